This is an optimization exercise on Yosys and OpenROAD, whose aim is small area, not a production implementation. At most, simulation tests tie the RTL to the original design; equivalence was not proved. Runs are listed by start time; runs that overlapped did not see each other's results, and the first one shown may already differ from the original design. The series may have gaps, and a smaller design here may also do less where the tests do not look. The RTL of runs 8, 13 and 15 was laid out without a check of its function.

File: flow/design.v
module sad_min_search #(
   parameter int PIX_W = 8,
   parameter int LANES = 32,
   parameter int BEATS = 32,
   parameter int IDX_W = 16,
   localparam int SAD_W = PIX_W + $clog2(LANES * BEATS)
) (
   input  logic                   Bus2IP_Clk,
   input  logic                   Bus2IP_Reset,
   input  logic                   clr,
   input  logic                   in_valid,
   input  logic [PIX_W*LANES-1:0] in_face,
   input  logic [PIX_W*LANES-1:0] in_group,
   output logic                   sad_valid,
   output logic [SAD_W-1:0]       sad_out,
   output logic [IDX_W-1:0]       sad_idx,
   output logic                   best_valid,
   output logic [SAD_W-1:0]       best_sad,
   output logic [IDX_W-1:0]       best_idx
);
   localparam int LV    = $clog2(LANES);
   localparam int ROW_W = PIX_W + LV;
   localparam int CNT_W = (BEATS > 1) ? $clog2(BEATS) : 1;
   localparam logic [CNT_W-1:0] CNT_ZERO  = {CNT_W{1'b0}};
   localparam logic [CNT_W-1:0] CNT_ONE   = CNT_W'(1'b1);
   localparam logic [CNT_W-1:0] LAST_BEAT = CNT_W'(BEATS - 1);
   localparam logic [SAD_W-1:0] SAD_ZERO  = {SAD_W{1'b0}};
   localparam logic [SAD_W-1:0] SAD_ONES  = {SAD_W{1'b1}};
   localparam logic [IDX_W-1:0] IDX_ZERO  = {IDX_W{1'b0}};
   localparam logic [IDX_W-1:0] IDX_ONE   = IDX_W'(1'b1);
   function automatic logic [PIX_W-1:0] abs_diff(input logic [PIX_W-1:0] a,
                                                 input logic [PIX_W-1:0] b);
      logic [PIX_W:0] d_ab;
      logic [PIX_W:0] d_ba;
      d_ab = {1'b0, a} - {1'b0, b};
      d_ba = {1'b0, b} - {1'b0, a};
      if (d_ab[PIX_W]) begin
         abs_diff = d_ba[PIX_W-1:0];
      end else begin
         abs_diff = d_ab[PIX_W-1:0];
      end
   endfunction
   logic [CNT_W-1:0] beat_cnt_q, beat_cnt_d;
   logic [PIX_W-1:0] abs_q [LANES];
   logic [PIX_W-1:0] abs_d [LANES];
   logic             s1_valid_q, s1_valid_d, s1_last_q, s1_last_d, s1_first_q, s1_first_d;
   logic [ROW_W-1:0] row_sum;
   logic [ROW_W-1:0] row_q, row_d;
   logic             s2_valid_q, s2_valid_d, s2_last_q, s2_last_d, s2_first_q, s2_first_d;
   logic [SAD_W-1:0] acc_q, acc_d;
   logic             done_q, done_d;
   logic [IDX_W-1:0] cand_q, cand_d;
   logic             sad_valid_q, sad_valid_d;
   logic [SAD_W-1:0] sad_out_q, sad_out_d;
   logic [IDX_W-1:0] sad_idx_q, sad_idx_d;
   logic             best_valid_q, best_valid_d;
   logic [SAD_W-1:0] best_sad_q, best_sad_d;
   logic [IDX_W-1:0] best_idx_q, best_idx_d;
   for (genvar l = 0; l <= LV; l++) begin : tree_g
      logic [PIX_W+l-1:0] node [LANES>>l];
      if (l == 0) begin : leaf_g
         for (genvar j = 0; j < LANES; j++) begin : lane_g
            assign node[j] = abs_q[j];
         end
      end else begin : sum_g
         for (genvar j = 0; j < (LANES >> l); j++) begin : pair_g
            assign node[j] = {1'b0, tree_g[l-1].node[2*j]} + {1'b0, tree_g[l-1].node[2*j+1]};
         end
      end
   end
   assign row_sum = tree_g[LV].node[0];
   always_comb begin
      beat_cnt_d   = beat_cnt_q;
      for (int k = 0; k < LANES; k++) begin
         abs_d[k] = abs_diff(in_face[k*PIX_W +: PIX_W], in_group[k*PIX_W +: PIX_W]);
      end
      s1_valid_d   = in_valid;
      s1_last_d    = (beat_cnt_q == LAST_BEAT);
      s1_first_d   = (beat_cnt_q == CNT_ZERO);
      row_d        = row_sum;
      s2_valid_d   = s1_valid_q;
      s2_last_d    = s1_last_q;
      s2_first_d   = s1_first_q;
      acc_d        = acc_q;
      done_d       = s2_valid_q & s2_last_q;
      cand_d       = cand_q;
      sad_valid_d  = done_q;
      sad_out_d    = sad_out_q;
      sad_idx_d    = sad_idx_q;
      best_valid_d = best_valid_q;
      best_sad_d   = best_sad_q;
      best_idx_d   = best_idx_q;
      if (clr) begin
         beat_cnt_d   = CNT_ZERO;
         s1_valid_d   = 1'b0;
         s2_valid_d   = 1'b0;
         done_d       = 1'b0;
         acc_d        = SAD_ZERO;
         cand_d       = IDX_ZERO;
         sad_valid_d  = 1'b0;
         best_valid_d = 1'b0;
         best_sad_d   = SAD_ONES;
         best_idx_d   = IDX_ZERO;
      end else begin
         if (in_valid) begin
            beat_cnt_d = s1_last_d ? CNT_ZERO : (beat_cnt_q + CNT_ONE);
         end else begin
            beat_cnt_d = beat_cnt_q;
         end
         if (s2_valid_q) begin
            acc_d = (s2_first_q ? SAD_ZERO : acc_q) + SAD_W'(row_q);
         end else begin
            acc_d = acc_q;
         end
         if (done_q) begin
            sad_out_d = acc_q;
            sad_idx_d = cand_q;
            cand_d    = cand_q + IDX_ONE;
            if (!best_valid_q || (acc_q < best_sad_q)) begin
               best_valid_d = 1'b1;
               best_sad_d   = acc_q;
               best_idx_d   = cand_q;
            end else begin
               best_valid_d = best_valid_q;
            end
         end else begin
            cand_d = cand_q;
         end
      end
   end
   always_ff @(posedge Bus2IP_Clk) begin
      if (Bus2IP_Reset) begin
         beat_cnt_q <= CNT_ZERO;
         for (int k = 0; k < LANES; k++) begin
            abs_q[k] <= {PIX_W{1'b0}};
         end
         s1_valid_q   <= 1'b0;
         s1_last_q    <= 1'b0;
         s1_first_q   <= 1'b0;
         row_q        <= {ROW_W{1'b0}};
         s2_valid_q   <= 1'b0;
         s2_last_q    <= 1'b0;
         s2_first_q   <= 1'b0;
         acc_q        <= SAD_ZERO;
         done_q       <= 1'b0;
         cand_q       <= IDX_ZERO;
         sad_valid_q  <= 1'b0;
         sad_out_q    <= SAD_ZERO;
         sad_idx_q    <= IDX_ZERO;
         best_valid_q <= 1'b0;
         best_sad_q   <= SAD_ONES;
         best_idx_q   <= IDX_ZERO;
      end else begin
         beat_cnt_q   <= beat_cnt_d;
         for (int k = 0; k < LANES; k++) begin
            abs_q[k] <= abs_d[k];
         end
         s1_valid_q   <= s1_valid_d;
         s1_last_q    <= s1_last_d;
         s1_first_q   <= s1_first_d;
         row_q        <= row_d;
         s2_valid_q   <= s2_valid_d;
         s2_last_q    <= s2_last_d;
         s2_first_q   <= s2_first_d;
         acc_q        <= acc_d;
         done_q       <= done_d;
         cand_q       <= cand_d;
         sad_valid_q  <= sad_valid_d;
         sad_out_q    <= sad_out_d;
         sad_idx_q    <= sad_idx_d;
         best_valid_q <= best_valid_d;
         best_sad_q   <= best_sad_d;
         best_idx_q   <= best_idx_d;
      end
   end
   assign sad_valid  = sad_valid_q;
   assign sad_out    = sad_out_q;
   assign sad_idx    = sad_idx_q;
   assign best_valid = best_valid_q;
   assign best_sad   = best_sad_q;
   assign best_idx   = best_idx_q;
endmodule
File: flow/run.sh
#!/bin/bash
# synth_recipe.tcl (not shown) runs the flow's synth.tcl, then flattens the netlist and writes it again
# the make line also repeats each setting of config.mk as NAME=value (left out here)
make -C /OpenROAD-flow-scripts/flow DESIGN_CONFIG=/design/flow/config.mk WORK_HOME=/design/flow/orfs CLKGATE_MAP_FILE= SYNTH_SCRIPT=/design/flow/synth_recipe.tcl finish
File: flow/config.mk
export PLATFORM = sky130hd
export DESIGN_NAME = sad_min_search
export DESIGN_NICKNAME = sad_min_search
export VERILOG_FILES = /design/flow/design.v
export SDC_FILE = /design/flow/constraint.sdc
export NUM_CORES = 4
export LEC_CHECK = 0
export CAP_MARGIN = 20
export CORE_MARGIN = 2
export CORE_UTILIZATION = 40
export PLACE_DENSITY = 0.6
export SLEW_MARGIN = 20
File: flow/constraint.sdc
create_clock -name core_clock -period 7.0 [get_ports {Bus2IP_Clk}]
set_input_delay 1.4000 -clock core_clock [delete_from_list [all_inputs] [get_ports {Bus2IP_Clk}]]
set_output_delay 1.4000 -clock core_clock [all_outputs]
set_load 0.01 [all_outputs]
==> flow_summary.yaml, run 1 <==
run_status:
  status: "no timing/DRC/antenna violations"
global_route:
  grt_start_max_net_pins: 139
  grt_pass1_wl_um: 181200
  grt_usage: 0.2199
  antenna_found_initial: 10
  grt_overflow_total: 0
  grt_pass1_vias: 33144
clocking:
  postCtsSetupBuffers: 0
  clkTransAtPathRegs_ps: 60
  cts_root_buf: "clkbuf_16"
  htree_levels: 2
  cts_tree: "built"
  cts_buffers: 46
  cts-resized-gates: 0
  cts_hold_buf: 0
  cts_buffer_depth: 3
  worstSkewPairLatency_ps: 600
  clock-sinks: 385
hold_path:
  min_from: "s1_valid_q$_SDFF_PP0_"
  whs_path_depth: 1
  min_to: "s2_valid_q$_SDFF_PP0_"
  min_path_type: "reg -> reg"
floorplan:
  dieArea_um2: 103600
  die_y_um: 321.8
  start_util: 0.4034
  num_rows: 116
  io_pins: 586
  dieWidth_um: 321.8
  core_area_um2: 100100
sta:
  slew_headroom: 0.3091
  rsz0062_at_grt: "false"
  tns_ps: 0
  holdWs_ps: 423.7
  final_hold_viol_count: 0
  worst_pin_slew_ps: 1036
  fin_crit_ps: 6404
  final-setup-viol-count: 0
  drv_slew: 0
  max_freq_ghz: 0.1561
  fin_crit_sh: 0.9149
  clock_skew_ps: 43.37
  worst_slack_ps: 595.7
cells_and_area:
  finish.instance_area_um2: 49120
  layout_common_cells: "inv_1 (924), clkdlybuf4s50_1 (584), ha_1 (551), dfxtp_1 (385), nor2_1 (372)"
  area_growth_pct: 21.58
  num-nets-final: 6633
  drive_above_1_share: 0.04454
  final_common_cell: "inv_1"
synth:
  ys_types: 72
  seq_area_frac_synth: 0.1908
  async_flop_share: 0
  synth_edf_count: 0
  synth_seq_cells: 385
  synth_flop_cell: "dfxtp_1"
  synth_nets: 6094
  syn_area_per_cell_um2: 8.544
  syn_area_um2: 40400
  synth_cells: 4728
  ys_warn_count: 9
route:
  first_iter_violations: 1259
  viasPerCell: 4.994
  vias: 32975
  final_antenna_net_count: 0
  drc_errors: 0
  firstDrtPassIters: 5
  wl_um: 114900
  wl_per_cell_um: 17.40
setup_path:
  r2r_start: "abs_q[24][2]$_SDFF_PP0_"
  r2r_setup_slack_ps: 600
  rr_endpoint: "row_q[12]$_SDFF_PP0_"
  critPathLaunchType: "register"
  endpoint_kind: "register"
  path_max_fanout: 3
  required_ps: 7460
  crit_type: "reg -> reg"
  worstPathArrival_ps: 6860
  reg2regPathDepth: 23
place:
  hpwl_um: 98570
  placed_area_um2: 47560
  place_congestion: 0.8781
  portBuffers: 585
  place_ws_ps: 566.9
job:
  max_cap_viol_count: 0
-- how the worst max path moves through the flow --
stage,slack (ps),end,depth (start not counted),from
finish,600,row_q[12]$_SDFF_PP0_,23,abs_q[24][2]$_SDFF_PP0_
global route,230,row_q[10]$_SDFF_PP0_,23,abs_q[24][2]$_SDFF_PP0_
CTS,560,row_q[12]$_SDFF_PP0_,23,abs_q[24][2]$_SDFF_PP0_
detailed placement,570,row_q[12]$_SDFF_PP0_,23,abs_q[24][2]$_SDFF_PP0_
global placement,700,row_q[12]$_SDFF_PP0_,23,abs_q[24][2]$_SDFF_PP0_
floorplan,1020,row_q[12]$_SDFF_PP0_,23,abs_q[24][2]$_SDFF_PP0_
-- final cells by class --
class | instances | area, µm²
timing repair buffer | 594 | 5941
multi-input combinational | 3315 | 28810
clock buffer | 63 | 1325
clock inverter | 17 | 220.2
antenna | 6 | 15.01
inverter | 925 | 3472
sequential | 385 | 7707
tap | 1298 | 1624
fill | 9686 | 51030
-- metrics by stage --
step | instances | util
floorplan | 4728 | -
global placement | 6517 | 0.4749
detailed placement | 6517 | 0.4749
CTS | 6597 | 0.4903
global route | 6602 | 0.4904
finish | 6603 | 0.4904
-- critical path: stages, from the launching register on --
cell and delay [ps]:
dfxtp_1 310, inv_1 50, fa_1 530, inv_1 50, fa_1 480, fa_1 540
inv_1 60, fa_1 470, inv_1 60, fa_1 510, inv_1 60, fa_1 550
fa_1 430, fa_1 490, inv_1 40, ha_1 200, inv_1 90, fa_1 190
nor2b_1 70, o31a_1 280, o41ai_1 390, o21ai_0 190, xor2_1 180, nor2_1 50
-- sequential cells by signal, indices dropped and copies added (netlist names), 13 cells and up --
register and flops:
abs_q 256, cand_q 16, row_q 13, sad_out_q 18
acc_q 18, sad_idx_q 16, best_idx_q 16, best_sad_q 18
-- cells by family after synthesis --
group / share of synthesized area
adder cells (fa/ha/maj): 0.3188
AO/OA/AOI/OAI: 0.1547
multiplexers: 0.07331
flip-flops: 0.1908
buffers and inverters: 0.09614
AND/OR/NAND/NOR: 0.1471
XOR/XNOR: 0.01908
-- layer usage --
layer  GRT usage  up-vias  part of all wire
met4     0.04247        8             0.017
li1            -    16685                 -
met1      0.2749    15590              0.44
met5           0        -           0.00051
met3     0.02804      103             0.039
met2      0.4032      589              0.51
-- Yosys cell counts, types with 39 or more instances --
cell type,instances,share of area
inv_1,924,0.086
ha_1,551,0.17
dfxtp_1,385,0.19
nor2_1,372,0.035
fa_1,299,0.15
a21oi_1,274,0.034
nor2b_1,186,0.029
o21ai_0,186,0.023
nand2_1,179,0.017
mux2i_1,153,0.038
a21o_1,115,0.021
nor3_1,104,0.013
clkbuf_1,76,0.0071
or3_1,68,0.011
mux2_2,62,0.017
mux2_1,61,0.017
nand2b_1,59,0.0091
o21bai_1,54,0.010
nand3_1,52,0.0064
xnor2_1,51,0.011
o211ai_1,45,0.0084
a211oi_1,39,0.0072
Power of run 1 is not shown: the default activity estimate is doubtful for this run.
--- run 2: outline of the changes from run 1 ---
flow/design.v: 182 -> 2260 lines; modules unchanged: 0
  sad_min_search: edited, 182 -> 2241 lines, shown in part
  sad_fa: new, 10 lines
  sad_ha: new, 9 lines
==> module sad_min_search as of run 2, first 67 of 2241 lines <==
module sad_min_search #(
   parameter int PIX_W = 8,
   parameter int LANES = 32,
   parameter int BEATS = 32,
   parameter int IDX_W = 16,
   localparam int SAD_W = PIX_W + $clog2(LANES * BEATS)
) (
   input  logic                   Bus2IP_Clk,
   input  logic                   Bus2IP_Reset,
   input  logic                   clr,
   input  logic                   in_valid,
   input  logic [PIX_W*LANES-1:0] in_face,
   input  logic [PIX_W*LANES-1:0] in_group,
   output logic                   sad_valid,
   output logic [SAD_W-1:0]       sad_out,
   output logic [IDX_W-1:0]       sad_idx,
   output logic                   best_valid,
   output logic [SAD_W-1:0]       best_sad,
   output logic [IDX_W-1:0]       best_idx
);
   localparam int CNT_W = (BEATS > 1) ? $clog2(BEATS) : 1;
   localparam int NR1   = 65;
   logic kill;
   assign kill = clr | Bus2IP_Reset;
   logic [CNT_W-1:0] cnt_q;
   logic             v1_q, f1_q, l1_q, d2_q, d3_q;
   logic [NR1-1:0]   r1_q;
   logic [SAD_W-1:0] acc_q, accg, hold_q, sum_a, sum_b;
   logic             sad_valid_q, best_valid_q;
   logic [IDX_W-1:0] cand_q, best_idx_q;
   logic [SAD_W-1:0] best_sad_q;
   logic             take;
   assign accg = f1_q ? '0 : acc_q;
   logic l0_d1;
   logic l0_c2;
   logic l0_s3;
   logic l0_c4;
   logic l0_s5;
   logic l0_c6;
   logic l0_s7;
   logic l0_c8;
   logic l0_s9;
   logic l0_c10;
   logic l0_s11;
   logic l0_c12;
   logic l0_s13;
   logic l0_c14;
   logic l0_s15;
   logic l0_c16;
   logic l0_x17;
   logic l0_x18;
   logic l0_x19;
   logic l0_x20;
   logic l0_x21;
   logic l0_x22;
   logic l0_x23;
   logic l0_k24;
   logic l1_d25;
   logic l1_c26;
   logic l1_s27;
   logic l1_c28;
   logic l1_s29;
   logic l1_c30;
   logic l1_s31;
   logic l1_c32;
   logic l1_s33;
   logic l1_c34;
==> module sad_fa as of run 2 <==
module sad_fa (
   input  logic a,
   input  logic b,
   input  logic ci,
   output logic s,
   output logic co
);
   assign s  = a ^ b ^ ci;
   assign co = (a & b) | (a & ci) | (b & ci);
endmodule
==> module sad_ha as of run 2 <==
module sad_ha (
   input  logic a,
   input  logic b,
   output logic s,
   output logic co
);
   assign s  = a ^ b;
   assign co = a & b;
endmodule
--- a/flow/config.mk
+++ b/flow/config.mk
@@ -10,3 +10,5 @@
 export CORE_UTILIZATION = 40
 export PLACE_DENSITY = 0.6
 export SLEW_MARGIN = 20
+export SYNTH_HIERARCHICAL = 1
+export SYNTH_MINIMUM_KEEP_SIZE = 0
==> flow_summary.yaml, run 2 <==
run_status:
  status: "no timing/DRC/antenna violations"
clocking:
  cts_buffer_depth: 2
  worstSkewPairLatency_ps: 440
  htree_levels: 4
  cts_buffers: 17
  clkTransAtPathRegs_ps: 70
  clock-sinks: 163
  cts_root_buf: "clkbuf_16"
  cts_hold_buf: 0
  cts_tree: "built"
synth:
  netlist_top_cells_area: "fa_1 (50%), edfxtp_1 (11%), xnor2_1 (10%)"
  seq_area_frac_synth: 0.1985
  synth_seq_cells: 163
  synthTopCellsByCount: "fa_1 (499), inv_1 (341), xnor2_1 (232)"
  muxShareOfSynthArea: 0.001504
  synth_comb_area_leader: "adder cells"
  synth_top_area_share: 0.5003
  syn_area_per_cell_um2: 12.35
  synth_flop_cell: "dfxtp_1"
  synthMostInstantiatedCell: "fa_1"
  async_flop_share: 0
  yosysTopAreaCell: "fa_1"
  ys_types: 57
  synth_compound_area_frac: 0.02600
  syn_area_um2: 19970
  synth_nets: 2711
  synth-adder-area-share: 0.5498
  ys_warn_count: 7
  yosys.area_share.simple: 0.04311
  synth_cells: 1617
  synth_xor_area_frac: 0.1079
  synth_edf_count: 70
route:
  final_antenna_net_count: 0
  drc_errors: 0
  wl_per_cell_um: 23.86
  viasPerCell: 4.634
  firstDrtPassIters: 5
  wl_um: 69250
  first_iter_violations: 461
  vias: 13447
sta:
  max_freq_ghz: 0.1446
  fin_crit_ps: 6918
  worst_slack_ps: 82.27
  final-setup-viol-count: 0
  clock_skew_ps: 20.01
  fin_crit_sh: 0.9882
  final_hold_viol_count: 0
  drv_slew: 0
  slew_headroom: 0.3530
  worst_pin_slew_ps: 969.2
  holdWs_ps: 445.4
setup_path:
  path_max_fanout: 8
  worstPathArrival_ps: 7230
  endpoint_kind: "register"
  critPathLaunchType: "input pin"
  crit_type: "in -> reg"
  reg2regPathDepth: 11
  required_ps: 7310
place:
  place_congestion: 0.9487
  hpwl_um: 65660
  place_ws_ps: -572.1
  dp.cells: 2858
  portBuffers: 585
hold_path:
  whs_path_depth: 0
  min_path_type: "reg -> reg"
floorplan:
  start_util: 0.4062
  dieArea_um2: 51720
  core_area_um2: 49150
  die_y_um: 227.4
  dieWidth_um: 227.4
  io_pins: 586
  num_rows: 81
cells_and_area:
  regMostFlops: "r1_q"
  final_common_cell: "clkdlybuf4s50_1"
  area_growth_pct: 43.78
  final_cell_count_no_fill: 2902
  largest_reg_flops: 65
  drive_above_1_share: 0.1251
  nFillCells: 4048
  layout_common_cells: "clkdlybuf4s50_1 (583), fa_1 (415), inv_1 (340), xnor2_1 (119), xnor2_2 (100)"
  num-nets-final: 3311
global_route:
  antenna_found_initial: 9
  grt_overflow_total: 0
  grt_pass1_wl_um: 99130
  grt_usage: 0.2723
  grt_start_max_net_pins: 35
  grt_pass1_vias: 15976
job:
  max_cap_viol_count: 0
==> run 2: changes by cell type after synthesis, sizes merged, moves of 126 or more <==
cell,previous run,this run
nor2b,186,15
fa,299,499
dfxtp,385,93
mux2i,153,3
inv,924,341
nand2,180,17
o21ai,189,13
xnor2,51,232
mux2,126,0
nor2,372,70
a21oi,274,14
ha,551,79
==> run 2: final cells by class <==
class / instances / area [µm²] / area share
antenna: 8 / 20.02 / 0.0006973
inverter: 341 / 1280 / 0.04458
clock inverter: 14 / 141.4 / 0.004925
timing repair buffer: 626 / 6260 / 0.2180
tap: 664 / 830.8 / 0.02894
multi-input combinational: 1068 / 15760 / 0.5491
clock buffer: 18 / 450.4 / 0.01569
sequential: 163 / 3964 / 0.1381
==> run 2: layer usage <==
layer	global-route usage	up-vias	part of all wire
met5	0	-	0.00038
met4	0.09825	4	0.037
met3	0.04517	90	0.047
met2	0.5014	452	0.54
met1	0.3187	6852	0.38
li1	-	6049	-
==> run 2: kinds of logic after synthesis <==
group                    count (synthesis)
flip-flops                             163
adder cells (fa/ha/maj)                578
AND/OR/NAND/NOR                        167
multiplexers                             3
XOR/XNOR                               246
AO/OA/AOI/OAI                           74
buffers and inverters                  386
==> run 2: critical path: stages <==
cell,delay (ps)
clkdlybuf4s50_1,460
ha_1,130
inv_1,40
fa_1,370
fa_1,380
fa_1,390
fa_1,390
fa_1,400
fa_1,400
fa_1,380
buf_4,200
xnor2_2,180
fa_2,510
fa_2,640
fa_1,490
fa_1,440
==> run 2: path summary, 6_finish.rpt <==
kind	startpoint	endpoint	slack, ps
worst min register to register	acc_q[5]$_DFFE_PP_	hold_q[5]$_DFFE_PP_	450
worst max-delay path	in_group[216]	r1_q[3]$_DFF_P_	80
worst max register to register	f1_q$_DFF_P_	acc_q[17]$_DFFE_PP_	2000
worst min-delay path	acc_q[5]$_DFFE_PP_	hold_q[5]$_DFFE_PP_	450
==> run 2: metrics by stage <==
step                area, µm²  setup TNS (ps)  utilization
global placement        26760          -19940       0.5445
global route            28710          -41.49       0.5840
finish                  28710               0       0.5841
floorplan               19970               0            -
CTS                     27530               0       0.5601
detailed placement      26760          -23270       0.5445
==> run 2: per-module statistics from Yosys, one instance, submodules excluded <==
module	cells	flip-flops and latches
sad_min_search	1107	163
sad_ha	1	0
sad_fa	1	0
==> run 2: timing repair <==
item	CTS	global route
setup endpoints to repair	22	49
pin swaps	5	56
setup buffers	0	3
gates resized for setup	33	202
Power of run 2 is not shown: the default activity estimate is doubtful for this run.
==> run 3, diff against run 2 <==
==> flow/flow/run.sh (new file) <==
#!/bin/bash
# The standard layout, with the port buffers that buffer_ports inserts set
# to the smallest plain buffer instead of the tool's default pick.
set -euo pipefail
bash standard.sh BUFFER_PORTS_ARGS="-buffer_cell sky130_fd_sc_hd__buf_1" finish > make_finish.log 2>&1
==> flow/standard.sh (new file) <==
#!/bin/bash
# synth_recipe.tcl (not shown) runs the flow's synth.tcl, then flattens the netlist and writes it again
# the make line also repeats each setting of config.mk as NAME=value (left out here)
make -C /OpenROAD-flow-scripts/flow DESIGN_CONFIG=/design/flow/config.mk WORK_HOME=/design/flow/orfs CLKGATE_MAP_FILE= SYNTH_SCRIPT=/design/flow/synth_recipe.tcl "${@:-finish}"
--- a/flow/config.mk
+++ b/flow/config.mk
@@ -8,6 +8,7 @@
 export CAP_MARGIN = 20
 export CORE_MARGIN = 2
 export CORE_UTILIZATION = 40
+export CTS_BUF_LIST = sky130_fd_sc_hd__clkbuf_4 sky130_fd_sc_hd__clkbuf_8
 export PLACE_DENSITY = 0.6
 export SLEW_MARGIN = 20
 export SYNTH_HIERARCHICAL = 1
removed: flow/run.sh
==> flow_summary.yaml, run 3 <==
floorplan:
  dieWidth_um: 227.4
  die_y_um: 227.4
  dieArea_um2: 51720
  start_util: 0.4062
  io_pins: 586
  num_rows: 81
  core_area_um2: 49150
setup_path:
  endpoint_kind: "register"
  r2r_start: "f1_q$_DFF_P_"
  crit_type: "in -> reg"
  required_ps: 7360
  r2r_setup_slack_ps: 2010
  critPathLaunchType: "input pin"
  reg2regPathDepth: 11
  path_max_fanout: 8
  rr_endpoint: "acc_q[17]$_DFFE_PP_"
  worstPathArrival_ps: 7200
synth:
  synthMostInstantiatedCell: "fa_1"
  ys_types: 57
  ys_warn_count: 7
  syn_area_per_cell_um2: 12.35
  synth_edf_count: 70
  seq_area_frac_synth: 0.1985
  netlist_top_cells_area: "fa_1 (50%), edfxtp_1 (11%), xnor2_1 (10%)"
  yosysTopAreaCell: "fa_1"
  syn_area_um2: 19970
  synthTopCellsByCount: "fa_1 (499), inv_1 (341), xnor2_1 (232)"
  synth_cells: 1617
  synth_nets: 2711
  synth_flop_cell: "dfxtp_1"
  synth_seq_cells: 163
  synth_top_area_share: 0.5003
  async_flop_share: 0
place:
  portBuffers: 585
  dp.cells: 2857
  place_ws_ps: -333.7
  hpwl_um: 60680
  place_congestion: 0.9960
clocking:
  clock-sinks: 163
  htree_levels: 4
  cts_root_buf: "clkbuf_8"
  cts_tree: "built"
  postCtsSetupBuffers: 0
  clkTransAtPathRegs_ps: 120
  worstSkewPairLatency_ps: 470
  cts_hold_buf: 0
  cts-resized-gates: 0
  cts_buffer_depth: 2
  cts_buffers: 17
cells_and_area:
  drive_above_1_share: 0.03369
  post-route-util: 0.4790
  largest_reg_flops: 65
  layout_common_cells: "buf_1 (585), fa_1 (499), inv_1 (341), xnor2_1 (232), dfxtp_1 (93)"
  nFillCells: 4588
  num-nets-final: 3307
  area_growth_pct: 17.92
  final_cell_count_no_fill: 2899
  regMostFlops: "r1_q"
  final_common_cell: "buf_1"
sta:
  clock_skew_ps: 28.27
  final-setup-viol-count: 0
  worst_slack_ps: 161.8
  fin_crit_ps: 6838
  drv_slew: 0
  holdWs_ps: 449.1
  final_hold_viol_count: 0
  slew_headroom: 0.4294
  rsz0062_at_grt: "false"
  max_freq_ghz: 0.1462
  fin_crit_sh: 0.9769
  worst_pin_slew_ps: 854.8
global_route:
  grt_usage: 0.2539
  grt_start_max_net_pins: 35
  grt_overflow_total: 0
  antenna_found_initial: 12
  grt_pass1_vias: 15720
  grt_pass1_wl_um: 94080
route:
  wl_per_cell_um: 22.32
  wl_um: 64700
  viasPerCell: 4.673
  vias: 13546
  firstDrtPassIters: 5
  first_iter_violations: 750
  final_antenna_net_count: 0
  drc_errors: 0
hold_path:
  min_from: "acc_q[11]$_DFFE_PP_"
  min_path_type: "reg -> reg"
  min_to: "hold_q[11]$_DFFE_PP_"
  whs_path_depth: 0
run_status:
  status: "no timing/DRC/antenna violations"
job:
  max_cap_viol_count: 0
-- run 3: cell counts after synthesis --
No cell type changed its count.
-- run 3: critical path: stages --
cell and delay [ps]:
buf_1 70, inv_1 60, ha_1 140, inv_1 50, fa_1 380, fa_1 430, fa_1 460, fa_1 420
fa_1 410, fa_1 410, fa_1 380, buf_4 200, xnor2_1 220, fa_1 470, fa_1 700, fa_1 510
fa_1 490
-- run 3: per-layer routing --
| metal | global-route usage | up-vias | wire (µm) |
|---|---|---|---|
| li1 | - | 6038 | - |
| met1 | 0.2969 | 7005 | 24420 |
| met2 | 0.4888 | 441 | 36040 |
| met3 | 0.02827 | 60 | 2613 |
| met4 | 0.06915 | 2 | 1615 |
| met5 | 0 | - | 13 |
-- run 3: worst max path at each step --
stage / slack [ps] / end / cells past startpoint / from
finish: 160 / r1_q[3]$_DFF_P_ / 17 / in_face[32]
global placement: -310 / r1_q[3]$_DFF_P_ / 17 / in_face[24]
global route: 30 / r1_q[10]$_DFF_P_ / 17 / in_face[32]
CTS: 180 / r1_q[3]$_DFF_P_ / 17 / in_face[32]
detailed placement: -330 / r1_q[3]$_DFF_P_ / 17 / in_face[32]
floorplan: 220 / r1_q[3]$_DFF_P_ / 16 / in_face[64]
-- run 3: per-stage QoR --
step | cell area, µm² | setup TNS, ps
6_report | 23550 | 0
3_5_place_dp | 23090 | -8549
4_1_cts | 23500 | 0
2_1_floorplan | 19970 | 0
3_3_place_gp | 23090 | -6583
5_1_grt | 23550 | 0
-- run 3: logic make-up (layout without fill, tap and decap cells) --
logic type | after synthesis | after routing | synth area share
and+or+nand+nor | 167 | 167 | 0.04311
buffers and inverters | 386 | 995 | 0.07319
adders and majority gates | 578 | 578 | 0.5498
DFF | 163 | 163 | 0.1985
other | 0 | 9 | 0
AOI/OAI and AO/OA | 74 | 74 | 0.02601
muxes | 3 | 3 | 0.001504
xor gates and xnor gates | 246 | 246 | 0.1079
-- run 3: Yosys stat by module (local to each module, per instance) --
module | flops+latches | cells inside | area, µm²
sad_ha | 0 | 1 | 12.51
sad_min_search | 163 | 1107 | 9848
sad_fa | 0 | 1 | 20.02
-- run 3: cell type report --
class / instances / area, µm² / share of cell area
repair buffers: 622 / 2494 / 0.1059
flip-flops and latches: 163 / 3964 / 0.1683
inverters: 341 / 1280 / 0.05436
clock buffers: 18 / 241.5 / 0.01026
diodes: 9 / 22.52 / 0.0009565
well taps: 664 / 830.8 / 0.03528
multi-input cells: 1068 / 14550 / 0.6181
clock inverters: 14 / 160.2 / 0.006802
Power of run 3 is left out: the tool's default activity adds up to more than one toggle a clock period on the data nets, which glitch-free logic cannot reach.
==> run 4, diff against run 3 <==
--- a/flow/config.mk
+++ b/flow/config.mk
@@ -8,7 +8,6 @@
 export CAP_MARGIN = 20
 export CORE_MARGIN = 2
 export CORE_UTILIZATION = 40
-export CTS_BUF_LIST = sky130_fd_sc_hd__clkbuf_4 sky130_fd_sc_hd__clkbuf_8
 export PLACE_DENSITY = 0.6
 export SLEW_MARGIN = 20
 export SYNTH_HIERARCHICAL = 1
==> flow_summary.yaml, run 4 <==
sta:
  worst_slack_ps: 159.5
  final-setup-viol-count: 0
  slew_headroom: 0.4320
  worst_pin_slew_ps: 850.8
  rsz0062_at_grt: "false"
  tns_ps: 0
  drv_slew: 0
  holdWs_ps: 448.3
  final_hold_viol_count: 0
  fin_crit_sh: 0.9772
  max_freq_ghz: 0.1462
  fin_crit_ps: 6840
  clock_skew_ps: 19.68
clocking:
  cts_buffers: 17
  cts_root_buf: "clkbuf_16"
  clkTransAtPathRegs_ps: 80
  cts_hold_buf: 0
  worstSkewPairLatency_ps: 440
  htree_levels: 4
  cts_tree: "built"
  clock-sinks: 163
  cts_buffer_depth: 2
route:
  final_antenna_net_count: 0
  viasPerCell: 4.692
  vias: 13608
  wl_per_cell_um: 22.32
  first_iter_violations: 672
  wl_um: 64730
  drc_errors: 0
  firstDrtPassIters: 4
synth:
  synthMostInstantiatedCell: "fa_1"
  yosysTopAreaCell: "fa_1"
  syn_area_um2: 19970
  synth_top_area_share: 0.5003
  ys_warn_count: 7
  synth_nets: 2711
  seq_area_frac_synth: 0.1985
  synth_edf_count: 70
  synthTopCellsByCount: "fa_1 (499), inv_1 (341), xnor2_1 (232)"
  async_flop_share: 0
  synth_flop_cell: "dfxtp_1"
  syn_area_per_cell_um2: 12.35
  netlist_top_cells_area: "fa_1 (50%), edfxtp_1 (11%), xnor2_1 (10%)"
  synth_cells: 1617
  ys_types: 57
  synth_seq_cells: 163
setup_path:
  endpoint_kind: "register"
  worstPathArrival_ps: 7160
  critPathLaunchType: "input pin"
  crit_type: "in -> reg"
  required_ps: 7320
  r2r_start: "r1_q[11]$_DFF_P_"
  crit_start: "in_face[24]"
  path_max_fanout: 3
place:
  portBuffers: 585
  hpwl_um: 60680
  place_congestion: 0.9960
  place_ws_ps: -333.7
floorplan:
  die_y_um: 227.4
  io_pins: 586
  dieWidth_um: 227.4
  num_rows: 81
  dieArea_um2: 51720
  start_util: 0.4062
  core_area_um2: 49150
job:
  max_cap_viol_count: 0
cells_and_area:
  drive_above_1_share: 0.03414
  largest_reg_flops: 65
  nFillCells: 4560
  num-nets-final: 3307
  layout_common_cells: "buf_1 (585), fa_1 (498), inv_1 (341), xnor2_1 (231), dfxtp_1 (93)"
  area_growth_pct: 18.92
  regMostFlops: "r1_q"
  final_common_cell: "buf_1"
  post-route-util: 0.4831
global_route:
  grt_pass1_wl_um: 93960
  grt_usage: 0.2537
  antenna_found_initial: 12
  grt_pass1_vias: 15730
  grt_overflow_total: 0
  grt_start_max_net_pins: 35
hold_path:
  min_from: "acc_q[11]$_DFFE_PP_"
  min_path_type: "reg -> reg"
run_status:
  status: "no timing/DRC/antenna violations"
==> run 4: logic make-up (layout without fill, tap and decap cells) <==
family                     after synthesis  in the layout  synth area share
adders and majority gates              578            578            0.5498
buffers and inverters                  386            995           0.07319
xor gates and xnor gates               246            246            0.1079
and+or+nand+nor                        167            167           0.04311
DFF                                    163            163            0.1985
AOI/OAI and AO/OA                       74             74           0.02601
muxes                                    3              3          0.001504
other                                    0             10                 0
==> run 4: path summary, 6_finish.rpt <==
kind	endpoint	slack (ps)	cells past startpoint
hold reg to reg	hold_q[11]$_DFFE_PP_	450	0
setup reg to reg	acc_q[17]$_DFFE_PP_	2010	11
hold / removal	hold_q[11]$_DFFE_PP_	450	0
setup / recovery	r1_q[10]$_DFF_P_	160	17
==> run 4: modules after synthesis (local to each module, per instance) <==
module          times used  flip-flops and latches
sad_ha                  12                       0
sad_fa                 498                       0
sad_min_search           1                     163
==> run 4: cell type report <==
cell class                 count  area, µm²  area share
antenna                       10      25.02    0.001054
clock buffer                  18      429.2     0.01807
clock inverter                14      160.2    0.006744
inverter                     341       1280     0.05390
multi-input combinational   1068      14560      0.6133
sequential                   163       3964      0.1669
tap                          664      830.8     0.03499
timing repair buffer         622       2494      0.1050
==> run 4: what timing repair did <==
item | 4_1_cts | 5_1_grt
endpoints found under the setup margin | 0 | 2
hold endpoints to repair | 0 | 0
setup buffers | 0 | 0
gates resized for setup | 0 | 2
==> run 4: metrics by stage <==
step	std cells	cell area, µm²
after floorplan	1617	19970
after detailed placement	2857	23090
after global placement	2857	23090
after CTS	2889	23680
after global routing	2899	23740
final	2900	23750
==> run 4: per-layer routing <==
| layer | vias to the layer above | GRT usage | part of all wire |
|---|---|---|---|
| met5 | - | 0 | 0.00020 |
| met1 | 7084 | 0.2986 | 0.38 |
| met4 | 2 | 0.07000 | 0.024 |
| met2 | 410 | 0.4866 | 0.56 |
| li1 | 6043 | - | - |
| met3 | 69 | 0.02710 | 0.035 |
==> run 4: worst max-delay path, stage by stage <==
cell     delay, ps
buf_1           80
inv_1           60
ha_1           130
inv_1           40
fa_1           370
fa_1           510
fa_1           430
fa_1           400
fa_1           390
fa_1           410
fa_1           450
buf_4          180
xnor2_1        210
fa_1           510
fa_1           630
fa_1           490
fa_1           470
Power of run 4 is left out for the same reason.
--- run 5: outline of the changes from run 4 ---
flow/design.v: 2260 -> 2270 lines; modules unchanged: 2
  sad_min_search: edited, 2241 -> 2244 lines, shown in part
  sad_ornot: new, 7 lines
==> module sad_min_search as of run 5, first 67 of 2244 lines <==
module sad_min_search #(
   parameter int PIX_W = 8,
   parameter int LANES = 32,
   parameter int BEATS = 32,
   parameter int IDX_W = 16,
   localparam int SAD_W = PIX_W + $clog2(LANES * BEATS)
) (
   input  logic                   Bus2IP_Clk,
   input  logic                   Bus2IP_Reset,
   input  logic                   clr,
   input  logic                   in_valid,
   input  logic [PIX_W*LANES-1:0] in_face,
   input  logic [PIX_W*LANES-1:0] in_group,
   output logic                   sad_valid,
   output logic [SAD_W-1:0]       sad_out,
   output logic [IDX_W-1:0]       sad_idx,
   output logic                   best_valid,
   output logic [SAD_W-1:0]       best_sad,
   output logic [IDX_W-1:0]       best_idx
);
   localparam int CNT_W = (BEATS > 1) ? $clog2(BEATS) : 1;
   localparam int NR1   = 60;
   logic kill;
   assign kill = clr | Bus2IP_Reset;
   logic [CNT_W-1:0] cnt_q;
   logic             v1_q, f1_q, l1_q, d2_q, d3_q;
   logic [NR1-1:0]   r1_q;
   logic [SAD_W-1:0] acc_q, accg, hold_q, sum_a, sum_b;
   logic             sad_valid_q, best_valid_q;
   logic [IDX_W-1:0] cand_q, best_idx_q;
   logic [SAD_W-1:0] best_sad_q;
   logic             take;
   assign accg = f1_q ? '0 : acc_q;
   logic l0_d1;
   logic l0_c2;
   logic l0_s3;
   logic l0_c4;
   logic l0_s5;
   logic l0_c6;
   logic l0_s7;
   logic l0_c8;
   logic l0_s9;
   logic l0_c10;
   logic l0_s11;
   logic l0_c12;
   logic l0_s13;
   logic l0_c14;
   logic l0_s15;
   logic l0_c16;
   logic l0_x17;
   logic l0_x18;
   logic l0_x19;
   logic l0_x20;
   logic l0_x21;
   logic l0_x22;
   logic l0_x23;
   logic l0_k24;
   logic l1_d25;
   logic l1_c26;
   logic l1_s27;
   logic l1_c28;
   logic l1_s29;
   logic l1_c30;
   logic l1_s31;
   logic l1_c32;
   logic l1_s33;
   logic l1_c34;
==> module sad_ornot as of run 5 <==
module sad_ornot (
   input  logic a,
   input  logic b,
   output logic y
);
   assign y = a | ~b;
endmodule
--- a/flow/config.mk
+++ b/flow/config.mk
@@ -8,6 +8,7 @@
 export CAP_MARGIN = 20
 export CORE_MARGIN = 2
 export CORE_UTILIZATION = 40
+export CTS_BUF_LIST = sky130_fd_sc_hd__clkbuf_4 sky130_fd_sc_hd__clkbuf_8
 export PLACE_DENSITY = 0.6
 export SLEW_MARGIN = 20
 export SYNTH_HIERARCHICAL = 1
==> flow_summary.yaml, run 5 <==
setup_path:
  worstPathArrival_ps: 7040
  crit_type: "in -> reg"
  path_max_fanout: 2
  required_ps: 7340
  endpoint_kind: "register"
  critPathLaunchType: "input pin"
  cp_top_family: "adder cells"
  crit_chain: "buf_1, xor2_1, fa_1, fa_1, fa_1, fa_1, fa_1, fa_1, fa_1, fa_1, fa_1, fa_1, fa_1"
  cp_slowest_cell: "fa_1"
  cp.buffers_inverters: 1
  timing.critical_path.mode_cell: "fa_1"
  cp_slowest_stage_delay_ps: 570
  critical_path_depth: 13
  reg2regPathDepth: 11
synth:
  yosysTopAreaCell: "fa_1"
  async_flop_share: 0
  ys_types: 51
  synth_cells: 1547
  synthTopCellsByCount: "fa_1 (499), inv_1 (247), xnor2_1 (233)"
  synthMostInstantiatedCell: "fa_1"
  netlist_top_cells_area: "fa_1 (51%), edfxtp_1 (11%), xnor2_1 (10%)"
  synth_nets: 2610
  ys_warn_count: 7
  synth_edf_count: 70
  synth_top_area_share: 0.5103
  seq_area_frac_synth: 0.1974
  syn_area_um2: 19580
  synth_flop_cell: "dfxtp_1"
  synth_seq_cells: 158
  syn_area_per_cell_um2: 12.65
sta:
  drv_slew: 0
  fin_crit_sh: 0.9564
  rsz0062_at_grt: "false"
  fin_crit_ps: 6695
  clock_skew_ps: 16.44
  max_freq_ghz: 0.1494
  slew_headroom: 0.4102
  holdWs_ps: 456.1
  final_hold_viol_count: 0
  worst_pin_slew_ps: 883.6
  tns_ps: 0
  final-setup-viol-count: 0
global_route:
  grt_start_max_net_pins: 35
  grt_overflow_total: 0
  grt_pass1_vias: 15538
  grt_usage: 0.2568
  antenna_found_initial: 7
  grt_pass1_wl_um: 93520
place:
  place_congestion: 0.9855
  hpwl_um: 59900
  portBuffers: 585
clocking:
  cts_buffer_depth: 2
  cts-resized-gates: 0
  cts_tree: "built"
  cts_hold_buf: 0
  cts_root_buf: "clkbuf_8"
  clkTransAtPathRegs_ps: 100
  clock-sinks: 158
  htree_levels: 4
  cts_buffers: 17
  worstSkewPairLatency_ps: 460
  postCtsSetupBuffers: 0
cells_and_area:
  drive_above_1_share: 0.05978
  regMostFlops: "r1_q"
  area_growth_pct: 19.96
  post-route-util: 0.4827
  num-nets-final: 3258
  final_common_cell: "buf_1"
  nFillCells: 4546
  largest_reg_flops: 60
  register_area_um2: 3864
  layout_common_cells: "buf_1 (585), fa_1 (499), inv_1 (247), xnor2_1 (233), dfxtp_1 (88)"
  multi_input_area_um2: 14630
floorplan:
  dieArea_um2: 50730
  num_rows: 81
  dieWidth_um: 225.2
  start_util: 0.4024
  core_area_um2: 48650
  die_y_um: 225.2
  io_pins: 586
route:
  wl_per_cell_um: 22.35
  vias: 13343
  firstDrtPassIters: 7
  drc_errors: 0
  viasPerCell: 4.710
  wl_um: 63310
  first_iter_violations: 539
  final_antenna_net_count: 0
run_status:
  status: "no timing/DRC/antenna violations"
job:
  max_cap_viol_count: 0
hold_path:
  min_path_type: "reg -> reg"
  whs_path_depth: 0
==> run 5: final timing paths <==
path,startpoint,endpoint,slack (ps)
max,in_face[112],r1_q[38]$_DFF_P_,310
min,acc_q[7]$_DFFE_PP_,hold_q[7]$_DFFE_PP_,460
max reg2reg,f1_q$_DFF_P_,acc_q[15]$_DFFE_PP_,2210
min reg2reg,acc_q[7]$_DFFE_PP_,hold_q[7]$_DFFE_PP_,460
==> run 5: kinds of logic (layout without fill, tap and decap cells) <==
| family | after synthesis | after routing | synth area share |
|---|---|---|---|
| DFF | 158 | 158 | 0.1974 |
| muxes | 4 | 4 | 0.002109 |
| AOI/OAI and AO/OA | 75 | 75 | 0.02582 |
| and+or+nand+nor | 194 | 194 | 0.05279 |
| adders and majority gates | 547 | 547 | 0.5410 |
| buffers and inverters | 289 | 950 | 0.05567 |
| other | 0 | 3 | 0 |
| xor gates and xnor gates | 280 | 280 | 0.1253 |
==> run 5: area by class of cell <==
cell class                 count  area share
antenna                        3   0.0003197
clock buffer                  18     0.01028
clock inverter                14    0.007246
inverter                     247     0.03948
multi-input combinational   1100      0.6232
sequential                   158      0.1645
tap                          622     0.03314
timing repair buffer         671      0.1218
==> run 5: metrics by stage <==
stage          area, µm²  cells  setup WS (ps)
2_1_floorplan      19580   1547          287.5
3_3_place_gp       23040   2797         -136.9
3_5_place_dp       23040   2797         -200.3
4_1_cts            23450   2829          307.6
5_1_grt            23480   2832          125.5
6_report           23480   2833          305.2
==> run 5: Yosys stat by module, one instance, submodules excluded <==
module,cells inside,cell area (µm²)
sad_min_search,1004,9244
sad_ha,1,12.51
sad_ornot,1,6.256
sad_fa,1,20.02
==> run 5: routing by layer <==
metal,GRT usage,share of wire,up-vias
met1,0.3069,0.39,6930
met3,0.02881,0.033,60
met4,0.04935,0.018,0
met2,0.4962,0.56,376
met5,0,0,-
li1,-,-,5977
Power of run 5 is not shown: the default activity estimate is doubtful for this run.
==> run 6, diff against run 5 <==
--- a/flow/config.mk
+++ b/flow/config.mk
@@ -9,6 +9,7 @@
 export CORE_MARGIN = 2
 export CORE_UTILIZATION = 40
 export CTS_BUF_LIST = sky130_fd_sc_hd__clkbuf_4 sky130_fd_sc_hd__clkbuf_8
+export GPL_TIMING_DRIVEN = 0
 export PLACE_DENSITY = 0.6
 export SLEW_MARGIN = 20
 export SYNTH_HIERARCHICAL = 1
==> flow_summary.yaml, run 6 <==
setup_path:
  critPathLaunchType: "input pin"
  endpoint_kind: "register"
  path_max_fanout: 8
  crit_chain: "buf_1, nand2b_1, fa_1, fa_1, fa_1, fa_1, fa_1, fa_1, fa_1, clkbuf_1, xnor2_2, fa_1, fa_1, fa_1, fa_1"
  crit_type: "in -> reg"
  timing.critical_path.mode_cell: "fa_1"
  worstPathArrival_ps: 7230
  cp_slowest_cell: "fa_1"
  cp_slowest_stage_delay_ps: 650
  required_ps: 7310
synth:
  synth_comb_area_leader: "adder cells"
  synth_compound_area_frac: 0.02582
  syn_area_per_cell_um2: 12.65
  synth_flop_cell: "dfxtp_1"
  synth_xor_area_frac: 0.1253
  syn_area_um2: 19580
  yosys.area_share.simple: 0.05279
  synth_seq_cells: 158
  ys_types: 51
  muxShareOfSynthArea: 0.002109
  seq_area_frac_synth: 0.1974
  synth_edf_count: 70
  synth_cells: 1547
  synth_nets: 2610
  synth_top_area_share: 0.5103
  yosysTopAreaCell: "fa_1"
  synthTopCellsByCount: "fa_1 (499), inv_1 (247), xnor2_1 (233)"
  synth-adder-area-share: 0.5410
  ys_warn_count: 7
  async_flop_share: 0
  synthMostInstantiatedCell: "fa_1"
  netlist_top_cells_area: "fa_1 (51%), edfxtp_1 (11%), xnor2_1 (10%)"
route:
  wl_per_cell_um: 22.23
  drc_errors: 0
  firstDrtPassIters: 5
  final_antenna_net_count: 0
  first_iter_violations: 524
  vias: 13076
  wl_um: 61980
  viasPerCell: 4.690
global_route:
  grt_start_max_net_pins: 26
  grt_pass1_vias: 15334
  grt_usage: 0.2513
  grt_overflow_total: 0
  antenna_found_initial: 10
  grt_pass1_wl_um: 91050
job:
  max_cap_viol_count: 0
place:
  placed_area_um2: 22590
  hpwl_um: 58570
  portBuffers: 584
  place_congestion: 1.007
  dp.cells: 2754
floorplan:
  start_util: 0.4024
  die_y_um: 225.2
  dieArea_um2: 50730
  num_rows: 81
  dieWidth_um: 225.2
  io_pins: 586
  core_area_um2: 48650
clocking:
  htree_levels: 4
  postCtsSetupBuffers: 0
  cts_hold_buf: 0
  cts_buffers: 17
  cts_root_buf: "clkbuf_8"
  cts_buffer_depth: 2
  worstSkewPairLatency_ps: 440
  clkTransAtPathRegs_ps: 80
  clock-sinks: 158
  cts-resized-gates: 1
  cts_tree: "built"
sta:
  max_freq_ghz: 0.1445
  fin_crit_sh: 0.9885
  fin_crit_ps: 6919
  worst_pin_slew_ps: 838.3
  drv_slew: 0
  clock_skew_ps: 19.00
  final-setup-viol-count: 0
  rsz0062_at_grt: "true"
  final_hold_viol_count: 0
  slew_headroom: 0.4403
cells_and_area:
  largest_reg_flops: 60
  post-route-util: 0.4736
  drive_above_1_share: 0.02453
  finish.instance_area_um2: 23040
  num-nets-final: 3211
  final_common_cell: "buf_1"
  final_cell_count_no_fill: 2788
  layout_common_cells: "buf_1 (584), fa_1 (499), inv_1 (247), xnor2_1 (229), dfxtp_1 (88)"
  regMostFlops: "r1_q"
  nFillCells: 4608
  area_growth_pct: 17.68
hold_path:
  min_path_type: "reg -> reg"
run_status:
  status: "no timing/DRC/antenna violations"
[run 6: cell counts after synthesis]
No cell type changed its count.
[run 6: cells by family (layout without fill, tap and decap cells)]
group / after synthesis / in the layout
fa+ha+maj: 547 / 547
buf+inv: 289 / 903
xor+xnor: 280 / 280
simple gates: 194 / 194
flops: 158 / 158
compound gates: 75 / 75
mux: 4 / 4
other cells: 0 / 5
[run 6: path summary, 6_finish.rpt]
path / startpoint / end / slack [ps] / depth (start not counted)
worst max-delay path: in_face[176] / r1_q[2]$_DFF_P_ / 80 / 15
worst min-delay path: acc_q[3]$_DFFE_PP_ / hold_q[3]$_DFFE_PP_ / 450 / 0
worst max register to register: f1_q$_DFF_P_ / acc_q[15]$_DFFE_PP_ / 1820 / 14
worst min register to register: acc_q[3]$_DFFE_PP_ / hold_q[3]$_DFFE_PP_ / 450 / 0
[run 6: layer usage]
metal	up-vias	GRT usage	wire length, µm
li1	5885	-	-
met1	6755	0.3005	24140
met2	369	0.4814	34360
met3	63	0.02256	1863
met4	4	0.06644	1586
met5	-	0	27
[run 6: per-stage QoR]
step	hold WS [ps]	TNS, ps	setup WS (ps)
floorplan	418.0	0	287.5
global placement	431.5	-7391	-424.0
detailed placement	429.5	-9197	-471.6
CTS	454.3	0	89.60
global route	472.4	-3.671	-3.671
finish	449.8	0	80.55
[run 6: final cells by class]
type	count	area, µm²	share of cell area
Clock inverter	14	180.2	0.007821
Sequential cell	158	3864	0.1677
Antenna cell	5	12.51	0.0005431
Inverter	247	927.1	0.04024
Multi-Input combinational cell	1100	14660	0.6365
Clock buffer	18	241.5	0.01048
Tap cell	622	778.2	0.03378
Timing Repair Buffer	585	2220	0.09635
Buffer	39	151.4	0.006571
[run 6: modules after synthesis, one instance, submodules excluded]
module | cells inside | area (µm²)
sad_ornot | 1 | 6.256
sad_ha | 1 | 12.51
sad_min_search | 1004 | 9244
sad_fa | 1 | 20.02
[run 6: worst max-delay path, delay by kind of cell]
kind | cells | cell delay, ps
adders and majority gates | 11 | 5030
and+or+nand+nor | 1 | 150
xor gates and xnor gates | 1 | 250
buffers and inverters | 2 | 400
Power of run 6 is not shown: the default activity estimate is doubtful for this run.
==> run 7, diff against run 6 <==
--- a/flow/config.mk
+++ b/flow/config.mk
@@ -7,10 +7,10 @@
 export LEC_CHECK = 0
 export CAP_MARGIN = 20
 export CORE_MARGIN = 2
-export CORE_UTILIZATION = 40
+export CORE_UTILIZATION = 55
 export CTS_BUF_LIST = sky130_fd_sc_hd__clkbuf_4 sky130_fd_sc_hd__clkbuf_8
 export GPL_TIMING_DRIVEN = 0
-export PLACE_DENSITY = 0.6
+export PLACE_DENSITY = 0.7
 export SLEW_MARGIN = 20
 export SYNTH_HIERARCHICAL = 1
 export SYNTH_MINIMUM_KEEP_SIZE = 0
==> flow_summary.yaml, run 7 <==
sta:
  max_freq_ghz: 0.1455
  final_hold_viol_count: 0
  holdWs_ps: 448.6
  slew_headroom: 0.4457
  worst_pin_slew_ps: 830.4
  rsz0062_at_grt: "true"
  fin_crit_ps: 6872
  final-setup-viol-count: 0
  clock_skew_ps: 22.12
  drv_slew: 0
  fin_crit_sh: 0.9817
synth:
  yosysTopAreaCell: "fa_1"
  synthMostInstantiatedCell: "fa_1"
  syn_area_um2: 19580
  synth_flop_cell: "dfxtp_1"
  ys_warn_count: 7
  synth_seq_cells: 158
  netlist_top_cells_area: "fa_1 (51%), edfxtp_1 (11%), xnor2_1 (10%)"
  synthTopCellsByCount: "fa_1 (499), inv_1 (247), xnor2_1 (233)"
  synth_edf_count: 70
  synth_nets: 2610
  syn_area_per_cell_um2: 12.65
  ys_types: 51
  seq_area_frac_synth: 0.1974
  async_flop_share: 0
  synth_top_area_share: 0.5103
  synth_cells: 1547
hold_path:
  min_from: "acc_q[0]$_DFFE_PP_"
  min_path_type: "reg -> reg"
  whs_path_depth: 0
  min_to: "hold_q[0]$_DFFE_PP_"
route:
  first_iter_violations: 710
  firstDrtPassIters: 5
  viasPerCell: 5.054
  wl_per_cell_um: 23.03
  drc_errors: 0
  final_antenna_net_count: 0
  wl_um: 60630
  vias: 13306
cells_and_area:
  drive_above_1_share: 0.02681
  post-route-util: 0.6488
  largest_reg_flops: 60
  regMostFlops: "r1_q"
  num-nets-final: 3213
  area_growth_pct: 17.03
  layout_common_cells: "buf_1 (584), fa_1 (499), inv_1 (247), xnor2_1 (224), dfxtp_1 (88)"
  final_common_cell: "buf_1"
floorplan:
  dieWidth_um: 192.7
  num_rows: 69
  dieArea_um2: 37120
  io_pins: 586
  die_y_um: 192.7
  core_area_um2: 35310
  start_util: 0.5544
setup_path:
  r2r_start: "f1_q$_DFF_P_"
  worstPathArrival_ps: 7210
  crit_type: "in -> reg"
  endpoint_kind: "register"
  cp_slowest_stage_delay_ps: 570
  rr_endpoint: "acc_q[15]$_DFFE_PP_"
  r2r_setup_slack_ps: 1870
  cp_slowest_cell: "fa_1"
  reg2regPathDepth: 14
  critPathLaunchType: "input pin"
  path_max_fanout: 8
  crit_chain: "buf_1, nand2b_1, fa_1, fa_1, fa_1, fa_1, fa_1, fa_1, fa_1, clkbuf_1, xnor2_2, fa_1, fa_1, fa_1, fa_1"
  required_ps: 7340
  timing.critical_path.mode_cell: "fa_1"
clocking:
  cts_buffers: 17
  cts_root_buf: "clkbuf_8"
  clkTransAtPathRegs_ps: 90
  cts_hold_buf: 0
  worstSkewPairLatency_ps: 470
  htree_levels: 4
  cts_buffer_depth: 2
  postCtsSetupBuffers: 0
  clock-sinks: 158
  cts-resized-gates: 0
  cts_tree: "built"
global_route:
  grt_pass1_vias: 14679
  antenna_found_initial: 14
  grt_pass1_wl_um: 85930
  grt_start_max_net_pins: 27
  grt_overflow_total: 0
  grt_usage: 0.3352
place:
  hpwl_um: 56630
  place_congestion: 1.013
  portBuffers: 584
run_status:
  status: "no timing/DRC/antenna violations"
job:
  max_cap_viol_count: 0
-- run 7: Yosys stat by module (local to each module, per instance) --
module / cells / flops+latches / cell area (µm²)
sad_ornot: 1 / 0 / 6.256
sad_ha: 1 / 0 / 12.51
sad_min_search: 1004 / 158 / 9244
sad_fa: 1 / 0 / 20.02
-- run 7: stage by stage --
stage | cell area, µm² | setup TNS (ps) | setup WS [ps] | instances
after floorplan | 19580 | 0 | 287.5 | 1547
after global placement | 22350 | -7780 | -380.3 | 2592
after detailed placement | 22380 | -9558 | -353.2 | 2593
after CTS | 22820 | 0 | 143.5 | 2625
after global routing | 22900 | -56.65 | -32.76 | 2631
final | 22910 | 0 | 128.0 | 2633
-- run 7: critical path: cells and delay by family --
family / cells / cell delay, ps
adder cells (fa/ha/maj): 11 / 4920
buffers and inverters: 2 / 510
XOR/XNOR: 1 / 270
AND/OR/NAND/NOR: 1 / 100
-- run 7: kinds of logic after synthesis --
kind of cell,count (synthesis),share of synthesized area
flops,158,0.1974
buf+inv,289,0.05567
simple gates,194,0.05279
xor+xnor,280,0.1253
compound gates,75,0.02582
fa+ha+maj,547,0.5410
mux,4,0.002109
-- run 7: per-layer routing --
metal	wire (µm)	GRT usage
met5	38	0
met4	1871	0.1198
met3	4217	0.07783
met2	31710	0.5791
met1	22790	0.4131
-- run 7: layout make-up --
| type | instances | area, µm² |
|---|---|---|
| antenna | 9 | 22.52 |
| buffer | 41 | 158.9 |
| clock buffer | 18 | 241.5 |
| clock inverter | 14 | 197.7 |
| fill | 2892 | 12400 |
| inverter | 247 | 927.1 |
| multi-input combinational | 1100 | 14700 |
| sequential | 158 | 3864 |
| tap | 461 | 576.8 |
| timing repair buffer | 585 | 2220 |
-- run 7: worst max path at each step --
stage | startpoint | endpoint | slack, ps | depth (start not counted)
global placement | in_face[40] | r1_q[14]$_DFF_P_ | -380 | 15
floorplan | in_face[80] | r1_q[2]$_DFF_P_ | 290 | 14
global route | in_group[128] | r1_q[2]$_DFF_P_ | -30 | 15
detailed placement | in_face[104] | r1_q[31]$_DFF_P_ | -350 | 15
CTS | in_face[104] | r1_q[31]$_DFF_P_ | 140 | 15
finish | in_group[128] | r1_q[14]$_DFF_P_ | 130 | 15
Power of run 7 is not shown: the default activity estimate is doubtful for this run.
==> run 8, diff against run 7 <==
--- a/flow/design.v
+++ b/flow/design.v
@@ -19,7 +19,7 @@
    output logic [IDX_W-1:0]       best_idx
 );
    localparam int CNT_W = (BEATS > 1) ? $clog2(BEATS) : 1;
-   localparam int NR1   = 60;
+   localparam int NR1   = 54;
    logic kill;
    assign kill = clr | Bus2IP_Reset;
    logic [CNT_W-1:0] cnt_q;
@@ -1255,124 +1255,122 @@
    logic a_c1222;
    logic a_s1223;
    logic a_c1224;
-   logic b0_s1225;
-   logic b0_c1226;
-   logic b0_s1227;
-   logic b0_c1228;
-   logic b1_s1229;
-   logic b1_c1230;
-   logic b1_s1231;
-   logic b1_c1232;
-   logic b1_s1233;
-   logic b1_c1234;
-   logic b1_s1235;
-   logic b1_c1236;
-   logic b1_s1237;
-   logic b1_c1238;
-   logic b1_s1239;
-   logic b1_c1240;
-   logic b1_s1241;
-   logic b1_c1242;
-   logic b1_s1243;
-   logic b1_c1244;
-   logic b1_s1245;
-   logic b1_c1246;
-   logic b1_s1247;
-   logic b1_c1248;
-   logic b1_s1249;
-   logic b1_c1250;
-   logic b1_s1251;
-   logic b1_c1252;
-   logic b1_s1253;
-   logic b1_c1254;
-   logic b1_s1255;
-   logic b1_c1256;
-   logic b1_s1257;
-   logic b1_c1258;
-   logic b1_s1259;
-   logic b1_c1260;
+   logic a_s1225;
+   logic a_c1226;
+   logic a_s1227;
+   logic a_c1228;
+   logic a_s1229;
+   logic a_c1230;
+   logic a_s1231;
+   logic a_c1232;
+   logic a_s1233;
+   logic a_c1234;
+   logic a_s1235;
+   logic a_c1236;
+   logic b0_s1237;
+   logic b0_c1238;
+   logic b0_s1239;
+   logic b0_c1240;
+   logic b0_s1241;
+   logic b0_c1242;
+   logic b0_s1243;
+   logic b0_c1244;
+   logic b0_s1245;
+   logic b0_c1246;
+   logic b0_s1247;
+   logic b0_c1248;
+   logic b0_s1249;
+   logic b0_c1250;
+   logic b0_s1251;
+   logic b0_c1252;
+   logic b0_s1253;
+   logic b0_c1254;
+   logic b0_s1255;
+   logic b0_c1256;
+   logic b0_s1257;
+   logic b0_c1258;
+   logic b0_s1259;
+   logic b0_c1260;
    logic b1_s1261;
    logic b1_c1262;
-   logic b2_s1263;
-   logic b2_c1264;
-   logic b2_s1265;
-   logic b2_c1266;
-   logic b2_s1267;
-   logic b2_c1268;
-   logic b2_s1269;
-   logic b2_c1270;
-   logic b2_s1271;
-   logic b2_c1272;
-   logic b2_s1273;
-   logic b2_c1274;
-   logic b2_s1275;
-   logic b2_c1276;
-   logic b2_s1277;
-   logic b2_c1278;
-   logic b2_s1279;
-   logic b2_c1280;
-   logic b2_s1281;
-   logic b2_c1282;
-   logic b2_s1283;
-   logic b2_c1284;
-   logic b2_s1285;
-   logic b2_c1286;
-   logic b2_s1287;
-   logic b2_c1288;
-   logic b2_s1289;
-   logic b2_c1290;
-   logic b2_s1291;
-   logic b2_c1292;
-   logic b2_s1293;
-   logic b2_c1294;
+   logic b1_s1263;
+   logic b1_c1264;
+   logic b1_s1265;
+   logic b1_c1266;
+   logic b1_s1267;
+   logic b1_c1268;
+   logic b1_s1269;
+   logic b1_c1270;
+   logic b1_s1271;
+   logic b1_c1272;
+   logic b1_s1273;
+   logic b1_c1274;
+   logic b1_s1275;
+   logic b1_c1276;
+   logic b1_s1277;
+   logic b1_c1278;
+   logic b1_s1279;
+   logic b1_c1280;
+   logic b1_s1281;
+   logic b1_c1282;
+   logic b1_s1283;
+   logic b1_c1284;
+   logic b1_s1285;
+   logic b1_c1286;
+   logic b1_s1287;
+   logic b1_c1288;
+   logic b1_s1289;
+   logic b1_c1290;
+   logic b1_s1291;
+   logic b1_c1292;
+   logic b1_s1293;
+   logic b1_c1294;
    logic b2_s1295;
    logic b2_c1296;
-   logic b3_s1297;
-   logic b3_c1298;
-   logic b3_s1299;
-   logic b3_c1300;
-   logic b3_s1301;
-   logic b3_c1302;
-   logic b3_s1303;
-   logic b3_c1304;
-   logic b3_s1305;
-   logic b3_c1306;
-   logic b3_s1307;
-   logic b3_c1308;
-   logic b3_s1309;
-   logic b3_c1310;
-   logic b3_s1311;
-   logic b3_c1312;
-   logic b3_s1313;
-   logic b3_c1314;
+   logic b2_s1297;
+   logic b2_c1298;
+   logic b2_s1299;
+   logic b2_c1300;
+   logic b2_s1301;
+   logic b2_c1302;
+   logic b2_s1303;
+   logic b2_c1304;
+   logic b2_s1305;
+   logic b2_c1306;
+   logic b2_s1307;
+   logic b2_c1308;
+   logic b2_s1309;
+   logic b2_c1310;
+   logic b2_s1311;
+   logic b2_c1312;
+   logic b2_s1313;
+   logic b2_c1314;
    logic b3_s1315;
    logic b3_c1316;
-   logic b4_s1317;
-   logic b4_c1318;
-   logic b4_s1319;
-   logic b4_c1320;
-   logic b4_s1321;
-   logic b4_c1322;
-   logic b4_s1323;
-   logic b4_c1324;
-   logic b4_s1325;
-   logic b4_c1326;
-   logic b4_s1327;
-   logic b4_c1328;
-   logic b4_s1329;
-   logic b4_c1330;
-   logic b4_s1331;
-   logic b4_c1332;
-   logic b4_s1333;
-   logic b4_c1334;
-   logic b4_s1335;
-   logic b4_c1336;
-   logic b4_s1337;
-   logic b4_c1338;
-   logic b4_s1339;
-   logic b4_c1340;
-   logic b4_s1341;
-   logic b4_c1342;
+   logic b3_s1317;
+   logic b3_c1318;
+   logic b3_s1319;
+   logic b3_c1320;
+   logic b3_s1321;
+   logic b3_c1322;
+   logic b3_s1323;
+   logic b3_c1324;
+   logic b3_s1325;
+   logic b3_c1326;
+   logic b3_s1327;
+   logic b3_c1328;
+   logic b3_s1329;
+   logic b3_c1330;
+   logic b3_s1331;
+   logic b3_c1332;
+   logic b3_s1333;
+   logic b3_c1334;
+   logic b3_s1335;
+   logic b3_c1336;
+   logic b3_s1337;
+   logic b3_c1338;
+   logic b3_s1339;
+   logic b3_c1340;
    assign l0_d1 = in_face[0] ^ in_group[0];
    sad_ornot u_l0_c2 (.a(in_face[0]), .b(in_group[0]), .y(l0_c2));
    sad_fa u_l0_s3 (.a(in_face[1]), .b(~in_group[1]), .ci(l0_c2), .s(l0_s3), .co(l0_c4));
@@ -2059,156 +2057,155 @@
    sad_fa u_a_s1047 (.a(a_c982), .b(a_c984), .ci(a_c986), .s(a_s1047), .co(a_c1048));
    sad_fa u_a_s1049 (.a(a_c988), .b(a_c990), .ci(a_s1037), .s(a_s1049), .co(a_c1050));
    sad_fa u_a_s1051 (.a(a_s1039), .b(a_c992), .ci(a_s1041), .s(a_s1051), .co(a_c1052));
-   sad_fa u_a_s1053 (.a(l0_x21), .b(l10_x261), .ci(l11_x285), .s(a_s1053), .co(a_c1054));
-   sad_fa u_a_s1055 (.a(l12_x309), .b(l13_x333), .ci(l14_x357), .s(a_s1055), .co(a_c1056));
-   sad_fa u_a_s1057 (.a(l15_x381), .b(l16_x405), .ci(l17_x429), .s(a_s1057), .co(a_c1058));
-   sad_fa u_a_s1059 (.a(l18_x453), .b(l19_x477), .ci(l1_x45), .s(a_s1059), .co(a_c1060));
-   sad_fa u_a_s1061 (.a(l20_x501), .b(l21_x525), .ci(l22_x549), .s(a_s1061), .co(a_c1062));
-   sad_fa u_a_s1063 (.a(l23_x573), .b(l24_x597), .ci(l25_x621), .s(a_s1063), .co(a_c1064));
-   sad_fa u_a_s1065 (.a(l26_x645), .b(l27_x669), .ci(l28_x693), .s(a_s1065), .co(a_c1066));
-   sad_fa u_a_s1067 (.a(l29_x717), .b(l2_x69), .ci(l30_x741), .s(a_s1067), .co(a_c1068));
-   sad_fa u_a_s1069 (.a(l31_x765), .b(l3_x93), .ci(l4_x117), .s(a_s1069), .co(a_c1070));
-   sad_fa u_a_s1071 (.a(l5_x141), .b(l6_x165), .ci(l7_x189), .s(a_s1071), .co(a_c1072));
-   sad_fa u_a_s1073 (.a(l8_x213), .b(l9_x237), .ci(a_c1002), .s(a_s1073), .co(a_c1074));
-   sad_fa u_a_s1075 (.a(a_c1004), .b(a_c1006), .ci(a_c1008), .s(a_s1075), .co(a_c1076));
-   sad_fa u_a_s1077 (.a(a_c1010), .b(a_c1012), .ci(a_c1014), .s(a_s1077), .co(a_c1078));
-   sad_fa u_a_s1079 (.a(a_c1016), .b(a_c1018), .ci(a_c1020), .s(a_s1079), .co(a_c1080));
-   sad_fa u_a_s1081 (.a(a_c1022), .b(a_s1053), .ci(a_s1055), .s(a_s1081), .co(a_c1082));
-   sad_fa u_a_s1083 (.a(a_s1057), .b(a_s1059), .ci(a_s1061), .s(a_s1083), .co(a_c1084));
-   sad_fa u_a_s1085 (.a(a_s1063), .b(a_s1065), .ci(a_s1067), .s(a_s1085), .co(a_c1086));
-   sad_fa u_a_s1087 (.a(a_s1069), .b(a_s1071), .ci(a_c1024), .s(a_s1087), .co(a_c1088));
-   sad_fa u_a_s1089 (.a(a_c1026), .b(a_c1028), .ci(a_s1073), .s(a_s1089), .co(a_c1090));
-   sad_fa u_a_s1091 (.a(a_c1030), .b(a_c1032), .ci(a_c1034), .s(a_s1091), .co(a_c1092));
-   sad_fa u_a_s1093 (.a(a_c1036), .b(a_s1075), .ci(a_s1077), .s(a_s1093), .co(a_c1094));
-   sad_fa u_a_s1095 (.a(a_s1079), .b(a_s1081), .ci(a_s1083), .s(a_s1095), .co(a_c1096));
-   sad_fa u_a_s1097 (.a(a_s1085), .b(a_c1038), .ci(a_s1087), .s(a_s1097), .co(a_c1098));
-   sad_fa u_a_s1099 (.a(a_c1040), .b(a_c1042), .ci(a_c1044), .s(a_s1099), .co(a_c1100));
-   sad_fa u_a_s1101 (.a(a_s1089), .b(a_c1046), .ci(a_s1091), .s(a_s1101), .co(a_c1102));
-   sad_fa u_a_s1103 (.a(l0_x22), .b(l10_x262), .ci(l11_x286), .s(a_s1103), .co(a_c1104));
-   sad_fa u_a_s1105 (.a(l12_x310), .b(l13_x334), .ci(l14_x358), .s(a_s1105), .co(a_c1106));
-   sad_fa u_a_s1107 (.a(l15_x382), .b(l16_x406), .ci(l17_x430), .s(a_s1107), .co(a_c1108));
-   sad_fa u_a_s1109 (.a(l18_x454), .b(l19_x478), .ci(l1_x46), .s(a_s1109), .co(a_c1110));
-   sad_fa u_a_s1111 (.a(l20_x502), .b(l21_x526), .ci(l22_x550), .s(a_s1111), .co(a_c1112));
-   sad_fa u_a_s1113 (.a(l23_x574), .b(l24_x598), .ci(l25_x622), .s(a_s1113), .co(a_c1114));
-   sad_fa u_a_s1115 (.a(l26_x646), .b(l27_x670), .ci(l28_x694), .s(a_s1115), .co(a_c1116));
-   sad_fa u_a_s1117 (.a(l29_x718), .b(l2_x70), .ci(l30_x742), .s(a_s1117), .co(a_c1118));
-   sad_fa u_a_s1119 (.a(l31_x766), .b(l3_x94), .ci(l4_x118), .s(a_s1119), .co(a_c1120));
-   sad_fa u_a_s1121 (.a(l5_x142), .b(l6_x166), .ci(l7_x190), .s(a_s1121), .co(a_c1122));
-   sad_fa u_a_s1123 (.a(l8_x214), .b(l9_x238), .ci(a_c1054), .s(a_s1123), .co(a_c1124));
-   sad_fa u_a_s1125 (.a(a_c1056), .b(a_c1058), .ci(a_c1060), .s(a_s1125), .co(a_c1126));
-   sad_fa u_a_s1127 (.a(a_c1062), .b(a_c1064), .ci(a_c1066), .s(a_s1127), .co(a_c1128));
-   sad_fa u_a_s1129 (.a(a_c1068), .b(a_c1070), .ci(a_c1072), .s(a_s1129), .co(a_c1130));
-   sad_fa u_a_s1131 (.a(a_s1103), .b(a_s1105), .ci(a_s1107), .s(a_s1131), .co(a_c1132));
-   sad_fa u_a_s1133 (.a(a_s1109), .b(a_s1111), .ci(a_s1113), .s(a_s1133), .co(a_c1134));
-   sad_fa u_a_s1135 (.a(a_s1115), .b(a_s1117), .ci(a_s1119), .s(a_s1135), .co(a_c1136));
-   sad_fa u_a_s1137 (.a(a_s1121), .b(a_c1074), .ci(a_c1076), .s(a_s1137), .co(a_c1138));
-   sad_fa u_a_s1139 (.a(a_c1078), .b(a_c1080), .ci(a_s1123), .s(a_s1139), .co(a_c1140));
-   sad_fa u_a_s1141 (.a(a_c1082), .b(a_c1084), .ci(a_c1086), .s(a_s1141), .co(a_c1142));
-   sad_fa u_a_s1143 (.a(a_s1125), .b(a_s1127), .ci(a_s1129), .s(a_s1143), .co(a_c1144));
-   sad_fa u_a_s1145 (.a(a_s1131), .b(a_s1133), .ci(a_s1135), .s(a_s1145), .co(a_c1146));
-   sad_fa u_a_s1147 (.a(a_c1088), .b(a_c1090), .ci(a_s1137), .s(a_s1147), .co(a_c1148));
-   sad_fa u_a_s1149 (.a(a_c1092), .b(a_c1094), .ci(a_s1139), .s(a_s1149), .co(a_c1150));
-   sad_fa u_a_s1151 (.a(a_c1096), .b(a_s1141), .ci(a_s1143), .s(a_s1151), .co(a_c1152));
-   sad_fa u_a_s1153 (.a(l0_x23), .b(l10_x263), .ci(l11_x287), .s(a_s1153), .co(a_c1154));
-   sad_fa u_a_s1155 (.a(l12_x311), .b(l13_x335), .ci(l14_x359), .s(a_s1155), .co(a_c1156));
-   sad_fa u_a_s1157 (.a(l15_x383), .b(l16_x407), .ci(l17_x431), .s(a_s1157), .co(a_c1158));
-   sad_fa u_a_s1159 (.a(l18_x455), .b(l19_x479), .ci(l1_x47), .s(a_s1159), .co(a_c1160));
-   sad_fa u_a_s1161 (.a(l20_x503), .b(l21_x527), .ci(l22_x551), .s(a_s1161), .co(a_c1162));
-   sad_fa u_a_s1163 (.a(l23_x575), .b(l24_x599), .ci(l25_x623), .s(a_s1163), .co(a_c1164));
-   sad_fa u_a_s1165 (.a(l26_x647), .b(l27_x671), .ci(l28_x695), .s(a_s1165), .co(a_c1166));
-   sad_fa u_a_s1167 (.a(l29_x719), .b(l2_x71), .ci(l30_x743), .s(a_s1167), .co(a_c1168));
-   sad_fa u_a_s1169 (.a(l31_x767), .b(l3_x95), .ci(l4_x119), .s(a_s1169), .co(a_c1170));
-   sad_fa u_a_s1171 (.a(l5_x143), .b(l6_x167), .ci(l7_x191), .s(a_s1171), .co(a_c1172));
-   sad_fa u_a_s1173 (.a(l8_x215), .b(l9_x239), .ci(a_c1104), .s(a_s1173), .co(a_c1174));
-   sad_fa u_a_s1175 (.a(a_c1106), .b(a_c1108), .ci(a_c1110), .s(a_s1175), .co(a_c1176));
-   sad_fa u_a_s1177 (.a(a_c1112), .b(a_c1114), .ci(a_c1116), .s(a_s1177), .co(a_c1178));
-   sad_fa u_a_s1179 (.a(a_c1118), .b(a_c1120), .ci(a_c1122), .s(a_s1179), .co(a_c1180));
-   sad_fa u_a_s1181 (.a(a_s1153), .b(a_s1155), .ci(a_s1157), .s(a_s1181), .co(a_c1182));
-   sad_fa u_a_s1183 (.a(a_s1159), .b(a_s1161), .ci(a_s1163), .s(a_s1183), .co(a_c1184));
-   sad_fa u_a_s1185 (.a(a_s1165), .b(a_s1167), .ci(a_s1169), .s(a_s1185), .co(a_c1186));
-   sad_fa u_a_s1187 (.a(a_s1171), .b(a_c1124), .ci(a_c1126), .s(a_s1187), .co(a_c1188));
-   sad_fa u_a_s1189 (.a(a_c1128), .b(a_c1130), .ci(a_s1173), .s(a_s1189), .co(a_c1190));
-   sad_fa u_a_s1191 (.a(a_c1132), .b(a_c1134), .ci(a_c1136), .s(a_s1191), .co(a_c1192));
-   sad_fa u_a_s1193 (.a(a_s1175), .b(a_s1177), .ci(a_s1179), .s(a_s1193), .co(a_c1194));
-   sad_fa u_a_s1195 (.a(a_s1181), .b(a_s1183), .ci(a_s1185), .s(a_s1195), .co(a_c1196));
-   sad_fa u_a_s1197 (.a(a_c1138), .b(a_c1140), .ci(a_s1187), .s(a_s1197), .co(a_c1198));
-   sad_fa u_a_s1199 (.a(a_c1142), .b(a_c1144), .ci(a_s1189), .s(a_s1199), .co(a_c1200));
-   sad_fa u_a_s1201 (.a(a_c1146), .b(a_s1191), .ci(a_s1193), .s(a_s1201), .co(a_c1202));
-   sad_fa u_a_s1203 (.a(a_c1154), .b(a_c1156), .ci(a_c1158), .s(a_s1203), .co(a_c1204));
-   sad_fa u_a_s1205 (.a(a_c1160), .b(a_c1162), .ci(a_c1164), .s(a_s1205), .co(a_c1206));
-   sad_fa u_a_s1207 (.a(a_c1166), .b(a_c1168), .ci(a_c1170), .s(a_s1207), .co(a_c1208));
-   sad_fa u_a_s1209 (.a(a_c1172), .b(a_c1174), .ci(a_c1176), .s(a_s1209), .co(a_c1210));
-   sad_fa u_a_s1211 (.a(a_c1178), .b(a_c1180), .ci(a_c1182), .s(a_s1211), .co(a_c1212));
-   sad_fa u_a_s1213 (.a(a_c1184), .b(a_c1186), .ci(a_s1203), .s(a_s1213), .co(a_c1214));
-   sad_fa u_a_s1215 (.a(a_s1205), .b(a_s1207), .ci(a_c1188), .s(a_s1215), .co(a_c1216));
-   sad_fa u_a_s1217 (.a(a_c1190), .b(a_s1209), .ci(a_c1192), .s(a_s1217), .co(a_c1218));
-   sad_fa u_a_s1219 (.a(a_c1194), .b(a_s1211), .ci(a_c1196), .s(a_s1219), .co(a_c1220));
-   sad_fa u_a_s1221 (.a(a_c1204), .b(a_c1206), .ci(a_c1208), .s(a_s1221), .co(a_c1222));
-   sad_fa u_a_s1223 (.a(a_c1210), .b(a_c1212), .ci(a_c1214), .s(a_s1223), .co(a_c1224));
-   sad_ha u_b0_s1225 (.a(r1_q[15]), .b(r1_q[16]), .s(b0_s1225), .co(b0_c1226));
-   sad_ha u_b0_s1227 (.a(r1_q[24]), .b(r1_q[25]), .s(b0_s1227), .co(b0_c1228));
-   sad_fa u_b1_s1229 (.a(r1_q[8]), .b(r1_q[9]), .ci(r1_q[10]), .s(b1_s1229), .co(b1_c1230));
-   sad_fa u_b1_s1231 (.a(b0_s1225), .b(r1_q[17]), .ci(r1_q[18]), .s(b1_s1231), .co(b1_c1232));
-   sad_fa u_b1_s1233 (.a(r1_q[19]), .b(r1_q[20]), .ci(r1_q[21]), .s(b1_s1233), .co(b1_c1234));
-   sad_fa u_b1_s1235 (.a(b0_c1226), .b(b0_s1227), .ci(r1_q[26]), .s(b1_s1235), .co(b1_c1236));
-   sad_fa u_b1_s1237 (.a(r1_q[27]), .b(r1_q[28]), .ci(r1_q[29]), .s(b1_s1237), .co(b1_c1238));
-   sad_ha u_b1_s1239 (.a(r1_q[30]), .b(r1_q[31]), .s(b1_s1239), .co(b1_c1240));
-   sad_fa u_b1_s1241 (.a(b0_c1228), .b(r1_q[32]), .ci(r1_q[33]), .s(b1_s1241), .co(b1_c1242));
-   sad_fa u_b1_s1243 (.a(r1_q[34]), .b(r1_q[35]), .ci(r1_q[36]), .s(b1_s1243), .co(b1_c1244));
-   sad_fa u_b1_s1245 (.a(r1_q[37]), .b(r1_q[38]), .ci(accg[6]), .s(b1_s1245), .co(b1_c1246));
-   sad_fa u_b1_s1247 (.a(r1_q[39]), .b(r1_q[40]), .ci(r1_q[41]), .s(b1_s1247), .co(b1_c1248));
-   sad_fa u_b1_s1249 (.a(r1_q[42]), .b(r1_q[43]), .ci(r1_q[44]), .s(b1_s1249), .co(b1_c1250));
-   sad_ha u_b1_s1251 (.a(r1_q[45]), .b(accg[7]), .s(b1_s1251), .co(b1_c1252));
-   sad_fa u_b1_s1253 (.a(r1_q[46]), .b(r1_q[47]), .ci(r1_q[48]), .s(b1_s1253), .co(b1_c1254));
-   sad_fa u_b1_s1255 (.a(r1_q[49]), .b(r1_q[50]), .ci(r1_q[51]), .s(b1_s1255), .co(b1_c1256));
-   sad_ha u_b1_s1257 (.a(r1_q[52]), .b(accg[8]), .s(b1_s1257), .co(b1_c1258));
-   sad_fa u_b1_s1259 (.a(r1_q[53]), .b(r1_q[54]), .ci(r1_q[55]), .s(b1_s1259), .co(b1_c1260));
-   sad_ha u_b1_s1261 (.a(r1_q[56]), .b(r1_q[57]), .s(b1_s1261), .co(b1_c1262));
-   sad_fa u_b2_s1263 (.a(r1_q[3]), .b(r1_q[4]), .ci(r1_q[5]), .s(b2_s1263), .co(b2_c1264));
-   sad_fa u_b2_s1265 (.a(b1_s1229), .b(r1_q[11]), .ci(r1_q[12]), .s(b2_s1265), .co(b2_c1266));
-   sad_ha u_b2_s1267 (.a(r1_q[13]), .b(r1_q[14]), .s(b2_s1267), .co(b2_c1268));
-   sad_fa u_b2_s1269 (.a(b1_c1230), .b(b1_s1231), .ci(b1_s1233), .s(b2_s1269), .co(b2_c1270));
-   sad_fa u_b2_s1271 (.a(r1_q[22]), .b(r1_q[23]), .ci(accg[4]), .s(b2_s1271), .co(b2_c1272));
-   sad_fa u_b2_s1273 (.a(b1_c1232), .b(b1_c1234), .ci(b1_s1235), .s(b2_s1273), .co(b2_c1274));
-   sad_fa u_b2_s1275 (.a(b1_s1237), .b(b1_s1239), .ci(accg[5]), .s(b2_s1275), .co(b2_c1276));
-   sad_fa u_b2_s1277 (.a(b1_c1236), .b(b1_c1238), .ci(b1_c1240), .s(b2_s1277), .co(b2_c1278));
-   sad_fa u_b2_s1279 (.a(b1_s1241), .b(b1_s1243), .ci(b1_s1245), .s(b2_s1279), .co(b2_c1280));
-   sad_fa u_b2_s1281 (.a(b1_c1242), .b(b1_c1244), .ci(b1_c1246), .s(b2_s1281), .co(b2_c1282));
-   sad_fa u_b2_s1283 (.a(b1_s1247), .b(b1_s1249), .ci(b1_s1251), .s(b2_s1283), .co(b2_c1284));
-   sad_fa u_b2_s1285 (.a(b1_c1248), .b(b1_c1250), .ci(b1_c1252), .s(b2_s1285), .co(b2_c1286));
-   sad_fa u_b2_s1287 (.a(b1_s1253), .b(b1_s1255), .ci(b1_s1257), .s(b2_s1287), .co(b2_c1288));
-   sad_fa u_b2_s1289 (.a(b1_c1254), .b(b1_c1256), .ci(b1_c1258), .s(b2_s1289), .co(b2_c1290));
-   sad_fa u_b2_s1291 (.a(b1_s1259), .b(b1_s1261), .ci(accg[9]), .s(b2_s1291), .co(b2_c1292));
-   sad_fa u_b2_s1293 (.a(b1_c1260), .b(b1_c1262), .ci(r1_q[58]), .s(b2_s1293), .co(b2_c1294));
-   sad_ha u_b2_s1295 (.a(r1_q[59]), .b(accg[10]), .s(b2_s1295), .co(b2_c1296));
-   sad_ha u_b3_s1297 (.a(b2_s1263), .b(r1_q[6]), .s(b3_s1297), .co(b3_c1298));
-   sad_fa u_b3_s1299 (.a(b2_c1264), .b(b2_s1265), .ci(b2_s1267), .s(b3_s1299), .co(b3_c1300));
-   sad_fa u_b3_s1301 (.a(b2_c1266), .b(b2_c1268), .ci(b2_s1269), .s(b3_s1301), .co(b3_c1302));
-   sad_fa u_b3_s1303 (.a(b2_c1270), .b(b2_c1272), .ci(b2_s1273), .s(b3_s1303), .co(b3_c1304));
-   sad_fa u_b3_s1305 (.a(b2_c1274), .b(b2_c1276), .ci(b2_s1277), .s(b3_s1305), .co(b3_c1306));
-   sad_fa u_b3_s1307 (.a(b2_c1278), .b(b2_c1280), .ci(b2_s1281), .s(b3_s1307), .co(b3_c1308));
-   sad_fa u_b3_s1309 (.a(b2_c1282), .b(b2_c1284), .ci(b2_s1285), .s(b3_s1309), .co(b3_c1310));
-   sad_fa u_b3_s1311 (.a(b2_c1286), .b(b2_c1288), .ci(b2_s1289), .s(b3_s1311), .co(b3_c1312));
-   sad_fa u_b3_s1313 (.a(b2_c1290), .b(b2_c1292), .ci(b2_s1293), .s(b3_s1313), .co(b3_c1314));
-   sad_ha u_b3_s1315 (.a(b2_c1294), .b(b2_c1296), .s(b3_s1315), .co(b3_c1316));
-   sad_ha u_b4_s1317 (.a(r1_q[0]), .b(r1_q[1]), .s(b4_s1317), .co(b4_c1318));
-   sad_ha u_b4_s1319 (.a(r1_q[2]), .b(accg[1]), .s(b4_s1319), .co(b4_c1320));
-   sad_fa u_b4_s1321 (.a(b3_s1297), .b(r1_q[7]), .ci(accg[2]), .s(b4_s1321), .co(b4_c1322));
-   sad_fa u_b4_s1323 (.a(b3_c1298), .b(b3_s1299), .ci(accg[3]), .s(b4_s1323), .co(b4_c1324));
-   sad_fa u_b4_s1325 (.a(b3_c1300), .b(b3_s1301), .ci(b2_s1271), .s(b4_s1325), .co(b4_c1326));
-   sad_fa u_b4_s1327 (.a(b3_c1302), .b(b3_s1303), .ci(b2_s1275), .s(b4_s1327), .co(b4_c1328));
-   sad_fa u_b4_s1329 (.a(b3_c1304), .b(b3_s1305), .ci(b2_s1279), .s(b4_s1329), .co(b4_c1330));
-   sad_fa u_b4_s1331 (.a(b3_c1306), .b(b3_s1307), .ci(b2_s1283), .s(b4_s1331), .co(b4_c1332));
-   sad_fa u_b4_s1333 (.a(b3_c1308), .b(b3_s1309), .ci(b2_s1287), .s(b4_s1333), .co(b4_c1334));
-   sad_fa u_b4_s1335 (.a(b3_c1310), .b(b3_s1311), .ci(b2_s1291), .s(b4_s1335), .co(b4_c1336));
-   sad_fa u_b4_s1337 (.a(b3_c1312), .b(b3_s1313), .ci(b2_s1295), .s(b4_s1337), .co(b4_c1338));
-   sad_fa u_b4_s1339 (.a(b3_c1314), .b(b3_s1315), .ci(accg[11]), .s(b4_s1339), .co(b4_c1340));
-   sad_ha u_b4_s1341 (.a(b3_c1316), .b(accg[12]), .s(b4_s1341), .co(b4_c1342));
-   assign sum_a = {accg[17], accg[16], accg[15], accg[14], b4_c1342, b4_c1340, b4_c1338, b4_c1336, b4_c1334, b4_c1332, b4_c1330, b4_c1328, b4_c1326, b4_c1324, b4_c1322, b4_c1320, b4_c1318, b4_s1317};
-   assign sum_b = {1'b0, 1'b0, 1'b0, 1'b0, accg[13], b4_s1341, b4_s1339, b4_s1337, b4_s1335, b4_s1333, b4_s1331, b4_s1329, b4_s1327, b4_s1325, b4_s1323, b4_s1321, b4_s1319, accg[0]};
+   sad_fa u_a_s1053 (.a(a_s1043), .b(a_s1045), .ci(a_c994), .s(a_s1053), .co(a_c1054));
+   sad_fa u_a_s1055 (.a(l0_x21), .b(l10_x261), .ci(l11_x285), .s(a_s1055), .co(a_c1056));
+   sad_fa u_a_s1057 (.a(l12_x309), .b(l13_x333), .ci(l14_x357), .s(a_s1057), .co(a_c1058));
+   sad_fa u_a_s1059 (.a(l15_x381), .b(l16_x405), .ci(l17_x429), .s(a_s1059), .co(a_c1060));
+   sad_fa u_a_s1061 (.a(l18_x453), .b(l19_x477), .ci(l1_x45), .s(a_s1061), .co(a_c1062));
+   sad_fa u_a_s1063 (.a(l20_x501), .b(l21_x525), .ci(l22_x549), .s(a_s1063), .co(a_c1064));
+   sad_fa u_a_s1065 (.a(l23_x573), .b(l24_x597), .ci(l25_x621), .s(a_s1065), .co(a_c1066));
+   sad_fa u_a_s1067 (.a(l26_x645), .b(l27_x669), .ci(l28_x693), .s(a_s1067), .co(a_c1068));
+   sad_fa u_a_s1069 (.a(l29_x717), .b(l2_x69), .ci(l30_x741), .s(a_s1069), .co(a_c1070));
+   sad_fa u_a_s1071 (.a(l31_x765), .b(l3_x93), .ci(l4_x117), .s(a_s1071), .co(a_c1072));
+   sad_fa u_a_s1073 (.a(l5_x141), .b(l6_x165), .ci(l7_x189), .s(a_s1073), .co(a_c1074));
+   sad_fa u_a_s1075 (.a(l8_x213), .b(l9_x237), .ci(a_c1002), .s(a_s1075), .co(a_c1076));
+   sad_fa u_a_s1077 (.a(a_c1004), .b(a_c1006), .ci(a_c1008), .s(a_s1077), .co(a_c1078));
+   sad_fa u_a_s1079 (.a(a_c1010), .b(a_c1012), .ci(a_c1014), .s(a_s1079), .co(a_c1080));
+   sad_fa u_a_s1081 (.a(a_c1016), .b(a_c1018), .ci(a_c1020), .s(a_s1081), .co(a_c1082));
+   sad_fa u_a_s1083 (.a(a_c1022), .b(a_s1055), .ci(a_s1057), .s(a_s1083), .co(a_c1084));
+   sad_fa u_a_s1085 (.a(a_s1059), .b(a_s1061), .ci(a_s1063), .s(a_s1085), .co(a_c1086));
+   sad_fa u_a_s1087 (.a(a_s1065), .b(a_s1067), .ci(a_s1069), .s(a_s1087), .co(a_c1088));
+   sad_fa u_a_s1089 (.a(a_s1071), .b(a_s1073), .ci(a_c1024), .s(a_s1089), .co(a_c1090));
+   sad_fa u_a_s1091 (.a(a_c1026), .b(a_c1028), .ci(a_s1075), .s(a_s1091), .co(a_c1092));
+   sad_fa u_a_s1093 (.a(a_c1030), .b(a_c1032), .ci(a_c1034), .s(a_s1093), .co(a_c1094));
+   sad_fa u_a_s1095 (.a(a_c1036), .b(a_s1077), .ci(a_s1079), .s(a_s1095), .co(a_c1096));
+   sad_fa u_a_s1097 (.a(a_s1081), .b(a_s1083), .ci(a_s1085), .s(a_s1097), .co(a_c1098));
+   sad_fa u_a_s1099 (.a(a_s1087), .b(a_c1038), .ci(a_s1089), .s(a_s1099), .co(a_c1100));
+   sad_fa u_a_s1101 (.a(a_c1040), .b(a_c1042), .ci(a_c1044), .s(a_s1101), .co(a_c1102));
+   sad_fa u_a_s1103 (.a(a_s1091), .b(a_c1046), .ci(a_s1093), .s(a_s1103), .co(a_c1104));
+   sad_fa u_a_s1105 (.a(a_s1095), .b(a_s1097), .ci(a_c1048), .s(a_s1105), .co(a_c1106));
+   sad_fa u_a_s1107 (.a(l0_x22), .b(l10_x262), .ci(l11_x286), .s(a_s1107), .co(a_c1108));
+   sad_fa u_a_s1109 (.a(l12_x310), .b(l13_x334), .ci(l14_x358), .s(a_s1109), .co(a_c1110));
+   sad_fa u_a_s1111 (.a(l15_x382), .b(l16_x406), .ci(l17_x430), .s(a_s1111), .co(a_c1112));
+   sad_fa u_a_s1113 (.a(l18_x454), .b(l19_x478), .ci(l1_x46), .s(a_s1113), .co(a_c1114));
+   sad_fa u_a_s1115 (.a(l20_x502), .b(l21_x526), .ci(l22_x550), .s(a_s1115), .co(a_c1116));
+   sad_fa u_a_s1117 (.a(l23_x574), .b(l24_x598), .ci(l25_x622), .s(a_s1117), .co(a_c1118));
+   sad_fa u_a_s1119 (.a(l26_x646), .b(l27_x670), .ci(l28_x694), .s(a_s1119), .co(a_c1120));
+   sad_fa u_a_s1121 (.a(l29_x718), .b(l2_x70), .ci(l30_x742), .s(a_s1121), .co(a_c1122));
+   sad_fa u_a_s1123 (.a(l31_x766), .b(l3_x94), .ci(l4_x118), .s(a_s1123), .co(a_c1124));
+   sad_fa u_a_s1125 (.a(l5_x142), .b(l6_x166), .ci(l7_x190), .s(a_s1125), .co(a_c1126));
+   sad_fa u_a_s1127 (.a(l8_x214), .b(l9_x238), .ci(a_c1056), .s(a_s1127), .co(a_c1128));
+   sad_fa u_a_s1129 (.a(a_c1058), .b(a_c1060), .ci(a_c1062), .s(a_s1129), .co(a_c1130));
+   sad_fa u_a_s1131 (.a(a_c1064), .b(a_c1066), .ci(a_c1068), .s(a_s1131), .co(a_c1132));
+   sad_fa u_a_s1133 (.a(a_c1070), .b(a_c1072), .ci(a_c1074), .s(a_s1133), .co(a_c1134));
+   sad_fa u_a_s1135 (.a(a_s1107), .b(a_s1109), .ci(a_s1111), .s(a_s1135), .co(a_c1136));
+   sad_fa u_a_s1137 (.a(a_s1113), .b(a_s1115), .ci(a_s1117), .s(a_s1137), .co(a_c1138));
+   sad_fa u_a_s1139 (.a(a_s1119), .b(a_s1121), .ci(a_s1123), .s(a_s1139), .co(a_c1140));
+   sad_fa u_a_s1141 (.a(a_s1125), .b(a_c1076), .ci(a_c1078), .s(a_s1141), .co(a_c1142));
+   sad_fa u_a_s1143 (.a(a_c1080), .b(a_c1082), .ci(a_s1127), .s(a_s1143), .co(a_c1144));
+   sad_fa u_a_s1145 (.a(a_c1084), .b(a_c1086), .ci(a_c1088), .s(a_s1145), .co(a_c1146));
+   sad_fa u_a_s1147 (.a(a_s1129), .b(a_s1131), .ci(a_s1133), .s(a_s1147), .co(a_c1148));
+   sad_fa u_a_s1149 (.a(a_s1135), .b(a_s1137), .ci(a_s1139), .s(a_s1149), .co(a_c1150));
+   sad_fa u_a_s1151 (.a(a_c1090), .b(a_c1092), .ci(a_s1141), .s(a_s1151), .co(a_c1152));
+   sad_fa u_a_s1153 (.a(a_c1094), .b(a_c1096), .ci(a_s1143), .s(a_s1153), .co(a_c1154));
+   sad_fa u_a_s1155 (.a(a_c1098), .b(a_s1145), .ci(a_s1147), .s(a_s1155), .co(a_c1156));
+   sad_fa u_a_s1157 (.a(a_s1149), .b(a_c1100), .ci(a_c1102), .s(a_s1157), .co(a_c1158));
+   sad_fa u_a_s1159 (.a(l0_x23), .b(l10_x263), .ci(l11_x287), .s(a_s1159), .co(a_c1160));
+   sad_fa u_a_s1161 (.a(l12_x311), .b(l13_x335), .ci(l14_x359), .s(a_s1161), .co(a_c1162));
+   sad_fa u_a_s1163 (.a(l15_x383), .b(l16_x407), .ci(l17_x431), .s(a_s1163), .co(a_c1164));
+   sad_fa u_a_s1165 (.a(l18_x455), .b(l19_x479), .ci(l1_x47), .s(a_s1165), .co(a_c1166));
+   sad_fa u_a_s1167 (.a(l20_x503), .b(l21_x527), .ci(l22_x551), .s(a_s1167), .co(a_c1168));
+   sad_fa u_a_s1169 (.a(l23_x575), .b(l24_x599), .ci(l25_x623), .s(a_s1169), .co(a_c1170));
+   sad_fa u_a_s1171 (.a(l26_x647), .b(l27_x671), .ci(l28_x695), .s(a_s1171), .co(a_c1172));
+   sad_fa u_a_s1173 (.a(l29_x719), .b(l2_x71), .ci(l30_x743), .s(a_s1173), .co(a_c1174));
+   sad_fa u_a_s1175 (.a(l31_x767), .b(l3_x95), .ci(l4_x119), .s(a_s1175), .co(a_c1176));
+   sad_fa u_a_s1177 (.a(l5_x143), .b(l6_x167), .ci(l7_x191), .s(a_s1177), .co(a_c1178));
+   sad_fa u_a_s1179 (.a(l8_x215), .b(l9_x239), .ci(a_c1108), .s(a_s1179), .co(a_c1180));
+   sad_fa u_a_s1181 (.a(a_c1110), .b(a_c1112), .ci(a_c1114), .s(a_s1181), .co(a_c1182));
+   sad_fa u_a_s1183 (.a(a_c1116), .b(a_c1118), .ci(a_c1120), .s(a_s1183), .co(a_c1184));
+   sad_fa u_a_s1185 (.a(a_c1122), .b(a_c1124), .ci(a_c1126), .s(a_s1185), .co(a_c1186));
+   sad_fa u_a_s1187 (.a(a_s1159), .b(a_s1161), .ci(a_s1163), .s(a_s1187), .co(a_c1188));
+   sad_fa u_a_s1189 (.a(a_s1165), .b(a_s1167), .ci(a_s1169), .s(a_s1189), .co(a_c1190));
+   sad_fa u_a_s1191 (.a(a_s1171), .b(a_s1173), .ci(a_s1175), .s(a_s1191), .co(a_c1192));
+   sad_fa u_a_s1193 (.a(a_s1177), .b(a_c1128), .ci(a_c1130), .s(a_s1193), .co(a_c1194));
+   sad_fa u_a_s1195 (.a(a_c1132), .b(a_c1134), .ci(a_s1179), .s(a_s1195), .co(a_c1196));
+   sad_fa u_a_s1197 (.a(a_c1136), .b(a_c1138), .ci(a_c1140), .s(a_s1197), .co(a_c1198));
+   sad_fa u_a_s1199 (.a(a_s1181), .b(a_s1183), .ci(a_s1185), .s(a_s1199), .co(a_c1200));
+   sad_fa u_a_s1201 (.a(a_s1187), .b(a_s1189), .ci(a_s1191), .s(a_s1201), .co(a_c1202));
+   sad_fa u_a_s1203 (.a(a_c1142), .b(a_c1144), .ci(a_s1193), .s(a_s1203), .co(a_c1204));
+   sad_fa u_a_s1205 (.a(a_c1146), .b(a_c1148), .ci(a_s1195), .s(a_s1205), .co(a_c1206));
+   sad_fa u_a_s1207 (.a(a_c1150), .b(a_s1197), .ci(a_s1199), .s(a_s1207), .co(a_c1208));
+   sad_fa u_a_s1209 (.a(a_s1201), .b(a_c1152), .ci(a_c1154), .s(a_s1209), .co(a_c1210));
+   sad_fa u_a_s1211 (.a(a_c1160), .b(a_c1162), .ci(a_c1164), .s(a_s1211), .co(a_c1212));
+   sad_fa u_a_s1213 (.a(a_c1166), .b(a_c1168), .ci(a_c1170), .s(a_s1213), .co(a_c1214));
+   sad_fa u_a_s1215 (.a(a_c1172), .b(a_c1174), .ci(a_c1176), .s(a_s1215), .co(a_c1216));
+   sad_fa u_a_s1217 (.a(a_c1178), .b(a_c1180), .ci(a_c1182), .s(a_s1217), .co(a_c1218));
+   sad_fa u_a_s1219 (.a(a_c1184), .b(a_c1186), .ci(a_c1188), .s(a_s1219), .co(a_c1220));
+   sad_fa u_a_s1221 (.a(a_c1190), .b(a_c1192), .ci(a_s1211), .s(a_s1221), .co(a_c1222));
+   sad_fa u_a_s1223 (.a(a_s1213), .b(a_s1215), .ci(a_c1194), .s(a_s1223), .co(a_c1224));
+   sad_fa u_a_s1225 (.a(a_c1196), .b(a_s1217), .ci(a_c1198), .s(a_s1225), .co(a_c1226));
+   sad_fa u_a_s1227 (.a(a_c1200), .b(a_s1219), .ci(a_c1202), .s(a_s1227), .co(a_c1228));
+   sad_fa u_a_s1229 (.a(a_s1221), .b(a_s1223), .ci(a_c1204), .s(a_s1229), .co(a_c1230));
+   sad_fa u_a_s1231 (.a(a_c1212), .b(a_c1214), .ci(a_c1216), .s(a_s1231), .co(a_c1232));
+   sad_fa u_a_s1233 (.a(a_c1218), .b(a_c1220), .ci(a_c1222), .s(a_s1233), .co(a_c1234));
+   sad_fa u_a_s1235 (.a(a_s1231), .b(a_c1224), .ci(a_c1226), .s(a_s1235), .co(a_c1236));
+   sad_fa u_b0_s1237 (.a(r1_q[8]), .b(r1_q[9]), .ci(r1_q[10]), .s(b0_s1237), .co(b0_c1238));
+   sad_fa u_b0_s1239 (.a(r1_q[15]), .b(r1_q[16]), .ci(r1_q[17]), .s(b0_s1239), .co(b0_c1240));
+   sad_ha u_b0_s1241 (.a(r1_q[18]), .b(r1_q[19]), .s(b0_s1241), .co(b0_c1242));
+   sad_fa u_b0_s1243 (.a(r1_q[22]), .b(r1_q[23]), .ci(r1_q[24]), .s(b0_s1243), .co(b0_c1244));
+   sad_fa u_b0_s1245 (.a(r1_q[25]), .b(r1_q[26]), .ci(r1_q[27]), .s(b0_s1245), .co(b0_c1246));
+   sad_fa u_b0_s1247 (.a(r1_q[29]), .b(r1_q[30]), .ci(r1_q[31]), .s(b0_s1247), .co(b0_c1248));
+   sad_ha u_b0_s1249 (.a(r1_q[32]), .b(r1_q[33]), .s(b0_s1249), .co(b0_c1250));
+   sad_fa u_b0_s1251 (.a(r1_q[35]), .b(r1_q[36]), .ci(r1_q[37]), .s(b0_s1251), .co(b0_c1252));
+   sad_ha u_b0_s1253 (.a(r1_q[38]), .b(r1_q[39]), .s(b0_s1253), .co(b0_c1254));
+   sad_fa u_b0_s1255 (.a(r1_q[41]), .b(r1_q[42]), .ci(r1_q[43]), .s(b0_s1255), .co(b0_c1256));
+   sad_ha u_b0_s1257 (.a(r1_q[44]), .b(r1_q[45]), .s(b0_s1257), .co(b0_c1258));
+   sad_ha u_b0_s1259 (.a(r1_q[47]), .b(r1_q[48]), .s(b0_s1259), .co(b0_c1260));
+   sad_fa u_b1_s1261 (.a(r1_q[3]), .b(r1_q[4]), .ci(r1_q[5]), .s(b1_s1261), .co(b1_c1262));
+   sad_fa u_b1_s1263 (.a(b0_s1237), .b(r1_q[11]), .ci(r1_q[12]), .s(b1_s1263), .co(b1_c1264));
+   sad_ha u_b1_s1265 (.a(r1_q[13]), .b(r1_q[14]), .s(b1_s1265), .co(b1_c1266));
+   sad_fa u_b1_s1267 (.a(b0_c1238), .b(b0_s1239), .ci(b0_s1241), .s(b1_s1267), .co(b1_c1268));
+   sad_fa u_b1_s1269 (.a(r1_q[20]), .b(r1_q[21]), .ci(accg[4]), .s(b1_s1269), .co(b1_c1270));
+   sad_fa u_b1_s1271 (.a(b0_c1240), .b(b0_c1242), .ci(b0_s1243), .s(b1_s1271), .co(b1_c1272));
+   sad_fa u_b1_s1273 (.a(b0_s1245), .b(r1_q[28]), .ci(accg[5]), .s(b1_s1273), .co(b1_c1274));
+   sad_fa u_b1_s1275 (.a(b0_c1244), .b(b0_c1246), .ci(b0_s1247), .s(b1_s1275), .co(b1_c1276));
+   sad_fa u_b1_s1277 (.a(b0_s1249), .b(r1_q[34]), .ci(accg[6]), .s(b1_s1277), .co(b1_c1278));
+   sad_fa u_b1_s1279 (.a(b0_c1248), .b(b0_c1250), .ci(b0_s1251), .s(b1_s1279), .co(b1_c1280));
+   sad_fa u_b1_s1281 (.a(b0_s1253), .b(r1_q[40]), .ci(accg[7]), .s(b1_s1281), .co(b1_c1282));
+   sad_fa u_b1_s1283 (.a(b0_c1252), .b(b0_c1254), .ci(b0_s1255), .s(b1_s1283), .co(b1_c1284));
+   sad_fa u_b1_s1285 (.a(b0_s1257), .b(r1_q[46]), .ci(accg[8]), .s(b1_s1285), .co(b1_c1286));
+   sad_fa u_b1_s1287 (.a(b0_c1256), .b(b0_c1258), .ci(b0_s1259), .s(b1_s1287), .co(b1_c1288));
+   sad_fa u_b1_s1289 (.a(r1_q[49]), .b(r1_q[50]), .ci(accg[9]), .s(b1_s1289), .co(b1_c1290));
+   sad_fa u_b1_s1291 (.a(b0_c1260), .b(r1_q[51]), .ci(r1_q[52]), .s(b1_s1291), .co(b1_c1292));
+   sad_ha u_b1_s1293 (.a(r1_q[53]), .b(accg[10]), .s(b1_s1293), .co(b1_c1294));
+   sad_ha u_b2_s1295 (.a(b1_s1261), .b(r1_q[6]), .s(b2_s1295), .co(b2_c1296));
+   sad_fa u_b2_s1297 (.a(b1_c1262), .b(b1_s1263), .ci(b1_s1265), .s(b2_s1297), .co(b2_c1298));
+   sad_fa u_b2_s1299 (.a(b1_c1264), .b(b1_c1266), .ci(b1_s1267), .s(b2_s1299), .co(b2_c1300));
+   sad_fa u_b2_s1301 (.a(b1_c1268), .b(b1_c1270), .ci(b1_s1271), .s(b2_s1301), .co(b2_c1302));
+   sad_fa u_b2_s1303 (.a(b1_c1272), .b(b1_c1274), .ci(b1_s1275), .s(b2_s1303), .co(b2_c1304));
+   sad_fa u_b2_s1305 (.a(b1_c1276), .b(b1_c1278), .ci(b1_s1279), .s(b2_s1305), .co(b2_c1306));
+   sad_fa u_b2_s1307 (.a(b1_c1280), .b(b1_c1282), .ci(b1_s1283), .s(b2_s1307), .co(b2_c1308));
+   sad_fa u_b2_s1309 (.a(b1_c1284), .b(b1_c1286), .ci(b1_s1287), .s(b2_s1309), .co(b2_c1310));
+   sad_fa u_b2_s1311 (.a(b1_c1288), .b(b1_c1290), .ci(b1_s1291), .s(b2_s1311), .co(b2_c1312));
+   sad_ha u_b2_s1313 (.a(b1_c1292), .b(b1_c1294), .s(b2_s1313), .co(b2_c1314));
+   sad_ha u_b3_s1315 (.a(r1_q[0]), .b(r1_q[1]), .s(b3_s1315), .co(b3_c1316));
+   sad_ha u_b3_s1317 (.a(r1_q[2]), .b(accg[1]), .s(b3_s1317), .co(b3_c1318));
+   sad_fa u_b3_s1319 (.a(b2_s1295), .b(r1_q[7]), .ci(accg[2]), .s(b3_s1319), .co(b3_c1320));
+   sad_fa u_b3_s1321 (.a(b2_c1296), .b(b2_s1297), .ci(accg[3]), .s(b3_s1321), .co(b3_c1322));
+   sad_fa u_b3_s1323 (.a(b2_c1298), .b(b2_s1299), .ci(b1_s1269), .s(b3_s1323), .co(b3_c1324));
+   sad_fa u_b3_s1325 (.a(b2_c1300), .b(b2_s1301), .ci(b1_s1273), .s(b3_s1325), .co(b3_c1326));
+   sad_fa u_b3_s1327 (.a(b2_c1302), .b(b2_s1303), .ci(b1_s1277), .s(b3_s1327), .co(b3_c1328));
+   sad_fa u_b3_s1329 (.a(b2_c1304), .b(b2_s1305), .ci(b1_s1281), .s(b3_s1329), .co(b3_c1330));
+   sad_fa u_b3_s1331 (.a(b2_c1306), .b(b2_s1307), .ci(b1_s1285), .s(b3_s1331), .co(b3_c1332));
+   sad_fa u_b3_s1333 (.a(b2_c1308), .b(b2_s1309), .ci(b1_s1289), .s(b3_s1333), .co(b3_c1334));
+   sad_fa u_b3_s1335 (.a(b2_c1310), .b(b2_s1311), .ci(b1_s1293), .s(b3_s1335), .co(b3_c1336));
+   sad_fa u_b3_s1337 (.a(b2_c1312), .b(b2_s1313), .ci(accg[11]), .s(b3_s1337), .co(b3_c1338));
+   sad_ha u_b3_s1339 (.a(b2_c1314), .b(accg[12]), .s(b3_s1339), .co(b3_c1340));
+   assign sum_a = {accg[17], accg[16], accg[15], accg[14], b3_c1340, b3_c1338, b3_c1336, b3_c1334, b3_c1332, b3_c1330, b3_c1328, b3_c1326, b3_c1324, b3_c1322, b3_c1320, b3_c1318, b3_c1316, b3_s1315};
+   assign sum_b = {1'b0, 1'b0, 1'b0, 1'b0, accg[13], b3_s1339, b3_s1337, b3_s1335, b3_s1333, b3_s1331, b3_s1329, b3_s1327, b3_s1325, b3_s1323, b3_s1321, b3_s1319, b3_s1317, accg[0]};
    assign take = d3_q & (!best_valid_q || (hold_q < best_sad_q));
    always_ff @(posedge Bus2IP_Clk) begin
-      r1_q <= {a_c1224, a_c1222, a_s1223, a_c1220, a_c1218, a_c1216, a_s1221, a_s1219, a_c1202, a_s1217, a_c1200, a_c1198, a_s1215, a_s1213, a_s1201, a_s1199, a_c1152, a_s1197, a_c1150, a_c1148, a_s1195, a_s1151, a_s1149, a_c1102, a_s1147, a_c1100, a_c1098, a_s1145, a_s1101, a_s1099, a_c1052, a_s1097, a_c1050, a_c1048, a_s1095, a_s1093, a_s1051, a_c1000, a_s1049, a_c998, a_s1047, a_c996, a_c994, a_s1045, a_s1043, a_s999, a_s997, a_s995, a_s993, a_c942, a_c940, a_c938, a_s941, a_s939, a_c876, a_s937, a_s935, a_s875, a_s797, a_s795};
+      r1_q <= {a_c1236, a_c1234, a_c1232, a_s1235, a_c1230, a_s1233, a_c1228, a_s1229, a_c1210, a_s1227, a_c1208, a_s1225, a_c1206, a_s1209, a_c1158, a_s1207, a_s1205, a_c1156, a_s1203, a_s1157, a_c1106, a_s1155, a_s1153, a_c1104, a_s1151, a_c1054, a_s1105, a_s1103, a_s1101, a_c1052, a_s1099, a_c1050, a_s1053, a_s1051, a_c1000, a_s1049, a_c998, a_s1047, a_c996, a_s999, a_s997, a_s995, a_s993, a_c942, a_c940, a_c938, a_s941, a_s939, a_c876, a_s937, a_s935, a_s875, a_s797, a_s795};
       f1_q <= (cnt_q == '0);
       l1_q <= (cnt_q == CNT_W'(BEATS - 1));
       if (v1_q) acc_q <= sum_a + sum_b;
==> flow/flow/run.sh (replaced) <==
#!/bin/bash
# The standard layout, with two changes: the port buffers that buffer_ports
# inserts are the smallest plain buffer instead of the tool's default pick,
# and clock tree synthesis adds no dummy loads.
set -euo pipefail
bash standard.sh \
  BUFFER_PORTS_ARGS="-buffer_cell sky130_fd_sc_hd__buf_1" \
  CTS_ARGS="-sink_clustering_enable -repair_clock_nets -dont_use_dummy_load -buf_list sky130_fd_sc_hd__clkbuf_8" \
  finish > make_finish.log 2>&1
--- a/flow/config.mk
+++ b/flow/config.mk
@@ -7,10 +7,10 @@
 export LEC_CHECK = 0
 export CAP_MARGIN = 20
 export CORE_MARGIN = 2
-export CORE_UTILIZATION = 55
+export CORE_UTILIZATION = 40
 export CTS_BUF_LIST = sky130_fd_sc_hd__clkbuf_4 sky130_fd_sc_hd__clkbuf_8
 export GPL_TIMING_DRIVEN = 0
-export PLACE_DENSITY = 0.7
+export PLACE_DENSITY = 0.6
 export SLEW_MARGIN = 20
 export SYNTH_HIERARCHICAL = 1
 export SYNTH_MINIMUM_KEEP_SIZE = 0
==> flow_summary.yaml, run 8 <==
synth:
  netlist_top_cells_area: "fa_1 (51%), edfxtp_1 (11%), xnor2_1 (10%)"
  synth_flop_cell: "dfxtp_1"
  yosysTopAreaCell: "fa_1"
  syn_area_per_cell_um2: 12.63
  synth_seq_cells: 152
  async_flop_share: 0
  synthMostInstantiatedCell: "fa_1"
  seq_area_frac_synth: 0.1925
  synth_nets: 2602
  synth_top_area_share: 0.5138
  synth_cells: 1540
  ys_warn_count: 7
  synthTopCellsByCount: "fa_1 (499), inv_1 (247), xnor2_1 (233)"
  syn_area_um2: 19440
  synth_edf_count: 70
  ys_types: 51
cells_and_area:
  final_cell_count_no_fill: 2762
  largest_reg_flops: 54
  register_area_um2: 3744
  layout_common_cells: "buf_1 (580), fa_1 (435), inv_1 (247), xnor2_1 (201), dfxtp_1 (82)"
  area_growth_pct: 19.70
  num-nets-final: 3196
  multi_input_area_um2: 15100
  regMostFlops: "r1_q"
  nFillCells: 4490
  drive_above_1_share: 0.07692
  final_common_cell: "buf_1"
route:
  top_layer_used: "met5"
  viasPerCell: 4.748
  met3RoutedLength_um: 3188
  first_iter_violations: 562
  final_antenna_net_count: 0
  wl_met2_um: 35200
  vias: 13114
  firstDrtPassIters: 5
  wl_per_cell_um: 23.61
  wl_met1_um: 24730
  wl_um: 65210
  drc_errors: 0
setup_path:
  endpoint_kind: "register"
  path_max_fanout: 5
  r2r_start: "f1_q$_DFF_P_"
  cp_slowest_stage_delay_ps: 490
  cp_top_family: "adder cells"
  cp.buffers_inverters: 2
  reg2regPathDepth: 13
  worstPathArrival_ps: 7180
  crit_chain: "buf_1, nand2b_1, fa_1, fa_1, fa_1, fa_1, fa_1, fa_1, fa_2, buf_12, xnor2_1, fa_2, fa_1, fa_1, fa_1, fa_1"
  rr_endpoint: "acc_q[15]$_DFFE_PP_"
  cp_slowest_cell: "fa_1"
  timing.critical_path.mode_cell: "fa_1"
  critPathLaunchType: "input pin"
  crit_type: "in -> reg"
  r2r_setup_slack_ps: 2280
  required_ps: 7270
clocking:
  worstSkewPairLatency_ps: 420
  clkTransAtPathRegs_ps: 90
  clock-sinks: 152
  cts_root_buf: "clkbuf_8"
  cts_tree: "built"
  cts_buffers: 17
  htree_levels: 4
  cts_buffer_depth: 2
global_route:
  grt_pass1_wl_um: 93560
  grt_overflow_total: 0
  grt_start_max_net_pins: 26
  antenna_found_initial: 14
  grt_pass1_vias: 15203
  grt_usage: 0.2632
floorplan:
  start_util: 0.4064
  dieWidth_um: 224.5
  core_area_um2: 47850
  die_y_um: 224.5
  io_pins: 586
  num_rows: 80
  dieArea_um2: 50390
sta:
  clock_skew_ps: 36.64
  final-setup-viol-count: 0
  slew_headroom: 0.4374
  fin_crit_ps: 6911
  tns_ps: 0
  fin_crit_sh: 0.9873
  final_hold_viol_count: 0
  holdWs_ps: 423.6
  rsz0062_at_grt: "true"
  worst_pin_slew_ps: 842.8
  drv_slew: 0
  max_freq_ghz: 0.1447
place:
  place_congestion: 0.9855
  dp.cells: 2740
  portBuffers: 584
  hpwl_um: 61470
hold_path:
  min_to: "hold_q[9]$_DFFE_PP_"
  min_from: "acc_q[9]$_DFFE_PP_"
  min_path_type: "reg -> reg"
  whs_path_depth: 0
run_status:
  status: "no timing/DRC/antenna violations"
job:
  max_cap_viol_count: 0
-- run 8: how the worst max path moves through the flow --
stage                       from                to  slack [ps]  cells past startpoint
floorplan           in_face[232]  r1_q[40]$_DFF_P_          40                     15
global placement    in_face[240]  r1_q[40]$_DFF_P_        -840                     16
detailed placement  in_face[240]  r1_q[40]$_DFF_P_        -750                     16
CTS                 in_face[232]  r1_q[50]$_DFF_P_           2                     16
global route        in_face[120]  r1_q[27]$_DFF_P_         -30                     15
finish              in_face[232]  r1_q[50]$_DFF_P_          90                     16
-- run 8: metrics by stage --
stage               utilization  instance area (µm²)  setup slack (ps)
floorplan                     -                19440             41.74
global placement         0.4683                22410            -836.2
detailed placement       0.4691                22440            -753.8
CTS                      0.4773                22840             1.645
global route             0.4862                23260            -25.44
finish                   0.4864                23270             88.77
-- run 8: routing by layer --
metal / global-route usage / up-vias
li1: - / 5835
met1: 0.3107 / 6792
met2: 0.4821 / 407
met3: 0.04481 / 74
met4: 0.09357 / 6
met5: 0 / -
-- run 8: timing repair --
item / in CTS / in global routing
resized for setup: 49 / 61
pin swaps: 7 / 19
hold buffers: 0 / 0
setup buffers: 5 / 17
endpoints found under the hold margin: 0 / 0
endpoints found under the setup margin: 12 / 12
-- run 8: per-module statistics from Yosys, one instance, submodules excluded --
module,copies in the design,area (µm²),flops+latches,cells inside
sad_fa,498,20.02,0,1
sad_min_search,1,9124,152,998
sad_ornot,32,6.256,0,1
sad_ha,12,12.51,0,1
-- run 8: area by class of cell --
cell class,count,share of cell area
Multi-Input combinational cell,1099,0.6490
Sequential cell,152,0.1609
Timing Repair Buffer,607,0.1038
Inverter,247,0.03984
Tap cell,615,0.03306
Clock buffer,17,0.01005
Buffer,10,0.001828
Antenna cell,15,0.001613
-- run 8: logic make-up (layout without fill, tap and decap cells) --
| family | after synthesis | count (layout) | synth area share |
|---|---|---|---|
| flops | 152 | 152 | 0.1925 |
| simple gates | 194 | 194 | 0.05315 |
| other cells | 0 | 15 | 0 |
| xor+xnor | 280 | 280 | 0.1261 |
| fa+ha+maj | 546 | 546 | 0.5440 |
| mux | 4 | 4 | 0.002124 |
| compound gates | 75 | 75 | 0.02600 |
| buf+inv | 289 | 881 | 0.05605 |
Power of run 8 is not shown: the default activity estimate is doubtful for this run.
==> run 9, diff against run 8 <==
==> flow/design.v: back to that of run 5 <==
==> flow_summary.yaml, run 9 <==
synth:
  synth_flop_cell: "dfxtp_1"
  netlist_top_cells_area: "fa_1 (51%), edfxtp_1 (11%), xnor2_1 (10%)"
  async_flop_share: 0
  synthMostInstantiatedCell: "fa_1"
  yosysTopAreaCell: "fa_1"
  synth_cells: 1547
  synth_edf_count: 70
  synth_seq_cells: 158
  ys_warn_count: 7
  synthTopCellsByCount: "fa_1 (499), inv_1 (247), xnor2_1 (233)"
  syn_area_per_cell_um2: 12.65
  ys_types: 51
  seq_area_frac_synth: 0.1974
  synth_top_area_share: 0.5103
  synth_nets: 2610
  syn_area_um2: 19580
setup_path:
  crit_chain: "buf_1, nand2b_1, fa_1, fa_1, fa_1, fa_1, fa_1, fa_1, fa_1, xnor2_2, fa_1, fa_1, fa_1, fa_1"
  cp_slowest_stage_delay_ps: 660
  required_ps: 7300
  reg2regPathDepth: 14
  cp_top_family: "adder cells"
  worstPathArrival_ps: 7180
  cp_slowest_cell: "fa_1"
  r2r_setup_slack_ps: 1840
  timing.critical_path.mode_cell: "fa_1"
  cp.buffers_inverters: 1
  critPathLaunchType: "input pin"
  rr_endpoint: "acc_q[15]$_DFFE_PP_"
  crit_type: "in -> reg"
  r2r_start: "f1_q$_DFF_P_"
  path_max_fanout: 8
  endpoint_kind: "register"
hold_path:
  min_path_type: "reg -> reg"
  whs_path_depth: 2
  min_from: "d3_q$_SDFF_PN0_"
  min_to: "best_valid_q$_SDFFE_PN0P_"
sta:
  fin_crit_ps: 6881
  worst_pin_slew_ps: 831.5
  fin_crit_sh: 0.9831
  final_hold_viol_count: 0
  slew_headroom: 0.4449
  drv_slew: 0
  max_freq_ghz: 0.1453
  final-setup-viol-count: 0
  clock_skew_ps: 33.70
route:
  firstDrtPassIters: 4
  wl_per_cell_um: 22.31
  vias: 13026
  final_antenna_net_count: 0
  wl_um: 61820
  drc_errors: 0
  first_iter_violations: 503
  viasPerCell: 4.701
cells_and_area:
  layout_common_cells: "buf_1 (584), fa_1 (499), inv_1 (247), xnor2_1 (226), dfxtp_1 (88)"
  final_common_cell: "buf_1"
  post-route-util: 0.4700
  largest_reg_flops: 60
  drive_above_1_share: 0.01912
  regMostFlops: "r1_q"
  nFillCells: 4619
  num-nets-final: 3209
  area_growth_pct: 16.80
global_route:
  top_usage_layer: "met2"
  use_met1: 0.2999
  grt_start_max_net_pins: 26
  met3_usage: 0.02269
  grt_overflow_total: 0
  grt_pass1_wl_um: 90790
  antenna_found_initial: 10
  grt_usage: 0.2506
  grt_pass1_vias: 15296
  grtUsageMet2: 0.4814
place:
  hpwl_um: 58570
  portBuffers: 584
  place_congestion: 1.007
floorplan:
  dieArea_um2: 50730
  start_util: 0.4024
  dieWidth_um: 225.2
  die_y_um: 225.2
  io_pins: 586
  num_rows: 81
  core_area_um2: 48650
clocking:
  cts_buffers: 17
  cts_hold_buf: 0
  worstSkewPairLatency_ps: 440
  htree_levels: 4
  clock-sinks: 158
  clkTransAtPathRegs_ps: 70
  cts_tree: "built"
  cts_root_buf: "clkbuf_8"
  postCtsSetupBuffers: 0
  cts_buffer_depth: 2
job:
  max_cap_viol_count: 0
run_status:
  status: "no timing/DRC/antenna violations"
==> run 9: cell types whose count changed after synthesis <==
cell / previous run / this run
dfxtp_1: 82 / 88
ha_1: 47 / 48
==> run 9: what timing repair did <==
item                                    4_1_cts  5_1_grt
pin swaps                                     0        0
hold endpoints to repair                      0        0
resized for setup                             1        6
endpoints found under the setup margin        1        5
==> run 9: kinds of logic after synthesis <==
| kind of cell | count (synthesis) | share of synthesized area |
|---|---|---|
| AO/OA/AOI/OAI | 75 | 0.02582 |
| XOR/XNOR | 280 | 0.1253 |
| adder cells (fa/ha/maj) | 547 | 0.5410 |
| buffers and inverters | 289 | 0.05567 |
| flip-flops | 158 | 0.1974 |
| multiplexers | 4 | 0.002109 |
| AND/OR/NAND/NOR | 194 | 0.05279 |
==> run 9: tightest hold or removal path, stage by stage (launching register included) <==
cell and delay, ps:
dfxtp_1 310, nor2_1 40, nor2_1 70
==> run 9: routing by layer <==
layer,part of all wire,wire length (µm)
met1,0.39,23950
met2,0.56,34320
met3,0.032,1974
met4,0.025,1544
met5,0.00044,27
==> run 9: worst max path at each step <==
stage | startpoint | endpoint | slack, ps | depth (start not counted)
floorplan | in_face[80] | r1_q[2]$_DFF_P_ | 290 | 14
global route | in_face[192] | r1_q[2]$_DFF_P_ | -2 | 15
global placement | in_face[32] | r1_q[2]$_DFF_P_ | -420 | 15
CTS | in_face[120] | r1_q[14]$_DFF_P_ | 70 | 15
finish | in_face[176] | r1_q[2]$_DFF_P_ | 120 | 14
detailed placement | in_face[32] | r1_q[2]$_DFF_P_ | -470 | 15
==> run 9: cell type report <==
cell class              count  area, µm²  share of cell area
diodes                      5      12.51           0.0005472
inverters                 247      927.1             0.04055
well taps                 622      778.2             0.03404
multi-input cells        1100      14690              0.6423
flip-flops and latches    158       3864              0.1690
clock buffers              17      234.0             0.01023
repair buffers            585       2220             0.09707
plain buffers              37      143.9            0.006293
==> run 9: through the flow <==
stage	hold slack (ps)	setup slack [ps]	setup TNS [ps]	instance area, µm²	instances
3_3_place_gp	431.5	-424.0	-7391	22550	2753
4_1_cts	447.7	68.02	0	22830	2771
2_1_floorplan	418.0	287.5	0	19580	1547
5_1_grt	474.2	-1.610	-1.610	22860	2770
6_report	443.0	118.5	0	22870	2771
3_5_place_dp	429.5	-471.6	-9197	22590	2754
==> run 9: Yosys stat by module (local to each module, per instance) <==
module,flops+latches,cell area [µm²],copies in the design,cells
sad_fa,0,20.02,498,1
sad_ha,0,12.51,13,1
sad_min_search,158,9244,1,1004
sad_ornot,0,6.256,32,1
Power of run 9 is not shown: the default activity estimate is doubtful for this run.
==> run 10, diff against run 9 <==
--- a/flow/flow/run.sh
+++ b/flow/flow/run.sh
@@ -5,5 +5,5 @@
 set -euo pipefail
 bash standard.sh \
   BUFFER_PORTS_ARGS="-buffer_cell sky130_fd_sc_hd__buf_1" \
-  CTS_ARGS="-sink_clustering_enable -repair_clock_nets -dont_use_dummy_load -buf_list sky130_fd_sc_hd__clkbuf_8" \
+  CTS_ARGS="-sink_clustering_enable -repair_clock_nets -dont_use_dummy_load -buf_list sky130_fd_sc_hd__clkbuf_16 -sink_clustering_size 40 -sink_clustering_max_diameter 100" \
   finish > make_finish.log 2>&1
==> flow_summary.yaml, run 10 <==
synth:
  synth_top_area_share: 0.5103
  async_flop_share: 0
  synthMostInstantiatedCell: "fa_1"
  synth_edf_count: 70
  ys_types: 51
  seq_area_frac_synth: 0.1974
  synth_nets: 2610
  syn_area_per_cell_um2: 12.65
  synthTopCellsByCount: "fa_1 (499), inv_1 (247), xnor2_1 (233)"
  synth_seq_cells: 158
  ys_warn_count: 7
  yosysTopAreaCell: "fa_1"
  netlist_top_cells_area: "fa_1 (51%), edfxtp_1 (11%), xnor2_1 (10%)"
  synth_cells: 1547
  synth_flop_cell: "dfxtp_1"
  syn_area_um2: 19580
cells_and_area:
  regMostFlops: "r1_q"
  layout_common_cells: "buf_1 (584), fa_1 (499), inv_1 (247), xnor2_1 (225), dfxtp_1 (88)"
  drive_above_1_share: 0.01960
  area_growth_pct: 17.80
  post-route-util: 0.4740
  finish.instance_area_um2: 23060
  final_common_cell: "buf_1"
  num-nets-final: 3208
  largest_reg_flops: 60
place:
  hpwl_um: 58570
  place_congestion: 1.007
  placed_area_um2: 22590
  portBuffers: 584
clocking:
  htree_levels: 4
  worstSkewPairLatency_ps: 410
  cts_hold_buf: 0
  cts_buffer_depth: 2
  cts_tree: "built"
  cts_root_buf: "clkbuf_16"
  clock-sinks: 158
  clkTransAtPathRegs_ps: 50
  cts_buffers: 17
setup_path:
  required_ps: 7280
  path_max_fanout: 8
  worstPathArrival_ps: 7180
  r2r_setup_slack_ps: 1820
  endpoint_kind: "register"
  critPathLaunchType: "input pin"
  crit_type: "in -> reg"
run_status:
  status: "no timing/DRC/antenna violations"
global_route:
  top_usage_layer: "met2"
  grt_pass1_wl_um: 91080
  met3_usage: 0.02347
  grtUsageMet2: 0.4817
  grt_start_max_net_pins: 26
  use_met1: 0.3007
  grt_overflow_total: 0
  grt_pass1_vias: 15321
  antenna_found_initial: 10
  grt_usage: 0.2515
sta:
  final_hold_viol_count: 0
  fin_crit_ps: 6903
  final-setup-viol-count: 0
  max_freq_ghz: 0.1449
  drv_slew: 0
  clock_skew_ps: 24.42
  slew_headroom: 0.4459
  tns_ps: 0
  fin_crit_sh: 0.9861
  worst_pin_slew_ps: 830.1
  rsz0062_at_grt: "true"
  holdWs_ps: 444.9
job:
  max_cap_viol_count: 0
route:
  final_antenna_net_count: 0
  wl_um: 61970
  viasPerCell: 4.708
  drc_errors: 0
  vias: 13040
  wl_per_cell_um: 22.37
  first_iter_violations: 468
  firstDrtPassIters: 5
floorplan:
  num_rows: 81
  core_area_um2: 48650
  die_y_um: 225.2
  start_util: 0.4024
  dieWidth_um: 225.2
  io_pins: 586
  dieArea_um2: 50730
hold_path:
  min_path_type: "reg -> reg"
[run 10: cell counts after synthesis]
Identical to the previous run, type by type.
[run 10: final timing paths]
check,startpoint,cells past startpoint,endpoint
worst max register to register,f1_q$_DFF_P_,14,acc_q[15]$_DFFE_PP_
worst min register to register,acc_q[6]$_DFFE_PP_,0,hold_q[6]$_DFFE_PP_
worst min-delay path,acc_q[6]$_DFFE_PP_,0,hold_q[6]$_DFFE_PP_
worst max-delay path,in_face[176],14,r1_q[2]$_DFF_P_
[run 10: critical path: stages]
cell	delay, ps
buf_1	90
nand2b_1	150
fa_1	390
fa_1	410
fa_1	410
fa_1	410
fa_1	410
fa_1	400
fa_1	620
xnor2_2	250
fa_1	570
fa_1	580
fa_1	650
fa_1	430
[run 10: cells by family after synthesis]
group,after synthesis,share of synthesized area
mux,4,0.002109
simple gates,194,0.05279
compound gates,75,0.02582
buf+inv,289,0.05567
xor+xnor,280,0.1253
flops,158,0.1974
fa+ha+maj,547,0.5410
[run 10: through the flow]
stage               setup WS (ps)  std cells
finish                      97.46       2770
global route               -28.71       2769
CTS                         39.71       2771
detailed placement         -471.6       2754
global placement           -424.0       2753
floorplan                   287.5       1547
[run 10: timing repair]
action | 4_1_cts | 5_1_grt
resized for setup | 1 | 7
setup endpoints to repair | 2 | 7
pin swaps | 0 | 0
setup buffers | 0 | 0
[run 10: modules after synthesis, one instance, submodules excluded]
module          flip-flops and latches  copies in the design
sad_min_search                     158                     1
sad_ornot                            0                    32
sad_ha                               0                    13
sad_fa                               0                   498
[run 10: layer usage]
layer,share of wire,vias up
li1,-,5868
met1,0.39,6730
met2,0.55,376
met3,0.031,62
met4,0.025,4
met5,0.00044,-
[run 10: cell type report]
type	instances	area [µm²]
fill	4593	25590
multi-input combinational	1100	14690
sequential	158	3864
timing repair buffer	585	2220
inverter	247	927.1
tap	622	778.2
clock buffer	17	425.4
buffer	36	140.1
antenna	5	12.51
Power of run 10 is not shown: the default activity estimate is doubtful for this run.
==> run 11, diff against run 10 <==
==> flow/flow/run.sh (replaced) <==
#!/bin/bash
# The standard layout, with two changes: the port buffers that buffer_ports
# inserts are the smallest plain buffer instead of the tool's default pick,
# and clock tree synthesis adds no dummy loads.
set -euo pipefail
bash standard.sh \
  BUFFER_PORTS_ARGS="-buffer_cell sky130_fd_sc_hd__buf_1" \
  CTS_ARGS="-sink_clustering_enable -repair_clock_nets -dont_use_dummy_load -buf_list {sky130_fd_sc_hd__clkbuf_4 sky130_fd_sc_hd__clkbuf_8}" \
  finish > make_finish.log 2>&1
==> flow_summary.yaml, run 11 <==
setup_path:
  r2r_start: "f1_q$_DFF_P_"
  path_max_fanout: 8
  reg2regPathDepth: 14
  cp_slowest_cell: "fa_1"
  required_ps: 7300
  cp_top_family: "adder cells"
  r2r_setup_slack_ps: 1840
  crit_chain: "buf_1, nand2b_1, fa_1, fa_1, fa_1, fa_1, fa_1, fa_1, fa_1, xnor2_2, fa_1, fa_1, fa_1, fa_1"
  timing.critical_path.mode_cell: "fa_1"
  endpoint_kind: "register"
  cp_slowest_stage_delay_ps: 660
  crit_type: "in -> reg"
  rr_endpoint: "acc_q[15]$_DFFE_PP_"
  cp.buffers_inverters: 1
  worstPathArrival_ps: 7180
  critPathLaunchType: "input pin"
global_route:
  top_usage_layer: "met2"
  use_met1: 0.2999
  antenna_found_initial: 10
  grt_usage: 0.2506
  grt_pass1_vias: 15296
  grt_start_max_net_pins: 26
  grt_overflow_total: 0
  grtUsageMet2: 0.4814
  met3_usage: 0.02269
  grt_pass1_wl_um: 90790
hold_path:
  min_from: "d3_q$_SDFF_PN0_"
  min_path_type: "reg -> reg"
  min_to: "best_valid_q$_SDFFE_PN0P_"
  whs_path_depth: 2
route:
  viasPerCell: 4.701
  drc_errors: 0
  wl_um: 61820
  final_antenna_net_count: 0
  firstDrtPassIters: 4
  wl_per_cell_um: 22.31
  first_iter_violations: 503
  vias: 13026
sta:
  clock_skew_ps: 33.70
  max_freq_ghz: 0.1453
  slew_headroom: 0.4449
  fin_crit_ps: 6881
  final-setup-viol-count: 0
  worst_pin_slew_ps: 831.5
  fin_crit_sh: 0.9831
  drv_slew: 0
  final_hold_viol_count: 0
synth:
  ys_types: 51
  synth_top_area_share: 0.5103
  synth_cells: 1547
  synthMostInstantiatedCell: "fa_1"
  syn_area_per_cell_um2: 12.65
  netlist_top_cells_area: "fa_1 (51%), edfxtp_1 (11%), xnor2_1 (10%)"
  synthTopCellsByCount: "fa_1 (499), inv_1 (247), xnor2_1 (233)"
  ys_warn_count: 7
  async_flop_share: 0
  seq_area_frac_synth: 0.1974
  syn_area_um2: 19580
  synth_edf_count: 70
  synth_flop_cell: "dfxtp_1"
  yosysTopAreaCell: "fa_1"
  synth_seq_cells: 158
  synth_nets: 2610
floorplan:
  dieWidth_um: 225.2
  io_pins: 586
  die_y_um: 225.2
  dieArea_um2: 50730
  start_util: 0.4024
  core_area_um2: 48650
  num_rows: 81
place:
  place_congestion: 1.007
  portBuffers: 584
  hpwl_um: 58570
  dp.cells: 2754
job:
  max_cap_viol_count: 0
cells_and_area:
  layout_common_cells: "buf_1 (584), fa_1 (499), inv_1 (247), xnor2_1 (226), dfxtp_1 (88)"
  num-nets-final: 3209
  area_growth_pct: 16.80
  regMostFlops: "r1_q"
  drive_above_1_share: 0.01912
  final_common_cell: "buf_1"
  final_cell_count_no_fill: 2771
  multi_input_area_um2: 14690
  nFillCells: 4619
  largest_reg_flops: 60
  register_area_um2: 3864
clocking:
  worstSkewPairLatency_ps: 440
  clkTransAtPathRegs_ps: 70
  cts_tree: "built"
  cts_hold_buf: 0
  cts_root_buf: "clkbuf_8"
  clock-sinks: 158
  cts_buffers: 17
  htree_levels: 4
  cts_buffer_depth: 2
run_status:
  status: "no timing/DRC/antenna violations"
run 11: worst register-to-register path, delay by kind of cell (launching register included):
kind / cells / cell delay [ps]
compound gates: 3 / 860
simple gates: 2 / 340
mux: 1 / 270
buf+inv: 3 / 1020
fa+ha+maj: 5 / 2100
flops: 1 / 350
run 11: cell families after synthesis:
logic type / synth area share
XOR/XNOR: 0.1253
multiplexers: 0.002109
buffers and inverters: 0.05567
AO/OA/AOI/OAI: 0.02582
AND/OR/NAND/NOR: 0.05279
adder cells (fa/ha/maj): 0.5410
flip-flops: 0.1974
run 11: layer usage:
layer | up-vias | routed length, µm
met5 | - | 27
met4 | 4 | 1544
met3 | 64 | 1974
li1 | 5871 | -
met1 | 6706 | 23950
met2 | 381 | 34320
run 11: worst max-delay path by stage:
stage	from	end	cells after the start
finish	in_face[176]	r1_q[2]$_DFF_P_	14
CTS	in_face[120]	r1_q[14]$_DFF_P_	15
detailed placement	in_face[32]	r1_q[2]$_DFF_P_	15
global placement	in_face[32]	r1_q[2]$_DFF_P_	15
global route	in_face[192]	r1_q[2]$_DFF_P_	15
floorplan	in_face[80]	r1_q[2]$_DFF_P_	14
run 11: repair_timing:
item / in CTS / in global routing
setup endpoints to repair: 1 / 5
resized for setup: 1 / 6
pin swaps: 0 / 0
setup buffers: 0 / 0
run 11: per-module statistics from Yosys, one instance, submodules excluded:
module | cells inside | flops+latches | area (µm²)
sad_fa | 1 | 0 | 20.02
sad_ha | 1 | 0 | 12.51
sad_min_search | 1004 | 158 | 9244
sad_ornot | 1 | 0 | 6.256
run 11: per-stage QoR:
step	setup TNS (ps)	setup WS [ps]	area [µm²]	hold WS (ps)	util
finish	0	118.5	22870	443.0	0.4700
detailed placement	-9197	-471.6	22590	429.5	0.4643
CTS	0	68.02	22830	447.7	0.4692
floorplan	0	287.5	19580	418.0	-
global route	-1.610	-1.610	22860	474.2	0.4700
global placement	-7391	-424.0	22550	431.5	0.4635
run 11: layout make-up:
class | instances | share of cell area
multi-input cells | 1100 | 0.6423
flip-flops and latches | 158 | 0.1690
repair buffers | 585 | 0.09707
inverters | 247 | 0.04055
well taps | 622 | 0.03404
clock buffers | 17 | 0.01023
plain buffers | 37 | 0.006293
diodes | 5 | 0.0005472
Power of run 11 is not shown: the default activity estimate is doubtful for this run.
==> run 12, diff against run 11 <==
==> flow/flow/run.sh (replaced) <==
#!/bin/bash
# The standard layout, with three changes: synthesis buffers are removed
# before global placement (flow/pre_gpl.tcl), the port buffers that
# buffer_ports inserts are the smallest plain buffer instead of the tool's
# default pick, and clock tree synthesis adds no dummy loads.
set -euo pipefail
here=$(pwd)
bash standard.sh \
  PRE_GLOBAL_PLACE_TCL="$here/flow/pre_gpl.tcl" \
  BUFFER_PORTS_ARGS="-buffer_cell sky130_fd_sc_hd__buf_1" \
  CTS_ARGS="-sink_clustering_enable -repair_clock_nets -dont_use_dummy_load -buf_list sky130_fd_sc_hd__clkbuf_8" \
  finish > make_finish.log 2>&1
==> flow/flow/pre_gpl.tcl (new file) <==
# Before global placement: drop the buffers that synthesis inserted (the
# standard flow does the same when timing-driven placement is on); repair
# later in the flow adds back any that slew, capacitance or timing need.
remove_buffers
==> flow_summary.yaml, run 12 <==
cells_and_area:
  nFillCells: 4633
  largest_reg_flops: 60
  num-nets-final: 3173
  register_area_um2: 3864
  multi_input_area_um2: 14640
  final_cell_count_no_fill: 2736
  area_growth_pct: 15.88
  layout_common_cells: "buf_1 (585), fa_1 (498), inv_1 (247), xnor2_1 (232), dfxtp_1 (88)"
  final_common_cell: "buf_1"
  regMostFlops: "r1_q"
  drive_above_1_share: 0.01613
synth:
  synth_nets: 2610
  synthMostInstantiatedCell: "fa_1"
  seq_area_frac_synth: 0.1974
  synth_flop_cell: "dfxtp_1"
  netlist_top_cells_area: "fa_1 (51%), edfxtp_1 (11%), xnor2_1 (10%)"
  syn_area_per_cell_um2: 12.65
  synth_seq_cells: 158
  ys_warn_count: 7
  ys_types: 51
  yosysTopAreaCell: "fa_1"
  syn_area_um2: 19580
  synth_edf_count: 70
  synth_top_area_share: 0.5103
  synth_cells: 1547
  synthTopCellsByCount: "fa_1 (499), inv_1 (247), xnor2_1 (233)"
  async_flop_share: 0
clocking:
  cts_buffer_depth: 2
  cts-resized-gates: 0
  htree_levels: 4
  cts_tree: "built"
  postCtsSetupBuffers: 0
  clkTransAtPathRegs_ps: 100
  cts_buffers: 17
  cts_hold_buf: 0
  clock-sinks: 158
  worstSkewPairLatency_ps: 440
  cts_root_buf: "clkbuf_8"
place:
  portBuffers: 585
  dp.cells: 2713
  place_congestion: 1.013
  place_ws_ps: -434.2
  hpwl_um: 58250
sta:
  worst_pin_slew_ps: 868.3
  max_freq_ghz: 0.1454
  clock_skew_ps: 45.91
  fin_crit_sh: 0.9824
  final-setup-viol-count: 0
  drv_slew: 0
  final_hold_viol_count: 0
  slew_headroom: 0.4203
  worst_slack_ps: 123.4
  rsz0062_at_grt: "false"
  fin_crit_ps: 6877
setup_path:
  r2r_start: "f1_q$_DFF_P_"
  endpoint_kind: "register"
  path_max_fanout: 8
  worstPathArrival_ps: 7170
  crit_type: "in -> reg"
  crit_start: "in_face[104]"
  critPathLaunchType: "input pin"
  required_ps: 7290
global_route:
  grt_usage: 0.2480
  grt_overflow_total: 0
  grt_pass1_wl_um: 90020
  grt_start_max_net_pins: 26
  antenna_found_initial: 10
  grt_pass1_vias: 14951
floorplan:
  dieArea_um2: 50730
  io_pins: 586
  num_rows: 81
  start_util: 0.4024
  die_y_um: 225.2
  dieWidth_um: 225.2
  core_area_um2: 48650
route:
  wl_per_cell_um: 22.57
  firstDrtPassIters: 5
  first_iter_violations: 493
  drc_errors: 0
  final_antenna_net_count: 0
  wl_um: 61750
  vias: 12890
  viasPerCell: 4.711
hold_path:
  min_path_type: "reg -> reg"
  min_from: "acc_q[9]$_DFFE_PP_"
run_status:
  status: "no timing/DRC/antenna violations"
job:
  max_cap_viol_count: 0
==> run 12: cell counts after synthesis <==
No cell type changed its count.
==> run 12: per-layer routing <==
metal	wire length [µm]	GRT usage	vias up
li1	-	-	5796
met4	896	0.04059	4
met1	23820	0.2919	6661
met2	34780	0.4851	393
met5	25	0	-
met3	2221	0.03142	36
==> run 12: cells by family after synthesis <==
kind of cell,after synthesis,share of synthesized area
xor+xnor,280,0.1253
simple gates,194,0.05279
buf+inv,289,0.05567
mux,4,0.002109
fa+ha+maj,547,0.5410
flops,158,0.1974
compound gates,75,0.02582
==> run 12: Yosys stat by module, one instance, submodules excluded <==
module	cell area, µm²	flops+latches	copies in the design	cells inside
sad_fa	20.02	0	498	1
sad_ornot	6.256	0	32	1
sad_ha	12.51	0	13	1
sad_min_search	9244	158	1	1004
==> run 12: path summary, 6_finish.rpt <==
kind | endpoint | slack, ps | depth (start not counted)
setup / recovery | r1_q[14]$_DFF_P_ | 120 | 14
hold / removal | hold_q[9]$_DFFE_PP_ | 440 | 0
setup reg to reg | acc_q[17]$_DFFE_PP_ | 2220 | 11
hold reg to reg | hold_q[9]$_DFFE_PP_ | 440 | 0
==> run 12: through the flow <==
stage               instance area [µm²]  hold slack [ps]  utilization  setup TNS (ps)
floorplan                         19580            418.0            -               0
global placement                  22390            428.8       0.4602           -6599
detailed placement                22430            432.7       0.4610           -8544
CTS                               22660            428.8       0.4658               0
global route                      22680            432.0       0.4663               0
finish                            22690            436.1       0.4663               0
==> run 12: worst max-delay path: stages <==
cell	delay [ps]
buf_1	90
nand2b_1	210
fa_1	410
fa_1	400
fa_1	390
fa_1	390
fa_1	390
fa_1	400
fa_1	610
xnor2_1	310
fa_1	510
fa_1	600
fa_1	620
fa_1	430
==> run 12: cell type report <==
class / instances / area share
repair buffers: 586 / 0.09801
flip-flops and latches: 158 / 0.1703
clock buffers: 17 / 0.01031
well taps: 622 / 0.03431
multi-input cells: 1100 / 0.6455
diodes: 6 / 0.0006619
inverters: 247 / 0.04087
Power of run 12 is not shown: the default activity estimate is doubtful for this run.
==> run 13, diff against run 12 <==
--- a/flow/design.v
+++ b/flow/design.v
@@ -25,7 +25,7 @@
    logic [CNT_W-1:0] cnt_q;
    logic             v1_q, f1_q, l1_q, d2_q, d3_q;
    logic [NR1-1:0]   r1_q;
-   logic [SAD_W-1:0] acc_q, accg, hold_q, sum_a, sum_b;
+   logic [SAD_W-1:0] acc_q, acc_d, accg, hold_q, sum_a, sum_b;
    logic             sad_valid_q, best_valid_q;
    logic [IDX_W-1:0] cand_q, best_idx_q;
    logic [SAD_W-1:0] best_sad_q;
@@ -1373,6 +1373,27 @@
    logic b4_c1340;
    logic b4_s1341;
    logic b4_c1342;
+   logic p_s1343;
+   logic p_c1344;
+   logic p_s1345;
+   logic p_c1346;
+   logic p_s1347;
+   logic p_c1348;
+   logic p_s1349;
+   logic p_c1350;
+   logic p_s1351;
+   logic p_c1352;
+   logic p_s1353;
+   logic p_c1354;
+   logic p_s1355;
+   logic p_c1356;
+   logic p_s1357;
+   logic p_c1358;
+   logic p_s1359;
+   logic p_c1360;
+   logic p_s1361;
+   logic p_c1362;
+   logic [8:0] hi_sum;
    assign l0_d1 = in_face[0] ^ in_group[0];
    sad_ornot u_l0_c2 (.a(in_face[0]), .b(in_group[0]), .y(l0_c2));
    sad_fa u_l0_s3 (.a(in_face[1]), .b(~in_group[1]), .ci(l0_c2), .s(l0_s3), .co(l0_c4));
@@ -2204,6 +2225,18 @@
    sad_fa u_b4_s1337 (.a(b3_c1312), .b(b3_s1313), .ci(b2_s1295), .s(b4_s1337), .co(b4_c1338));
    sad_fa u_b4_s1339 (.a(b3_c1314), .b(b3_s1315), .ci(accg[11]), .s(b4_s1339), .co(b4_c1340));
    sad_ha u_b4_s1341 (.a(b3_c1316), .b(accg[12]), .s(b4_s1341), .co(b4_c1342));
+   sad_ha u_p_s1343 (.a(b4_s1317), .b(accg[0]), .s(p_s1343), .co(p_c1344));
+   sad_fa u_p_s1345 (.a(b4_c1318), .b(b4_s1319), .ci(p_c1344), .s(p_s1345), .co(p_c1346));
+   sad_fa u_p_s1347 (.a(b4_c1320), .b(b4_s1321), .ci(p_c1346), .s(p_s1347), .co(p_c1348));
+   sad_fa u_p_s1349 (.a(b4_c1322), .b(b4_s1323), .ci(p_c1348), .s(p_s1349), .co(p_c1350));
+   sad_fa u_p_s1351 (.a(b4_c1324), .b(b4_s1325), .ci(p_c1350), .s(p_s1351), .co(p_c1352));
+   sad_fa u_p_s1353 (.a(b4_c1326), .b(b4_s1327), .ci(p_c1352), .s(p_s1353), .co(p_c1354));
+   sad_fa u_p_s1355 (.a(b4_c1328), .b(b4_s1329), .ci(p_c1354), .s(p_s1355), .co(p_c1356));
+   sad_fa u_p_s1357 (.a(b4_c1330), .b(b4_s1331), .ci(p_c1356), .s(p_s1357), .co(p_c1358));
+   sad_fa u_p_s1359 (.a(b4_c1332), .b(b4_s1333), .ci(p_c1358), .s(p_s1359), .co(p_c1360));
+   sad_fa u_p_s1361 (.a(b4_c1334), .b(b4_s1335), .ci(p_c1360), .s(p_s1361), .co(p_c1362));
+   assign hi_sum = {{accg[17], accg[16], accg[15], accg[14], b4_c1342, b4_c1340, b4_c1338, b4_c1336}, p_c1362} + {{1'b0, 1'b0, 1'b0, 1'b0, accg[13], b4_s1341, b4_s1339, b4_s1337}, p_c1362};
+   assign acc_d = {hi_sum[8:1], p_s1361, p_s1359, p_s1357, p_s1355, p_s1353, p_s1351, p_s1349, p_s1347, p_s1345, p_s1343};
    assign sum_a = {accg[17], accg[16], accg[15], accg[14], b4_c1342, b4_c1340, b4_c1338, b4_c1336, b4_c1334, b4_c1332, b4_c1330, b4_c1328, b4_c1326, b4_c1324, b4_c1322, b4_c1320, b4_c1318, b4_s1317};
    assign sum_b = {1'b0, 1'b0, 1'b0, 1'b0, accg[13], b4_s1341, b4_s1339, b4_s1337, b4_s1335, b4_s1333, b4_s1331, b4_s1329, b4_s1327, b4_s1325, b4_s1323, b4_s1321, b4_s1319, accg[0]};
    assign take = d3_q & (!best_valid_q || (hold_q < best_sad_q));
@@ -2211,7 +2244,7 @@
       r1_q <= {a_c1224, a_c1222, a_s1223, a_c1220, a_c1218, a_c1216, a_s1221, a_s1219, a_c1202, a_s1217, a_c1200, a_c1198, a_s1215, a_s1213, a_s1201, a_s1199, a_c1152, a_s1197, a_c1150, a_c1148, a_s1195, a_s1151, a_s1149, a_c1102, a_s1147, a_c1100, a_c1098, a_s1145, a_s1101, a_s1099, a_c1052, a_s1097, a_c1050, a_c1048, a_s1095, a_s1093, a_s1051, a_c1000, a_s1049, a_c998, a_s1047, a_c996, a_c994, a_s1045, a_s1043, a_s999, a_s997, a_s995, a_s993, a_c942, a_c940, a_c938, a_s941, a_s939, a_c876, a_s937, a_s935, a_s875, a_s797, a_s795};
       f1_q <= (cnt_q == '0);
       l1_q <= (cnt_q == CNT_W'(BEATS - 1));
-      if (v1_q) acc_q <= sum_a + sum_b;
+      if (v1_q) acc_q <= acc_d;
       if (d2_q) hold_q <= acc_q;
       if (!kill && take) begin
          best_sad_q <= hold_q;
==> flow_summary.yaml, run 13 <==
setup_path:
  r2r_start: "r1_q[8]$_DFF_P_"
  crit_type: "in -> reg"
  cp_slowest_stage_delay_ps: 650
  reg2regPathDepth: 18
  path_max_fanout: 8
  rr_endpoint: "acc_q[15]$_DFFE_PP_"
  worstPathArrival_ps: 7160
  cp_slowest_cell: "fa_1"
  crit_chain: "buf_1, nand2b_1, fa_1, fa_1, fa_1, fa_1, fa_1, fa_1, fa_1, xnor2_1, fa_1, fa_1, fa_1, fa_1"
  r2r_setup_slack_ps: 410
  required_ps: 7300
  critPathLaunchType: "input pin"
  timing.critical_path.mode_cell: "fa_1"
  endpoint_kind: "register"
clocking:
  cts_root_buf: "clkbuf_8"
  worstSkewPairLatency_ps: 460
  cts_buffer_depth: 2
  clock-sinks: 158
  cts_buffers: 17
  cts_hold_buf: 0
  cts_tree: "built"
  htree_levels: 4
  clkTransAtPathRegs_ps: 60
synth:
  synth_cells: 1458
  synth_top_area_share: 0.5336
  ys_types: 41
  synth_flop_cell: "dfxtp_1"
  synth_nets: 2521
  netlist_top_cells_area: "fa_1 (53%), edfxtp_1 (11%), xnor2_1 (11%)"
  ys_warn_count: 7
  synthTopCellsByCount: "fa_1 (508), inv_1 (250), xnor2_1 (232)"
  synth_edf_count: 70
  syn_area_per_cell_um2: 13.07
  synth_seq_cells: 158
  yosysTopAreaCell: "fa_1"
  seq_area_frac_synth: 0.2027
  syn_area_um2: 19060
  async_flop_share: 0
  synthMostInstantiatedCell: "fa_1"
floorplan:
  io_pins: 586
  core_area_um2: 46750
  start_util: 0.4076
  num_rows: 79
  dieWidth_um: 222.3
  die_y_um: 222.3
  dieArea_um2: 49400
cells_and_area:
  layout_common_cells: "buf_1 (585), fa_1 (507), inv_1 (250), xnor2_1 (232), dfxtp_1 (88)"
  largest_reg_flops: 60
  regMostFlops: "r1_q"
  final_common_cell: "buf_1"
  drive_above_1_share: 0.01235
  num-nets-final: 3090
  area_growth_pct: 16.33
sta:
  clock_skew_ps: 35.74
  holdWs_ps: 448.2
  slew_headroom: 0.4045
  final_hold_viol_count: 0
  final-setup-viol-count: 0
  drv_slew: 0
  worst_pin_slew_ps: 892.0
  fin_crit_sh: 0.9794
  worst_slack_ps: 144.4
  rsz0062_at_grt: "false"
  max_freq_ghz: 0.1459
  fin_crit_ps: 6856
place:
  portBuffers: 585
  hpwl_um: 54850
  place_ws_ps: -398.0
  place_congestion: 0.9467
run_status:
  status: "no timing/DRC/antenna violations"
route:
  wl_met1_um: 21600
  first_iter_violations: 476
  vias: 12160
  viasPerCell: 4.608
  wl_um: 58100
  wl_per_cell_um: 22.01
  drc_errors: 0
  final_antenna_net_count: 0
  wl_met2_um: 31360
  firstDrtPassIters: 4
  top_layer_used: "met5"
  met3RoutedLength_um: 3116
hold_path:
  min_to: "hold_q[1]$_DFFE_PP_"
  min_from: "acc_q[1]$_DFFE_PP_"
  min_path_type: "reg -> reg"
  whs_path_depth: 0
job:
  max_cap_viol_count: 0
global_route:
  grt_pass1_vias: 14583
  antenna_found_initial: 8
  grt_overflow_total: 0
  grt_usage: 0.2413
  grt_pass1_wl_um: 85970
  grt_start_max_net_pins: 23
## run 13: changes by cell type after synthesis, moves of 5 or more
| cell | delta |
|---|---|
| o21ai_0 | -10 |
| fa_1 | +9 |
| ha_1 | -9 |
| a21o_1 | -8 |
| o211ai_1 | -7 |
| a21oi_1 | -6 |
| or3_1 | -6 |
| nand3_1 | -5 |
| nor3_1 | -5 |
## run 13: worst max-delay path by stage
stage / start / endpoint / slack, ps / depth (start not counted)
global route: in_face[104] / r1_q[14]$_DFF_P_ / 30 / 14
detailed placement: in_face[136] / r1_q[2]$_DFF_P_ / -400 / 14
global placement: in_face[136] / r1_q[2]$_DFF_P_ / -330 / 14
floorplan: in_face[80] / r1_q[2]$_DFF_P_ / 290 / 14
CTS: in_face[136] / r1_q[2]$_DFF_P_ / 70 / 14
finish: in_face[104] / r1_q[2]$_DFF_P_ / 140 / 14
## run 13: cell type report
| type | count | area (µm²) |
|---|---|---|
| fill | 4402 | 24580 |
| timing repair buffer | 587 | 2218 |
| clock buffer | 17 | 234.0 |
| multi-input combinational | 1013 | 14140 |
| antenna | 7 | 17.52 |
| inverter | 250 | 938.4 |
| sequential | 158 | 3864 |
| tap | 607 | 759.5 |
## run 13: what timing repair did
item | in CTS | in global routing
endpoints found under the hold margin | 0 | 0
setup buffers | 0 | 0
setup endpoints to repair | 0 | 4
gates resized for setup | 0 | 1
## run 13: cells by family (layout without fill, tap and decap cells)
| group | count (synthesis) | in the layout | share of synthesized area |
|---|---|---|---|
| mux | 4 | 4 | 0.002167 |
| flops | 158 | 158 | 0.2027 |
| compound gates | 31 | 31 | 0.01005 |
| other cells | 0 | 7 | 0 |
| simple gates | 154 | 154 | 0.04195 |
| fa+ha+maj | 547 | 547 | 0.5593 |
| buf+inv | 287 | 854 | 0.05653 |
| xor+xnor | 277 | 277 | 0.1273 |
## run 13: Yosys stat by module (local to each module, per instance)
module          copies in the design  cells inside  flip-flops and latches
sad_min_search                     1           905                     158
sad_fa                           507             1                       0
sad_ha                            14             1                       0
sad_ornot                         32             1                       0
## run 13: critical path: cells and delay by family
| kind | cells | cell delay (ps) |
|---|---|---|
| xor+xnor | 1 | 310 |
| fa+ha+maj | 11 | 5150 |
| buf+inv | 1 | 90 |
| simple gates | 1 | 200 |
## run 13: per-stage QoR
stage	TNS (ps)	util	std cells	instance area [µm²]
floorplan	0	-	1458	19060
CTS	0	0.4737	2632	22150
finish	0	0.4742	2639	22170
detailed placement	-8108	0.4687	2615	21910
global placement	-5723	0.4678	2613	21870
global route	0	0.4739	2635	22160
## run 13: per-layer routing
layer	global-route usage	vias to the layer above
met5	0	-
met4	0.09024	10
met3	0.04536	88
met2	0.4460	395
met1	0.2765	6230
li1	-	5437
Power of run 13 is not shown: the default activity estimate is doubtful for this run.
==> run 14, diff against run 13 <==
--- a/flow/design.v
+++ b/flow/design.v
@@ -29,7 +29,24 @@
    logic             sad_valid_q, best_valid_q;
    logic [IDX_W-1:0] cand_q, best_idx_q;
    logic [SAD_W-1:0] best_sad_q;
-   logic             take;
+   logic             take, lt_q;
+   logic [CNT_W-1:0] cnt_inc;
+   logic [IDX_W-1:0] cand_inc;
+   logic [SAD_W:0]   bw;
+   logic [CNT_W:0] cnt_cy;
+   assign cnt_cy[0] = in_valid;
+   for (genvar i = 0; i < CNT_W; i++) begin : cnt_g
+      sad_ha u_ha (.a(cnt_q[i]), .b(cnt_cy[i]), .s(cnt_inc[i]), .co(cnt_cy[i+1]));
+   end
+   logic [IDX_W:0] cand_cy;
+   assign cand_cy[0] = sad_valid_q;
+   for (genvar i = 0; i < IDX_W; i++) begin : cand_g
+      sad_ha u_ha (.a(cand_q[i]), .b(cand_cy[i]), .s(cand_inc[i]), .co(cand_cy[i+1]));
+   end
+   assign bw[0] = 1'b0;
+   for (genvar i = 0; i < SAD_W; i++) begin : cmp_g
+      sad_maj u_maj (.a(~acc_q[i]), .b(best_sad_q[i]), .c(bw[i]), .y(bw[i+1]));
+   end
    assign accg = f1_q ? '0 : acc_q;
    logic l0_d1;
    logic l0_c2;
@@ -2239,11 +2256,12 @@
    assign acc_d = {hi_sum[8:1], p_s1361, p_s1359, p_s1357, p_s1355, p_s1353, p_s1351, p_s1349, p_s1347, p_s1345, p_s1343};
    assign sum_a = {accg[17], accg[16], accg[15], accg[14], b4_c1342, b4_c1340, b4_c1338, b4_c1336, b4_c1334, b4_c1332, b4_c1330, b4_c1328, b4_c1326, b4_c1324, b4_c1322, b4_c1320, b4_c1318, b4_s1317};
    assign sum_b = {1'b0, 1'b0, 1'b0, 1'b0, accg[13], b4_s1341, b4_s1339, b4_s1337, b4_s1335, b4_s1333, b4_s1331, b4_s1329, b4_s1327, b4_s1325, b4_s1323, b4_s1321, b4_s1319, accg[0]};
-   assign take = d3_q & (!best_valid_q || (hold_q < best_sad_q));
+   assign take = d3_q & (!best_valid_q || lt_q);
    always_ff @(posedge Bus2IP_Clk) begin
       r1_q <= {a_c1224, a_c1222, a_s1223, a_c1220, a_c1218, a_c1216, a_s1221, a_s1219, a_c1202, a_s1217, a_c1200, a_c1198, a_s1215, a_s1213, a_s1201, a_s1199, a_c1152, a_s1197, a_c1150, a_c1148, a_s1195, a_s1151, a_s1149, a_c1102, a_s1147, a_c1100, a_c1098, a_s1145, a_s1101, a_s1099, a_c1052, a_s1097, a_c1050, a_c1048, a_s1095, a_s1093, a_s1051, a_c1000, a_s1049, a_c998, a_s1047, a_c996, a_c994, a_s1045, a_s1043, a_s999, a_s997, a_s995, a_s993, a_c942, a_c940, a_c938, a_s941, a_s939, a_c876, a_s937, a_s935, a_s875, a_s797, a_s795};
       f1_q <= (cnt_q == '0);
       l1_q <= (cnt_q == CNT_W'(BEATS - 1));
+      lt_q <= bw[SAD_W];
       if (v1_q) acc_q <= acc_d;
       if (d2_q) hold_q <= acc_q;
       if (!kill && take) begin
@@ -2259,13 +2277,13 @@
          best_valid_q <= 1'b0;
          cand_q       <= '0;
       end else begin
-         if (in_valid) cnt_q <= cnt_q + 1'b1;
+         cnt_q       <= cnt_inc;
          v1_q        <= in_valid;
          d2_q        <= v1_q & l1_q;
          d3_q        <= d2_q;
          sad_valid_q <= d3_q;
          if (d3_q) best_valid_q <= 1'b1;
-         if (sad_valid_q) cand_q <= cand_q + 1'b1;
+         cand_q      <= cand_inc;
       end
    end
    assign sad_valid  = sad_valid_q;
@@ -2301,3 +2319,11 @@
 );
    assign y = a | ~b;
 endmodule
+module sad_maj (
+   input  logic a,
+   input  logic b,
+   input  logic c,
+   output logic y
+);
+   assign y = (a & b) | (a & c) | (b & c);
+endmodule
==> flow_summary.yaml, run 14 <==
clocking:
  worstSkewPairLatency_ps: 460
  cts_tree: "built"
  cts_root_buf: "clkbuf_8"
  clock-sinks: 159
  clkTransAtPathRegs_ps: 80
  cts_buffers: 17
  cts_buffer_depth: 2
  htree_levels: 4
synth:
  netlist_top_cells_area: "fa_1 (54%), edfxtp_1 (11%), xnor2_1 (11%)"
  synth_flop_cell: "dfxtp_1"
  synth_seq_cells: 159
  synth_edf_count: 70
  async_flop_share: 0
  ys_warn_count: 7
  synthMostInstantiatedCell: "fa_1"
  yosysTopAreaCell: "fa_1"
  synth_top_area_share: 0.5397
  ys_types: 32
  seq_area_frac_synth: 0.2061
  synthTopCellsByCount: "fa_1 (508), inv_1 (244), xnor2_1 (227)"
  syn_area_um2: 18840
  synth_cells: 1399
  syn_area_per_cell_um2: 13.47
  synth_nets: 2462
route:
  vias: 11714
  viasPerCell: 4.547
  wl_per_cell_um: 23.23
  final_antenna_net_count: 0
  wl_um: 59850
  firstDrtPassIters: 4
  drc_errors: 0
  first_iter_violations: 448
sta:
  max_freq_ghz: 0.1463
  worst_pin_slew_ps: 868.3
  fin_crit_ps: 6833
  final-setup-viol-count: 0
  rsz0062_at_grt: "false"
  final_hold_viol_count: 0
  drv_slew: 0
  slew_headroom: 0.4204
  worst_slack_ps: 166.9
  fin_crit_sh: 0.9762
  clock_skew_ps: 45.06
global_route:
  grt_pass1_wl_um: 87830
  grt_pass1_vias: 14212
  grt_start_max_net_pins: 27
  antenna_found_initial: 8
  grt_overflow_total: 0
  grt_usage: 0.2503
floorplan:
  core_area_um2: 46560
  io_pins: 586
  dieArea_um2: 48860
  start_util: 0.4047
  die_y_um: 221.0
  num_rows: 79
  dieWidth_um: 221.0
setup_path:
  required_ps: 7310
  path_max_fanout: 8
  crit_type: "in -> reg"
  endpoint_kind: "register"
  worstPathArrival_ps: 7140
  critPathLaunchType: "input pin"
place:
  portBuffers: 585
  place_ws_ps: -359.0
  hpwl_um: 57090
  place_congestion: 0.9680
hold_path:
  min_path_type: "reg -> reg"
cells_and_area:
  layout_common_cells: "buf_1 (585), fa_1 (507), inv_1 (244), xnor2_1 (227), dfxtp_1 (89)"
  regMostFlops: "r1_q"
  largest_reg_flops: 60
  drive_above_1_share: 0.02289
  area_growth_pct: 16.26
  num-nets-final: 3031
  final_common_cell: "buf_1"
job:
  max_cap_viol_count: 0
run_status:
  status: "no timing/DRC/antenna violations"
-- run 14: cell types whose count changed in the layout (fill, tap and decap cells not counted), moves of 5 or more --
cell / change
o21ai_0: -5
nand3_1: -5
maj3_2: +18
and2_1: +22
nor2b_1: -17
inv_1: -6
nor2_1: -6
nand4_1: -9
a21oi_1: -9
xnor2_1: -5
xor2_1: -11
nand2_1: -8
-- run 14: final timing paths --
kind,slack (ps),from,depth (start not counted),endpoint
worst min register to register,430,d3_q$_SDFF_PN0_,1,best_valid_q$_SDFFE_PN0P_
worst max-delay path,170,in_face[176],14,r1_q[7]$_DFF_P_
worst max register to register,380,r1_q[8]$_DFF_P_,16,acc_q[15]$_DFFE_PP_
worst min-delay path,430,d3_q$_SDFF_PN0_,1,best_valid_q$_SDFFE_PN0P_
-- run 14: timing repair --
item | in CTS | in global routing
hold buffers | 0 | 0
endpoints found under the setup margin | 0 | 1
resized for setup | 0 | 1
setup buffers | 0 | 0
endpoints found under the hold margin | 0 | 0
-- run 14: final cells by class --
type | instances | area, µm²
Tap cell | 607 | 759.5
Inverter | 244 | 915.9
Sequential cell | 159 | 3884
Multi-Input combinational cell | 960 | 13880
Timing Repair Buffer | 586 | 2223
Clock buffer | 17 | 234.0
Antenna cell | 3 | 7.507
Fill cell | 4389 | 24650
-- run 14: cell families (layout without fill, tap and decap cells) --
group / count (synthesis) / after routing / synth area share
flip-flops: 159 / 159 / 0.2061
adder cells (fa/ha/maj): 565 / 565 / 0.5764
AND/OR/NAND/NOR: 120 / 120 / 0.03214
other: 1 / 4 / 0.0001990
XOR/XNOR: 261 / 261 / 0.1213
AO/OA/AOI/OAI: 12 / 12 / 0.005047
multiplexers: 1 / 1 / 0.0007966
buffers and inverters: 280 / 847 / 0.05797
-- run 14: per-module statistics from Yosys (local to each module, per instance) --
module,cell area (µm²),copies in the design,cells
sad_min_search,7851,1,807
sad_fa,20.02,507,1
sad_ha,12.51,35,1
sad_maj,11.26,18,1
sad_ornot,6.256,32,1
-- run 14: worst max-delay path, cell delays in order --
cell and delay (ps):
buf_1 90, nand2b_1 160, fa_1 380, fa_1 420, fa_1 400, fa_1 400
fa_1 420, fa_1 400, fa_1 580, xnor2_1 390, fa_1 480, fa_1 540
fa_1 590, fa_1 510
-- run 14: through the flow --
stage	util	hold slack, ps	TNS (ps)	area, µm²	std cells
2_1_floorplan	-	416.3	0	18840	1399
4_1_cts	0.4703	434.6	0	21900	2573
3_5_place_dp	0.4653	429.4	-6661	21660	2556
5_1_grt	0.4705	453.0	0	21900	2575
6_report	0.4705	432.7	0	21910	2576
3_3_place_gp	0.4644	423.8	-4558	21620	2555
-- run 14: per-layer routing --
metal | global-route usage | share of wire | vias up
met5 | 0 | 0.00037 | -
met4 | 0.04698 | 0.017 | 4
met3 | 0.03227 | 0.042 | 64
met2 | 0.4802 | 0.55 | 377
met1 | 0.2999 | 0.39 | 6062
li1 | - | - | 5207
Power of run 14 is not shown: the default activity estimate is doubtful for this run.
==> run 15, diff against run 14 <==
--- a/flow/design.v
+++ b/flow/design.v
@@ -19,7 +19,7 @@
    output logic [IDX_W-1:0]       best_idx
 );
    localparam int CNT_W = (BEATS > 1) ? $clog2(BEATS) : 1;
-   localparam int NR1   = 60;
+   localparam int NR1   = 57;
    logic kill;
    assign kill = clr | Bus2IP_Reset;
    logic [CNT_W-1:0] cnt_q;
@@ -1272,14 +1272,14 @@
    logic a_c1222;
    logic a_s1223;
    logic a_c1224;
-   logic b0_s1225;
-   logic b0_c1226;
-   logic b0_s1227;
-   logic b0_c1228;
-   logic b1_s1229;
-   logic b1_c1230;
-   logic b1_s1231;
-   logic b1_c1232;
+   logic a_s1225;
+   logic a_c1226;
+   logic a_s1227;
+   logic a_c1228;
+   logic a_s1229;
+   logic a_c1230;
+   logic b0_s1231;
+   logic b0_c1232;
    logic b1_s1233;
    logic b1_c1234;
    logic b1_s1235;
@@ -1308,8 +1308,8 @@
    logic b1_c1258;
    logic b1_s1259;
    logic b1_c1260;
-   logic b1_s1261;
-   logic b1_c1262;
+   logic b2_s1261;
+   logic b2_c1262;
    logic b2_s1263;
    logic b2_c1264;
    logic b2_s1265;
@@ -1342,8 +1342,8 @@
    logic b2_c1292;
    logic b2_s1293;
    logic b2_c1294;
-   logic b2_s1295;
-   logic b2_c1296;
+   logic b3_s1295;
+   logic b3_c1296;
    logic b3_s1297;
    logic b3_c1298;
    logic b3_s1299;
@@ -1362,8 +1362,8 @@
    logic b3_c1312;
    logic b3_s1313;
    logic b3_c1314;
-   logic b3_s1315;
-   logic b3_c1316;
+   logic b4_s1315;
+   logic b4_c1316;
    logic b4_s1317;
    logic b4_c1318;
    logic b4_s1319;
@@ -1388,8 +1388,8 @@
    logic b4_c1338;
    logic b4_s1339;
    logic b4_c1340;
-   logic b4_s1341;
-   logic b4_c1342;
+   logic p_s1341;
+   logic p_c1342;
    logic p_s1343;
    logic p_c1344;
    logic p_s1345;
@@ -1408,8 +1408,6 @@
    logic p_c1358;
    logic p_s1359;
    logic p_c1360;
-   logic p_s1361;
-   logic p_c1362;
    logic [8:0] hi_sum;
    assign l0_d1 = in_face[0] ^ in_group[0];
    sad_ornot u_l0_c2 (.a(in_face[0]), .b(in_group[0]), .y(l0_c2));
@@ -2122,127 +2120,127 @@
    sad_fa u_a_s1097 (.a(a_s1085), .b(a_c1038), .ci(a_s1087), .s(a_s1097), .co(a_c1098));
    sad_fa u_a_s1099 (.a(a_c1040), .b(a_c1042), .ci(a_c1044), .s(a_s1099), .co(a_c1100));
    sad_fa u_a_s1101 (.a(a_s1089), .b(a_c1046), .ci(a_s1091), .s(a_s1101), .co(a_c1102));
-   sad_fa u_a_s1103 (.a(l0_x22), .b(l10_x262), .ci(l11_x286), .s(a_s1103), .co(a_c1104));
-   sad_fa u_a_s1105 (.a(l12_x310), .b(l13_x334), .ci(l14_x358), .s(a_s1105), .co(a_c1106));
-   sad_fa u_a_s1107 (.a(l15_x382), .b(l16_x406), .ci(l17_x430), .s(a_s1107), .co(a_c1108));
-   sad_fa u_a_s1109 (.a(l18_x454), .b(l19_x478), .ci(l1_x46), .s(a_s1109), .co(a_c1110));
-   sad_fa u_a_s1111 (.a(l20_x502), .b(l21_x526), .ci(l22_x550), .s(a_s1111), .co(a_c1112));
-   sad_fa u_a_s1113 (.a(l23_x574), .b(l24_x598), .ci(l25_x622), .s(a_s1113), .co(a_c1114));
-   sad_fa u_a_s1115 (.a(l26_x646), .b(l27_x670), .ci(l28_x694), .s(a_s1115), .co(a_c1116));
-   sad_fa u_a_s1117 (.a(l29_x718), .b(l2_x70), .ci(l30_x742), .s(a_s1117), .co(a_c1118));
-   sad_fa u_a_s1119 (.a(l31_x766), .b(l3_x94), .ci(l4_x118), .s(a_s1119), .co(a_c1120));
-   sad_fa u_a_s1121 (.a(l5_x142), .b(l6_x166), .ci(l7_x190), .s(a_s1121), .co(a_c1122));
-   sad_fa u_a_s1123 (.a(l8_x214), .b(l9_x238), .ci(a_c1054), .s(a_s1123), .co(a_c1124));
-   sad_fa u_a_s1125 (.a(a_c1056), .b(a_c1058), .ci(a_c1060), .s(a_s1125), .co(a_c1126));
-   sad_fa u_a_s1127 (.a(a_c1062), .b(a_c1064), .ci(a_c1066), .s(a_s1127), .co(a_c1128));
-   sad_fa u_a_s1129 (.a(a_c1068), .b(a_c1070), .ci(a_c1072), .s(a_s1129), .co(a_c1130));
-   sad_fa u_a_s1131 (.a(a_s1103), .b(a_s1105), .ci(a_s1107), .s(a_s1131), .co(a_c1132));
-   sad_fa u_a_s1133 (.a(a_s1109), .b(a_s1111), .ci(a_s1113), .s(a_s1133), .co(a_c1134));
-   sad_fa u_a_s1135 (.a(a_s1115), .b(a_s1117), .ci(a_s1119), .s(a_s1135), .co(a_c1136));
-   sad_fa u_a_s1137 (.a(a_s1121), .b(a_c1074), .ci(a_c1076), .s(a_s1137), .co(a_c1138));
-   sad_fa u_a_s1139 (.a(a_c1078), .b(a_c1080), .ci(a_s1123), .s(a_s1139), .co(a_c1140));
-   sad_fa u_a_s1141 (.a(a_c1082), .b(a_c1084), .ci(a_c1086), .s(a_s1141), .co(a_c1142));
-   sad_fa u_a_s1143 (.a(a_s1125), .b(a_s1127), .ci(a_s1129), .s(a_s1143), .co(a_c1144));
-   sad_fa u_a_s1145 (.a(a_s1131), .b(a_s1133), .ci(a_s1135), .s(a_s1145), .co(a_c1146));
-   sad_fa u_a_s1147 (.a(a_c1088), .b(a_c1090), .ci(a_s1137), .s(a_s1147), .co(a_c1148));
-   sad_fa u_a_s1149 (.a(a_c1092), .b(a_c1094), .ci(a_s1139), .s(a_s1149), .co(a_c1150));
-   sad_fa u_a_s1151 (.a(a_c1096), .b(a_s1141), .ci(a_s1143), .s(a_s1151), .co(a_c1152));
-   sad_fa u_a_s1153 (.a(l0_x23), .b(l10_x263), .ci(l11_x287), .s(a_s1153), .co(a_c1154));
-   sad_fa u_a_s1155 (.a(l12_x311), .b(l13_x335), .ci(l14_x359), .s(a_s1155), .co(a_c1156));
-   sad_fa u_a_s1157 (.a(l15_x383), .b(l16_x407), .ci(l17_x431), .s(a_s1157), .co(a_c1158));
-   sad_fa u_a_s1159 (.a(l18_x455), .b(l19_x479), .ci(l1_x47), .s(a_s1159), .co(a_c1160));
-   sad_fa u_a_s1161 (.a(l20_x503), .b(l21_x527), .ci(l22_x551), .s(a_s1161), .co(a_c1162));
-   sad_fa u_a_s1163 (.a(l23_x575), .b(l24_x599), .ci(l25_x623), .s(a_s1163), .co(a_c1164));
-   sad_fa u_a_s1165 (.a(l26_x647), .b(l27_x671), .ci(l28_x695), .s(a_s1165), .co(a_c1166));
-   sad_fa u_a_s1167 (.a(l29_x719), .b(l2_x71), .ci(l30_x743), .s(a_s1167), .co(a_c1168));
-   sad_fa u_a_s1169 (.a(l31_x767), .b(l3_x95), .ci(l4_x119), .s(a_s1169), .co(a_c1170));
-   sad_fa u_a_s1171 (.a(l5_x143), .b(l6_x167), .ci(l7_x191), .s(a_s1171), .co(a_c1172));
-   sad_fa u_a_s1173 (.a(l8_x215), .b(l9_x239), .ci(a_c1104), .s(a_s1173), .co(a_c1174));
-   sad_fa u_a_s1175 (.a(a_c1106), .b(a_c1108), .ci(a_c1110), .s(a_s1175), .co(a_c1176));
-   sad_fa u_a_s1177 (.a(a_c1112), .b(a_c1114), .ci(a_c1116), .s(a_s1177), .co(a_c1178));
-   sad_fa u_a_s1179 (.a(a_c1118), .b(a_c1120), .ci(a_c1122), .s(a_s1179), .co(a_c1180));
-   sad_fa u_a_s1181 (.a(a_s1153), .b(a_s1155), .ci(a_s1157), .s(a_s1181), .co(a_c1182));
-   sad_fa u_a_s1183 (.a(a_s1159), .b(a_s1161), .ci(a_s1163), .s(a_s1183), .co(a_c1184));
-   sad_fa u_a_s1185 (.a(a_s1165), .b(a_s1167), .ci(a_s1169), .s(a_s1185), .co(a_c1186));
-   sad_fa u_a_s1187 (.a(a_s1171), .b(a_c1124), .ci(a_c1126), .s(a_s1187), .co(a_c1188));
-   sad_fa u_a_s1189 (.a(a_c1128), .b(a_c1130), .ci(a_s1173), .s(a_s1189), .co(a_c1190));
-   sad_fa u_a_s1191 (.a(a_c1132), .b(a_c1134), .ci(a_c1136), .s(a_s1191), .co(a_c1192));
-   sad_fa u_a_s1193 (.a(a_s1175), .b(a_s1177), .ci(a_s1179), .s(a_s1193), .co(a_c1194));
-   sad_fa u_a_s1195 (.a(a_s1181), .b(a_s1183), .ci(a_s1185), .s(a_s1195), .co(a_c1196));
-   sad_fa u_a_s1197 (.a(a_c1138), .b(a_c1140), .ci(a_s1187), .s(a_s1197), .co(a_c1198));
-   sad_fa u_a_s1199 (.a(a_c1142), .b(a_c1144), .ci(a_s1189), .s(a_s1199), .co(a_c1200));
-   sad_fa u_a_s1201 (.a(a_c1146), .b(a_s1191), .ci(a_s1193), .s(a_s1201), .co(a_c1202));
-   sad_fa u_a_s1203 (.a(a_c1154), .b(a_c1156), .ci(a_c1158), .s(a_s1203), .co(a_c1204));
-   sad_fa u_a_s1205 (.a(a_c1160), .b(a_c1162), .ci(a_c1164), .s(a_s1205), .co(a_c1206));
-   sad_fa u_a_s1207 (.a(a_c1166), .b(a_c1168), .ci(a_c1170), .s(a_s1207), .co(a_c1208));
-   sad_fa u_a_s1209 (.a(a_c1172), .b(a_c1174), .ci(a_c1176), .s(a_s1209), .co(a_c1210));
-   sad_fa u_a_s1211 (.a(a_c1178), .b(a_c1180), .ci(a_c1182), .s(a_s1211), .co(a_c1212));
-   sad_fa u_a_s1213 (.a(a_c1184), .b(a_c1186), .ci(a_s1203), .s(a_s1213), .co(a_c1214));
-   sad_fa u_a_s1215 (.a(a_s1205), .b(a_s1207), .ci(a_c1188), .s(a_s1215), .co(a_c1216));
-   sad_fa u_a_s1217 (.a(a_c1190), .b(a_s1209), .ci(a_c1192), .s(a_s1217), .co(a_c1218));
-   sad_fa u_a_s1219 (.a(a_c1194), .b(a_s1211), .ci(a_c1196), .s(a_s1219), .co(a_c1220));
-   sad_fa u_a_s1221 (.a(a_c1204), .b(a_c1206), .ci(a_c1208), .s(a_s1221), .co(a_c1222));
-   sad_fa u_a_s1223 (.a(a_c1210), .b(a_c1212), .ci(a_c1214), .s(a_s1223), .co(a_c1224));
-   sad_ha u_b0_s1225 (.a(r1_q[15]), .b(r1_q[16]), .s(b0_s1225), .co(b0_c1226));
-   sad_ha u_b0_s1227 (.a(r1_q[24]), .b(r1_q[25]), .s(b0_s1227), .co(b0_c1228));
-   sad_fa u_b1_s1229 (.a(r1_q[8]), .b(r1_q[9]), .ci(r1_q[10]), .s(b1_s1229), .co(b1_c1230));
-   sad_fa u_b1_s1231 (.a(b0_s1225), .b(r1_q[17]), .ci(r1_q[18]), .s(b1_s1231), .co(b1_c1232));
-   sad_fa u_b1_s1233 (.a(r1_q[19]), .b(r1_q[20]), .ci(r1_q[21]), .s(b1_s1233), .co(b1_c1234));
-   sad_fa u_b1_s1235 (.a(b0_c1226), .b(b0_s1227), .ci(r1_q[26]), .s(b1_s1235), .co(b1_c1236));
-   sad_fa u_b1_s1237 (.a(r1_q[27]), .b(r1_q[28]), .ci(r1_q[29]), .s(b1_s1237), .co(b1_c1238));
-   sad_ha u_b1_s1239 (.a(r1_q[30]), .b(r1_q[31]), .s(b1_s1239), .co(b1_c1240));
-   sad_fa u_b1_s1241 (.a(b0_c1228), .b(r1_q[32]), .ci(r1_q[33]), .s(b1_s1241), .co(b1_c1242));
-   sad_fa u_b1_s1243 (.a(r1_q[34]), .b(r1_q[35]), .ci(r1_q[36]), .s(b1_s1243), .co(b1_c1244));
-   sad_fa u_b1_s1245 (.a(r1_q[37]), .b(r1_q[38]), .ci(accg[6]), .s(b1_s1245), .co(b1_c1246));
-   sad_fa u_b1_s1247 (.a(r1_q[39]), .b(r1_q[40]), .ci(r1_q[41]), .s(b1_s1247), .co(b1_c1248));
-   sad_fa u_b1_s1249 (.a(r1_q[42]), .b(r1_q[43]), .ci(r1_q[44]), .s(b1_s1249), .co(b1_c1250));
-   sad_ha u_b1_s1251 (.a(r1_q[45]), .b(accg[7]), .s(b1_s1251), .co(b1_c1252));
-   sad_fa u_b1_s1253 (.a(r1_q[46]), .b(r1_q[47]), .ci(r1_q[48]), .s(b1_s1253), .co(b1_c1254));
-   sad_fa u_b1_s1255 (.a(r1_q[49]), .b(r1_q[50]), .ci(r1_q[51]), .s(b1_s1255), .co(b1_c1256));
-   sad_ha u_b1_s1257 (.a(r1_q[52]), .b(accg[8]), .s(b1_s1257), .co(b1_c1258));
-   sad_fa u_b1_s1259 (.a(r1_q[53]), .b(r1_q[54]), .ci(r1_q[55]), .s(b1_s1259), .co(b1_c1260));
-   sad_ha u_b1_s1261 (.a(r1_q[56]), .b(r1_q[57]), .s(b1_s1261), .co(b1_c1262));
-   sad_fa u_b2_s1263 (.a(r1_q[3]), .b(r1_q[4]), .ci(r1_q[5]), .s(b2_s1263), .co(b2_c1264));
-   sad_fa u_b2_s1265 (.a(b1_s1229), .b(r1_q[11]), .ci(r1_q[12]), .s(b2_s1265), .co(b2_c1266));
-   sad_ha u_b2_s1267 (.a(r1_q[13]), .b(r1_q[14]), .s(b2_s1267), .co(b2_c1268));
-   sad_fa u_b2_s1269 (.a(b1_c1230), .b(b1_s1231), .ci(b1_s1233), .s(b2_s1269), .co(b2_c1270));
-   sad_fa u_b2_s1271 (.a(r1_q[22]), .b(r1_q[23]), .ci(accg[4]), .s(b2_s1271), .co(b2_c1272));
-   sad_fa u_b2_s1273 (.a(b1_c1232), .b(b1_c1234), .ci(b1_s1235), .s(b2_s1273), .co(b2_c1274));
-   sad_fa u_b2_s1275 (.a(b1_s1237), .b(b1_s1239), .ci(accg[5]), .s(b2_s1275), .co(b2_c1276));
-   sad_fa u_b2_s1277 (.a(b1_c1236), .b(b1_c1238), .ci(b1_c1240), .s(b2_s1277), .co(b2_c1278));
-   sad_fa u_b2_s1279 (.a(b1_s1241), .b(b1_s1243), .ci(b1_s1245), .s(b2_s1279), .co(b2_c1280));
-   sad_fa u_b2_s1281 (.a(b1_c1242), .b(b1_c1244), .ci(b1_c1246), .s(b2_s1281), .co(b2_c1282));
-   sad_fa u_b2_s1283 (.a(b1_s1247), .b(b1_s1249), .ci(b1_s1251), .s(b2_s1283), .co(b2_c1284));
-   sad_fa u_b2_s1285 (.a(b1_c1248), .b(b1_c1250), .ci(b1_c1252), .s(b2_s1285), .co(b2_c1286));
-   sad_fa u_b2_s1287 (.a(b1_s1253), .b(b1_s1255), .ci(b1_s1257), .s(b2_s1287), .co(b2_c1288));
-   sad_fa u_b2_s1289 (.a(b1_c1254), .b(b1_c1256), .ci(b1_c1258), .s(b2_s1289), .co(b2_c1290));
-   sad_fa u_b2_s1291 (.a(b1_s1259), .b(b1_s1261), .ci(accg[9]), .s(b2_s1291), .co(b2_c1292));
-   sad_fa u_b2_s1293 (.a(b1_c1260), .b(b1_c1262), .ci(r1_q[58]), .s(b2_s1293), .co(b2_c1294));
-   sad_ha u_b2_s1295 (.a(r1_q[59]), .b(accg[10]), .s(b2_s1295), .co(b2_c1296));
-   sad_ha u_b3_s1297 (.a(b2_s1263), .b(r1_q[6]), .s(b3_s1297), .co(b3_c1298));
-   sad_fa u_b3_s1299 (.a(b2_c1264), .b(b2_s1265), .ci(b2_s1267), .s(b3_s1299), .co(b3_c1300));
-   sad_fa u_b3_s1301 (.a(b2_c1266), .b(b2_c1268), .ci(b2_s1269), .s(b3_s1301), .co(b3_c1302));
-   sad_fa u_b3_s1303 (.a(b2_c1270), .b(b2_c1272), .ci(b2_s1273), .s(b3_s1303), .co(b3_c1304));
-   sad_fa u_b3_s1305 (.a(b2_c1274), .b(b2_c1276), .ci(b2_s1277), .s(b3_s1305), .co(b3_c1306));
-   sad_fa u_b3_s1307 (.a(b2_c1278), .b(b2_c1280), .ci(b2_s1281), .s(b3_s1307), .co(b3_c1308));
-   sad_fa u_b3_s1309 (.a(b2_c1282), .b(b2_c1284), .ci(b2_s1285), .s(b3_s1309), .co(b3_c1310));
-   sad_fa u_b3_s1311 (.a(b2_c1286), .b(b2_c1288), .ci(b2_s1289), .s(b3_s1311), .co(b3_c1312));
-   sad_fa u_b3_s1313 (.a(b2_c1290), .b(b2_c1292), .ci(b2_s1293), .s(b3_s1313), .co(b3_c1314));
-   sad_ha u_b3_s1315 (.a(b2_c1294), .b(b2_c1296), .s(b3_s1315), .co(b3_c1316));
-   sad_ha u_b4_s1317 (.a(r1_q[0]), .b(r1_q[1]), .s(b4_s1317), .co(b4_c1318));
-   sad_ha u_b4_s1319 (.a(r1_q[2]), .b(accg[1]), .s(b4_s1319), .co(b4_c1320));
-   sad_fa u_b4_s1321 (.a(b3_s1297), .b(r1_q[7]), .ci(accg[2]), .s(b4_s1321), .co(b4_c1322));
-   sad_fa u_b4_s1323 (.a(b3_c1298), .b(b3_s1299), .ci(accg[3]), .s(b4_s1323), .co(b4_c1324));
-   sad_fa u_b4_s1325 (.a(b3_c1300), .b(b3_s1301), .ci(b2_s1271), .s(b4_s1325), .co(b4_c1326));
-   sad_fa u_b4_s1327 (.a(b3_c1302), .b(b3_s1303), .ci(b2_s1275), .s(b4_s1327), .co(b4_c1328));
-   sad_fa u_b4_s1329 (.a(b3_c1304), .b(b3_s1305), .ci(b2_s1279), .s(b4_s1329), .co(b4_c1330));
-   sad_fa u_b4_s1331 (.a(b3_c1306), .b(b3_s1307), .ci(b2_s1283), .s(b4_s1331), .co(b4_c1332));
-   sad_fa u_b4_s1333 (.a(b3_c1308), .b(b3_s1309), .ci(b2_s1287), .s(b4_s1333), .co(b4_c1334));
-   sad_fa u_b4_s1335 (.a(b3_c1310), .b(b3_s1311), .ci(b2_s1291), .s(b4_s1335), .co(b4_c1336));
-   sad_fa u_b4_s1337 (.a(b3_c1312), .b(b3_s1313), .ci(b2_s1295), .s(b4_s1337), .co(b4_c1338));
-   sad_fa u_b4_s1339 (.a(b3_c1314), .b(b3_s1315), .ci(accg[11]), .s(b4_s1339), .co(b4_c1340));
-   sad_ha u_b4_s1341 (.a(b3_c1316), .b(accg[12]), .s(b4_s1341), .co(b4_c1342));
-   sad_ha u_p_s1343 (.a(b4_s1317), .b(accg[0]), .s(p_s1343), .co(p_c1344));
+   sad_fa u_a_s1103 (.a(a_s1093), .b(a_s1095), .ci(a_c1048), .s(a_s1103), .co(a_c1104));
+   sad_fa u_a_s1105 (.a(l0_x22), .b(l10_x262), .ci(l11_x286), .s(a_s1105), .co(a_c1106));
+   sad_fa u_a_s1107 (.a(l12_x310), .b(l13_x334), .ci(l14_x358), .s(a_s1107), .co(a_c1108));
+   sad_fa u_a_s1109 (.a(l15_x382), .b(l16_x406), .ci(l17_x430), .s(a_s1109), .co(a_c1110));
+   sad_fa u_a_s1111 (.a(l18_x454), .b(l19_x478), .ci(l1_x46), .s(a_s1111), .co(a_c1112));
+   sad_fa u_a_s1113 (.a(l20_x502), .b(l21_x526), .ci(l22_x550), .s(a_s1113), .co(a_c1114));
+   sad_fa u_a_s1115 (.a(l23_x574), .b(l24_x598), .ci(l25_x622), .s(a_s1115), .co(a_c1116));
+   sad_fa u_a_s1117 (.a(l26_x646), .b(l27_x670), .ci(l28_x694), .s(a_s1117), .co(a_c1118));
+   sad_fa u_a_s1119 (.a(l29_x718), .b(l2_x70), .ci(l30_x742), .s(a_s1119), .co(a_c1120));
+   sad_fa u_a_s1121 (.a(l31_x766), .b(l3_x94), .ci(l4_x118), .s(a_s1121), .co(a_c1122));
+   sad_fa u_a_s1123 (.a(l5_x142), .b(l6_x166), .ci(l7_x190), .s(a_s1123), .co(a_c1124));
+   sad_fa u_a_s1125 (.a(l8_x214), .b(l9_x238), .ci(a_c1054), .s(a_s1125), .co(a_c1126));
+   sad_fa u_a_s1127 (.a(a_c1056), .b(a_c1058), .ci(a_c1060), .s(a_s1127), .co(a_c1128));
+   sad_fa u_a_s1129 (.a(a_c1062), .b(a_c1064), .ci(a_c1066), .s(a_s1129), .co(a_c1130));
+   sad_fa u_a_s1131 (.a(a_c1068), .b(a_c1070), .ci(a_c1072), .s(a_s1131), .co(a_c1132));
+   sad_fa u_a_s1133 (.a(a_s1105), .b(a_s1107), .ci(a_s1109), .s(a_s1133), .co(a_c1134));
+   sad_fa u_a_s1135 (.a(a_s1111), .b(a_s1113), .ci(a_s1115), .s(a_s1135), .co(a_c1136));
+   sad_fa u_a_s1137 (.a(a_s1117), .b(a_s1119), .ci(a_s1121), .s(a_s1137), .co(a_c1138));
+   sad_fa u_a_s1139 (.a(a_s1123), .b(a_c1074), .ci(a_c1076), .s(a_s1139), .co(a_c1140));
+   sad_fa u_a_s1141 (.a(a_c1078), .b(a_c1080), .ci(a_s1125), .s(a_s1141), .co(a_c1142));
+   sad_fa u_a_s1143 (.a(a_c1082), .b(a_c1084), .ci(a_c1086), .s(a_s1143), .co(a_c1144));
+   sad_fa u_a_s1145 (.a(a_s1127), .b(a_s1129), .ci(a_s1131), .s(a_s1145), .co(a_c1146));
+   sad_fa u_a_s1147 (.a(a_s1133), .b(a_s1135), .ci(a_s1137), .s(a_s1147), .co(a_c1148));
+   sad_fa u_a_s1149 (.a(a_c1088), .b(a_c1090), .ci(a_s1139), .s(a_s1149), .co(a_c1150));
+   sad_fa u_a_s1151 (.a(a_c1092), .b(a_c1094), .ci(a_s1141), .s(a_s1151), .co(a_c1152));
+   sad_fa u_a_s1153 (.a(a_c1096), .b(a_s1143), .ci(a_s1145), .s(a_s1153), .co(a_c1154));
+   sad_fa u_a_s1155 (.a(l0_x23), .b(l10_x263), .ci(l11_x287), .s(a_s1155), .co(a_c1156));
+   sad_fa u_a_s1157 (.a(l12_x311), .b(l13_x335), .ci(l14_x359), .s(a_s1157), .co(a_c1158));
+   sad_fa u_a_s1159 (.a(l15_x383), .b(l16_x407), .ci(l17_x431), .s(a_s1159), .co(a_c1160));
+   sad_fa u_a_s1161 (.a(l18_x455), .b(l19_x479), .ci(l1_x47), .s(a_s1161), .co(a_c1162));
+   sad_fa u_a_s1163 (.a(l20_x503), .b(l21_x527), .ci(l22_x551), .s(a_s1163), .co(a_c1164));
+   sad_fa u_a_s1165 (.a(l23_x575), .b(l24_x599), .ci(l25_x623), .s(a_s1165), .co(a_c1166));
+   sad_fa u_a_s1167 (.a(l26_x647), .b(l27_x671), .ci(l28_x695), .s(a_s1167), .co(a_c1168));
+   sad_fa u_a_s1169 (.a(l29_x719), .b(l2_x71), .ci(l30_x743), .s(a_s1169), .co(a_c1170));
+   sad_fa u_a_s1171 (.a(l31_x767), .b(l3_x95), .ci(l4_x119), .s(a_s1171), .co(a_c1172));
+   sad_fa u_a_s1173 (.a(l5_x143), .b(l6_x167), .ci(l7_x191), .s(a_s1173), .co(a_c1174));
+   sad_fa u_a_s1175 (.a(l8_x215), .b(l9_x239), .ci(a_c1106), .s(a_s1175), .co(a_c1176));
+   sad_fa u_a_s1177 (.a(a_c1108), .b(a_c1110), .ci(a_c1112), .s(a_s1177), .co(a_c1178));
+   sad_fa u_a_s1179 (.a(a_c1114), .b(a_c1116), .ci(a_c1118), .s(a_s1179), .co(a_c1180));
+   sad_fa u_a_s1181 (.a(a_c1120), .b(a_c1122), .ci(a_c1124), .s(a_s1181), .co(a_c1182));
+   sad_fa u_a_s1183 (.a(a_s1155), .b(a_s1157), .ci(a_s1159), .s(a_s1183), .co(a_c1184));
+   sad_fa u_a_s1185 (.a(a_s1161), .b(a_s1163), .ci(a_s1165), .s(a_s1185), .co(a_c1186));
+   sad_fa u_a_s1187 (.a(a_s1167), .b(a_s1169), .ci(a_s1171), .s(a_s1187), .co(a_c1188));
+   sad_fa u_a_s1189 (.a(a_s1173), .b(a_c1126), .ci(a_c1128), .s(a_s1189), .co(a_c1190));
+   sad_fa u_a_s1191 (.a(a_c1130), .b(a_c1132), .ci(a_s1175), .s(a_s1191), .co(a_c1192));
+   sad_fa u_a_s1193 (.a(a_c1134), .b(a_c1136), .ci(a_c1138), .s(a_s1193), .co(a_c1194));
+   sad_fa u_a_s1195 (.a(a_s1177), .b(a_s1179), .ci(a_s1181), .s(a_s1195), .co(a_c1196));
+   sad_fa u_a_s1197 (.a(a_s1183), .b(a_s1185), .ci(a_s1187), .s(a_s1197), .co(a_c1198));
+   sad_fa u_a_s1199 (.a(a_c1140), .b(a_c1142), .ci(a_s1189), .s(a_s1199), .co(a_c1200));
+   sad_fa u_a_s1201 (.a(a_c1144), .b(a_c1146), .ci(a_s1191), .s(a_s1201), .co(a_c1202));
+   sad_fa u_a_s1203 (.a(a_c1148), .b(a_s1193), .ci(a_s1195), .s(a_s1203), .co(a_c1204));
+   sad_fa u_a_s1205 (.a(a_c1156), .b(a_c1158), .ci(a_c1160), .s(a_s1205), .co(a_c1206));
+   sad_fa u_a_s1207 (.a(a_c1162), .b(a_c1164), .ci(a_c1166), .s(a_s1207), .co(a_c1208));
+   sad_fa u_a_s1209 (.a(a_c1168), .b(a_c1170), .ci(a_c1172), .s(a_s1209), .co(a_c1210));
+   sad_fa u_a_s1211 (.a(a_c1174), .b(a_c1176), .ci(a_c1178), .s(a_s1211), .co(a_c1212));
+   sad_fa u_a_s1213 (.a(a_c1180), .b(a_c1182), .ci(a_c1184), .s(a_s1213), .co(a_c1214));
+   sad_fa u_a_s1215 (.a(a_c1186), .b(a_c1188), .ci(a_s1205), .s(a_s1215), .co(a_c1216));
+   sad_fa u_a_s1217 (.a(a_s1207), .b(a_s1209), .ci(a_c1190), .s(a_s1217), .co(a_c1218));
+   sad_fa u_a_s1219 (.a(a_c1192), .b(a_s1211), .ci(a_c1194), .s(a_s1219), .co(a_c1220));
+   sad_fa u_a_s1221 (.a(a_c1196), .b(a_s1213), .ci(a_c1198), .s(a_s1221), .co(a_c1222));
+   sad_fa u_a_s1223 (.a(a_s1215), .b(a_s1217), .ci(a_c1200), .s(a_s1223), .co(a_c1224));
+   sad_fa u_a_s1225 (.a(a_c1206), .b(a_c1208), .ci(a_c1210), .s(a_s1225), .co(a_c1226));
+   sad_fa u_a_s1227 (.a(a_c1212), .b(a_c1214), .ci(a_c1216), .s(a_s1227), .co(a_c1228));
+   sad_fa u_a_s1229 (.a(a_s1225), .b(a_c1218), .ci(a_c1220), .s(a_s1229), .co(a_c1230));
+   sad_ha u_b0_s1231 (.a(r1_q[15]), .b(r1_q[16]), .s(b0_s1231), .co(b0_c1232));
+   sad_fa u_b1_s1233 (.a(r1_q[8]), .b(r1_q[9]), .ci(r1_q[10]), .s(b1_s1233), .co(b1_c1234));
+   sad_fa u_b1_s1235 (.a(b0_s1231), .b(r1_q[17]), .ci(r1_q[18]), .s(b1_s1235), .co(b1_c1236));
+   sad_fa u_b1_s1237 (.a(r1_q[19]), .b(r1_q[20]), .ci(r1_q[21]), .s(b1_s1237), .co(b1_c1238));
+   sad_fa u_b1_s1239 (.a(b0_c1232), .b(r1_q[24]), .ci(r1_q[25]), .s(b1_s1239), .co(b1_c1240));
+   sad_fa u_b1_s1241 (.a(r1_q[26]), .b(r1_q[27]), .ci(r1_q[28]), .s(b1_s1241), .co(b1_c1242));
+   sad_fa u_b1_s1243 (.a(r1_q[30]), .b(r1_q[31]), .ci(r1_q[32]), .s(b1_s1243), .co(b1_c1244));
+   sad_fa u_b1_s1245 (.a(r1_q[33]), .b(r1_q[34]), .ci(r1_q[35]), .s(b1_s1245), .co(b1_c1246));
+   sad_ha u_b1_s1247 (.a(r1_q[36]), .b(r1_q[37]), .s(b1_s1247), .co(b1_c1248));
+   sad_fa u_b1_s1249 (.a(r1_q[38]), .b(r1_q[39]), .ci(r1_q[40]), .s(b1_s1249), .co(b1_c1250));
+   sad_fa u_b1_s1251 (.a(r1_q[41]), .b(r1_q[42]), .ci(r1_q[43]), .s(b1_s1251), .co(b1_c1252));
+   sad_ha u_b1_s1253 (.a(r1_q[44]), .b(accg[7]), .s(b1_s1253), .co(b1_c1254));
+   sad_fa u_b1_s1255 (.a(r1_q[45]), .b(r1_q[46]), .ci(r1_q[47]), .s(b1_s1255), .co(b1_c1256));
+   sad_ha u_b1_s1257 (.a(r1_q[48]), .b(r1_q[49]), .s(b1_s1257), .co(b1_c1258));
+   sad_ha u_b1_s1259 (.a(r1_q[50]), .b(r1_q[51]), .s(b1_s1259), .co(b1_c1260));
+   sad_fa u_b2_s1261 (.a(r1_q[3]), .b(r1_q[4]), .ci(r1_q[5]), .s(b2_s1261), .co(b2_c1262));
+   sad_fa u_b2_s1263 (.a(b1_s1233), .b(r1_q[11]), .ci(r1_q[12]), .s(b2_s1263), .co(b2_c1264));
+   sad_ha u_b2_s1265 (.a(r1_q[13]), .b(r1_q[14]), .s(b2_s1265), .co(b2_c1266));
+   sad_fa u_b2_s1267 (.a(b1_c1234), .b(b1_s1235), .ci(b1_s1237), .s(b2_s1267), .co(b2_c1268));
+   sad_fa u_b2_s1269 (.a(r1_q[22]), .b(r1_q[23]), .ci(accg[4]), .s(b2_s1269), .co(b2_c1270));
+   sad_fa u_b2_s1271 (.a(b1_c1236), .b(b1_c1238), .ci(b1_s1239), .s(b2_s1271), .co(b2_c1272));
+   sad_fa u_b2_s1273 (.a(b1_s1241), .b(r1_q[29]), .ci(accg[5]), .s(b2_s1273), .co(b2_c1274));
+   sad_fa u_b2_s1275 (.a(b1_c1240), .b(b1_c1242), .ci(b1_s1243), .s(b2_s1275), .co(b2_c1276));
+   sad_fa u_b2_s1277 (.a(b1_s1245), .b(b1_s1247), .ci(accg[6]), .s(b2_s1277), .co(b2_c1278));
+   sad_fa u_b2_s1279 (.a(b1_c1244), .b(b1_c1246), .ci(b1_c1248), .s(b2_s1279), .co(b2_c1280));
+   sad_fa u_b2_s1281 (.a(b1_s1249), .b(b1_s1251), .ci(b1_s1253), .s(b2_s1281), .co(b2_c1282));
+   sad_fa u_b2_s1283 (.a(b1_c1250), .b(b1_c1252), .ci(b1_c1254), .s(b2_s1283), .co(b2_c1284));
+   sad_fa u_b2_s1285 (.a(b1_s1255), .b(b1_s1257), .ci(accg[8]), .s(b2_s1285), .co(b2_c1286));
+   sad_fa u_b2_s1287 (.a(b1_c1256), .b(b1_c1258), .ci(b1_s1259), .s(b2_s1287), .co(b2_c1288));
+   sad_fa u_b2_s1289 (.a(r1_q[52]), .b(r1_q[53]), .ci(accg[9]), .s(b2_s1289), .co(b2_c1290));
+   sad_fa u_b2_s1291 (.a(b1_c1260), .b(r1_q[54]), .ci(r1_q[55]), .s(b2_s1291), .co(b2_c1292));
+   sad_ha u_b2_s1293 (.a(r1_q[56]), .b(accg[10]), .s(b2_s1293), .co(b2_c1294));
+   sad_ha u_b3_s1295 (.a(b2_s1261), .b(r1_q[6]), .s(b3_s1295), .co(b3_c1296));
+   sad_fa u_b3_s1297 (.a(b2_c1262), .b(b2_s1263), .ci(b2_s1265), .s(b3_s1297), .co(b3_c1298));
+   sad_fa u_b3_s1299 (.a(b2_c1264), .b(b2_c1266), .ci(b2_s1267), .s(b3_s1299), .co(b3_c1300));
+   sad_fa u_b3_s1301 (.a(b2_c1268), .b(b2_c1270), .ci(b2_s1271), .s(b3_s1301), .co(b3_c1302));
+   sad_fa u_b3_s1303 (.a(b2_c1272), .b(b2_c1274), .ci(b2_s1275), .s(b3_s1303), .co(b3_c1304));
+   sad_fa u_b3_s1305 (.a(b2_c1276), .b(b2_c1278), .ci(b2_s1279), .s(b3_s1305), .co(b3_c1306));
+   sad_fa u_b3_s1307 (.a(b2_c1280), .b(b2_c1282), .ci(b2_s1283), .s(b3_s1307), .co(b3_c1308));
+   sad_fa u_b3_s1309 (.a(b2_c1284), .b(b2_c1286), .ci(b2_s1287), .s(b3_s1309), .co(b3_c1310));
+   sad_fa u_b3_s1311 (.a(b2_c1288), .b(b2_c1290), .ci(b2_s1291), .s(b3_s1311), .co(b3_c1312));
+   sad_ha u_b3_s1313 (.a(b2_c1292), .b(b2_c1294), .s(b3_s1313), .co(b3_c1314));
+   sad_ha u_b4_s1315 (.a(r1_q[0]), .b(r1_q[1]), .s(b4_s1315), .co(b4_c1316));
+   sad_ha u_b4_s1317 (.a(r1_q[2]), .b(accg[1]), .s(b4_s1317), .co(b4_c1318));
+   sad_fa u_b4_s1319 (.a(b3_s1295), .b(r1_q[7]), .ci(accg[2]), .s(b4_s1319), .co(b4_c1320));
+   sad_fa u_b4_s1321 (.a(b3_c1296), .b(b3_s1297), .ci(accg[3]), .s(b4_s1321), .co(b4_c1322));
+   sad_fa u_b4_s1323 (.a(b3_c1298), .b(b3_s1299), .ci(b2_s1269), .s(b4_s1323), .co(b4_c1324));
+   sad_fa u_b4_s1325 (.a(b3_c1300), .b(b3_s1301), .ci(b2_s1273), .s(b4_s1325), .co(b4_c1326));
+   sad_fa u_b4_s1327 (.a(b3_c1302), .b(b3_s1303), .ci(b2_s1277), .s(b4_s1327), .co(b4_c1328));
+   sad_fa u_b4_s1329 (.a(b3_c1304), .b(b3_s1305), .ci(b2_s1281), .s(b4_s1329), .co(b4_c1330));
+   sad_fa u_b4_s1331 (.a(b3_c1306), .b(b3_s1307), .ci(b2_s1285), .s(b4_s1331), .co(b4_c1332));
+   sad_fa u_b4_s1333 (.a(b3_c1308), .b(b3_s1309), .ci(b2_s1289), .s(b4_s1333), .co(b4_c1334));
+   sad_fa u_b4_s1335 (.a(b3_c1310), .b(b3_s1311), .ci(b2_s1293), .s(b4_s1335), .co(b4_c1336));
+   sad_fa u_b4_s1337 (.a(b3_c1312), .b(b3_s1313), .ci(accg[11]), .s(b4_s1337), .co(b4_c1338));
+   sad_ha u_b4_s1339 (.a(b3_c1314), .b(accg[12]), .s(b4_s1339), .co(b4_c1340));
+   sad_ha u_p_s1341 (.a(b4_s1315), .b(accg[0]), .s(p_s1341), .co(p_c1342));
+   sad_fa u_p_s1343 (.a(b4_c1316), .b(b4_s1317), .ci(p_c1342), .s(p_s1343), .co(p_c1344));
    sad_fa u_p_s1345 (.a(b4_c1318), .b(b4_s1319), .ci(p_c1344), .s(p_s1345), .co(p_c1346));
    sad_fa u_p_s1347 (.a(b4_c1320), .b(b4_s1321), .ci(p_c1346), .s(p_s1347), .co(p_c1348));
    sad_fa u_p_s1349 (.a(b4_c1322), .b(b4_s1323), .ci(p_c1348), .s(p_s1349), .co(p_c1350));
@@ -2251,14 +2249,13 @@
    sad_fa u_p_s1355 (.a(b4_c1328), .b(b4_s1329), .ci(p_c1354), .s(p_s1355), .co(p_c1356));
    sad_fa u_p_s1357 (.a(b4_c1330), .b(b4_s1331), .ci(p_c1356), .s(p_s1357), .co(p_c1358));
    sad_fa u_p_s1359 (.a(b4_c1332), .b(b4_s1333), .ci(p_c1358), .s(p_s1359), .co(p_c1360));
-   sad_fa u_p_s1361 (.a(b4_c1334), .b(b4_s1335), .ci(p_c1360), .s(p_s1361), .co(p_c1362));
-   assign hi_sum = {{accg[17], accg[16], accg[15], accg[14], b4_c1342, b4_c1340, b4_c1338, b4_c1336}, p_c1362} + {{1'b0, 1'b0, 1'b0, 1'b0, accg[13], b4_s1341, b4_s1339, b4_s1337}, p_c1362};
-   assign acc_d = {hi_sum[8:1], p_s1361, p_s1359, p_s1357, p_s1355, p_s1353, p_s1351, p_s1349, p_s1347, p_s1345, p_s1343};
-   assign sum_a = {accg[17], accg[16], accg[15], accg[14], b4_c1342, b4_c1340, b4_c1338, b4_c1336, b4_c1334, b4_c1332, b4_c1330, b4_c1328, b4_c1326, b4_c1324, b4_c1322, b4_c1320, b4_c1318, b4_s1317};
-   assign sum_b = {1'b0, 1'b0, 1'b0, 1'b0, accg[13], b4_s1341, b4_s1339, b4_s1337, b4_s1335, b4_s1333, b4_s1331, b4_s1329, b4_s1327, b4_s1325, b4_s1323, b4_s1321, b4_s1319, accg[0]};
+   assign hi_sum = {{accg[17], accg[16], accg[15], accg[14], b4_c1340, b4_c1338, b4_c1336, b4_c1334}, p_c1360} + {{1'b0, 1'b0, 1'b0, 1'b0, accg[13], b4_s1339, b4_s1337, b4_s1335}, p_c1360};
+   assign acc_d = {hi_sum[8:1], p_s1359, p_s1357, p_s1355, p_s1353, p_s1351, p_s1349, p_s1347, p_s1345, p_s1343, p_s1341};
+   assign sum_a = {accg[17], accg[16], accg[15], accg[14], b4_c1340, b4_c1338, b4_c1336, b4_c1334, b4_c1332, b4_c1330, b4_c1328, b4_c1326, b4_c1324, b4_c1322, b4_c1320, b4_c1318, b4_c1316, b4_s1315};
+   assign sum_b = {1'b0, 1'b0, 1'b0, 1'b0, accg[13], b4_s1339, b4_s1337, b4_s1335, b4_s1333, b4_s1331, b4_s1329, b4_s1327, b4_s1325, b4_s1323, b4_s1321, b4_s1319, b4_s1317, accg[0]};
    assign take = d3_q & (!best_valid_q || lt_q);
    always_ff @(posedge Bus2IP_Clk) begin
-      r1_q <= {a_c1224, a_c1222, a_s1223, a_c1220, a_c1218, a_c1216, a_s1221, a_s1219, a_c1202, a_s1217, a_c1200, a_c1198, a_s1215, a_s1213, a_s1201, a_s1199, a_c1152, a_s1197, a_c1150, a_c1148, a_s1195, a_s1151, a_s1149, a_c1102, a_s1147, a_c1100, a_c1098, a_s1145, a_s1101, a_s1099, a_c1052, a_s1097, a_c1050, a_c1048, a_s1095, a_s1093, a_s1051, a_c1000, a_s1049, a_c998, a_s1047, a_c996, a_c994, a_s1045, a_s1043, a_s999, a_s997, a_s995, a_s993, a_c942, a_c940, a_c938, a_s941, a_s939, a_c876, a_s937, a_s935, a_s875, a_s797, a_s795};
+      r1_q <= {a_c1230, a_c1228, a_c1226, a_s1229, a_c1224, a_s1227, a_c1222, a_s1223, a_s1221, a_c1204, a_s1219, a_c1202, a_s1203, a_s1201, a_c1154, a_s1199, a_c1152, a_c1150, a_s1197, a_c1104, a_s1153, a_s1151, a_c1102, a_s1149, a_c1100, a_c1098, a_s1147, a_s1103, a_s1101, a_s1099, a_c1052, a_s1097, a_c1050, a_s1051, a_c1000, a_s1049, a_c998, a_s1047, a_c996, a_c994, a_s1045, a_s1043, a_s999, a_s997, a_s995, a_s993, a_c942, a_c940, a_c938, a_s941, a_s939, a_c876, a_s937, a_s935, a_s875, a_s797, a_s795};
       f1_q <= (cnt_q == '0);
       l1_q <= (cnt_q == CNT_W'(BEATS - 1));
       lt_q <= bw[SAD_W];
==> flow_summary.yaml, run 15 <==
run_status:
  status: "no timing/DRC/antenna violations"
synth:
  synth_top_area_share: 0.5418
  synth_cells: 1395
  synth_flop_cell: "dfxtp_1"
  yosys.area_share.simple: 0.03226
  synth_comb_area_leader: "adder cells"
  synth_xor_area_frac: 0.1218
  ys_warn_count: 7
  synth_compound_area_frac: 0.005066
  synthTopCellsByCount: "fa_1 (508), inv_1 (244), xnor2_1 (227)"
  netlist_top_cells_area: "fa_1 (54%), edfxtp_1 (11%), xnor2_1 (11%)"
  synth-adder-area-share: 0.5780
  synthMostInstantiatedCell: "fa_1"
  syn_area_um2: 18770
  async_flop_share: 0
  syn_area_per_cell_um2: 13.45
  synth_nets: 2457
  seq_area_frac_synth: 0.2037
  muxShareOfSynthArea: 0.0007999
  ys_types: 32
  yosysTopAreaCell: "fa_1"
  synth_edf_count: 70
  synth_seq_cells: 156
sta:
  slew_headroom: 0.4142
  worst_pin_slew_ps: 877.5
  holdWs_ps: 428.7
  drv_slew: 0
  final_hold_viol_count: 0
  max_freq_ghz: 0.1441
  final-setup-viol-count: 0
  worst_slack_ps: 61.04
  fin_crit_ps: 6939
  tns_ps: 0
  rsz0062_at_grt: "true"
  clock_skew_ps: 28.64
  fin_crit_sh: 0.9913
clocking:
  cts_buffers: 17
  clkTransAtPathRegs_ps: 70
  worstSkewPairLatency_ps: 440
  htree_levels: 4
  cts_tree: "built"
  cts_root_buf: "clkbuf_8"
  clock-sinks: 156
  cts_buffer_depth: 2
  cts_hold_buf: 0
cells_and_area:
  layout_common_cells: "buf_1 (585), fa_1 (482), inv_1 (244), xnor2_1 (226), dfxtp_1 (86)"
  drive_above_1_share: 0.04156
  post-route-util: 0.4741
  register_area_um2: 3824
  multi_input_area_um2: 13940
  num-nets-final: 3037
  largest_reg_flops: 57
  area_growth_pct: 17.34
  regMostFlops: "r1_q"
  nFillCells: 4330
  final_common_cell: "buf_1"
route:
  first_iter_violations: 574
  firstDrtPassIters: 5
  wl_um: 59980
  drc_errors: 0
  wl_per_cell_um: 23.18
  viasPerCell: 4.584
  final_antenna_net_count: 0
  vias: 11864
setup_path:
  timing.critical_path.mode_cell: "fa_1"
  cp_top_family: "adder cells"
  crit_chain: "buf_1, nand2b_1, fa_1, fa_1, fa_1, fa_1, fa_1, fa_1, fa_2, xnor2_1, fa_1, fa_1, fa_1, fa_1, fa_1"
  reg2regPathDepth: 16
  crit_type: "in -> reg"
  path_max_fanout: 8
  critical_path_depth: 15
  endpoint_kind: "register"
  cp_slowest_stage_delay_ps: 510
  cp_slowest_cell: "fa_2"
  critPathLaunchType: "input pin"
  cp.buffers_inverters: 1
  r2r_setup_slack_ps: 370
  worstPathArrival_ps: 7230
  required_ps: 7290
floorplan:
  dieWidth_um: 220.6
  core_area_um2: 46460
  die_y_um: 220.6
  dieArea_um2: 48670
  io_pins: 586
  start_util: 0.4040
  num_rows: 79
place:
  place_congestion: 0.9602
  place_ws_ps: -574.0
  portBuffers: 585
  hpwl_um: 56790
global_route:
  grt_pass1_vias: 13747
  grt_start_max_net_pins: 27
  grt_usage: 0.2506
  antenna_found_initial: 7
  grt_overflow_total: 0
  grt_pass1_wl_um: 85300
hold_path:
  whs_path_depth: 0
  min_path_type: "reg -> reg"
job:
  max_cap_viol_count: 0
==> run 15: per-module statistics from Yosys (local to each module, per instance) <==
| module | area, µm² | times used | cells inside |
|---|---|---|---|
| sad_fa | 20.02 | 507 | 1 |
| sad_ha | 12.51 | 34 | 1 |
| sad_maj | 11.26 | 18 | 1 |
| sad_min_search | 7791 | 1 | 804 |
| sad_ornot | 6.256 | 32 | 1 |
==> run 15: cell families (layout without fill, tap and decap cells) <==
| logic type | after synthesis | in the layout |
|---|---|---|
| fa+ha+maj | 564 | 564 |
| buf+inv | 280 | 858 |
| xor+xnor | 261 | 261 |
| flops | 156 | 156 |
| simple gates | 120 | 120 |
| compound gates | 12 | 12 |
| other cells | 1 | 9 |
| mux | 1 | 1 |
==> run 15: final cells by class <==
type                       count  area share
antenna                        8   0.0009090
inverter                     244     0.04159
sequential                   156      0.1736
multi-input combinational    959      0.6329
tap                          607     0.03448
clock buffer                  17     0.01062
timing repair buffer         597      0.1058
==> run 15: final timing paths <==
path                       start                       to
min          hold_q[4]$_DFFE_PP_  best_sad_q[4]$_DFFE_PP_
max                 in_face[216]         r1_q[53]$_DFF_P_
min reg2reg  hold_q[4]$_DFFE_PP_  best_sad_q[4]$_DFFE_PP_
max reg2reg      r1_q[8]$_DFF_P_      acc_q[15]$_DFFE_PP_
==> run 15: what timing repair did <==
item	CTS	global route
gates cloned	0	0
setup endpoints to repair	4	6
gates resized for setup	7	20
setup buffers	0	11
pin swaps	0	5
hold endpoints to repair	0	0
==> run 15: metal layers <==
metal,GRT usage,vias to the layer above,share of wire
met1,0.3106,6212,0.39
met4,0.04333,0,0.015
met3,0.03162,40,0.044
li1,-,5229,-
met2,0.4718,383,0.55
met5,0,-,0
==> run 15: metrics by stage <==
step	cells	area [µm²]
2_1_floorplan	1395	18770
3_3_place_gp	2551	21550
3_5_place_dp	2552	21590
4_1_cts	2569	21840
5_1_grt	2585	22020
6_report	2588	22020
Power of run 15 is not shown: the default activity estimate is doubtful for this run.

re-timing with driven ports:
In the flow no input, the clock included, has a driving cell. The finished layouts below were timed again as built, in two steps.
Step 1 assumes that a clkbuf_16 drives the clock port and a buf_2 every other input.
Step 2 moves the port delays by t, midway between the first and last clock arrival at a register: inputs arrive t later, outputs are due t later. That takes back most of the time a late clock gives input paths.
a / b / c = ideal ports / drivers / drivers and shift; a / b = the first two.
run | shift t [ns] | setup WS [ns] | worst hold slack (ns) | worst setup path at the end | latest minus earliest clock arrival (ns)
run 1 | 0.642 | 0.596 / 0.596 / 0.596 | 0.424 / 0.424 / 0.424 | register to register | 0.048 / 0.048
run 2 | 0.469 | 0.082 / 0.044 / -0.425 | 0.445 / 0.445 / 0.445 | input to register | 0.020 / 0.020
run 3 | 0.494 | 0.162 / 0.177 / -0.317 | 0.449 / 0.449 / 0.449 | input to register | 0.028 / 0.028
run 4 | 0.475 | 0.160 / 0.178 / -0.297 | 0.448 / 0.448 / 0.448 | input to register | 0.020 / 0.020
run 5 | 0.488 | 0.305 / 0.319 / -0.169 | 0.456 / 0.456 / 0.456 | input to register | 0.017 / 0.016
run 6 | 0.470 | 0.081 / 0.064 / -0.406 | 0.450 / 0.450 / 0.450 | input to register | 0.019 / 0.019
run 7 | 0.498 | 0.128 / 0.137 / -0.361 | 0.449 / 0.449 / 0.449 | input to register | 0.022 / 0.022
run 8 | 0.441 | 0.089 / 0.105 / -0.336 | 0.424 / 0.424 / 0.424 | input to register | 0.038 / 0.038
run 9 | 0.460 | 0.119 / 0.101 / -0.359 | 0.443 / 0.443 / 0.443 | input to register | 0.036 / 0.036
run 10 | 0.443 | 0.097 / 0.084 / -0.359 | 0.445 / 0.445 / 0.445 | input to register | 0.027 / 0.027
run 11 | 0.460 | 0.119 / 0.101 / -0.359 | 0.443 / 0.443 / 0.443 | input to register | 0.036 / 0.036
run 12 | 0.459 | 0.123 / 0.139 / -0.319 | 0.436 / 0.436 / 0.436 | input to register | 0.048 / 0.047
run 13 | 0.478 | 0.144 / 0.168 / -0.310 | 0.448 / 0.448 / 0.448 | input to register | 0.048 / 0.048
run 14 | 0.483 | 0.167 / 0.184 / -0.298 | 0.433 / 0.433 / 0.433 | input to register | 0.046 / 0.045
run 15 | 0.467 | 0.061 / 0.071 / -0.396 | 0.429 / 0.429 / 0.429 | input to register | 0.031 / 0.032
Met with ideal ports but missed after step 2: setup timing in 14 of these runs. The setup slack of run 2, which loses most, moves by -0.038 ns with the drivers and by -0.507 ns with both steps.
